Source: an optimization exercise on an open RTL-to-GDS flow (aim: small area, a short achievable clock period and few clock cycles per item). Production flows keep margins and buffers that such runs may drop.
In this exercise RTL edits were held to simulation tests only and were not proved equivalent to the original.
Order is by start time. A run may have started before the one above it ended, and the first run may already hold edits.
The series may have gaps, and a smaller design here may also do less where the tests do not look.

==> flow/design.v <==
`timescale 1ns/10ps
package model_pkg;
    typedef logic        [8-1:0]   act_t;       
    typedef logic signed [8-1:0]   weight_t;
    typedef logic signed [16-1:0]  bias_t;
    typedef logic signed [24-1:0]   acc_t;
    typedef logic        [5-1:0] scale_t;
    typedef enum logic [1:0] {
        LOAD,
        MAC,
        EMIT
    } conv_state_e;
endpackage
`timescale 1ns/10ps
module weight_bank (
    input  logic                  clk,
    input  logic                  i_rst_n,
    input  logic                  i_weight_wr_en,
    input  logic [32-1:0] i_weight_wr_addr,
    input  logic [32-1:0] i_weight_wr_data,
    output logic [11:0][7:0]      o_k1,
    output logic [3:0][15:0]      o_b1_n,
    output logic [4:0]            o_s1,
    output logic [7:0][7:0]       o_k2,
    output logic [1:0][15:0]      o_b2_n,
    output logic [4:0]            o_s2,
    output logic [16:0]           o_s1_sel,
    output logic [16:0]           o_s1_ovf_mask
);
    logic [15:0] wd;
    logic        hi_zero;
    logic [27:0] we;
    assign wd      = i_rst_n ? i_weight_wr_data[15:0] : 16'd0;
    assign hi_zero = (i_weight_wr_addr[32-1:5] == '0);
    always_comb begin
        for (int a = 0; a < 28; a++) begin
            we[a] = !i_rst_n || (i_weight_wr_en && hi_zero && (i_weight_wr_addr[4:0] == 5'(a)));
        end
    end
    always_ff @(posedge clk) begin
        for (int a = 0; a < 12; a++) if (we[a]) o_k1[a] <= wd[7:0];
        for (int c = 0; c < 4; c++) if (we[12 + c]) o_b1_n[c] <= ~wd;
        if (we[16]) o_s1 <= wd[4:0];
        for (int a = 0; a < 8; a++) if (we[17 + a]) o_k2[a] <= wd[7:0];
        for (int c = 0; c < 2; c++) if (we[25 + c]) o_b2_n[c] <= ~wd;
        if (we[27]) o_s2 <= wd[4:0];
    end
    always_ff @(posedge clk) begin
        for (int q = 0; q < 17; q++) begin
            o_s1_sel[q] <= (o_s1 == 5'(q));
        end
        for (int p = 0; p < 17; p++) begin
            o_s1_ovf_mask[p] <= (p >= 8) && (o_s1 <= 5'(p - 8));
        end
    end
endmodule
`timescale 1ns/10ps
module fa_cell (
    input  logic a,
    input  logic b,
    input  logic c,
    output logic s,
    output logic co
);
    assign s  = a ^ b ^ c;
    assign co = (a & b) | (a & c) | (b & c);
endmodule
module dot3 (
    input  logic [2:0][7:0] x,
    input  logic [2:0][7:0] k,
    input  logic [15:0] bias_n,
    output logic [17:0] sum
);
    wire t0 = ~(k[0][0] & x[0][6]);
    wire t1 = ~(k[0][1] & x[0][5]);
    wire t2, t3;
    fa_cell u_t2 (.a(bias_n[6]), .b(t0), .c(t1), .s(t2), .co(t3));
    wire t4 = ~(k[0][2] & x[0][4]);
    wire t5 = ~(k[0][3] & x[0][3]);
    wire t6 = ~(t4 ^ t5);
    wire t7 = t4 | t5;
    wire t8 = ~(k[0][0] & x[0][7]);
    wire t9 = bias_n[7] ^ t8;
    wire t10 = bias_n[7] & t8;
    wire t11 = ~(k[0][1] & x[0][6]);
    wire t12 = ~(k[0][2] & x[0][5]);
    wire t13 = ~(k[0][3] & x[0][4]);
    wire t14, t15;
    fa_cell u_t14 (.a(t11), .b(t12), .c(t13), .s(t14), .co(t15));
    wire t16 = ~(k[0][4] & x[0][3]);
    wire t17 = ~(k[0][5] & x[0][2]);
    wire t18 = ~(k[0][6] & x[0][1]);
    wire t19, t20;
    fa_cell u_t19 (.a(t16), .b(t17), .c(t18), .s(t19), .co(t20));
    wire t21 = k[0][7] & x[0][0];
    wire t22 = ~(k[1][0] & x[1][7]);
    wire t23 = ~(k[1][1] & x[1][6]);
    wire t24, t25;
    fa_cell u_t24 (.a(t21), .b(t22), .c(t23), .s(t24), .co(t25));
    wire t26 = ~(k[1][2] & x[1][5]);
    wire t27 = ~(k[1][3] & x[1][4]);
    wire t28 = ~(t26 ^ t27);
    wire t29 = t26 | t27;
    wire t30 = ~(k[0][1] & x[0][7]);
    wire t31 = bias_n[8] ^ t30;
    wire t32 = bias_n[8] & t30;
    wire t33 = ~(k[0][2] & x[0][6]);
    wire t34 = ~(k[0][3] & x[0][5]);
    wire t35 = ~(k[0][4] & x[0][4]);
    wire t36, t37;
    fa_cell u_t36 (.a(t33), .b(t34), .c(t35), .s(t36), .co(t37));
    wire t38 = ~(k[0][5] & x[0][3]);
    wire t39 = ~(k[0][6] & x[0][2]);
    wire t40 = k[0][7] & x[0][1];
    wire t41, t42;
    fa_cell u_t41 (.a(t38), .b(t39), .c(t40), .s(t41), .co(t42));
    wire t43 = ~(k[1][1] & x[1][7]);
    wire t44 = ~(k[1][2] & x[1][6]);
    wire t45 = ~(k[1][3] & x[1][5]);
    wire t46, t47;
    fa_cell u_t46 (.a(t43), .b(t44), .c(t45), .s(t46), .co(t47));
    wire t48 = ~(k[1][4] & x[1][4]);
    wire t49 = ~(k[1][5] & x[1][3]);
    wire t50 = ~(t48 ^ t49);
    wire t51 = t48 | t49;
    wire t52 = ~(k[0][2] & x[0][7]);
    wire t53 = ~(k[0][3] & x[0][6]);
    wire t54, t55;
    fa_cell u_t54 (.a(bias_n[9]), .b(t52), .c(t53), .s(t54), .co(t55));
    wire t56 = ~(k[0][4] & x[0][5]);
    wire t57 = ~(k[0][5] & x[0][4]);
    wire t58 = ~(k[0][6] & x[0][3]);
    wire t59, t60;
    fa_cell u_t59 (.a(t56), .b(t57), .c(t58), .s(t59), .co(t60));
    wire t61 = k[0][7] & x[0][2];
    wire t62 = ~(k[1][2] & x[1][7]);
    wire t63 = ~(t61 ^ t62);
    wire t64 = t61 | t62;
    wire t65 = ~(k[0][0] & x[0][4]);
    wire t66 = ~(k[0][1] & x[0][3]);
    wire t67, t68;
    fa_cell u_t67 (.a(bias_n[4]), .b(t65), .c(t66), .s(t67), .co(t68));
    wire t69 = ~(k[0][2] & x[0][2]);
    wire t70 = ~(k[0][3] & x[0][1]);
    wire t71 = ~(t69 ^ t70);
    wire t72 = t69 | t70;
    wire t73 = ~(k[0][0] & x[0][5]);
    wire t74 = ~(k[0][1] & x[0][4]);
    wire t75, t76;
    fa_cell u_t75 (.a(bias_n[5]), .b(t73), .c(t74), .s(t75), .co(t76));
    wire t77 = ~(k[0][2] & x[0][3]);
    wire t78 = ~(k[0][3] & x[0][2]);
    wire t79 = ~(k[0][4] & x[0][1]);
    wire t80, t81;
    fa_cell u_t80 (.a(t77), .b(t78), .c(t79), .s(t80), .co(t81));
    wire t82 = ~(k[0][5] & x[0][0]);
    wire t83 = ~(k[1][0] & x[1][5]);
    wire t84 = ~(k[1][1] & x[1][4]);
    wire t85, t86;
    fa_cell u_t85 (.a(t82), .b(t83), .c(t84), .s(t85), .co(t86));
    wire t87 = ~(k[1][2] & x[1][3]);
    wire t88 = ~(k[1][3] & x[1][2]);
    wire t89 = ~(k[1][4] & x[1][1]);
    wire t90, t91;
    fa_cell u_t90 (.a(t87), .b(t88), .c(t89), .s(t90), .co(t91));
    wire t92 = ~(k[0][4] & x[0][2]);
    wire t93 = ~(k[0][5] & x[0][1]);
    wire t94 = ~(k[0][6] & x[0][0]);
    wire t95, t96;
    fa_cell u_t95 (.a(t92), .b(t93), .c(t94), .s(t95), .co(t96));
    wire t97 = ~(k[1][0] & x[1][6]);
    wire t98 = ~(k[1][1] & x[1][5]);
    wire t99 = ~(k[1][2] & x[1][4]);
    wire t100, t101;
    fa_cell u_t100 (.a(t97), .b(t98), .c(t99), .s(t100), .co(t101));
    wire t102 = ~(k[1][3] & x[1][3]);
    wire t103 = ~(k[1][4] & x[1][2]);
    wire t104 = ~(k[1][5] & x[1][1]);
    wire t105, t106;
    fa_cell u_t105 (.a(t102), .b(t103), .c(t104), .s(t105), .co(t106));
    wire t107 = ~(k[1][6] & x[1][0]);
    wire t108 = ~(k[2][0] & x[2][6]);
    wire t109 = ~(k[2][1] & x[2][5]);
    wire t110, t111;
    fa_cell u_t110 (.a(t107), .b(t108), .c(t109), .s(t110), .co(t111));
    wire t112 = ~(k[2][2] & x[2][4]);
    wire t113 = ~(k[2][3] & x[2][3]);
    wire t114 = ~(k[2][4] & x[2][2]);
    wire t115, t116;
    fa_cell u_t115 (.a(t112), .b(t113), .c(t114), .s(t115), .co(t116));
    wire t117 = ~(k[1][4] & x[1][3]);
    wire t118 = ~(k[1][5] & x[1][2]);
    wire t119 = ~(k[1][6] & x[1][1]);
    wire t120, t121;
    fa_cell u_t120 (.a(t117), .b(t118), .c(t119), .s(t120), .co(t121));
    wire t122 = k[1][7] & x[1][0];
    wire t123 = ~(k[2][0] & x[2][7]);
    wire t124 = ~(k[2][1] & x[2][6]);
    wire t125, t126;
    fa_cell u_t125 (.a(t122), .b(t123), .c(t124), .s(t125), .co(t126));
    wire t127 = ~(k[2][2] & x[2][5]);
    wire t128 = ~(k[2][3] & x[2][4]);
    wire t129 = ~(k[2][4] & x[2][3]);
    wire t130, t131;
    fa_cell u_t130 (.a(t127), .b(t128), .c(t129), .s(t130), .co(t131));
    wire t132 = ~(k[2][5] & x[2][2]);
    wire t133 = ~(k[2][6] & x[2][1]);
    wire t134 = k[2][7] & x[2][0];
    wire t135, t136;
    fa_cell u_t135 (.a(t132), .b(t133), .c(t134), .s(t135), .co(t136));
    wire t137, t138;
    fa_cell u_t137 (.a(t7), .b(t9), .c(t28), .s(t137), .co(t138));
    wire t139 = ~(t3 ^ t14);
    wire t140 = t3 | t14;
    wire t141 = ~(k[1][6] & x[1][2]);
    wire t142 = k[1][7] & x[1][1];
    wire t143 = ~(k[2][1] & x[2][7]);
    wire t144, t145;
    fa_cell u_t144 (.a(t141), .b(t142), .c(t143), .s(t144), .co(t145));
    wire t146 = ~(k[2][2] & x[2][6]);
    wire t147 = ~(k[2][3] & x[2][5]);
    wire t148 = ~(k[2][4] & x[2][4]);
    wire t149, t150;
    fa_cell u_t149 (.a(t146), .b(t147), .c(t148), .s(t149), .co(t150));
    wire t151 = ~(k[2][5] & x[2][3]);
    wire t152 = ~(k[2][6] & x[2][2]);
    wire t153 = k[2][7] & x[2][1];
    wire t154, t155;
    fa_cell u_t154 (.a(t151), .b(t152), .c(t153), .s(t154), .co(t155));
    wire t156, t157;
    fa_cell u_t156 (.a(t10), .b(t29), .c(t31), .s(t156), .co(t157));
    wire t158, t159;
    fa_cell u_t158 (.a(t50), .b(t15), .c(t20), .s(t158), .co(t159));
    wire t160, t161;
    fa_cell u_t160 (.a(t25), .b(t36), .c(t41), .s(t160), .co(t161));
    wire t162 = ~(k[1][3] & x[1][6]);
    wire t163 = ~(k[1][4] & x[1][5]);
    wire t164 = ~(k[1][5] & x[1][4]);
    wire t165, t166;
    fa_cell u_t165 (.a(t162), .b(t163), .c(t164), .s(t165), .co(t166));
    wire t167 = ~(k[1][6] & x[1][3]);
    wire t168 = k[1][7] & x[1][2];
    wire t169 = ~(k[2][2] & x[2][7]);
    wire t170, t171;
    fa_cell u_t170 (.a(t167), .b(t168), .c(t169), .s(t170), .co(t171));
    wire t172 = ~(k[2][3] & x[2][6]);
    wire t173 = ~(k[2][4] & x[2][5]);
    wire t174 = ~(k[2][5] & x[2][4]);
    wire t175, t176;
    fa_cell u_t175 (.a(t172), .b(t173), .c(t174), .s(t175), .co(t176));
    wire t177 = ~(k[2][6] & x[2][3]);
    wire t178 = k[2][7] & x[2][2];
    wire t179, t180;
    fa_cell u_t179 (.a(t177), .b(t178), .c(t32), .s(t179), .co(t180));
    wire t181, t182;
    fa_cell u_t181 (.a(t51), .b(t63), .c(t37), .s(t181), .co(t182));
    wire t183, t184;
    fa_cell u_t183 (.a(t42), .b(t47), .c(t54), .s(t183), .co(t184));
    wire t185 = ~(k[0][3] & x[0][7]);
    wire t186 = ~(k[0][4] & x[0][6]);
    wire t187, t188;
    fa_cell u_t187 (.a(bias_n[10]), .b(t185), .c(t186), .s(t187), .co(t188));
    wire t189 = ~(k[0][5] & x[0][5]);
    wire t190 = ~(k[0][6] & x[0][4]);
    wire t191 = k[0][7] & x[0][3];
    wire t192, t193;
    fa_cell u_t192 (.a(t189), .b(t190), .c(t191), .s(t192), .co(t193));
    wire t194 = ~(k[1][3] & x[1][7]);
    wire t195 = ~(k[1][4] & x[1][6]);
    wire t196 = ~(k[1][5] & x[1][5]);
    wire t197, t198;
    fa_cell u_t197 (.a(t194), .b(t195), .c(t196), .s(t197), .co(t198));
    wire t199 = ~(k[1][6] & x[1][4]);
    wire t200 = k[1][7] & x[1][3];
    wire t201 = ~(k[2][3] & x[2][7]);
    wire t202, t203;
    fa_cell u_t202 (.a(t199), .b(t200), .c(t201), .s(t202), .co(t203));
    wire t204 = ~(k[2][4] & x[2][6]);
    wire t205 = ~(k[2][5] & x[2][5]);
    wire t206 = ~(k[2][6] & x[2][4]);
    wire t207, t208;
    fa_cell u_t207 (.a(t204), .b(t205), .c(t206), .s(t207), .co(t208));
    wire t209 = k[2][7] & x[2][3];
    wire t210, t211;
    fa_cell u_t210 (.a(t209), .b(t64), .c(t55), .s(t210), .co(t211));
    wire t212 = ~(k[0][4] & x[0][7]);
    wire t213 = ~(k[0][5] & x[0][6]);
    wire t214, t215;
    fa_cell u_t214 (.a(bias_n[11]), .b(t212), .c(t213), .s(t214), .co(t215));
    wire t216 = ~(k[0][6] & x[0][5]);
    wire t217 = k[0][7] & x[0][4];
    wire t218 = ~(k[1][4] & x[1][7]);
    wire t219, t220;
    fa_cell u_t219 (.a(t216), .b(t217), .c(t218), .s(t219), .co(t220));
    wire t221 = ~(k[1][5] & x[1][6]);
    wire t222 = ~(k[1][6] & x[1][5]);
    wire t223 = k[1][7] & x[1][4];
    wire t224, t225;
    fa_cell u_t224 (.a(t221), .b(t222), .c(t223), .s(t224), .co(t225));
    wire t226 = ~(k[0][0] & x[0][2]);
    wire t227 = ~(bias_n[2] ^ t226);
    wire t228 = bias_n[2] | t226;
    wire t229 = ~(k[0][0] & x[0][3]);
    wire t230 = ~(k[0][1] & x[0][2]);
    wire t231, t232;
    fa_cell u_t231 (.a(bias_n[3]), .b(t229), .c(t230), .s(t231), .co(t232));
    wire t233 = ~(k[0][2] & x[0][1]);
    wire t234 = ~(k[0][3] & x[0][0]);
    wire t235 = ~(k[1][0] & x[1][3]);
    wire t236, t237;
    fa_cell u_t236 (.a(t233), .b(t234), .c(t235), .s(t236), .co(t237));
    wire t238 = ~(k[1][1] & x[1][2]);
    wire t239 = ~(k[1][2] & x[1][1]);
    wire t240 = ~(t238 ^ t239);
    wire t241 = t238 | t239;
    wire t242 = ~(k[0][4] & x[0][0]);
    wire t243 = ~(k[1][0] & x[1][4]);
    wire t244 = ~(k[1][1] & x[1][3]);
    wire t245, t246;
    fa_cell u_t245 (.a(t242), .b(t243), .c(t244), .s(t245), .co(t246));
    wire t247 = ~(k[1][2] & x[1][2]);
    wire t248 = ~(k[1][3] & x[1][1]);
    wire t249 = ~(k[1][4] & x[1][0]);
    wire t250, t251;
    fa_cell u_t250 (.a(t247), .b(t248), .c(t249), .s(t250), .co(t251));
    wire t252 = ~(k[2][0] & x[2][4]);
    wire t253 = ~(k[2][1] & x[2][3]);
    wire t254 = ~(k[2][2] & x[2][2]);
    wire t255, t256;
    fa_cell u_t255 (.a(t252), .b(t253), .c(t254), .s(t255), .co(t256));
    wire t257 = ~(k[2][3] & x[2][1]);
    wire t258 = ~(k[2][4] & x[2][0]);
    wire t259 = ~(t257 ^ t258);
    wire t260 = t257 | t258;
    wire t261 = ~(k[1][5] & x[1][0]);
    wire t262 = ~(k[2][0] & x[2][5]);
    wire t263 = ~(k[2][1] & x[2][4]);
    wire t264, t265;
    fa_cell u_t264 (.a(t261), .b(t262), .c(t263), .s(t264), .co(t265));
    wire t266 = ~(k[2][2] & x[2][3]);
    wire t267 = ~(k[2][3] & x[2][2]);
    wire t268 = ~(k[2][4] & x[2][1]);
    wire t269, t270;
    fa_cell u_t269 (.a(t266), .b(t267), .c(t268), .s(t269), .co(t270));
    wire t271 = ~(k[2][5] & x[2][0]);
    wire t272, t273;
    fa_cell u_t272 (.a(t271), .b(t72), .c(t68), .s(t272), .co(t273));
    wire t274, t275;
    fa_cell u_t274 (.a(t75), .b(t80), .c(t85), .s(t274), .co(t275));
    wire t276 = ~(k[2][5] & x[2][1]);
    wire t277 = ~(k[2][6] & x[2][0]);
    wire t278, t279;
    fa_cell u_t278 (.a(t276), .b(t277), .c(t6), .s(t278), .co(t279));
    wire t280, t281;
    fa_cell u_t280 (.a(t76), .b(t81), .c(t86), .s(t280), .co(t281));
    wire t282, t283;
    fa_cell u_t282 (.a(t91), .b(t95), .c(t100), .s(t282), .co(t283));
    wire t284, t285;
    fa_cell u_t284 (.a(t105), .b(t110), .c(t115), .s(t284), .co(t285));
    wire t286, t287;
    fa_cell u_t286 (.a(t96), .b(t101), .c(t106), .s(t286), .co(t287));
    wire t288, t289;
    fa_cell u_t288 (.a(t111), .b(t116), .c(t120), .s(t288), .co(t289));
    wire t290, t291;
    fa_cell u_t290 (.a(t125), .b(t130), .c(t135), .s(t290), .co(t291));
    wire t292, t293;
    fa_cell u_t292 (.a(t19), .b(t24), .c(t139), .s(t292), .co(t293));
    wire t294, t295;
    fa_cell u_t294 (.a(t121), .b(t126), .c(t131), .s(t294), .co(t295));
    wire t296, t297;
    fa_cell u_t296 (.a(t136), .b(t144), .c(t149), .s(t296), .co(t297));
    wire t298, t299;
    fa_cell u_t298 (.a(t154), .b(t46), .c(t140), .s(t298), .co(t299));
    wire t300, t301;
    fa_cell u_t300 (.a(t138), .b(t156), .c(t158), .s(t300), .co(t301));
    wire t302, t303;
    fa_cell u_t302 (.a(t145), .b(t150), .c(t155), .s(t302), .co(t303));
    wire t304, t305;
    fa_cell u_t304 (.a(t165), .b(t170), .c(t175), .s(t304), .co(t305));
    wire t306, t307;
    fa_cell u_t306 (.a(t59), .b(t179), .c(t157), .s(t306), .co(t307));
    wire t308, t309;
    fa_cell u_t308 (.a(t159), .b(t161), .c(t181), .s(t308), .co(t309));
    wire t310, t311;
    fa_cell u_t310 (.a(t166), .b(t171), .c(t176), .s(t310), .co(t311));
    wire t312, t313;
    fa_cell u_t312 (.a(t60), .b(t187), .c(t192), .s(t312), .co(t313));
    wire t314, t315;
    fa_cell u_t314 (.a(t197), .b(t202), .c(t207), .s(t314), .co(t315));
    wire t316, t317;
    fa_cell u_t316 (.a(t180), .b(t182), .c(t184), .s(t316), .co(t317));
    wire t318 = ~(k[2][4] & x[2][7]);
    wire t319 = ~(k[2][5] & x[2][6]);
    wire t320 = ~(k[2][6] & x[2][5]);
    wire t321, t322;
    fa_cell u_t321 (.a(t318), .b(t319), .c(t320), .s(t321), .co(t322));
    wire t323 = k[2][7] & x[2][4];
    wire t324, t325;
    fa_cell u_t324 (.a(t323), .b(t188), .c(t193), .s(t324), .co(t325));
    wire t326, t327;
    fa_cell u_t326 (.a(t198), .b(t203), .c(t208), .s(t326), .co(t327));
    wire t328, t329;
    fa_cell u_t328 (.a(t214), .b(t219), .c(t224), .s(t328), .co(t329));
    wire t330 = ~(k[0][5] & x[0][7]);
    wire t331 = ~(k[0][6] & x[0][6]);
    wire t332, t333;
    fa_cell u_t332 (.a(bias_n[12]), .b(t330), .c(t331), .s(t332), .co(t333));
    wire t334 = k[0][7] & x[0][5];
    wire t335 = ~(k[1][5] & x[1][7]);
    wire t336 = ~(k[1][6] & x[1][6]);
    wire t337, t338;
    fa_cell u_t337 (.a(t334), .b(t335), .c(t336), .s(t337), .co(t338));
    wire t339 = k[1][7] & x[1][5];
    wire t340 = ~(k[2][5] & x[2][7]);
    wire t341 = ~(k[2][6] & x[2][6]);
    wire t342, t343;
    fa_cell u_t342 (.a(t339), .b(t340), .c(t341), .s(t342), .co(t343));
    wire t344 = k[2][7] & x[2][5];
    wire t345, t346;
    fa_cell u_t345 (.a(t344), .b(t215), .c(t220), .s(t345), .co(t346));
    wire t347 = ~(k[0][6] & x[0][7]);
    wire t348 = k[0][7] & x[0][6];
    wire t349, t350;
    fa_cell u_t349 (.a(bias_n[13]), .b(t347), .c(t348), .s(t349), .co(t350));
    wire t351 = ~(k[0][0] & x[0][1]);
    wire t352 = ~(bias_n[1] ^ t351);
    wire t353 = bias_n[1] | t351;
    wire t354 = ~(k[0][1] & x[0][1]);
    wire t355 = ~(k[0][2] & x[0][0]);
    wire t356 = ~(k[1][0] & x[1][2]);
    wire t357, t358;
    fa_cell u_t357 (.a(t354), .b(t355), .c(t356), .s(t357), .co(t358));
    wire t359 = ~(k[1][1] & x[1][1]);
    wire t360 = ~(k[1][2] & x[1][0]);
    wire t361 = ~(k[2][0] & x[2][2]);
    wire t362, t363;
    fa_cell u_t362 (.a(t359), .b(t360), .c(t361), .s(t362), .co(t363));
    wire t364 = ~(k[1][3] & x[1][0]);
    wire t365 = ~(k[2][0] & x[2][3]);
    wire t366 = ~(k[2][1] & x[2][2]);
    wire t367, t368;
    fa_cell u_t367 (.a(t364), .b(t365), .c(t366), .s(t367), .co(t368));
    wire t369 = ~(k[2][2] & x[2][1]);
    wire t370 = ~(k[2][3] & x[2][0]);
    wire t371, t372;
    fa_cell u_t371 (.a(t369), .b(t370), .c(t228), .s(t371), .co(t372));
    wire t373 = ~(t240 ^ t231);
    wire t374 = t240 | t231;
    wire t375, t376;
    fa_cell u_t375 (.a(t241), .b(t259), .c(t71), .s(t375), .co(t376));
    wire t377, t378;
    fa_cell u_t377 (.a(t232), .b(t237), .c(t245), .s(t377), .co(t378));
    wire t379, t380;
    fa_cell u_t379 (.a(t250), .b(t255), .c(t67), .s(t379), .co(t380));
    wire t381, t382;
    fa_cell u_t381 (.a(t260), .b(t246), .c(t251), .s(t381), .co(t382));
    wire t383, t384;
    fa_cell u_t383 (.a(t256), .b(t264), .c(t269), .s(t383), .co(t384));
    wire t385, t386;
    fa_cell u_t385 (.a(t90), .b(t272), .c(t274), .s(t385), .co(t386));
    wire t387, t388;
    fa_cell u_t387 (.a(t265), .b(t270), .c(t2), .s(t387), .co(t388));
    wire t389, t390;
    fa_cell u_t389 (.a(t278), .b(t273), .c(t275), .s(t389), .co(t390));
    wire t391, t392;
    fa_cell u_t391 (.a(t280), .b(t282), .c(t284), .s(t391), .co(t392));
    wire t393, t394;
    fa_cell u_t393 (.a(t279), .b(t137), .c(t281), .s(t393), .co(t394));
    wire t395, t396;
    fa_cell u_t395 (.a(t283), .b(t285), .c(t286), .s(t395), .co(t396));
    wire t397, t398;
    fa_cell u_t397 (.a(t288), .b(t290), .c(t292), .s(t397), .co(t398));
    wire t399, t400;
    fa_cell u_t399 (.a(t287), .b(t289), .c(t291), .s(t399), .co(t400));
    wire t401, t402;
    fa_cell u_t401 (.a(t294), .b(t296), .c(t160), .s(t401), .co(t402));
    wire t403, t404;
    fa_cell u_t403 (.a(t293), .b(t298), .c(t300), .s(t403), .co(t404));
    wire t405, t406;
    fa_cell u_t405 (.a(t295), .b(t297), .c(t302), .s(t405), .co(t406));
    wire t407, t408;
    fa_cell u_t407 (.a(t304), .b(t183), .c(t299), .s(t407), .co(t408));
    wire t409, t410;
    fa_cell u_t409 (.a(t306), .b(t301), .c(t308), .s(t409), .co(t410));
    wire t411, t412;
    fa_cell u_t411 (.a(t303), .b(t305), .c(t310), .s(t411), .co(t412));
    wire t413, t414;
    fa_cell u_t413 (.a(t210), .b(t312), .c(t314), .s(t413), .co(t414));
    wire t415, t416;
    fa_cell u_t415 (.a(t307), .b(t309), .c(t316), .s(t415), .co(t416));
    wire t417, t418;
    fa_cell u_t417 (.a(t321), .b(t311), .c(t211), .s(t417), .co(t418));
    wire t419, t420;
    fa_cell u_t419 (.a(t313), .b(t315), .c(t324), .s(t419), .co(t420));
    wire t421, t422;
    fa_cell u_t421 (.a(t326), .b(t328), .c(t317), .s(t421), .co(t422));
    wire t423, t424;
    fa_cell u_t423 (.a(t322), .b(t225), .c(t332), .s(t423), .co(t424));
    wire t425, t426;
    fa_cell u_t425 (.a(t337), .b(t342), .c(t325), .s(t425), .co(t426));
    wire t427, t428;
    fa_cell u_t427 (.a(t327), .b(t329), .c(t345), .s(t427), .co(t428));
    wire t429 = ~(k[1][6] & x[1][7]);
    wire t430 = k[1][7] & x[1][6];
    wire t431 = ~(k[2][6] & x[2][7]);
    wire t432, t433;
    fa_cell u_t432 (.a(t429), .b(t430), .c(t431), .s(t432), .co(t433));
    wire t434 = k[2][7] & x[2][6];
    wire t435, t436;
    fa_cell u_t435 (.a(t434), .b(t333), .c(t338), .s(t435), .co(t436));
    wire t437, t438;
    fa_cell u_t437 (.a(t343), .b(t349), .c(t346), .s(t437), .co(t438));
    wire t439 = k[0][7] & x[0][7];
    wire t440 = k[1][7] & x[1][7];
    wire t441, t442;
    fa_cell u_t441 (.a(bias_n[14]), .b(t439), .c(t440), .s(t441), .co(t442));
    wire t443 = ~(k[0][1] & x[0][0]);
    wire t444 = ~(k[1][0] & x[1][1]);
    wire t445 = ~(k[1][1] & x[1][0]);
    wire t446, t447;
    fa_cell u_t446 (.a(t443), .b(t444), .c(t445), .s(t446), .co(t447));
    wire t448 = ~(k[2][1] & x[2][1]);
    wire t449 = ~(k[2][2] & x[2][0]);
    wire t450, t451;
    fa_cell u_t450 (.a(t448), .b(t449), .c(t353), .s(t450), .co(t451));
    wire t452 = ~(t227 ^ t357);
    wire t453 = t227 | t357;
    wire t454, t455;
    fa_cell u_t454 (.a(t358), .b(t363), .c(t367), .s(t454), .co(t455));
    wire t456, t457;
    fa_cell u_t456 (.a(t236), .b(t371), .c(t373), .s(t456), .co(t457));
    wire t458, t459;
    fa_cell u_t458 (.a(t368), .b(t372), .c(t374), .s(t458), .co(t459));
    wire t460, t461;
    fa_cell u_t460 (.a(t375), .b(t377), .c(t379), .s(t460), .co(t461));
    wire t462, t463;
    fa_cell u_t462 (.a(t376), .b(t378), .c(t380), .s(t462), .co(t463));
    wire t464, t465;
    fa_cell u_t464 (.a(t381), .b(t383), .c(t385), .s(t464), .co(t465));
    wire t466, t467;
    fa_cell u_t466 (.a(t382), .b(t384), .c(t387), .s(t466), .co(t467));
    wire t468, t469;
    fa_cell u_t468 (.a(t386), .b(t389), .c(t391), .s(t468), .co(t469));
    wire t470, t471;
    fa_cell u_t470 (.a(t388), .b(t390), .c(t393), .s(t470), .co(t471));
    wire t472, t473;
    fa_cell u_t472 (.a(t392), .b(t395), .c(t397), .s(t472), .co(t473));
    wire t474, t475;
    fa_cell u_t474 (.a(t394), .b(t396), .c(t399), .s(t474), .co(t475));
    wire t476, t477;
    fa_cell u_t476 (.a(t401), .b(t398), .c(t403), .s(t476), .co(t477));
    wire t478, t479;
    fa_cell u_t478 (.a(t400), .b(t402), .c(t405), .s(t478), .co(t479));
    wire t480, t481;
    fa_cell u_t480 (.a(t407), .b(t404), .c(t409), .s(t480), .co(t481));
    wire t482, t483;
    fa_cell u_t482 (.a(t406), .b(t411), .c(t413), .s(t482), .co(t483));
    wire t484, t485;
    fa_cell u_t484 (.a(t408), .b(t410), .c(t415), .s(t484), .co(t485));
    wire t486, t487;
    fa_cell u_t486 (.a(t412), .b(t417), .c(t414), .s(t486), .co(t487));
    wire t488, t489;
    fa_cell u_t488 (.a(t419), .b(t416), .c(t421), .s(t488), .co(t489));
    wire t490, t491;
    fa_cell u_t490 (.a(t423), .b(t418), .c(t420), .s(t490), .co(t491));
    wire t492, t493;
    fa_cell u_t492 (.a(t425), .b(t427), .c(t422), .s(t492), .co(t493));
    wire t494, t495;
    fa_cell u_t494 (.a(t432), .b(t424), .c(t435), .s(t494), .co(t495));
    wire t496, t497;
    fa_cell u_t496 (.a(t426), .b(t428), .c(t437), .s(t496), .co(t497));
    wire t498 = k[2][7] & x[2][7];
    wire t499, t500;
    fa_cell u_t499 (.a(t498), .b(t433), .c(t350), .s(t499), .co(t500));
    wire t501, t502;
    fa_cell u_t501 (.a(t441), .b(t436), .c(t438), .s(t501), .co(t502));
    wire t503 = ~(k[0][0] & x[0][0]);
    wire t504 = ~(bias_n[0] ^ t503);
    wire t505 = bias_n[0] | t503;
    wire t506 = ~(k[2][0] & x[2][1]);
    wire t507 = ~(k[2][1] & x[2][0]);
    wire t508, t509;
    fa_cell u_t508 (.a(t506), .b(t507), .c(t352), .s(t508), .co(t509));
    wire t510, t511;
    fa_cell u_t510 (.a(t447), .b(t362), .c(t450), .s(t510), .co(t511));
    wire t512, t513;
    fa_cell u_t512 (.a(t451), .b(t453), .c(t454), .s(t512), .co(t513));
    wire t514, t515;
    fa_cell u_t514 (.a(t455), .b(t457), .c(t458), .s(t514), .co(t515));
    wire t516, t517;
    fa_cell u_t516 (.a(t459), .b(t461), .c(t462), .s(t516), .co(t517));
    wire t518, t519;
    fa_cell u_t518 (.a(t463), .b(t466), .c(t465), .s(t518), .co(t519));
    wire t520, t521;
    fa_cell u_t520 (.a(t467), .b(t470), .c(t469), .s(t520), .co(t521));
    wire t522, t523;
    fa_cell u_t522 (.a(t471), .b(t474), .c(t473), .s(t522), .co(t523));
    wire t524, t525;
    fa_cell u_t524 (.a(t475), .b(t478), .c(t477), .s(t524), .co(t525));
    wire t526, t527;
    fa_cell u_t526 (.a(t479), .b(t482), .c(t481), .s(t526), .co(t527));
    wire t528, t529;
    fa_cell u_t528 (.a(t486), .b(t483), .c(t485), .s(t528), .co(t529));
    wire t530, t531;
    fa_cell u_t530 (.a(t487), .b(t490), .c(t489), .s(t530), .co(t531));
    wire t532, t533;
    fa_cell u_t532 (.a(t494), .b(t491), .c(t496), .s(t532), .co(t533));
    wire t534, t535;
    fa_cell u_t534 (.a(t499), .b(t495), .c(t497), .s(t534), .co(t535));
    wire t536 = ~bias_n[15];
    wire t537, t538;
    fa_cell u_t537 (.a(t536), .b(t442), .c(t500), .s(t537), .co(t538));
    wire t539 = ~(k[1][0] & x[1][0]);
    wire t540 = ~(k[2][0] & x[2][0]);
    wire t541 = ~(t539 ^ t540);
    wire t542 = t539 | t540;
    wire t543, t544;
    fa_cell u_t543 (.a(t505), .b(t446), .c(t508), .s(t543), .co(t544));
    wire t545, t546;
    fa_cell u_t545 (.a(t509), .b(t452), .c(t510), .s(t545), .co(t546));
    wire t547, t548;
    fa_cell u_t547 (.a(t511), .b(t456), .c(t512), .s(t547), .co(t548));
    wire t549, t550;
    fa_cell u_t549 (.a(t513), .b(t460), .c(t514), .s(t549), .co(t550));
    wire t551, t552;
    fa_cell u_t551 (.a(t515), .b(t516), .c(t464), .s(t551), .co(t552));
    wire t553, t554;
    fa_cell u_t553 (.a(t517), .b(t468), .c(t518), .s(t553), .co(t554));
    wire t555, t556;
    fa_cell u_t555 (.a(t472), .b(t519), .c(t520), .s(t555), .co(t556));
    wire t557, t558;
    fa_cell u_t557 (.a(t521), .b(t476), .c(t522), .s(t557), .co(t558));
    wire t559, t560;
    fa_cell u_t559 (.a(t480), .b(t523), .c(t524), .s(t559), .co(t560));
    wire t561, t562;
    fa_cell u_t561 (.a(t484), .b(t525), .c(t526), .s(t561), .co(t562));
    wire t563, t564;
    fa_cell u_t563 (.a(t488), .b(t527), .c(t528), .s(t563), .co(t564));
    wire t565, t566;
    fa_cell u_t565 (.a(t492), .b(t529), .c(t530), .s(t565), .co(t566));
    wire t567, t568;
    fa_cell u_t567 (.a(t493), .b(t532), .c(t531), .s(t567), .co(t568));
    wire t569, t570;
    fa_cell u_t569 (.a(t501), .b(t533), .c(t534), .s(t569), .co(t570));
    wire t571, t572;
    fa_cell u_t571 (.a(t537), .b(t502), .c(t535), .s(t571), .co(t572));
    wire [17:0] r0 = {1'b1, ~t572, ~t570, ~t568, ~t566, ~t564, ~t562, ~t560, ~t558, ~t556, ~t554, ~t552, ~t550, ~t548, ~t546, ~t544, ~t542, ~t541};
    wire [17:0] r1 = {1'b0, ~t538, ~t571, ~t569, ~t567, ~t565, ~t563, ~t561, ~t559, ~t557, ~t555, ~t553, ~t551, ~t549, ~t547, ~t545, ~t543, ~t504};
    assign sum = r0 + r1;
endmodule
module dot4cs (
    input  logic [3:0][7:0] x,
    input  logic [3:0][7:0] k,
    input  logic [15:0] bias_n,
    output logic [18:0] o_r0,
    output logic [18:0] o_r1
);
    wire t0 = ~(k[0][0] & x[0][6]);
    wire t1 = ~(bias_n[6] ^ t0);
    wire t2 = bias_n[6] | t0;
    wire t3 = ~(k[0][0] & x[0][7]);
    wire t4 = ~(k[0][1] & x[0][6]);
    wire t5, t6;
    fa_cell u_t5 (.a(bias_n[7]), .b(t3), .c(t4), .s(t5), .co(t6));
    wire t7 = ~(k[0][2] & x[0][5]);
    wire t8 = ~(k[0][3] & x[0][4]);
    wire t9 = ~(k[0][4] & x[0][3]);
    wire t10, t11;
    fa_cell u_t10 (.a(t7), .b(t8), .c(t9), .s(t10), .co(t11));
    wire t12 = ~(k[0][5] & x[0][2]);
    wire t13 = ~(k[0][6] & x[0][1]);
    wire t14 = k[0][7] & x[0][0];
    wire t15, t16;
    fa_cell u_t15 (.a(t12), .b(t13), .c(t14), .s(t15), .co(t16));
    wire t17 = ~(k[0][1] & x[0][7]);
    wire t18 = ~(k[0][2] & x[0][6]);
    wire t19, t20;
    fa_cell u_t19 (.a(bias_n[8]), .b(t17), .c(t18), .s(t19), .co(t20));
    wire t21 = ~(k[0][3] & x[0][5]);
    wire t22 = ~(k[0][4] & x[0][4]);
    wire t23 = ~(k[0][5] & x[0][3]);
    wire t24, t25;
    fa_cell u_t24 (.a(t21), .b(t22), .c(t23), .s(t24), .co(t25));
    wire t26 = ~(k[0][0] & x[0][4]);
    wire t27 = ~(k[0][1] & x[0][3]);
    wire t28, t29;
    fa_cell u_t28 (.a(bias_n[4]), .b(t26), .c(t27), .s(t28), .co(t29));
    wire t30 = ~(k[0][0] & x[0][5]);
    wire t31 = ~(k[0][1] & x[0][4]);
    wire t32, t33;
    fa_cell u_t32 (.a(bias_n[5]), .b(t30), .c(t31), .s(t32), .co(t33));
    wire t34 = ~(k[0][2] & x[0][3]);
    wire t35 = ~(k[0][3] & x[0][2]);
    wire t36 = ~(k[0][4] & x[0][1]);
    wire t37, t38;
    fa_cell u_t37 (.a(t34), .b(t35), .c(t36), .s(t37), .co(t38));
    wire t39 = ~(k[0][5] & x[0][0]);
    wire t40 = ~(k[1][0] & x[1][5]);
    wire t41 = ~(k[1][1] & x[1][4]);
    wire t42, t43;
    fa_cell u_t42 (.a(t39), .b(t40), .c(t41), .s(t42), .co(t43));
    wire t44 = ~(k[1][2] & x[1][3]);
    wire t45 = ~(k[1][3] & x[1][2]);
    wire t46 = ~(t44 ^ t45);
    wire t47 = t44 | t45;
    wire t48 = ~(k[0][1] & x[0][5]);
    wire t49 = ~(k[0][2] & x[0][4]);
    wire t50 = ~(k[0][3] & x[0][3]);
    wire t51, t52;
    fa_cell u_t51 (.a(t48), .b(t49), .c(t50), .s(t51), .co(t52));
    wire t53 = ~(k[0][4] & x[0][2]);
    wire t54 = ~(k[0][5] & x[0][1]);
    wire t55 = ~(k[0][6] & x[0][0]);
    wire t56, t57;
    fa_cell u_t56 (.a(t53), .b(t54), .c(t55), .s(t56), .co(t57));
    wire t58 = ~(k[1][0] & x[1][6]);
    wire t59 = ~(k[1][1] & x[1][5]);
    wire t60 = ~(k[1][2] & x[1][4]);
    wire t61, t62;
    fa_cell u_t61 (.a(t58), .b(t59), .c(t60), .s(t61), .co(t62));
    wire t63 = ~(k[1][3] & x[1][3]);
    wire t64 = ~(k[1][4] & x[1][2]);
    wire t65 = ~(k[1][5] & x[1][1]);
    wire t66, t67;
    fa_cell u_t66 (.a(t63), .b(t64), .c(t65), .s(t66), .co(t67));
    wire t68 = ~(k[1][6] & x[1][0]);
    wire t69 = ~(k[2][0] & x[2][6]);
    wire t70 = ~(k[2][1] & x[2][5]);
    wire t71, t72;
    fa_cell u_t71 (.a(t68), .b(t69), .c(t70), .s(t71), .co(t72));
    wire t73 = ~(k[2][2] & x[2][4]);
    wire t74 = ~(k[2][3] & x[2][3]);
    wire t75 = ~(k[2][4] & x[2][2]);
    wire t76, t77;
    fa_cell u_t76 (.a(t73), .b(t74), .c(t75), .s(t76), .co(t77));
    wire t78 = ~(k[2][5] & x[2][1]);
    wire t79 = ~(k[2][6] & x[2][0]);
    wire t80 = ~(t78 ^ t79);
    wire t81 = t78 | t79;
    wire t82 = ~(k[1][0] & x[1][7]);
    wire t83 = ~(k[1][1] & x[1][6]);
    wire t84 = ~(k[1][2] & x[1][5]);
    wire t85, t86;
    fa_cell u_t85 (.a(t82), .b(t83), .c(t84), .s(t85), .co(t86));
    wire t87 = ~(k[1][3] & x[1][4]);
    wire t88 = ~(k[1][4] & x[1][3]);
    wire t89 = ~(k[1][5] & x[1][2]);
    wire t90, t91;
    fa_cell u_t90 (.a(t87), .b(t88), .c(t89), .s(t90), .co(t91));
    wire t92 = ~(k[1][6] & x[1][1]);
    wire t93 = k[1][7] & x[1][0];
    wire t94 = ~(k[2][0] & x[2][7]);
    wire t95, t96;
    fa_cell u_t95 (.a(t92), .b(t93), .c(t94), .s(t95), .co(t96));
    wire t97 = ~(k[2][1] & x[2][6]);
    wire t98 = ~(k[2][2] & x[2][5]);
    wire t99 = ~(k[2][3] & x[2][4]);
    wire t100, t101;
    fa_cell u_t100 (.a(t97), .b(t98), .c(t99), .s(t100), .co(t101));
    wire t102 = ~(k[2][4] & x[2][3]);
    wire t103 = ~(k[2][5] & x[2][2]);
    wire t104 = ~(k[2][6] & x[2][1]);
    wire t105, t106;
    fa_cell u_t105 (.a(t102), .b(t103), .c(t104), .s(t105), .co(t106));
    wire t107 = k[2][7] & x[2][0];
    wire t108 = ~(k[3][0] & x[3][7]);
    wire t109 = ~(k[3][1] & x[3][6]);
    wire t110, t111;
    fa_cell u_t110 (.a(t107), .b(t108), .c(t109), .s(t110), .co(t111));
    wire t112 = ~(k[3][2] & x[3][5]);
    wire t113 = ~(k[3][3] & x[3][4]);
    wire t114 = ~(k[3][4] & x[3][3]);
    wire t115, t116;
    fa_cell u_t115 (.a(t112), .b(t113), .c(t114), .s(t115), .co(t116));
    wire t117 = ~(k[3][5] & x[3][2]);
    wire t118 = ~(k[3][6] & x[3][1]);
    wire t119 = k[3][7] & x[3][0];
    wire t120, t121;
    fa_cell u_t120 (.a(t117), .b(t118), .c(t119), .s(t120), .co(t121));
    wire t122 = ~(k[0][6] & x[0][2]);
    wire t123 = k[0][7] & x[0][1];
    wire t124 = ~(k[1][1] & x[1][7]);
    wire t125, t126;
    fa_cell u_t125 (.a(t122), .b(t123), .c(t124), .s(t125), .co(t126));
    wire t127 = ~(k[1][2] & x[1][6]);
    wire t128 = ~(k[1][3] & x[1][5]);
    wire t129 = ~(k[1][4] & x[1][4]);
    wire t130, t131;
    fa_cell u_t130 (.a(t127), .b(t128), .c(t129), .s(t130), .co(t131));
    wire t132 = ~(k[1][5] & x[1][3]);
    wire t133 = ~(k[1][6] & x[1][2]);
    wire t134 = k[1][7] & x[1][1];
    wire t135, t136;
    fa_cell u_t135 (.a(t132), .b(t133), .c(t134), .s(t135), .co(t136));
    wire t137 = ~(k[2][1] & x[2][7]);
    wire t138 = ~(k[2][2] & x[2][6]);
    wire t139 = ~(k[2][3] & x[2][5]);
    wire t140, t141;
    fa_cell u_t140 (.a(t137), .b(t138), .c(t139), .s(t140), .co(t141));
    wire t142 = ~(k[2][4] & x[2][4]);
    wire t143 = ~(k[2][5] & x[2][3]);
    wire t144 = ~(k[2][6] & x[2][2]);
    wire t145, t146;
    fa_cell u_t145 (.a(t142), .b(t143), .c(t144), .s(t145), .co(t146));
    wire t147 = k[2][7] & x[2][1];
    wire t148 = ~(k[3][1] & x[3][7]);
    wire t149 = ~(k[3][2] & x[3][6]);
    wire t150, t151;
    fa_cell u_t150 (.a(t147), .b(t148), .c(t149), .s(t150), .co(t151));
    wire t152 = ~(k[3][3] & x[3][5]);
    wire t153 = ~(k[3][4] & x[3][4]);
    wire t154 = ~(k[3][5] & x[3][3]);
    wire t155, t156;
    fa_cell u_t155 (.a(t152), .b(t153), .c(t154), .s(t155), .co(t156));
    wire t157 = ~(k[3][6] & x[3][2]);
    wire t158 = k[3][7] & x[3][1];
    wire t159, t160;
    fa_cell u_t159 (.a(t157), .b(t158), .c(t6), .s(t159), .co(t160));
    wire t161 = ~(t11 ^ t16);
    wire t162 = t11 | t16;
    wire t163 = ~(k[0][2] & x[0][7]);
    wire t164 = bias_n[9] ^ t163;
    wire t165 = bias_n[9] & t163;
    wire t166 = ~(k[0][3] & x[0][6]);
    wire t167 = ~(k[0][4] & x[0][5]);
    wire t168 = ~(k[0][5] & x[0][4]);
    wire t169, t170;
    fa_cell u_t169 (.a(t166), .b(t167), .c(t168), .s(t169), .co(t170));
    wire t171 = ~(k[0][6] & x[0][3]);
    wire t172 = k[0][7] & x[0][2];
    wire t173 = ~(k[1][2] & x[1][7]);
    wire t174, t175;
    fa_cell u_t174 (.a(t171), .b(t172), .c(t173), .s(t174), .co(t175));
    wire t176 = ~(k[1][3] & x[1][6]);
    wire t177 = ~(k[1][4] & x[1][5]);
    wire t178 = ~(k[1][5] & x[1][4]);
    wire t179, t180;
    fa_cell u_t179 (.a(t176), .b(t177), .c(t178), .s(t179), .co(t180));
    wire t181 = ~(k[1][6] & x[1][3]);
    wire t182 = k[1][7] & x[1][2];
    wire t183 = ~(k[2][2] & x[2][7]);
    wire t184, t185;
    fa_cell u_t184 (.a(t181), .b(t182), .c(t183), .s(t184), .co(t185));
    wire t186 = ~(k[2][3] & x[2][6]);
    wire t187 = ~(k[2][4] & x[2][5]);
    wire t188 = ~(k[2][5] & x[2][4]);
    wire t189, t190;
    fa_cell u_t189 (.a(t186), .b(t187), .c(t188), .s(t189), .co(t190));
    wire t191 = ~(k[2][6] & x[2][3]);
    wire t192 = k[2][7] & x[2][2];
    wire t193 = ~(k[3][2] & x[3][7]);
    wire t194, t195;
    fa_cell u_t194 (.a(t191), .b(t192), .c(t193), .s(t194), .co(t195));
    wire t196 = ~(k[3][3] & x[3][6]);
    wire t197 = ~(k[3][4] & x[3][5]);
    wire t198 = ~(k[3][5] & x[3][4]);
    wire t199, t200;
    fa_cell u_t199 (.a(t196), .b(t197), .c(t198), .s(t199), .co(t200));
    wire t201 = ~(k[3][6] & x[3][3]);
    wire t202 = k[3][7] & x[3][2];
    wire t203, t204;
    fa_cell u_t203 (.a(t201), .b(t202), .c(t20), .s(t203), .co(t204));
    wire t205 = ~(k[0][3] & x[0][7]);
    wire t206 = ~(k[0][4] & x[0][6]);
    wire t207, t208;
    fa_cell u_t207 (.a(bias_n[10]), .b(t205), .c(t206), .s(t207), .co(t208));
    wire t209 = ~(k[0][5] & x[0][5]);
    wire t210 = ~(k[0][6] & x[0][4]);
    wire t211 = k[0][7] & x[0][3];
    wire t212, t213;
    fa_cell u_t212 (.a(t209), .b(t210), .c(t211), .s(t212), .co(t213));
    wire t214 = ~(k[1][3] & x[1][7]);
    wire t215 = ~(k[1][4] & x[1][6]);
    wire t216 = ~(k[1][5] & x[1][5]);
    wire t217, t218;
    fa_cell u_t217 (.a(t214), .b(t215), .c(t216), .s(t217), .co(t218));
    wire t219 = ~(k[1][6] & x[1][4]);
    wire t220 = k[1][7] & x[1][3];
    wire t221 = ~(k[2][3] & x[2][7]);
    wire t222, t223;
    fa_cell u_t222 (.a(t219), .b(t220), .c(t221), .s(t222), .co(t223));
    wire t224 = ~(k[2][4] & x[2][6]);
    wire t225 = ~(k[2][5] & x[2][5]);
    wire t226 = ~(k[2][6] & x[2][4]);
    wire t227, t228;
    fa_cell u_t227 (.a(t224), .b(t225), .c(t226), .s(t227), .co(t228));
    wire t229 = k[2][7] & x[2][3];
    wire t230 = ~(k[3][3] & x[3][7]);
    wire t231 = ~(t229 ^ t230);
    wire t232 = t229 | t230;
    wire t233 = ~(k[0][4] & x[0][7]);
    wire t234 = ~(k[0][5] & x[0][6]);
    wire t235, t236;
    fa_cell u_t235 (.a(bias_n[11]), .b(t233), .c(t234), .s(t235), .co(t236));
    wire t237 = ~(k[0][6] & x[0][5]);
    wire t238 = k[0][7] & x[0][4];
    wire t239 = ~(k[1][4] & x[1][7]);
    wire t240, t241;
    fa_cell u_t240 (.a(t237), .b(t238), .c(t239), .s(t240), .co(t241));
    wire t242 = ~(k[0][0] & x[0][3]);
    wire t243 = ~(k[0][1] & x[0][2]);
    wire t244, t245;
    fa_cell u_t244 (.a(bias_n[3]), .b(t242), .c(t243), .s(t244), .co(t245));
    wire t246 = ~(k[0][2] & x[0][1]);
    wire t247 = ~(k[0][3] & x[0][0]);
    wire t248 = ~(k[1][0] & x[1][3]);
    wire t249, t250;
    fa_cell u_t249 (.a(t246), .b(t247), .c(t248), .s(t249), .co(t250));
    wire t251 = ~(k[0][2] & x[0][2]);
    wire t252 = ~(k[0][3] & x[0][1]);
    wire t253 = ~(k[0][4] & x[0][0]);
    wire t254, t255;
    fa_cell u_t254 (.a(t251), .b(t252), .c(t253), .s(t254), .co(t255));
    wire t256 = ~(k[1][0] & x[1][4]);
    wire t257 = ~(k[1][1] & x[1][3]);
    wire t258 = ~(k[1][2] & x[1][2]);
    wire t259, t260;
    fa_cell u_t259 (.a(t256), .b(t257), .c(t258), .s(t259), .co(t260));
    wire t261 = ~(k[1][3] & x[1][1]);
    wire t262 = ~(k[1][4] & x[1][0]);
    wire t263 = ~(k[2][0] & x[2][4]);
    wire t264, t265;
    fa_cell u_t264 (.a(t261), .b(t262), .c(t263), .s(t264), .co(t265));
    wire t266 = ~(k[2][1] & x[2][3]);
    wire t267 = ~(k[2][2] & x[2][2]);
    wire t268 = ~(k[2][3] & x[2][1]);
    wire t269, t270;
    fa_cell u_t269 (.a(t266), .b(t267), .c(t268), .s(t269), .co(t270));
    wire t271 = ~(k[1][4] & x[1][1]);
    wire t272 = ~(k[1][5] & x[1][0]);
    wire t273 = ~(k[2][0] & x[2][5]);
    wire t274, t275;
    fa_cell u_t274 (.a(t271), .b(t272), .c(t273), .s(t274), .co(t275));
    wire t276 = ~(k[2][1] & x[2][4]);
    wire t277 = ~(k[2][2] & x[2][3]);
    wire t278 = ~(k[2][3] & x[2][2]);
    wire t279, t280;
    fa_cell u_t279 (.a(t276), .b(t277), .c(t278), .s(t279), .co(t280));
    wire t281 = ~(k[2][4] & x[2][1]);
    wire t282 = ~(k[2][5] & x[2][0]);
    wire t283 = ~(k[3][0] & x[3][5]);
    wire t284, t285;
    fa_cell u_t284 (.a(t281), .b(t282), .c(t283), .s(t284), .co(t285));
    wire t286 = ~(k[3][1] & x[3][4]);
    wire t287 = ~(k[3][2] & x[3][3]);
    wire t288 = ~(k[3][3] & x[3][2]);
    wire t289, t290;
    fa_cell u_t289 (.a(t286), .b(t287), .c(t288), .s(t289), .co(t290));
    wire t291 = ~(k[3][4] & x[3][1]);
    wire t292 = ~(k[3][5] & x[3][0]);
    wire t293, t294;
    fa_cell u_t293 (.a(t291), .b(t292), .c(t46), .s(t293), .co(t294));
    wire t295 = ~(k[3][0] & x[3][6]);
    wire t296 = ~(k[3][1] & x[3][5]);
    wire t297 = ~(k[3][2] & x[3][4]);
    wire t298, t299;
    fa_cell u_t298 (.a(t295), .b(t296), .c(t297), .s(t298), .co(t299));
    wire t300 = ~(k[3][3] & x[3][3]);
    wire t301 = ~(k[3][4] & x[3][2]);
    wire t302 = ~(k[3][5] & x[3][1]);
    wire t303, t304;
    fa_cell u_t303 (.a(t300), .b(t301), .c(t302), .s(t303), .co(t304));
    wire t305 = ~(k[3][6] & x[3][0]);
    wire t306, t307;
    fa_cell u_t306 (.a(t305), .b(t47), .c(t80), .s(t306), .co(t307));
    wire t308, t309;
    fa_cell u_t308 (.a(t1), .b(t33), .c(t38), .s(t308), .co(t309));
    wire t310, t311;
    fa_cell u_t310 (.a(t43), .b(t51), .c(t56), .s(t310), .co(t311));
    wire t312 = ~(t61 ^ t66);
    wire t313 = t61 | t66;
    wire t314, t315;
    fa_cell u_t314 (.a(t81), .b(t2), .c(t52), .s(t314), .co(t315));
    wire t316, t317;
    fa_cell u_t316 (.a(t57), .b(t62), .c(t67), .s(t316), .co(t317));
    wire t318, t319;
    fa_cell u_t318 (.a(t72), .b(t77), .c(t85), .s(t318), .co(t319));
    wire t320, t321;
    fa_cell u_t320 (.a(t90), .b(t95), .c(t100), .s(t320), .co(t321));
    wire t322, t323;
    fa_cell u_t322 (.a(t105), .b(t110), .c(t115), .s(t322), .co(t323));
    wire t324, t325;
    fa_cell u_t324 (.a(t120), .b(t5), .c(t10), .s(t324), .co(t325));
    wire t326, t327;
    fa_cell u_t326 (.a(t86), .b(t91), .c(t96), .s(t326), .co(t327));
    wire t328, t329;
    fa_cell u_t328 (.a(t101), .b(t106), .c(t111), .s(t328), .co(t329));
    wire t330, t331;
    fa_cell u_t330 (.a(t116), .b(t121), .c(t125), .s(t330), .co(t331));
    wire t332, t333;
    fa_cell u_t332 (.a(t130), .b(t135), .c(t140), .s(t332), .co(t333));
    wire t334, t335;
    fa_cell u_t334 (.a(t145), .b(t150), .c(t155), .s(t334), .co(t335));
    wire t336, t337;
    fa_cell u_t336 (.a(t19), .b(t24), .c(t161), .s(t336), .co(t337));
    wire t338, t339;
    fa_cell u_t338 (.a(t164), .b(t126), .c(t131), .s(t338), .co(t339));
    wire t340, t341;
    fa_cell u_t340 (.a(t136), .b(t141), .c(t146), .s(t340), .co(t341));
    wire t342, t343;
    fa_cell u_t342 (.a(t151), .b(t156), .c(t25), .s(t342), .co(t343));
    wire t344, t345;
    fa_cell u_t344 (.a(t169), .b(t174), .c(t179), .s(t344), .co(t345));
    wire t346, t347;
    fa_cell u_t346 (.a(t184), .b(t189), .c(t194), .s(t346), .co(t347));
    wire t348, t349;
    fa_cell u_t348 (.a(t199), .b(t162), .c(t160), .s(t348), .co(t349));
    wire t350 = ~(k[3][4] & x[3][6]);
    wire t351 = ~(k[3][5] & x[3][5]);
    wire t352 = ~(k[3][6] & x[3][4]);
    wire t353, t354;
    fa_cell u_t353 (.a(t350), .b(t351), .c(t352), .s(t353), .co(t354));
    wire t355 = k[3][7] & x[3][3];
    wire t356, t357;
    fa_cell u_t356 (.a(t355), .b(t165), .c(t231), .s(t356), .co(t357));
    wire t358, t359;
    fa_cell u_t358 (.a(t170), .b(t175), .c(t180), .s(t358), .co(t359));
    wire t360, t361;
    fa_cell u_t360 (.a(t185), .b(t190), .c(t195), .s(t360), .co(t361));
    wire t362, t363;
    fa_cell u_t362 (.a(t200), .b(t207), .c(t212), .s(t362), .co(t363));
    wire t364, t365;
    fa_cell u_t364 (.a(t217), .b(t222), .c(t227), .s(t364), .co(t365));
    wire t366 = ~(k[1][5] & x[1][6]);
    wire t367 = ~(k[1][6] & x[1][5]);
    wire t368 = k[1][7] & x[1][4];
    wire t369, t370;
    fa_cell u_t369 (.a(t366), .b(t367), .c(t368), .s(t369), .co(t370));
    wire t371 = ~(k[2][4] & x[2][7]);
    wire t372 = ~(k[2][5] & x[2][6]);
    wire t373 = ~(k[2][6] & x[2][5]);
    wire t374, t375;
    fa_cell u_t374 (.a(t371), .b(t372), .c(t373), .s(t374), .co(t375));
    wire t376 = k[2][7] & x[2][4];
    wire t377 = ~(k[3][4] & x[3][7]);
    wire t378 = ~(k[3][5] & x[3][6]);
    wire t379, t380;
    fa_cell u_t379 (.a(t376), .b(t377), .c(t378), .s(t379), .co(t380));
    wire t381 = ~(k[3][6] & x[3][5]);
    wire t382 = k[3][7] & x[3][4];
    wire t383, t384;
    fa_cell u_t383 (.a(t381), .b(t382), .c(t232), .s(t383), .co(t384));
    wire t385, t386;
    fa_cell u_t385 (.a(t208), .b(t213), .c(t218), .s(t385), .co(t386));
    wire t387, t388;
    fa_cell u_t387 (.a(t223), .b(t228), .c(t235), .s(t387), .co(t388));
    wire t389 = ~(k[0][5] & x[0][7]);
    wire t390 = ~(k[0][6] & x[0][6]);
    wire t391, t392;
    fa_cell u_t391 (.a(bias_n[12]), .b(t389), .c(t390), .s(t391), .co(t392));
    wire t393 = k[0][7] & x[0][5];
    wire t394 = ~(k[1][5] & x[1][7]);
    wire t395 = ~(k[1][6] & x[1][6]);
    wire t396, t397;
    fa_cell u_t396 (.a(t393), .b(t394), .c(t395), .s(t396), .co(t397));
    wire t398 = k[1][7] & x[1][5];
    wire t399 = ~(k[2][5] & x[2][7]);
    wire t400 = ~(k[2][6] & x[2][6]);
    wire t401, t402;
    fa_cell u_t401 (.a(t398), .b(t399), .c(t400), .s(t401), .co(t402));
    wire t403 = k[2][7] & x[2][5];
    wire t404 = ~(k[3][5] & x[3][7]);
    wire t405 = ~(k[3][6] & x[3][6]);
    wire t406, t407;
    fa_cell u_t406 (.a(t403), .b(t404), .c(t405), .s(t406), .co(t407));
    wire t408 = ~(k[0][0] & x[0][2]);
    wire t409 = ~(k[0][1] & x[0][1]);
    wire t410, t411;
    fa_cell u_t410 (.a(bias_n[2]), .b(t408), .c(t409), .s(t410), .co(t411));
    wire t412 = ~(k[0][2] & x[0][0]);
    wire t413 = ~(k[1][0] & x[1][2]);
    wire t414 = ~(k[1][1] & x[1][1]);
    wire t415, t416;
    fa_cell u_t415 (.a(t412), .b(t413), .c(t414), .s(t415), .co(t416));
    wire t417 = ~(k[1][1] & x[1][2]);
    wire t418 = ~(k[1][2] & x[1][1]);
    wire t419 = ~(k[1][3] & x[1][0]);
    wire t420, t421;
    fa_cell u_t420 (.a(t417), .b(t418), .c(t419), .s(t420), .co(t421));
    wire t422 = ~(k[2][0] & x[2][3]);
    wire t423 = ~(k[2][1] & x[2][2]);
    wire t424 = ~(k[2][2] & x[2][1]);
    wire t425, t426;
    fa_cell u_t425 (.a(t422), .b(t423), .c(t424), .s(t425), .co(t426));
    wire t427 = ~(k[2][3] & x[2][0]);
    wire t428 = ~(k[3][0] & x[3][3]);
    wire t429 = ~(k[3][1] & x[3][2]);
    wire t430, t431;
    fa_cell u_t430 (.a(t427), .b(t428), .c(t429), .s(t430), .co(t431));
    wire t432 = ~(k[2][4] & x[2][0]);
    wire t433 = ~(k[3][0] & x[3][4]);
    wire t434 = ~(k[3][1] & x[3][3]);
    wire t435, t436;
    fa_cell u_t435 (.a(t432), .b(t433), .c(t434), .s(t435), .co(t436));
    wire t437 = ~(k[3][2] & x[3][2]);
    wire t438 = ~(k[3][3] & x[3][1]);
    wire t439 = ~(k[3][4] & x[3][0]);
    wire t440, t441;
    fa_cell u_t440 (.a(t437), .b(t438), .c(t439), .s(t440), .co(t441));
    wire t442, t443;
    fa_cell u_t442 (.a(t245), .b(t250), .c(t254), .s(t442), .co(t443));
    wire t444 = ~(t259 ^ t264);
    wire t445 = t259 | t264;
    wire t446, t447;
    fa_cell u_t446 (.a(t255), .b(t260), .c(t265), .s(t446), .co(t447));
    wire t448, t449;
    fa_cell u_t448 (.a(t270), .b(t29), .c(t274), .s(t448), .co(t449));
    wire t450, t451;
    fa_cell u_t450 (.a(t279), .b(t284), .c(t289), .s(t450), .co(t451));
    wire t452, t453;
    fa_cell u_t452 (.a(t32), .b(t37), .c(t42), .s(t452), .co(t453));
    wire t454, t455;
    fa_cell u_t454 (.a(t275), .b(t280), .c(t285), .s(t454), .co(t455));
    wire t456, t457;
    fa_cell u_t456 (.a(t290), .b(t298), .c(t303), .s(t456), .co(t457));
    wire t458, t459;
    fa_cell u_t458 (.a(t71), .b(t76), .c(t294), .s(t458), .co(t459));
    wire t460, t461;
    fa_cell u_t460 (.a(t312), .b(t306), .c(t308), .s(t460), .co(t461));
    wire t462, t463;
    fa_cell u_t462 (.a(t299), .b(t304), .c(t15), .s(t462), .co(t463));
    wire t464, t465;
    fa_cell u_t464 (.a(t313), .b(t307), .c(t309), .s(t464), .co(t465));
    wire t466, t467;
    fa_cell u_t466 (.a(t311), .b(t314), .c(t316), .s(t466), .co(t467));
    wire t468, t469;
    fa_cell u_t468 (.a(t318), .b(t320), .c(t322), .s(t468), .co(t469));
    wire t470, t471;
    fa_cell u_t470 (.a(t315), .b(t317), .c(t319), .s(t470), .co(t471));
    wire t472, t473;
    fa_cell u_t472 (.a(t321), .b(t323), .c(t325), .s(t472), .co(t473));
    wire t474, t475;
    fa_cell u_t474 (.a(t326), .b(t328), .c(t159), .s(t474), .co(t475));
    wire t476, t477;
    fa_cell u_t476 (.a(t330), .b(t332), .c(t334), .s(t476), .co(t477));
    wire t478, t479;
    fa_cell u_t478 (.a(t327), .b(t329), .c(t331), .s(t478), .co(t479));
    wire t480, t481;
    fa_cell u_t480 (.a(t333), .b(t335), .c(t338), .s(t480), .co(t481));
    wire t482, t483;
    fa_cell u_t482 (.a(t340), .b(t342), .c(t203), .s(t482), .co(t483));
    wire t484, t485;
    fa_cell u_t484 (.a(t344), .b(t346), .c(t337), .s(t484), .co(t485));
    wire t486, t487;
    fa_cell u_t486 (.a(t353), .b(t356), .c(t339), .s(t486), .co(t487));
    wire t488, t489;
    fa_cell u_t488 (.a(t341), .b(t343), .c(t204), .s(t488), .co(t489));
    wire t490, t491;
    fa_cell u_t490 (.a(t345), .b(t347), .c(t358), .s(t490), .co(t491));
    wire t492, t493;
    fa_cell u_t492 (.a(t360), .b(t362), .c(t364), .s(t492), .co(t493));
    wire t494, t495;
    fa_cell u_t494 (.a(t354), .b(t369), .c(t374), .s(t494), .co(t495));
    wire t496, t497;
    fa_cell u_t496 (.a(t379), .b(t240), .c(t383), .s(t496), .co(t497));
    wire t498, t499;
    fa_cell u_t498 (.a(t357), .b(t359), .c(t361), .s(t498), .co(t499));
    wire t500, t501;
    fa_cell u_t500 (.a(t363), .b(t365), .c(t385), .s(t500), .co(t501));
    wire t502 = k[3][7] & x[3][5];
    wire t503, t504;
    fa_cell u_t503 (.a(t502), .b(t370), .c(t375), .s(t503), .co(t504));
    wire t505, t506;
    fa_cell u_t505 (.a(t380), .b(t236), .c(t241), .s(t505), .co(t506));
    wire t507, t508;
    fa_cell u_t507 (.a(t391), .b(t396), .c(t401), .s(t507), .co(t508));
    wire t509, t510;
    fa_cell u_t509 (.a(t406), .b(t384), .c(t386), .s(t509), .co(t510));
    wire t511 = ~(k[0][6] & x[0][7]);
    wire t512 = k[0][7] & x[0][6];
    wire t513, t514;
    fa_cell u_t513 (.a(bias_n[13]), .b(t511), .c(t512), .s(t513), .co(t514));
    wire t515 = ~(k[1][6] & x[1][7]);
    wire t516 = k[1][7] & x[1][6];
    wire t517 = ~(k[2][6] & x[2][7]);
    wire t518, t519;
    fa_cell u_t518 (.a(t515), .b(t516), .c(t517), .s(t518), .co(t519));
    wire t520 = k[2][7] & x[2][6];
    wire t521 = ~(k[3][6] & x[3][7]);
    wire t522 = k[3][7] & x[3][6];
    wire t523, t524;
    fa_cell u_t523 (.a(t520), .b(t521), .c(t522), .s(t523), .co(t524));
    wire t525, t526;
    fa_cell u_t525 (.a(t392), .b(t397), .c(t402), .s(t525), .co(t526));
    wire t527 = ~(k[0][0] & x[0][1]);
    wire t528 = ~(k[0][1] & x[0][0]);
    wire t529, t530;
    fa_cell u_t529 (.a(bias_n[1]), .b(t527), .c(t528), .s(t529), .co(t530));
    wire t531 = ~(k[1][0] & x[1][1]);
    wire t532 = ~(k[1][1] & x[1][0]);
    wire t533 = ~(t531 ^ t532);
    wire t534 = t531 | t532;
    wire t535 = ~(k[1][2] & x[1][0]);
    wire t536 = ~(k[2][0] & x[2][2]);
    wire t537 = ~(k[2][1] & x[2][1]);
    wire t538, t539;
    fa_cell u_t538 (.a(t535), .b(t536), .c(t537), .s(t538), .co(t539));
    wire t540 = ~(k[2][2] & x[2][0]);
    wire t541 = ~(k[3][0] & x[3][2]);
    wire t542 = ~(k[3][1] & x[3][1]);
    wire t543, t544;
    fa_cell u_t543 (.a(t540), .b(t541), .c(t542), .s(t543), .co(t544));
    wire t545 = ~(k[3][2] & x[3][0]);
    wire t546 = ~(t545 ^ t410);
    wire t547 = t545 | t410;
    wire t548 = ~(k[3][2] & x[3][1]);
    wire t549 = ~(k[3][3] & x[3][0]);
    wire t550, t551;
    fa_cell u_t550 (.a(t548), .b(t549), .c(t411), .s(t550), .co(t551));
    wire t552, t553;
    fa_cell u_t552 (.a(t416), .b(t420), .c(t425), .s(t552), .co(t553));
    wire t554, t555;
    fa_cell u_t554 (.a(t430), .b(t244), .c(t249), .s(t554), .co(t555));
    wire t556, t557;
    fa_cell u_t556 (.a(t421), .b(t426), .c(t431), .s(t556), .co(t557));
    wire t558, t559;
    fa_cell u_t558 (.a(t435), .b(t440), .c(t269), .s(t558), .co(t559));
    wire t560, t561;
    fa_cell u_t560 (.a(t28), .b(t444), .c(t442), .s(t560), .co(t561));
    wire t562, t563;
    fa_cell u_t562 (.a(t436), .b(t441), .c(t445), .s(t562), .co(t563));
    wire t564, t565;
    fa_cell u_t564 (.a(t293), .b(t443), .c(t446), .s(t564), .co(t565));
    wire t566, t567;
    fa_cell u_t566 (.a(t448), .b(t450), .c(t452), .s(t566), .co(t567));
    wire t568, t569;
    fa_cell u_t568 (.a(t447), .b(t449), .c(t451), .s(t568), .co(t569));
    wire t570, t571;
    fa_cell u_t570 (.a(t453), .b(t454), .c(t456), .s(t570), .co(t571));
    wire t572, t573;
    fa_cell u_t572 (.a(t310), .b(t458), .c(t460), .s(t572), .co(t573));
    wire t574, t575;
    fa_cell u_t574 (.a(t455), .b(t457), .c(t462), .s(t574), .co(t575));
    wire t576, t577;
    fa_cell u_t576 (.a(t324), .b(t459), .c(t461), .s(t576), .co(t577));
    wire t578, t579;
    fa_cell u_t578 (.a(t464), .b(t466), .c(t468), .s(t578), .co(t579));
    wire t580, t581;
    fa_cell u_t580 (.a(t463), .b(t336), .c(t465), .s(t580), .co(t581));
    wire t582, t583;
    fa_cell u_t582 (.a(t467), .b(t469), .c(t470), .s(t582), .co(t583));
    wire t584, t585;
    fa_cell u_t584 (.a(t472), .b(t474), .c(t476), .s(t584), .co(t585));
    wire t586, t587;
    fa_cell u_t586 (.a(t471), .b(t473), .c(t475), .s(t586), .co(t587));
    wire t588, t589;
    fa_cell u_t588 (.a(t348), .b(t477), .c(t478), .s(t588), .co(t589));
    wire t590, t591;
    fa_cell u_t590 (.a(t480), .b(t482), .c(t484), .s(t590), .co(t591));
    wire t592, t593;
    fa_cell u_t592 (.a(t349), .b(t479), .c(t481), .s(t592), .co(t593));
    wire t594, t595;
    fa_cell u_t594 (.a(t483), .b(t486), .c(t488), .s(t594), .co(t595));
    wire t596, t597;
    fa_cell u_t596 (.a(t490), .b(t492), .c(t485), .s(t596), .co(t597));
    wire t598, t599;
    fa_cell u_t598 (.a(t494), .b(t387), .c(t496), .s(t598), .co(t599));
    wire t600, t601;
    fa_cell u_t600 (.a(t487), .b(t489), .c(t491), .s(t600), .co(t601));
    wire t602, t603;
    fa_cell u_t602 (.a(t498), .b(t493), .c(t500), .s(t602), .co(t603));
    wire t604, t605;
    fa_cell u_t604 (.a(t495), .b(t503), .c(t505), .s(t604), .co(t605));
    wire t606, t607;
    fa_cell u_t606 (.a(t388), .b(t507), .c(t497), .s(t606), .co(t607));
    wire t608, t609;
    fa_cell u_t608 (.a(t499), .b(t501), .c(t509), .s(t608), .co(t609));
    wire t610, t611;
    fa_cell u_t610 (.a(t407), .b(t513), .c(t518), .s(t610), .co(t611));
    wire t612, t613;
    fa_cell u_t612 (.a(t523), .b(t504), .c(t506), .s(t612), .co(t613));
    wire t614, t615;
    fa_cell u_t614 (.a(t508), .b(t525), .c(t510), .s(t614), .co(t615));
    wire t616 = k[0][7] & x[0][7];
    wire t617 = k[1][7] & x[1][7];
    wire t618, t619;
    fa_cell u_t618 (.a(bias_n[14]), .b(t616), .c(t617), .s(t618), .co(t619));
    wire t620 = k[2][7] & x[2][7];
    wire t621 = k[3][7] & x[3][7];
    wire t622, t623;
    fa_cell u_t622 (.a(t620), .b(t621), .c(t514), .s(t622), .co(t623));
    wire t624, t625;
    fa_cell u_t624 (.a(t519), .b(t524), .c(t526), .s(t624), .co(t625));
    wire t626 = ~(k[0][0] & x[0][0]);
    wire t627 = ~(bias_n[0] ^ t626);
    wire t628 = bias_n[0] | t626;
    wire t629 = ~(k[2][0] & x[2][1]);
    wire t630 = ~(k[2][1] & x[2][0]);
    wire t631 = ~(k[3][0] & x[3][1]);
    wire t632, t633;
    fa_cell u_t632 (.a(t629), .b(t630), .c(t631), .s(t632), .co(t633));
    wire t634 = ~(k[3][1] & x[3][0]);
    wire t635 = ~(t634 ^ t533);
    wire t636 = t634 | t533;
    wire t637, t638;
    fa_cell u_t637 (.a(t534), .b(t530), .c(t538), .s(t637), .co(t638));
    wire t639, t640;
    fa_cell u_t639 (.a(t543), .b(t415), .c(t546), .s(t639), .co(t640));
    wire t641, t642;
    fa_cell u_t641 (.a(t539), .b(t544), .c(t547), .s(t641), .co(t642));
    wire t643, t644;
    fa_cell u_t643 (.a(t550), .b(t552), .c(t554), .s(t643), .co(t644));
    wire t645, t646;
    fa_cell u_t645 (.a(t551), .b(t553), .c(t555), .s(t645), .co(t646));
    wire t647, t648;
    fa_cell u_t647 (.a(t556), .b(t558), .c(t560), .s(t647), .co(t648));
    wire t649, t650;
    fa_cell u_t649 (.a(t557), .b(t559), .c(t562), .s(t649), .co(t650));
    wire t651, t652;
    fa_cell u_t651 (.a(t561), .b(t564), .c(t566), .s(t651), .co(t652));
    wire t653, t654;
    fa_cell u_t653 (.a(t563), .b(t565), .c(t567), .s(t653), .co(t654));
    wire t655, t656;
    fa_cell u_t655 (.a(t568), .b(t570), .c(t572), .s(t655), .co(t656));
    wire t657, t658;
    fa_cell u_t657 (.a(t569), .b(t571), .c(t574), .s(t657), .co(t658));
    wire t659, t660;
    fa_cell u_t659 (.a(t573), .b(t576), .c(t578), .s(t659), .co(t660));
    wire t661, t662;
    fa_cell u_t661 (.a(t575), .b(t577), .c(t580), .s(t661), .co(t662));
    wire t663, t664;
    fa_cell u_t663 (.a(t582), .b(t579), .c(t584), .s(t663), .co(t664));
    wire t665, t666;
    fa_cell u_t665 (.a(t581), .b(t583), .c(t586), .s(t665), .co(t666));
    wire t667, t668;
    fa_cell u_t667 (.a(t588), .b(t585), .c(t590), .s(t667), .co(t668));
    wire t669, t670;
    fa_cell u_t669 (.a(t587), .b(t589), .c(t592), .s(t669), .co(t670));
    wire t671, t672;
    fa_cell u_t671 (.a(t594), .b(t591), .c(t596), .s(t671), .co(t672));
    wire t673, t674;
    fa_cell u_t673 (.a(t598), .b(t593), .c(t595), .s(t673), .co(t674));
    wire t675, t676;
    fa_cell u_t675 (.a(t600), .b(t602), .c(t597), .s(t675), .co(t676));
    wire t677, t678;
    fa_cell u_t677 (.a(t604), .b(t599), .c(t606), .s(t677), .co(t678));
    wire t679, t680;
    fa_cell u_t679 (.a(t601), .b(t603), .c(t608), .s(t679), .co(t680));
    wire t681, t682;
    fa_cell u_t681 (.a(t610), .b(t605), .c(t612), .s(t681), .co(t682));
    wire t683, t684;
    fa_cell u_t683 (.a(t607), .b(t609), .c(t614), .s(t683), .co(t684));
    wire t685, t686;
    fa_cell u_t685 (.a(t618), .b(t611), .c(t622), .s(t685), .co(t686));
    wire t687, t688;
    fa_cell u_t687 (.a(t613), .b(t624), .c(t615), .s(t687), .co(t688));
    wire t689 = ~bias_n[15];
    wire t690 = t689 ^ t619;
    wire t691 = t689 & t619;
    wire t692 = ~(t623 ^ t625);
    wire t693 = t623 | t625;
    wire t694 = ~(k[1][0] & x[1][0]);
    wire t695 = ~(k[2][0] & x[2][0]);
    wire t696 = ~(t694 ^ t695);
    wire t697 = t694 | t695;
    wire t698, t699;
    fa_cell u_t698 (.a(t628), .b(t632), .c(t529), .s(t698), .co(t699));
    wire t700, t701;
    fa_cell u_t700 (.a(t633), .b(t636), .c(t637), .s(t700), .co(t701));
    wire t702, t703;
    fa_cell u_t702 (.a(t638), .b(t640), .c(t641), .s(t702), .co(t703));
    wire t704, t705;
    fa_cell u_t704 (.a(t642), .b(t644), .c(t645), .s(t704), .co(t705));
    wire t706, t707;
    fa_cell u_t706 (.a(t646), .b(t649), .c(t648), .s(t706), .co(t707));
    wire t708, t709;
    fa_cell u_t708 (.a(t650), .b(t653), .c(t652), .s(t708), .co(t709));
    wire t710, t711;
    fa_cell u_t710 (.a(t654), .b(t657), .c(t656), .s(t710), .co(t711));
    wire t712, t713;
    fa_cell u_t712 (.a(t658), .b(t661), .c(t660), .s(t712), .co(t713));
    wire t714, t715;
    fa_cell u_t714 (.a(t662), .b(t665), .c(t664), .s(t714), .co(t715));
    wire t716, t717;
    fa_cell u_t716 (.a(t666), .b(t669), .c(t668), .s(t716), .co(t717));
    wire t718, t719;
    fa_cell u_t718 (.a(t670), .b(t673), .c(t672), .s(t718), .co(t719));
    wire t720, t721;
    fa_cell u_t720 (.a(t677), .b(t674), .c(t679), .s(t720), .co(t721));
    wire t722, t723;
    fa_cell u_t722 (.a(t681), .b(t678), .c(t680), .s(t722), .co(t723));
    wire t724, t725;
    fa_cell u_t724 (.a(t685), .b(t682), .c(t684), .s(t724), .co(t725));
    wire t726, t727;
    fa_cell u_t726 (.a(t690), .b(t686), .c(t692), .s(t726), .co(t727));
    wire t728 = ~(k[3][0] & x[3][0]);
    wire t729 = ~(t728 ^ t696);
    wire t730 = t728 | t696;
    wire t731, t732;
    fa_cell u_t731 (.a(t697), .b(t635), .c(t698), .s(t731), .co(t732));
    wire t733, t734;
    fa_cell u_t733 (.a(t699), .b(t639), .c(t700), .s(t733), .co(t734));
    wire t735, t736;
    fa_cell u_t735 (.a(t701), .b(t643), .c(t702), .s(t735), .co(t736));
    wire t737, t738;
    fa_cell u_t737 (.a(t703), .b(t704), .c(t647), .s(t737), .co(t738));
    wire t739, t740;
    fa_cell u_t739 (.a(t705), .b(t651), .c(t706), .s(t739), .co(t740));
    wire t741, t742;
    fa_cell u_t741 (.a(t707), .b(t655), .c(t708), .s(t741), .co(t742));
    wire t743, t744;
    fa_cell u_t743 (.a(t709), .b(t659), .c(t710), .s(t743), .co(t744));
    wire t745, t746;
    fa_cell u_t745 (.a(t663), .b(t711), .c(t712), .s(t745), .co(t746));
    wire t747, t748;
    fa_cell u_t747 (.a(t667), .b(t713), .c(t714), .s(t747), .co(t748));
    wire t749, t750;
    fa_cell u_t749 (.a(t671), .b(t715), .c(t716), .s(t749), .co(t750));
    wire t751, t752;
    fa_cell u_t751 (.a(t675), .b(t717), .c(t718), .s(t751), .co(t752));
    wire t753, t754;
    fa_cell u_t753 (.a(t676), .b(t720), .c(t719), .s(t753), .co(t754));
    wire t755, t756;
    fa_cell u_t755 (.a(t683), .b(t721), .c(t722), .s(t755), .co(t756));
    wire t757, t758;
    fa_cell u_t757 (.a(t687), .b(t724), .c(t723), .s(t757), .co(t758));
    wire t759, t760;
    fa_cell u_t759 (.a(t726), .b(t688), .c(t725), .s(t759), .co(t760));
    wire t761 = ~t691;
    wire t762, t763;
    fa_cell u_t762 (.a(t761), .b(t693), .c(t727), .s(t762), .co(t763));
    wire [18:0] r0 = {1'b1, ~t763, ~t760, ~t758, ~t756, ~t754, ~t752, ~t750, ~t748, ~t746, ~t744, ~t742, ~t740, ~t738, ~t736, ~t734, ~t732, ~t730, ~t729};
    wire [18:0] r1 = {1'b0, ~t691, ~t762, ~t759, ~t757, ~t755, ~t753, ~t751, ~t749, ~t747, ~t745, ~t743, ~t741, ~t739, ~t737, ~t735, ~t733, ~t731, ~t627};
    assign o_r0 = r0;
    assign o_r1 = r1;
endmodule
module rq_dec
#(
    parameter int SUM_W = 18
) (
    input  logic [SUM_W-1:0] i_sum,
    input  logic [SUM_W-2:0] i_sel,
    input  logic [SUM_W-2:0] i_ovf_mask,
    output logic [7:0]       o_act
);
    localparam int MW = SUM_W - 1;   
    logic [MW-1:0] mag;
    logic [7:0]    shifted;
    logic          ovf;
    assign mag = i_sum[MW-1:0];
    always_comb begin
        for (int j = 0; j < 8; j++) begin
            shifted[j] = 1'b0;
            for (int q = 0; q < MW - j; q++) begin
                shifted[j] = shifted[j] | (mag[j + q] & i_sel[q]);
            end
        end
    end
    assign ovf   = |(mag & i_ovf_mask);
    assign o_act = i_sum[SUM_W-1] ? 8'd0 : (shifted | {8{ovf}});
endmodule
module rq
#(
    parameter int SUM_W = 19
) (
    input  logic [SUM_W-1:0] i_sum,
    input  logic [4:0]       i_scale,
    output logic [7:0]       o_act
);
    localparam int MW = SUM_W - 1;
    logic [MW-1:0] mag;
    logic [MW-1:0] shifted;
    logic [MW-1:0] ovf_mask;
    logic          ovf;
    always_comb begin
        for (int p = 0; p < MW; p++) begin
            ovf_mask[p] = (p >= 8) && (i_scale <= 5'(p - 8));
        end
    end
    assign mag     = i_sum[MW-1:0];
    assign shifted = mag >> i_scale;
    assign ovf     = |(mag & ovf_mask);
    assign o_act   = i_sum[SUM_W-1] ? 8'd0 : (shifted[7:0] | {8{ovf}});
endmodule
`timescale 1ns/10ps
`timescale 1ns/10ps
module model
(
    input  logic                    clk,
    input  logic                    i_rst_n,
    input  model_pkg::act_t [3-1:0]    i_data,
    input  logic                    i_valid,
    input  logic [32-1:0]   i_weight_wr_data,
    input  logic [32-1:0]   i_weight_wr_addr,
    input  logic                    i_weight_wr_en,
    output model_pkg::act_t [2-1:0]   o_data,
    output logic                    o_valid,
    output logic                    o_fifo_rd_en
);
    logic [11:0][7:0] k1;
    logic [3:0][15:0] b1_n;
    logic [4:0]       s1;
    logic [7:0][7:0]  k2;
    logic [1:0][15:0] b2_n;
    logic [4:0]       s2;
    logic [16:0]      s1_sel, s1_ovf_mask;
    weight_bank u_weight_bank (
        .clk              (clk),
        .i_rst_n          (i_rst_n),
        .i_weight_wr_en   (i_weight_wr_en),
        .i_weight_wr_addr (i_weight_wr_addr),
        .i_weight_wr_data (i_weight_wr_data),
        .o_k1             (k1),
        .o_b1_n           (b1_n),
        .o_s1             (s1),
        .o_k2             (k2),
        .o_b2_n           (b2_n),
        .o_s2             (s2),
        .o_s1_sel         (s1_sel),
        .o_s1_ovf_mask    (s1_ovf_mask)
    );
    assign o_fifo_rd_en = i_valid;
    logic [3:0][17:0] l1s_q;
    logic [3:0][7:0]  l1;
    logic [1:0][18:0] l2r0_d, l2r1_d, l2r0_q, l2r1_q;
    logic [1:0][7:0]  out_d, out_q;
    logic [3:0]       vld_q;
    for (genvar c = 0; c < 4; c++) begin : g_l1
        l1_chan u_chan (
            .clk    (clk),
            .i_data (i_data),
            .i_k    (k1[3*c +: 3]),
            .i_b_n  (b1_n[c]),
            .o_sum  (l1s_q[c])
        );
        rq_dec #(.SUM_W(18)) u_rq (
            .i_sum      (l1s_q[c]),
            .i_sel      (s1_sel),
            .i_ovf_mask (s1_ovf_mask),
            .o_act      (l1[c])
        );
    end
    for (genvar c = 0; c < 2; c++) begin : g_l2
        logic [18:0] sum;
        dot4cs u_dot (
            .x      (l1),
            .k      (k2[4*c +: 4]),
            .bias_n (b2_n[c]),
            .o_r0   (l2r0_d[c]),
            .o_r1   (l2r1_d[c])
        );
        assign sum = l2r0_q[c] + l2r1_q[c];
        rq #(.SUM_W(19)) u_rq (
            .i_sum   (sum),
            .i_scale (s2),
            .o_act   (out_d[c])
        );
    end
    always_ff @(posedge clk) begin
        if (!i_rst_n) vld_q <= '0;
        else          vld_q <= {vld_q[2:0], i_valid};
    end
    always_ff @(posedge clk) begin
        l2r0_q <= l2r0_d;
        l2r1_q <= l2r1_d;
        out_q  <= out_d;
    end
    assign o_data  = out_q;
    assign o_valid = vld_q[3];
endmodule
module l1_chan (
    input  logic            clk,
    input  logic [2:0][7:0] i_data,
    input  logic [2:0][7:0] i_k,
    input  logic [15:0]     i_b_n,
    output logic [17:0]     o_sum
);
    logic [2:0][7:0] px_q;
    logic [17:0]     sum;
    dot3 u_dot (
        .x      (px_q),
        .k      (i_k),
        .bias_n (i_b_n),
        .sum    (sum)
    );
    always_ff @(posedge clk) begin
        px_q  <= i_data;
        o_sum <= sum;
    end
endmodule
==> flow/flow/run.sh <==
#!/bin/bash
set -euo pipefail
bash standard.sh SETUP_SLACK_MARGIN=6.5 finish > standard.log 2>&1
==> flow/standard.sh <==
#!/bin/bash
# synth_recipe.tcl (not shown) runs the flow's synth.tcl, then flattens the netlist and writes it again
# the make line also repeats each setting of config.mk as NAME=value (left out here)
make -C /OpenROAD-flow-scripts/flow DESIGN_CONFIG=/design/flow/config.mk WORK_HOME=/design/flow/orfs CLKGATE_MAP_FILE= SYNTH_SCRIPT=/design/flow/synth_recipe.tcl "${@:-finish}"
==> flow/config.mk <==
export PLATFORM = sky130hd
export DESIGN_NAME = model
export DESIGN_NICKNAME = model
export VERILOG_FILES = /design/flow/design.v
export SDC_FILE = /design/flow/constraint.sdc
export NUM_CORES = 4
export LEC_CHECK = 0
export ABC_CLOCK_PERIOD_IN_PS = 5000
export CAP_MARGIN = 20
export CORE_MARGIN = 2
export CORE_UTILIZATION = 55
export SETUP_SLACK_MARGIN = 5
export SLEW_MARGIN = 20
export SYNTH_HIERARCHICAL = 1
==> flow/constraint.sdc <==
create_clock -name core_clock -period 12.0 [get_ports {clk}]
set_input_delay 2.4000 -clock core_clock [delete_from_list [all_inputs] [get_ports {clk}]]
set_output_delay 2.4000 -clock core_clock [all_outputs]
set_load 0.01 [all_outputs]
==> impl_metrics.toml, run 1 <==
[min_path]
timing.hold.worst_path_depth = 1
min_delay_worst_endpoint = "vld_q[2]$_SDFF_PN0_"
hold_class = "register to register"
hold_start = "vld_q[1]$_SDFF_PN0_"

[synth]
synth_enable_flop_cells = 266
netlist.area_leader.share_pct = 41.7
post_synth_inst_count = 5026
yosysSeqAreaShare_pct = 24.4
synth_seq_cells = 555
synth.yosys.warnings = 11
ys_top_cells_by_area = "sky130_fd_sc_hd__fa_1 (42%), sky130_fd_sc_hd__edfxtp_1 (14%), sky130_fd_sc_hd__dfxtp_1 (10%)"
synth_area_per_cell_um2 = 11.2
async_reset_ff_share_pct = 0
yosysTopAreaCell = "sky130_fd_sc_hd__fa_1"
syn-cell-area_mm2 = 0.0564
synth_top_flop_cell = "sky130_fd_sc_hd__dfxtp_1"
netlist-cell-type-count = 89

[setup_path]
crit-reg2reg-launch = "u_weight_bank.o_s1_sel[6]$_DFF_P_"
crit_path_cell_trace = "buf_4 -> a22o_1 -> a221oi_1 -> a41oi_2 -> buf_4 -> nand2_1 -> fa_1 -> fa_1 -> fa_1 -> fa_1 -> fa_1 -> fa_1 -> fa_1 -> inv_1"
rr_endpoint = "l2r1_q[30]$_DFF_P_"
timing.critical_path.max_delay_family = "adder cells"
worst_r2r_path_depth = 14
startpoint_type = "register"
critical_path.endpoint_type = "register"
critPathBufInv = 3
max_stage_delay_ns = 0.57
crit_type = "register to register"
path_max_fanout = 20
worstPathArrival_ns = 5.96
critical_path_required_ns = 12.53
crit_path_top_delay_cell = "sky130_fd_sc_hd__fa_1"
critical-path-top-cell-by-count = "sky130_fd_sc_hd__fa_1"
worst_r2r_setup_slack_ns = 6.57

[timing]
fmax_ghz = 0.184
timing.final.setup_violations = 0
timing_worst_slew_pin_value_ns = 1.25
timing_max_transition_violations_final = 0
hold_violations = 0
rsz0062_at_grt = "true"
finalSetupTns_ns = 0
layout_worst_path_cycle_share_pct = 45.3
fin_skew_ns = 0.0387
period_needed_ns = 5.43
slew-limit-headroom_pct = 16.7

[routing]
drt-vias-per-instance = 6.07
post-route-drc-count = 0
drt_iter0_markers = 3836
wirelength_um = 178000
ant_nets = 0
wl_per_cell_um = 27.1
drtPass1Iterations = 7
route.vias.total = 39851

[clocking]
cts-hold-fix-buffers = 0
cts_made_buffers = 70
max-clock-path-buffers = 3
clk_latency_worst_skew_pair_ns = 0.66
ctsHtreeMaxLevel = 3
tritoncts = "built"
cts-root-buf = "sky130_fd_sc_hd__clkbuf_16"
cts_sinks = 555
worst_setup_hold_path_clk_slew_ns = 0.07

[floorplanning]
ios = 110
die_area_mm2 = 0.105
floorplan.core_area_mm2 = 0.102
core.rowCount = 117
fp.dieH_um = 324
floorplan.initialDensity_pct = 55.5
die_x_um = 324

[layout]
post_route_cells_drive_above_1_share_pct = 10.2
layout-area-overhead-vs-synth_pct = 10.5
fin_nets = 6593
instances_no_fill = 6565

[run_status]
run_status = "timing/DRC/antenna clean"

[grt]
globalRouteOverflowTotal = 0
initial_antenna_violation_count = 16
via_count_of_the_first_global_routing_pass = 42685
grt_max_degree = 53
groute.usage.overall_pct = 34.6
global_route_wire_length_before_repair_um = 269000

[place]
hpwlAfterDp_um = 134000
buffer_ports.inserted = 93
gpl.final_weighted_congestion = 0.954
placed_cells = 6314

[flow_run]
max-cap-violations = 0
[Yosys stat by module, one instance, submodules excluded, a selection]
module	area [um2]	cells inside	flops+latches	times used
weight_bank	9300	420	291	1
model	3830	350	96	1
dot3	2120	390	0	4
dot4cs	1700	373	0	2
l1_chan	841	42	42	4
fa_cell	20.0	1	0	1170
[worst max path at each step]
stage,from,to,slack (ns),cells past startpoint
2_1_floorplan,u_weight_bank.o_s1_sel[0]$_DFF_P_,l2r1_q[28]$_DFF_P_,6.52,15
3_3_place_gp,u_weight_bank.o_s1_sel[2]$_DFF_P_,l2r1_q[29]$_DFF_P_,5.72,14
3_5_place_dp,u_weight_bank.o_s1_sel[6]$_DFF_P_,l2r1_q[29]$_DFF_P_,5.80,12
4_1_cts,g_l1[0].u_chan.o_sum[12]$_DFF_P_,l2r1_q[29]$_DFF_P_,6.50,15
5_1_grt,u_weight_bank.o_k1[52]$_DFFE_PP_,g_l1[2].u_chan.o_sum[17]$_DFF_P_,6.48,15
6_report,u_weight_bank.o_s1_sel[6]$_DFF_P_,l2r1_q[30]$_DFF_P_,6.57,14
[logic make-up after synthesis]
kind of cell / Yosys count / share of synthesized area, %
compound gates: 648 / 8.96
xor+xnor: 89 / 1.38
fa+ha+maj: 1376 / 46.1
buf+inv: 678 / 4.99
flops: 555 / 24.4
mux: 44 / 1.18
other cells: 5 / 0.0333
simple gates: 1631 / 12.9
[registers in the layout, indices dropped and copies added (netlist names)]
register,count
u_weight_bank.o_s1_sel,17
u_weight_bank.o_b2_n,32
l2r1_q,38
l2r0_q,38
u_weight_bank.o_b1_n,64
g_l1.u_chan.o_sum,72
u_weight_bank.o_s1,5
u_weight_bank.o_k2,64
u_weight_bank.o_s2,5
u_weight_bank.o_k1,96
g_l1.u_chan.px_q,96
u_weight_bank.o_s1_ovf_mask,8
vld_q,4
out_q,16
[cell type report]
class | instances | area (um2)
Fill cell | 8387 | 39400
Sequential cell | 555 | 13900
Inverter | 413 | 1550
Antenna cell | 15 | 37.5
Clock inverter | 45 | 532
Clock buffer | 84 | 1920
Multi-Input combinational cell | 3800 | 40200
Tap cell | 1368 | 1710
Timing Repair Buffer | 285 | 2490
[worst reg2reg max path, delay by kind of cell (launching register included)]
family | cells | cell delay [ns]
buffers and inverters | 3 | 0.54
DFF | 1 | 0.45
adders and majority gates | 7 | 3.40
and+or+nand+nor | 1 | 0.13
AOI/OAI and AO/OA | 3 | 0.76
[per-stage QoR]
step / area [um2] / utilization, % / hold WS (ns) / setup slack (ns)
after floorplan: 56500 / - / 0.406 / 6.52
final: 62400 / 61.3 / 0.431 / 6.57
after global routing: 62300 / 61.2 / 0.438 / 6.48
after global placement: 58700 / 57.7 / 0.410 / 5.72
after CTS: 61400 / 60.3 / 0.435 / 6.50
after detailed placement: 58700 / 57.7 / 0.415 / 5.80
[synth_stat cells, types with 8 or more instances]
| master | count |
|---|---|
| sky130_fd_sc_hd__a22oi_1 | 110 |
| sky130_fd_sc_hd__a41oi_1 | 22 |
| sky130_fd_sc_hd__fa_1 | 1176 |
| sky130_fd_sc_hd__xnor2_1 | 45 |
| sky130_fd_sc_hd__xor2_1 | 44 |
| sky130_fd_sc_hd__a31oi_1 | 27 |
| sky130_fd_sc_hd__o31ai_1 | 35 |
| sky130_fd_sc_hd__nand3_1 | 31 |
| sky130_fd_sc_hd__a22oi_2 | 8 |
| sky130_fd_sc_hd__nor2_1 | 78 |
| sky130_fd_sc_hd__inv_1 | 413 |
| sky130_fd_sc_hd__o21bai_1 | 12 |
| sky130_fd_sc_hd__and3_1 | 11 |
| sky130_fd_sc_hd__nand2_1 | 1126 |
| sky130_fd_sc_hd__ha_1 | 200 |
| sky130_fd_sc_hd__nor3_1 | 15 |
| sky130_fd_sc_hd__o211ai_1 | 14 |
| sky130_fd_sc_hd__buf_4 | 20 |
| sky130_fd_sc_hd__mux2i_1 | 26 |
| sky130_fd_sc_hd__a21o_1 | 37 |
| sky130_fd_sc_hd__mux4_1 | 12 |
| sky130_fd_sc_hd__a222oi_1 | 18 |
| sky130_fd_sc_hd__o21ai_0 | 39 |
| sky130_fd_sc_hd__o21ai_1 | 14 |
| sky130_fd_sc_hd__a221oi_1 | 63 |
| sky130_fd_sc_hd__dfxtp_1 | 289 |
| sky130_fd_sc_hd__clkbuf_1 | 133 |
| sky130_fd_sc_hd__and2_1 | 262 |
| sky130_fd_sc_hd__nor2b_1 | 17 |
| sky130_fd_sc_hd__buf_2 | 96 |
| sky130_fd_sc_hd__buf_6 | 10 |
| sky130_fd_sc_hd__a211oi_1 | 13 |
| sky130_fd_sc_hd__a21oi_1 | 100 |
| sky130_fd_sc_hd__a22o_1 | 55 |
| sky130_fd_sc_hd__nand4_1 | 33 |
| sky130_fd_sc_hd__edfxtp_1 | 266 |
[cells in the final DEF, fill, tap and decap left out, types with 26 or more instances in the layout]
master	Yosys	final
sky130_fd_sc_hd__clkdlybuf4s50_1	0	91
sky130_fd_sc_hd__mux2i_1	26	26
sky130_fd_sc_hd__inv_1	413	408
sky130_fd_sc_hd__edfxtp_1	266	266
sky130_fd_sc_hd__a221oi_1	63	62
sky130_fd_sc_hd__fa_1	1176	1168
sky130_fd_sc_hd__nand4_1	33	33
sky130_fd_sc_hd__a22o_1	55	55
sky130_fd_sc_hd__nand2_1	1126	1125
sky130_fd_sc_hd__buf_4	20	167
sky130_fd_sc_hd__a22oi_1	110	109
sky130_fd_sc_hd__clkbuf_16	0	74
sky130_fd_sc_hd__nor2_1	78	77
sky130_fd_sc_hd__nand3_1	31	31
sky130_fd_sc_hd__dfxtp_1	289	226
sky130_fd_sc_hd__ha_1	200	192
sky130_fd_sc_hd__dfxtp_2	0	49
sky130_fd_sc_hd__a21o_1	37	37
sky130_fd_sc_hd__and2_1	262	259
sky130_fd_sc_hd__a21oi_1	100	98
sky130_fd_sc_hd__xor2_1	44	44
sky130_fd_sc_hd__xnor2_1	45	45
sky130_fd_sc_hd__o21ai_0	39	37
[routing by layer]
metal | track usage, % | part of all wire (%) | wire [um]
met3 | 8.00 | 9.1 | 16200
met5 | 0 | 0.021 | 37
met2 | 54.7 | 47 | 83700
met4 | 19.8 | 6.5 | 11600
met1 | 44.0 | 37 | 66100
[repair_timing]
item / 4_1_cts / 5_1_grt
pin swaps: 6 / 15
setup endpoints to repair: 51 / 49
hold endpoints to repair: 0 / 0
setup buffers: 26 / 80
gates resized for setup: 25 / 114
Testbench counts, summed over its fixed seeds: cycles 2,176, items 2,048.
Power of run 1 is not shown: default switching activity piles up to over one toggle a cycle in this logic, so the estimate is an artifact.
==> run 2, diff against run 1 <==
--- a/flow/design.v
+++ b/flow/design.v
@@ -66,585 +66,544 @@
     assign co = (a & b) | (a & c) | (b & c);
 endmodule
-module dot3 (
+module digit_dec (
+    input  logic       lo,
+    input  logic       hi,
+    output logic [3:1] d
+);
+    assign d[1] = lo & ~hi;
+    assign d[2] = ~lo & hi;
+    assign d[3] = lo & hi;
+endmodule
+module sel3n (
+    input  logic [3:1] d,
+    input  logic       x1,
+    input  logic       x2,
+    input  logic       x3,
+    output logic       y_n
+);
+    assign y_n = ~((d[1] & x1) | (d[2] & x2) | (d[3] & x3));
+endmodule
+module dot3r (
     input  logic [2:0][7:0] x,
+    input  logic [2:0][9:0] x3,       
     input  logic [2:0][7:0] k,
     input  logic [15:0] bias_n,
     output logic [17:0] sum
 );
-    wire t0 = ~(k[0][0] & x[0][6]);
-    wire t1 = ~(k[0][1] & x[0][5]);
+    wire [3:1] d_0_0;
+    digit_dec u_d_0_0 (.lo(k[0][0]), .hi(k[0][1]), .d(d_0_0));
+    wire s_0_0_0;
+    sel3n u_s_0_0_0 (.d(d_0_0), .x1(x[0][0]), .x2(1'b0), .x3(x3[0][0]), .y_n(s_0_0_0));
+    wire s_0_0_1;
+    sel3n u_s_0_0_1 (.d(d_0_0), .x1(x[0][1]), .x2(x[0][0]), .x3(x3[0][1]), .y_n(s_0_0_1));
+    wire s_0_0_2;
+    sel3n u_s_0_0_2 (.d(d_0_0), .x1(x[0][2]), .x2(x[0][1]), .x3(x3[0][2]), .y_n(s_0_0_2));
+    wire s_0_0_3;
+    sel3n u_s_0_0_3 (.d(d_0_0), .x1(x[0][3]), .x2(x[0][2]), .x3(x3[0][3]), .y_n(s_0_0_3));
+    wire s_0_0_4;
+    sel3n u_s_0_0_4 (.d(d_0_0), .x1(x[0][4]), .x2(x[0][3]), .x3(x3[0][4]), .y_n(s_0_0_4));
+    wire s_0_0_5;
+    sel3n u_s_0_0_5 (.d(d_0_0), .x1(x[0][5]), .x2(x[0][4]), .x3(x3[0][5]), .y_n(s_0_0_5));
+    wire s_0_0_6;
+    sel3n u_s_0_0_6 (.d(d_0_0), .x1(x[0][6]), .x2(x[0][5]), .x3(x3[0][6]), .y_n(s_0_0_6));
+    wire s_0_0_7;
+    sel3n u_s_0_0_7 (.d(d_0_0), .x1(x[0][7]), .x2(x[0][6]), .x3(x3[0][7]), .y_n(s_0_0_7));
+    wire s_0_0_8;
+    sel3n u_s_0_0_8 (.d(d_0_0), .x1(1'b0), .x2(x[0][7]), .x3(x3[0][8]), .y_n(s_0_0_8));
+    wire s_0_0_9;
+    sel3n u_s_0_0_9 (.d(d_0_0), .x1(1'b0), .x2(1'b0), .x3(x3[0][9]), .y_n(s_0_0_9));
+    wire [3:1] d_0_1;
+    digit_dec u_d_0_1 (.lo(k[0][2]), .hi(k[0][3]), .d(d_0_1));
+    wire s_0_1_0;
+    sel3n u_s_0_1_0 (.d(d_0_1), .x1(x[0][0]), .x2(1'b0), .x3(x3[0][0]), .y_n(s_0_1_0));
+    wire s_0_1_1;
+    sel3n u_s_0_1_1 (.d(d_0_1), .x1(x[0][1]), .x2(x[0][0]), .x3(x3[0][1]), .y_n(s_0_1_1));
+    wire s_0_1_2;
+    sel3n u_s_0_1_2 (.d(d_0_1), .x1(x[0][2]), .x2(x[0][1]), .x3(x3[0][2]), .y_n(s_0_1_2));
+    wire s_0_1_3;
+    sel3n u_s_0_1_3 (.d(d_0_1), .x1(x[0][3]), .x2(x[0][2]), .x3(x3[0][3]), .y_n(s_0_1_3));
+    wire s_0_1_4;
+    sel3n u_s_0_1_4 (.d(d_0_1), .x1(x[0][4]), .x2(x[0][3]), .x3(x3[0][4]), .y_n(s_0_1_4));
+    wire s_0_1_5;
+    sel3n u_s_0_1_5 (.d(d_0_1), .x1(x[0][5]), .x2(x[0][4]), .x3(x3[0][5]), .y_n(s_0_1_5));
+    wire s_0_1_6;
+    sel3n u_s_0_1_6 (.d(d_0_1), .x1(x[0][6]), .x2(x[0][5]), .x3(x3[0][6]), .y_n(s_0_1_6));
+    wire s_0_1_7;
+    sel3n u_s_0_1_7 (.d(d_0_1), .x1(x[0][7]), .x2(x[0][6]), .x3(x3[0][7]), .y_n(s_0_1_7));
+    wire s_0_1_8;
+    sel3n u_s_0_1_8 (.d(d_0_1), .x1(1'b0), .x2(x[0][7]), .x3(x3[0][8]), .y_n(s_0_1_8));
+    wire s_0_1_9;
+    sel3n u_s_0_1_9 (.d(d_0_1), .x1(1'b0), .x2(1'b0), .x3(x3[0][9]), .y_n(s_0_1_9));
+    wire [3:1] d_0_2;
+    digit_dec u_d_0_2 (.lo(k[0][4]), .hi(k[0][5]), .d(d_0_2));
+    wire s_0_2_0;
+    sel3n u_s_0_2_0 (.d(d_0_2), .x1(x[0][0]), .x2(1'b0), .x3(x3[0][0]), .y_n(s_0_2_0));
+    wire s_0_2_1;
+    sel3n u_s_0_2_1 (.d(d_0_2), .x1(x[0][1]), .x2(x[0][0]), .x3(x3[0][1]), .y_n(s_0_2_1));
+    wire s_0_2_2;
+    sel3n u_s_0_2_2 (.d(d_0_2), .x1(x[0][2]), .x2(x[0][1]), .x3(x3[0][2]), .y_n(s_0_2_2));
+    wire s_0_2_3;
+    sel3n u_s_0_2_3 (.d(d_0_2), .x1(x[0][3]), .x2(x[0][2]), .x3(x3[0][3]), .y_n(s_0_2_3));
+    wire s_0_2_4;
+    sel3n u_s_0_2_4 (.d(d_0_2), .x1(x[0][4]), .x2(x[0][3]), .x3(x3[0][4]), .y_n(s_0_2_4));
+    wire s_0_2_5;
+    sel3n u_s_0_2_5 (.d(d_0_2), .x1(x[0][5]), .x2(x[0][4]), .x3(x3[0][5]), .y_n(s_0_2_5));
+    wire s_0_2_6;
+    sel3n u_s_0_2_6 (.d(d_0_2), .x1(x[0][6]), .x2(x[0][5]), .x3(x3[0][6]), .y_n(s_0_2_6));
+    wire s_0_2_7;
+    sel3n u_s_0_2_7 (.d(d_0_2), .x1(x[0][7]), .x2(x[0][6]), .x3(x3[0][7]), .y_n(s_0_2_7));
+    wire s_0_2_8;
+    sel3n u_s_0_2_8 (.d(d_0_2), .x1(1'b0), .x2(x[0][7]), .x3(x3[0][8]), .y_n(s_0_2_8));
+    wire s_0_2_9;
+    sel3n u_s_0_2_9 (.d(d_0_2), .x1(1'b0), .x2(1'b0), .x3(x3[0][9]), .y_n(s_0_2_9));
+    wire [3:1] d_1_0;
+    digit_dec u_d_1_0 (.lo(k[1][0]), .hi(k[1][1]), .d(d_1_0));
+    wire s_1_0_0;
+    sel3n u_s_1_0_0 (.d(d_1_0), .x1(x[1][0]), .x2(1'b0), .x3(x3[1][0]), .y_n(s_1_0_0));
+    wire s_1_0_1;
+    sel3n u_s_1_0_1 (.d(d_1_0), .x1(x[1][1]), .x2(x[1][0]), .x3(x3[1][1]), .y_n(s_1_0_1));
+    wire s_1_0_2;
+    sel3n u_s_1_0_2 (.d(d_1_0), .x1(x[1][2]), .x2(x[1][1]), .x3(x3[1][2]), .y_n(s_1_0_2));
+    wire s_1_0_3;
+    sel3n u_s_1_0_3 (.d(d_1_0), .x1(x[1][3]), .x2(x[1][2]), .x3(x3[1][3]), .y_n(s_1_0_3));
+    wire s_1_0_4;
+    sel3n u_s_1_0_4 (.d(d_1_0), .x1(x[1][4]), .x2(x[1][3]), .x3(x3[1][4]), .y_n(s_1_0_4));
+    wire s_1_0_5;
+    sel3n u_s_1_0_5 (.d(d_1_0), .x1(x[1][5]), .x2(x[1][4]), .x3(x3[1][5]), .y_n(s_1_0_5));
+    wire s_1_0_6;
+    sel3n u_s_1_0_6 (.d(d_1_0), .x1(x[1][6]), .x2(x[1][5]), .x3(x3[1][6]), .y_n(s_1_0_6));
+    wire s_1_0_7;
+    sel3n u_s_1_0_7 (.d(d_1_0), .x1(x[1][7]), .x2(x[1][6]), .x3(x3[1][7]), .y_n(s_1_0_7));
+    wire s_1_0_8;
+    sel3n u_s_1_0_8 (.d(d_1_0), .x1(1'b0), .x2(x[1][7]), .x3(x3[1][8]), .y_n(s_1_0_8));
+    wire s_1_0_9;
+    sel3n u_s_1_0_9 (.d(d_1_0), .x1(1'b0), .x2(1'b0), .x3(x3[1][9]), .y_n(s_1_0_9));
+    wire [3:1] d_1_1;
+    digit_dec u_d_1_1 (.lo(k[1][2]), .hi(k[1][3]), .d(d_1_1));
+    wire s_1_1_0;
+    sel3n u_s_1_1_0 (.d(d_1_1), .x1(x[1][0]), .x2(1'b0), .x3(x3[1][0]), .y_n(s_1_1_0));
+    wire s_1_1_1;
+    sel3n u_s_1_1_1 (.d(d_1_1), .x1(x[1][1]), .x2(x[1][0]), .x3(x3[1][1]), .y_n(s_1_1_1));
+    wire s_1_1_2;
+    sel3n u_s_1_1_2 (.d(d_1_1), .x1(x[1][2]), .x2(x[1][1]), .x3(x3[1][2]), .y_n(s_1_1_2));
+    wire s_1_1_3;
+    sel3n u_s_1_1_3 (.d(d_1_1), .x1(x[1][3]), .x2(x[1][2]), .x3(x3[1][3]), .y_n(s_1_1_3));
+    wire s_1_1_4;
+    sel3n u_s_1_1_4 (.d(d_1_1), .x1(x[1][4]), .x2(x[1][3]), .x3(x3[1][4]), .y_n(s_1_1_4));
+    wire s_1_1_5;
+    sel3n u_s_1_1_5 (.d(d_1_1), .x1(x[1][5]), .x2(x[1][4]), .x3(x3[1][5]), .y_n(s_1_1_5));
+    wire s_1_1_6;
+    sel3n u_s_1_1_6 (.d(d_1_1), .x1(x[1][6]), .x2(x[1][5]), .x3(x3[1][6]), .y_n(s_1_1_6));
+    wire s_1_1_7;
+    sel3n u_s_1_1_7 (.d(d_1_1), .x1(x[1][7]), .x2(x[1][6]), .x3(x3[1][7]), .y_n(s_1_1_7));
+    wire s_1_1_8;
+    sel3n u_s_1_1_8 (.d(d_1_1), .x1(1'b0), .x2(x[1][7]), .x3(x3[1][8]), .y_n(s_1_1_8));
+    wire s_1_1_9;
+    sel3n u_s_1_1_9 (.d(d_1_1), .x1(1'b0), .x2(1'b0), .x3(x3[1][9]), .y_n(s_1_1_9));
+    wire [3:1] d_1_2;
+    digit_dec u_d_1_2 (.lo(k[1][4]), .hi(k[1][5]), .d(d_1_2));
+    wire s_1_2_0;
+    sel3n u_s_1_2_0 (.d(d_1_2), .x1(x[1][0]), .x2(1'b0), .x3(x3[1][0]), .y_n(s_1_2_0));
+    wire s_1_2_1;
+    sel3n u_s_1_2_1 (.d(d_1_2), .x1(x[1][1]), .x2(x[1][0]), .x3(x3[1][1]), .y_n(s_1_2_1));
+    wire s_1_2_2;
+    sel3n u_s_1_2_2 (.d(d_1_2), .x1(x[1][2]), .x2(x[1][1]), .x3(x3[1][2]), .y_n(s_1_2_2));
+    wire s_1_2_3;
+    sel3n u_s_1_2_3 (.d(d_1_2), .x1(x[1][3]), .x2(x[1][2]), .x3(x3[1][3]), .y_n(s_1_2_3));
+    wire s_1_2_4;
+    sel3n u_s_1_2_4 (.d(d_1_2), .x1(x[1][4]), .x2(x[1][3]), .x3(x3[1][4]), .y_n(s_1_2_4));
+    wire s_1_2_5;
+    sel3n u_s_1_2_5 (.d(d_1_2), .x1(x[1][5]), .x2(x[1][4]), .x3(x3[1][5]), .y_n(s_1_2_5));
+    wire s_1_2_6;
+    sel3n u_s_1_2_6 (.d(d_1_2), .x1(x[1][6]), .x2(x[1][5]), .x3(x3[1][6]), .y_n(s_1_2_6));
+    wire s_1_2_7;
+    sel3n u_s_1_2_7 (.d(d_1_2), .x1(x[1][7]), .x2(x[1][6]), .x3(x3[1][7]), .y_n(s_1_2_7));
+    wire s_1_2_8;
+    sel3n u_s_1_2_8 (.d(d_1_2), .x1(1'b0), .x2(x[1][7]), .x3(x3[1][8]), .y_n(s_1_2_8));
+    wire s_1_2_9;
+    sel3n u_s_1_2_9 (.d(d_1_2), .x1(1'b0), .x2(1'b0), .x3(x3[1][9]), .y_n(s_1_2_9));
+    wire [3:1] d_2_0;
+    digit_dec u_d_2_0 (.lo(k[2][0]), .hi(k[2][1]), .d(d_2_0));
+    wire s_2_0_0;
+    sel3n u_s_2_0_0 (.d(d_2_0), .x1(x[2][0]), .x2(1'b0), .x3(x3[2][0]), .y_n(s_2_0_0));
+    wire s_2_0_1;
+    sel3n u_s_2_0_1 (.d(d_2_0), .x1(x[2][1]), .x2(x[2][0]), .x3(x3[2][1]), .y_n(s_2_0_1));
+    wire s_2_0_2;
+    sel3n u_s_2_0_2 (.d(d_2_0), .x1(x[2][2]), .x2(x[2][1]), .x3(x3[2][2]), .y_n(s_2_0_2));
+    wire s_2_0_3;
+    sel3n u_s_2_0_3 (.d(d_2_0), .x1(x[2][3]), .x2(x[2][2]), .x3(x3[2][3]), .y_n(s_2_0_3));
+    wire s_2_0_4;
+    sel3n u_s_2_0_4 (.d(d_2_0), .x1(x[2][4]), .x2(x[2][3]), .x3(x3[2][4]), .y_n(s_2_0_4));
+    wire s_2_0_5;
+    sel3n u_s_2_0_5 (.d(d_2_0), .x1(x[2][5]), .x2(x[2][4]), .x3(x3[2][5]), .y_n(s_2_0_5));
+    wire s_2_0_6;
+    sel3n u_s_2_0_6 (.d(d_2_0), .x1(x[2][6]), .x2(x[2][5]), .x3(x3[2][6]), .y_n(s_2_0_6));
+    wire s_2_0_7;
+    sel3n u_s_2_0_7 (.d(d_2_0), .x1(x[2][7]), .x2(x[2][6]), .x3(x3[2][7]), .y_n(s_2_0_7));
+    wire s_2_0_8;
+    sel3n u_s_2_0_8 (.d(d_2_0), .x1(1'b0), .x2(x[2][7]), .x3(x3[2][8]), .y_n(s_2_0_8));
+    wire s_2_0_9;
+    sel3n u_s_2_0_9 (.d(d_2_0), .x1(1'b0), .x2(1'b0), .x3(x3[2][9]), .y_n(s_2_0_9));
+    wire [3:1] d_2_1;
+    digit_dec u_d_2_1 (.lo(k[2][2]), .hi(k[2][3]), .d(d_2_1));
+    wire s_2_1_0;
+    sel3n u_s_2_1_0 (.d(d_2_1), .x1(x[2][0]), .x2(1'b0), .x3(x3[2][0]), .y_n(s_2_1_0));
+    wire s_2_1_1;
+    sel3n u_s_2_1_1 (.d(d_2_1), .x1(x[2][1]), .x2(x[2][0]), .x3(x3[2][1]), .y_n(s_2_1_1));
+    wire s_2_1_2;
+    sel3n u_s_2_1_2 (.d(d_2_1), .x1(x[2][2]), .x2(x[2][1]), .x3(x3[2][2]), .y_n(s_2_1_2));
+    wire s_2_1_3;
+    sel3n u_s_2_1_3 (.d(d_2_1), .x1(x[2][3]), .x2(x[2][2]), .x3(x3[2][3]), .y_n(s_2_1_3));
+    wire s_2_1_4;
+    sel3n u_s_2_1_4 (.d(d_2_1), .x1(x[2][4]), .x2(x[2][3]), .x3(x3[2][4]), .y_n(s_2_1_4));
+    wire s_2_1_5;
+    sel3n u_s_2_1_5 (.d(d_2_1), .x1(x[2][5]), .x2(x[2][4]), .x3(x3[2][5]), .y_n(s_2_1_5));
+    wire s_2_1_6;
+    sel3n u_s_2_1_6 (.d(d_2_1), .x1(x[2][6]), .x2(x[2][5]), .x3(x3[2][6]), .y_n(s_2_1_6));
+    wire s_2_1_7;
+    sel3n u_s_2_1_7 (.d(d_2_1), .x1(x[2][7]), .x2(x[2][6]), .x3(x3[2][7]), .y_n(s_2_1_7));
+    wire s_2_1_8;
+    sel3n u_s_2_1_8 (.d(d_2_1), .x1(1'b0), .x2(x[2][7]), .x3(x3[2][8]), .y_n(s_2_1_8));
+    wire s_2_1_9;
+    sel3n u_s_2_1_9 (.d(d_2_1), .x1(1'b0), .x2(1'b0), .x3(x3[2][9]), .y_n(s_2_1_9));
+    wire [3:1] d_2_2;
+    digit_dec u_d_2_2 (.lo(k[2][4]), .hi(k[2][5]), .d(d_2_2));
+    wire s_2_2_0;
+    sel3n u_s_2_2_0 (.d(d_2_2), .x1(x[2][0]), .x2(1'b0), .x3(x3[2][0]), .y_n(s_2_2_0));
+    wire s_2_2_1;
+    sel3n u_s_2_2_1 (.d(d_2_2), .x1(x[2][1]), .x2(x[2][0]), .x3(x3[2][1]), .y_n(s_2_2_1));
+    wire s_2_2_2;
+    sel3n u_s_2_2_2 (.d(d_2_2), .x1(x[2][2]), .x2(x[2][1]), .x3(x3[2][2]), .y_n(s_2_2_2));
+    wire s_2_2_3;
+    sel3n u_s_2_2_3 (.d(d_2_2), .x1(x[2][3]), .x2(x[2][2]), .x3(x3[2][3]), .y_n(s_2_2_3));
+    wire s_2_2_4;
+    sel3n u_s_2_2_4 (.d(d_2_2), .x1(x[2][4]), .x2(x[2][3]), .x3(x3[2][4]), .y_n(s_2_2_4));
+    wire s_2_2_5;
+    sel3n u_s_2_2_5 (.d(d_2_2), .x1(x[2][5]), .x2(x[2][4]), .x3(x3[2][5]), .y_n(s_2_2_5));
+    wire s_2_2_6;
+    sel3n u_s_2_2_6 (.d(d_2_2), .x1(x[2][6]), .x2(x[2][5]), .x3(x3[2][6]), .y_n(s_2_2_6));
+    wire s_2_2_7;
+    sel3n u_s_2_2_7 (.d(d_2_2), .x1(x[2][7]), .x2(x[2][6]), .x3(x3[2][7]), .y_n(s_2_2_7));
+    wire s_2_2_8;
+    sel3n u_s_2_2_8 (.d(d_2_2), .x1(1'b0), .x2(x[2][7]), .x3(x3[2][8]), .y_n(s_2_2_8));
+    wire s_2_2_9;
+    sel3n u_s_2_2_9 (.d(d_2_2), .x1(1'b0), .x2(1'b0), .x3(x3[2][9]), .y_n(s_2_2_9));
+    wire t0 = s_0_0_7 ^ s_0_1_5;
+    wire t1 = s_0_0_7 & s_0_1_5;
     wire t2, t3;
-    fa_cell u_t2 (.a(bias_n[6]), .b(t0), .c(t1), .s(t2), .co(t3));
-    wire t4 = ~(k[0][2] & x[0][4]);
-    wire t5 = ~(k[0][3] & x[0][3]);
-    wire t6 = ~(t4 ^ t5);
-    wire t7 = t4 | t5;
-    wire t8 = ~(k[0][0] & x[0][7]);
-    wire t9 = bias_n[7] ^ t8;
-    wire t10 = bias_n[7] & t8;
-    wire t11 = ~(k[0][1] & x[0][6]);
-    wire t12 = ~(k[0][2] & x[0][5]);
-    wire t13 = ~(k[0][3] & x[0][4]);
+    fa_cell u_t2 (.a(s_0_2_3), .b(s_1_0_7), .c(s_1_1_5), .s(t2), .co(t3));
+    wire t4 = s_0_0_8 ^ s_0_1_6;
+    wire t5 = s_0_0_8 & s_0_1_6;
+    wire t6, t7;
+    fa_cell u_t6 (.a(s_0_2_4), .b(s_1_0_8), .c(s_1_1_6), .s(t6), .co(t7));
+    wire t8, t9;
+    fa_cell u_t8 (.a(s_1_2_4), .b(s_2_0_8), .c(s_2_1_6), .s(t8), .co(t9));
+    wire t10, t11;
+    fa_cell u_t10 (.a(s_0_0_9), .b(s_0_1_7), .c(s_0_2_5), .s(t10), .co(t11));
+    wire t12, t13;
+    fa_cell u_t12 (.a(s_1_0_9), .b(s_1_1_7), .c(s_1_2_5), .s(t12), .co(t13));
     wire t14, t15;
-    fa_cell u_t14 (.a(t11), .b(t12), .c(t13), .s(t14), .co(t15));
-    wire t16 = ~(k[0][4] & x[0][3]);
-    wire t17 = ~(k[0][5] & x[0][2]);
-    wire t18 = ~(k[0][6] & x[0][1]);
-    wire t19, t20;
-    fa_cell u_t19 (.a(t16), .b(t17), .c(t18), .s(t19), .co(t20));
-    wire t21 = k[0][7] & x[0][0];
-    wire t22 = ~(k[1][0] & x[1][7]);
-    wire t23 = ~(k[1][1] & x[1][6]);
+    fa_cell u_t14 (.a(s_2_0_9), .b(s_2_1_7), .c(s_2_2_5), .s(t14), .co(t15));
+    wire t16, t17;
+    fa_cell u_t16 (.a(s_0_1_8), .b(s_0_2_6), .c(s_1_1_8), .s(t16), .co(t17));
+    wire t18 = ~(s_1_2_6 ^ s_2_1_8);
+    wire t19 = s_1_2_6 | s_2_1_8;
+    wire t20, t21;
+    fa_cell u_t20 (.a(s_0_1_9), .b(s_0_2_7), .c(s_1_1_9), .s(t20), .co(t21));
+    wire t22 = ~(s_0_0_4 ^ s_0_1_2);
+    wire t23 = s_0_0_4 | s_0_1_2;
     wire t24, t25;
-    fa_cell u_t24 (.a(t21), .b(t22), .c(t23), .s(t24), .co(t25));
-    wire t26 = ~(k[1][2] & x[1][5]);
-    wire t27 = ~(k[1][3] & x[1][4]);
-    wire t28 = ~(t26 ^ t27);
-    wire t29 = t26 | t27;
-    wire t30 = ~(k[0][1] & x[0][7]);
-    wire t31 = bias_n[8] ^ t30;
-    wire t32 = bias_n[8] & t30;
-    wire t33 = ~(k[0][2] & x[0][6]);
-    wire t34 = ~(k[0][3] & x[0][5]);
-    wire t35 = ~(k[0][4] & x[0][4]);
-    wire t36, t37;
-    fa_cell u_t36 (.a(t33), .b(t34), .c(t35), .s(t36), .co(t37));
-    wire t38 = ~(k[0][5] & x[0][3]);
-    wire t39 = ~(k[0][6] & x[0][2]);
-    wire t40 = k[0][7] & x[0][1];
-    wire t41, t42;
-    fa_cell u_t41 (.a(t38), .b(t39), .c(t40), .s(t41), .co(t42));
-    wire t43 = ~(k[1][1] & x[1][7]);
-    wire t44 = ~(k[1][2] & x[1][6]);
-    wire t45 = ~(k[1][3] & x[1][5]);
-    wire t46, t47;
-    fa_cell u_t46 (.a(t43), .b(t44), .c(t45), .s(t46), .co(t47));
-    wire t48 = ~(k[1][4] & x[1][4]);
-    wire t49 = ~(k[1][5] & x[1][3]);
-    wire t50 = ~(t48 ^ t49);
-    wire t51 = t48 | t49;
-    wire t52 = ~(k[0][2] & x[0][7]);
-    wire t53 = ~(k[0][3] & x[0][6]);
-    wire t54, t55;
-    fa_cell u_t54 (.a(bias_n[9]), .b(t52), .c(t53), .s(t54), .co(t55));
-    wire t56 = ~(k[0][4] & x[0][5]);
-    wire t57 = ~(k[0][5] & x[0][4]);
-    wire t58 = ~(k[0][6] & x[0][3]);
-    wire t59, t60;
-    fa_cell u_t59 (.a(t56), .b(t57), .c(t58), .s(t59), .co(t60));
-    wire t61 = k[0][7] & x[0][2];
-    wire t62 = ~(k[1][2] & x[1][7]);
-    wire t63 = ~(t61 ^ t62);
-    wire t64 = t61 | t62;
-    wire t65 = ~(k[0][0] & x[0][4]);
-    wire t66 = ~(k[0][1] & x[0][3]);
+    fa_cell u_t24 (.a(s_0_0_5), .b(s_0_1_3), .c(s_0_2_1), .s(t24), .co(t25));
+    wire t26, t27;
+    fa_cell u_t26 (.a(s_0_0_6), .b(s_0_1_4), .c(s_0_2_2), .s(t26), .co(t27));
+    wire t28, t29;
+    fa_cell u_t28 (.a(s_1_0_6), .b(s_1_1_4), .c(s_1_2_2), .s(t28), .co(t29));
+    wire t30 = ~(s_2_0_6 ^ s_2_1_4);
+    wire t31 = s_2_0_6 | s_2_1_4;
+    wire t32, t33;
+    fa_cell u_t32 (.a(s_1_2_3), .b(s_2_0_7), .c(s_2_1_5), .s(t32), .co(t33));
+    wire t34 = k[0][7] & x[0][0];
+    wire t35, t36;
+    fa_cell u_t35 (.a(s_2_2_3), .b(bias_n[7]), .c(t34), .s(t35), .co(t36));
+    wire t37 = ~(k[0][6] & x[0][1]);
+    wire t38 = k[1][7] & x[1][0];
+    wire t39 = ~(k[1][6] & x[1][1]);
+    wire t40, t41;
+    fa_cell u_t40 (.a(t37), .b(t38), .c(t39), .s(t40), .co(t41));
+    wire t42 = k[2][7] & x[2][0];
+    wire t43 = ~(k[2][6] & x[2][1]);
+    wire t44 = ~(t42 ^ t43);
+    wire t45 = t42 | t43;
+    wire t46 = k[0][7] & x[0][1];
+    wire t47, t48;
+    fa_cell u_t47 (.a(s_2_2_4), .b(bias_n[8]), .c(t46), .s(t47), .co(t48));
+    wire t49 = ~(k[0][6] & x[0][2]);
+    wire t50 = k[1][7] & x[1][1];
+    wire t51 = ~(k[1][6] & x[1][2]);
+    wire t52, t53;
+    fa_cell u_t52 (.a(t49), .b(t50), .c(t51), .s(t52), .co(t53));
+    wire t54 = k[2][7] & x[2][1];
+    wire t55 = ~(k[2][6] & x[2][2]);
+    wire t56, t57;
+    fa_cell u_t56 (.a(t54), .b(t55), .c(t1), .s(t56), .co(t57));
+    wire t58, t59;
+    fa_cell u_t58 (.a(t4), .b(t3), .c(t6), .s(t58), .co(t59));
+    wire t60 = k[0][7] & x[0][2];
+    wire t61 = ~(k[0][6] & x[0][3]);
+    wire t62, t63;
+    fa_cell u_t62 (.a(bias_n[9]), .b(t60), .c(t61), .s(t62), .co(t63));
+    wire t64 = k[1][7] & x[1][2];
+    wire t65 = ~(k[1][6] & x[1][3]);
+    wire t66 = k[2][7] & x[2][2];
     wire t67, t68;
-    fa_cell u_t67 (.a(bias_n[4]), .b(t65), .c(t66), .s(t67), .co(t68));
-    wire t69 = ~(k[0][2] & x[0][2]);
-    wire t70 = ~(k[0][3] & x[0][1]);
-    wire t71 = ~(t69 ^ t70);
-    wire t72 = t69 | t70;
-    wire t73 = ~(k[0][0] & x[0][5]);
-    wire t74 = ~(k[0][1] & x[0][4]);
+    fa_cell u_t67 (.a(t64), .b(t65), .c(t66), .s(t67), .co(t68));
+    wire t69 = ~(k[2][6] & x[2][3]);
+    wire t70, t71;
+    fa_cell u_t70 (.a(t69), .b(t5), .c(t7), .s(t70), .co(t71));
+    wire t72, t73;
+    fa_cell u_t72 (.a(t9), .b(t10), .c(t12), .s(t72), .co(t73));
+    wire t74 = k[0][7] & x[0][3];
     wire t75, t76;
-    fa_cell u_t75 (.a(bias_n[5]), .b(t73), .c(t74), .s(t75), .co(t76));
-    wire t77 = ~(k[0][2] & x[0][3]);
-    wire t78 = ~(k[0][3] & x[0][2]);
-    wire t79 = ~(k[0][4] & x[0][1]);
+    fa_cell u_t75 (.a(s_2_2_6), .b(bias_n[10]), .c(t74), .s(t75), .co(t76));
+    wire t77 = ~(k[0][6] & x[0][4]);
+    wire t78 = k[1][7] & x[1][3];
+    wire t79 = ~(k[1][6] & x[1][4]);
     wire t80, t81;
     fa_cell u_t80 (.a(t77), .b(t78), .c(t79), .s(t80), .co(t81));
-    wire t82 = ~(k[0][5] & x[0][0]);
-    wire t83 = ~(k[1][0] & x[1][5]);
-    wire t84 = ~(k[1][1] & x[1][4]);
-    wire t85, t86;
-    fa_cell u_t85 (.a(t82), .b(t83), .c(t84), .s(t85), .co(t86));
-    wire t87 = ~(k[1][2] & x[1][3]);
-    wire t88 = ~(k[1][3] & x[1][2]);
-    wire t89 = ~(k[1][4] & x[1][1]);
-    wire t90, t91;
-    fa_cell u_t90 (.a(t87), .b(t88), .c(t89), .s(t90), .co(t91));
-    wire t92 = ~(k[0][4] & x[0][2]);
-    wire t93 = ~(k[0][5] & x[0][1]);
-    wire t94 = ~(k[0][6] & x[0][0]);
-    wire t95, t96;
-    fa_cell u_t95 (.a(t92), .b(t93), .c(t94), .s(t95), .co(t96));
-    wire t97 = ~(k[1][0] & x[1][6]);
-    wire t98 = ~(k[1][1] & x[1][5]);
-    wire t99 = ~(k[1][2] & x[1][4]);
+    wire t82 = k[2][7] & x[2][3];
+    wire t83 = ~(k[2][6] & x[2][4]);
+    wire t84, t85;
+    fa_cell u_t84 (.a(t82), .b(t83), .c(t18), .s(t84), .co(t85));
+    wire t86, t87;
+    fa_cell u_t86 (.a(t11), .b(t13), .c(t15), .s(t86), .co(t87));
+    wire t88, t89;
+    fa_cell u_t88 (.a(s_1_2_7), .b(s_2_1_9), .c(s_2_2_7), .s(t88), .co(t89));
+    wire t90 = k[0][7] & x[0][4];
+    wire t91 = ~(k[0][6] & x[0][5]);
+    wire t92, t93;
+    fa_cell u_t92 (.a(bias_n[11]), .b(t90), .c(t91), .s(t92), .co(t93));
+    wire t94 = k[1][7] & x[1][4];
+    wire t95 = ~(k[1][6] & x[1][5]);
+    wire t96 = k[2][7] & x[2][4];
+    wire t97, t98;
+    fa_cell u_t97 (.a(t94), .b(t95), .c(t96), .s(t97), .co(t98));
+    wire t99 = ~(k[2][6] & x[2][5]);
     wire t100, t101;
-    fa_cell u_t100 (.a(t97), .b(t98), .c(t99), .s(t100), .co(t101));
-    wire t102 = ~(k[1][3] & x[1][3]);
-    wire t103 = ~(k[1][4] & x[1][2]);
-    wire t104 = ~(k[1][5] & x[1][1]);
-    wire t105, t106;
-    fa_cell u_t105 (.a(t102), .b(t103), .c(t104), .s(t105), .co(t106));
-    wire t107 = ~(k[1][6] & x[1][0]);
-    wire t108 = ~(k[2][0] & x[2][6]);
-    wire t109 = ~(k[2][1] & x[2][5]);
-    wire t110, t111;
-    fa_cell u_t110 (.a(t107), .b(t108), .c(t109), .s(t110), .co(t111));
-    wire t112 = ~(k[2][2] & x[2][4]);
-    wire t113 = ~(k[2][3] & x[2][3]);
-    wire t114 = ~(k[2][4] & x[2][2]);
-    wire t115, t116;
-    fa_cell u_t115 (.a(t112), .b(t113), .c(t114), .s(t115), .co(t116));
-    wire t117 = ~(k[1][4] & x[1][3]);
-    wire t118 = ~(k[1][5] & x[1][2]);
-    wire t119 = ~(k[1][6] & x[1][1]);
-    wire t120, t121;
-    fa_cell u_t120 (.a(t117), .b(t118), .c(t119), .s(t120), .co(t121));
-    wire t122 = k[1][7] & x[1][0];
-    wire t123 = ~(k[2][0] & x[2][7]);
-    wire t124 = ~(k[2][1] & x[2][6]);
+    fa_cell u_t100 (.a(t99), .b(t19), .c(t17), .s(t100), .co(t101));
+    wire t102, t103;
+    fa_cell u_t102 (.a(s_0_2_8), .b(s_1_2_8), .c(s_2_2_8), .s(t102), .co(t103));
+    wire t104 = k[0][7] & x[0][5];
+    wire t105 = ~(k[0][6] & x[0][6]);
+    wire t106, t107;
+    fa_cell u_t106 (.a(bias_n[12]), .b(t104), .c(t105), .s(t106), .co(t107));
+    wire t108 = k[1][7] & x[1][5];
+    wire t109 = ~(k[1][6] & x[1][6]);
+    wire t110 = k[2][7] & x[2][5];
+    wire t111, t112;
+    fa_cell u_t111 (.a(t108), .b(t109), .c(t110), .s(t111), .co(t112));
+    wire t113, t114;
+    fa_cell u_t113 (.a(s_0_2_9), .b(s_1_2_9), .c(s_2_2_9), .s(t113), .co(t114));
+    wire t115 = k[0][7] & x[0][6];
+    wire t116 = ~(k[0][6] & x[0][7]);
+    wire t117, t118;
+    fa_cell u_t117 (.a(bias_n[13]), .b(t115), .c(t116), .s(t117), .co(t118));
+    wire t119 = ~(s_0_0_2 ^ s_0_1_0);
+    wire t120 = s_0_0_2 | s_0_1_0;
+    wire t121, t122;
+    fa_cell u_t121 (.a(s_0_0_3), .b(s_0_1_1), .c(s_1_0_3), .s(t121), .co(t122));
+    wire t123, t124;
+    fa_cell u_t123 (.a(s_0_2_0), .b(s_1_0_4), .c(s_1_1_2), .s(t123), .co(t124));
     wire t125, t126;
-    fa_cell u_t125 (.a(t122), .b(t123), .c(t124), .s(t125), .co(t126));
-    wire t127 = ~(k[2][2] & x[2][5]);
-    wire t128 = ~(k[2][3] & x[2][4]);
-    wire t129 = ~(k[2][4] & x[2][3]);
-    wire t130, t131;
-    fa_cell u_t130 (.a(t127), .b(t128), .c(t129), .s(t130), .co(t131));
-    wire t132 = ~(k[2][5] & x[2][2]);
-    wire t133 = ~(k[2][6] & x[2][1]);
-    wire t134 = k[2][7] & x[2][0];
-    wire t135, t136;
-    fa_cell u_t135 (.a(t132), .b(t133), .c(t134), .s(t135), .co(t136));
-    wire t137, t138;
-    fa_cell u_t137 (.a(t7), .b(t9), .c(t28), .s(t137), .co(t138));
-    wire t139 = ~(t3 ^ t14);
-    wire t140 = t3 | t14;
-    wire t141 = ~(k[1][6] & x[1][2]);
-    wire t142 = k[1][7] & x[1][1];
-    wire t143 = ~(k[2][1] & x[2][7]);
+    fa_cell u_t125 (.a(s_1_2_0), .b(s_2_0_4), .c(s_2_1_2), .s(t125), .co(t126));
+    wire t127, t128;
+    fa_cell u_t127 (.a(s_1_0_5), .b(s_1_1_3), .c(s_1_2_1), .s(t127), .co(t128));
+    wire t129, t130;
+    fa_cell u_t129 (.a(s_2_0_5), .b(s_2_1_3), .c(s_2_2_1), .s(t129), .co(t130));
+    wire t131 = ~(bias_n[5] ^ t23);
+    wire t132 = bias_n[5] | t23;
+    wire t133 = ~(k[0][6] & x[0][0]);
+    wire t134, t135;
+    fa_cell u_t134 (.a(s_2_2_2), .b(bias_n[6]), .c(t133), .s(t134), .co(t135));
+    wire t136 = ~(k[1][6] & x[1][0]);
+    wire t137 = ~(k[2][6] & x[2][0]);
+    wire t138, t139;
+    fa_cell u_t138 (.a(t136), .b(t137), .c(t30), .s(t138), .co(t139));
+    wire t140, t141;
+    fa_cell u_t140 (.a(t25), .b(t26), .c(t28), .s(t140), .co(t141));
+    wire t142, t143;
+    fa_cell u_t142 (.a(t31), .b(t0), .c(t44), .s(t142), .co(t143));
     wire t144, t145;
-    fa_cell u_t144 (.a(t141), .b(t142), .c(t143), .s(t144), .co(t145));
-    wire t146 = ~(k[2][2] & x[2][6]);
-    wire t147 = ~(k[2][3] & x[2][5]);
-    wire t148 = ~(k[2][4] & x[2][4]);
-    wire t149, t150;
-    fa_cell u_t149 (.a(t146), .b(t147), .c(t148), .s(t149), .co(t150));
-    wire t151 = ~(k[2][5] & x[2][3]);
-    wire t152 = ~(k[2][6] & x[2][2]);
-    wire t153 = k[2][7] & x[2][1];
+    fa_cell u_t144 (.a(t27), .b(t29), .c(t32), .s(t144), .co(t145));
+    wire t146, t147;
+    fa_cell u_t146 (.a(t2), .b(t35), .c(t40), .s(t146), .co(t147));
+    wire t148, t149;
+    fa_cell u_t148 (.a(t45), .b(t33), .c(t8), .s(t148), .co(t149));
+    wire t150, t151;
+    fa_cell u_t150 (.a(t36), .b(t41), .c(t47), .s(t150), .co(t151));
+    wire t152, t153;
+    fa_cell u_t152 (.a(t52), .b(t56), .c(t58), .s(t152), .co(t153));
     wire t154, t155;
-    fa_cell u_t154 (.a(t151), .b(t152), .c(t153), .s(t154), .co(t155));
+    fa_cell u_t154 (.a(t14), .b(t48), .c(t53), .s(t154), .co(t155));
     wire t156, t157;
-    fa_cell u_t156 (.a(t10), .b(t29), .c(t31), .s(t156), .co(t157));
+    fa_cell u_t156 (.a(t62), .b(t67), .c(t57), .s(t156), .co(t157));
     wire t158, t159;
-    fa_cell u_t158 (.a(t50), .b(t15), .c(t20), .s(t158), .co(t159));
+    fa_cell u_t158 (.a(t59), .b(t70), .c(t72), .s(t158), .co(t159));
     wire t160, t161;
-    fa_cell u_t160 (.a(t25), .b(t36), .c(t41), .s(t160), .co(t161));
-    wire t162 = ~(k[1][3] & x[1][6]);
-    wire t163 = ~(k[1][4] & x[1][5]);
-    wire t164 = ~(k[1][5] & x[1][4]);
-    wire t165, t166;
-    fa_cell u_t165 (.a(t162), .b(t163), .c(t164), .s(t165), .co(t166));
-    wire t167 = ~(k[1][6] & x[1][3]);
-    wire t168 = k[1][7] & x[1][2];
-    wire t169 = ~(k[2][2] & x[2][7]);
+    fa_cell u_t160 (.a(t16), .b(t63), .c(t68), .s(t160), .co(t161));
+    wire t162, t163;
+    fa_cell u_t162 (.a(t75), .b(t80), .c(t84), .s(t162), .co(t163));
+    wire t164, t165;
+    fa_cell u_t164 (.a(t71), .b(t73), .c(t86), .s(t164), .co(t165));
+    wire t166, t167;
+    fa_cell u_t166 (.a(t88), .b(t20), .c(t76), .s(t166), .co(t167));
+    wire t168, t169;
+    fa_cell u_t168 (.a(t81), .b(t92), .c(t97), .s(t168), .co(t169));
     wire t170, t171;
-    fa_cell u_t170 (.a(t167), .b(t168), .c(t169), .s(t170), .co(t171));
-    wire t172 = ~(k[2][3] & x[2][6]);
-    wire t173 = ~(k[2][4] & x[2][5]);
-    wire t174 = ~(k[2][5] & x[2][4]);
+    fa_cell u_t170 (.a(t85), .b(t87), .c(t100), .s(t170), .co(t171));
+    wire t172 = ~(k[2][6] & x[2][6]);
+    wire t173, t174;
+    fa_cell u_t173 (.a(t172), .b(t89), .c(t21), .s(t173), .co(t174));
     wire t175, t176;
-    fa_cell u_t175 (.a(t172), .b(t173), .c(t174), .s(t175), .co(t176));
-    wire t177 = ~(k[2][6] & x[2][3]);
-    wire t178 = k[2][7] & x[2][2];
-    wire t179, t180;
-    fa_cell u_t179 (.a(t177), .b(t178), .c(t32), .s(t179), .co(t180));
-    wire t181, t182;
-    fa_cell u_t181 (.a(t51), .b(t63), .c(t37), .s(t181), .co(t182));
-    wire t183, t184;
-    fa_cell u_t183 (.a(t42), .b(t47), .c(t54), .s(t183), .co(t184));
-    wire t185 = ~(k[0][3] & x[0][7]);
-    wire t186 = ~(k[0][4] & x[0][6]);
+    fa_cell u_t175 (.a(t102), .b(t93), .c(t98), .s(t175), .co(t176));
+    wire t177, t178;
+    fa_cell u_t177 (.a(t106), .b(t111), .c(t101), .s(t177), .co(t178));
+    wire t179 = k[1][7] & x[1][6];
+    wire t180 = ~(k[1][6] & x[1][7]);
+    wire t181 = k[2][7] & x[2][6];
+    wire t182, t183;
+    fa_cell u_t182 (.a(t179), .b(t180), .c(t181), .s(t182), .co(t183));
+    wire t184 = ~(k[2][6] & x[2][7]);
+    wire t185, t186;
+    fa_cell u_t185 (.a(t184), .b(t103), .c(t113), .s(t185), .co(t186));
     wire t187, t188;
-    fa_cell u_t187 (.a(bias_n[10]), .b(t185), .c(t186), .s(t187), .co(t188));
-    wire t189 = ~(k[0][5] & x[0][5]);
-    wire t190 = ~(k[0][6] & x[0][4]);
-    wire t191 = k[0][7] & x[0][3];
-    wire t192, t193;
-    fa_cell u_t192 (.a(t189), .b(t190), .c(t191), .s(t192), .co(t193));
-    wire t194 = ~(k[1][3] & x[1][7]);
-    wire t195 = ~(k[1][4] & x[1][6]);
-    wire t196 = ~(k[1][5] & x[1][5]);
-    wire t197, t198;
-    fa_cell u_t197 (.a(t194), .b(t195), .c(t196), .s(t197), .co(t198));
-    wire t199 = ~(k[1][6] & x[1][4]);
-    wire t200 = k[1][7] & x[1][3];
-    wire t201 = ~(k[2][3] & x[2][7]);
+    fa_cell u_t187 (.a(t107), .b(t112), .c(t117), .s(t187), .co(t188));
+    wire t189 = k[0][7] & x[0][7];
+    wire t190 = k[1][7] & x[1][7];
+    wire t191, t192;
+    fa_cell u_t191 (.a(bias_n[14]), .b(t189), .c(t190), .s(t191), .co(t192));
+    wire t193 = k[2][7] & x[2][7];
+    wire t194 = ~(t193 ^ t114);
+    wire t195 = t193 | t114;
+    wire t196, t197;
+    fa_cell u_t196 (.a(s_1_0_2), .b(s_1_1_0), .c(s_2_0_2), .s(t196), .co(t197));
+    wire t198, t199;
+    fa_cell u_t198 (.a(s_1_1_1), .b(s_2_0_3), .c(s_2_1_1), .s(t198), .co(t199));
+    wire t200 = ~(bias_n[3] ^ t120);
+    wire t201 = bias_n[3] | t120;
     wire t202, t203;
-    fa_cell u_t202 (.a(t199), .b(t200), .c(t201), .s(t202), .co(t203));
-    wire t204 = ~(k[2][4] & x[2][6]);
-    wire t205 = ~(k[2][5] & x[2][5]);
-    wire t206 = ~(k[2][6] & x[2][4]);
-    wire t207, t208;
-    fa_cell u_t207 (.a(t204), .b(t205), .c(t206), .s(t207), .co(t208));
-    wire t209 = k[2][7] & x[2][3];
+    fa_cell u_t202 (.a(s_2_2_0), .b(bias_n[4]), .c(t22), .s(t202), .co(t203));
+    wire t204, t205;
+    fa_cell u_t204 (.a(t122), .b(t123), .c(t125), .s(t204), .co(t205));
+    wire t206, t207;
+    fa_cell u_t206 (.a(t124), .b(t126), .c(t127), .s(t206), .co(t207));
+    wire t208, t209;
+    fa_cell u_t208 (.a(t129), .b(t24), .c(t131), .s(t208), .co(t209));
     wire t210, t211;
-    fa_cell u_t210 (.a(t209), .b(t64), .c(t55), .s(t210), .co(t211));
-    wire t212 = ~(k[0][4] & x[0][7]);
-    wire t213 = ~(k[0][5] & x[0][6]);
+    fa_cell u_t210 (.a(t128), .b(t130), .c(t132), .s(t210), .co(t211));
+    wire t212, t213;
+    fa_cell u_t212 (.a(t134), .b(t138), .c(t140), .s(t212), .co(t213));
     wire t214, t215;
-    fa_cell u_t214 (.a(bias_n[11]), .b(t212), .c(t213), .s(t214), .co(t215));
-    wire t216 = ~(k[0][6] & x[0][5]);
-    wire t217 = k[0][7] & x[0][4];
-    wire t218 = ~(k[1][4] & x[1][7]);
-    wire t219, t220;
-    fa_cell u_t219 (.a(t216), .b(t217), .c(t218), .s(t219), .co(t220));
-    wire t221 = ~(k[1][5] & x[1][6]);
-    wire t222 = ~(k[1][6] & x[1][5]);
-    wire t223 = k[1][7] & x[1][4];
+    fa_cell u_t214 (.a(t135), .b(t139), .c(t142), .s(t214), .co(t215));
+    wire t216, t217;
+    fa_cell u_t216 (.a(t141), .b(t144), .c(t146), .s(t216), .co(t217));
+    wire t218, t219;
+    fa_cell u_t218 (.a(t143), .b(t145), .c(t148), .s(t218), .co(t219));
+    wire t220, t221;
+    fa_cell u_t220 (.a(t147), .b(t150), .c(t152), .s(t220), .co(t221));
+    wire t222, t223;
+    fa_cell u_t222 (.a(t149), .b(t151), .c(t154), .s(t222), .co(t223));
     wire t224, t225;
-    fa_cell u_t224 (.a(t221), .b(t222), .c(t223), .s(t224), .co(t225));
-    wire t226 = ~(k[0][0] & x[0][2]);
-    wire t227 = ~(bias_n[2] ^ t226);
-    wire t228 = bias_n[2] | t226;
-    wire t229 = ~(k[0][0] & x[0][3]);
-    wire t230 = ~(k[0][1] & x[0][2]);
-    wire t231, t232;
-    fa_cell u_t231 (.a(bias_n[3]), .b(t229), .c(t230), .s(t231), .co(t232));
-    wire t233 = ~(k[0][2] & x[0][1]);
-    wire t234 = ~(k[0][3] & x[0][0]);
-    wire t235 = ~(k[1][0] & x[1][3]);
+    fa_cell u_t224 (.a(t156), .b(t153), .c(t158), .s(t224), .co(t225));
+    wire t226, t227;
+    fa_cell u_t226 (.a(t155), .b(t160), .c(t157), .s(t226), .co(t227));
+    wire t228, t229;
+    fa_cell u_t228 (.a(t162), .b(t159), .c(t164), .s(t228), .co(t229));
+    wire t230, t231;
+    fa_cell u_t230 (.a(t161), .b(t166), .c(t168), .s(t230), .co(t231));
+    wire t232, t233;
+    fa_cell u_t232 (.a(t163), .b(t165), .c(t170), .s(t232), .co(t233));
+    wire t234, t235;
+    fa_cell u_t234 (.a(t173), .b(t167), .c(t169), .s(t234), .co(t235));
     wire t236, t237;
-    fa_cell u_t236 (.a(t233), .b(t234), .c(t235), .s(t236), .co(t237));
-    wire t238 = ~(k[1][1] & x[1][2]);
-    wire t239 = ~(k[1][2] & x[1][1]);
-    wire t240 = ~(t238 ^ t239);
-    wire t241 = t238 | t239;
-    wire t242 = ~(k[0][4] & x[0][0]);
-    wire t243 = ~(k[1][0] & x[1][4]);
-    wire t244 = ~(k[1][1] & x[1][3]);
-    wire t245, t246;
-    fa_cell u_t245 (.a(t242), .b(t243), .c(t244), .s(t245), .co(t246));
-    wire t247 = ~(k[1][2] & x[1][2]);
-    wire t248 = ~(k[1][3] & x[1][1]);
-    wire t249 = ~(k[1][4] & x[1][0]);
-    wire t250, t251;
-    fa_cell u_t250 (.a(t247), .b(t248), .c(t249), .s(t250), .co(t251));
-    wire t252 = ~(k[2][0] & x[2][4]);
-    wire t253 = ~(k[2][1] & x[2][3]);
-    wire t254 = ~(k[2][2] & x[2][2]);
+    fa_cell u_t236 (.a(t175), .b(t171), .c(t177), .s(t236), .co(t237));
+    wire t238, t239;
+    fa_cell u_t238 (.a(t182), .b(t174), .c(t176), .s(t238), .co(t239));
+    wire t240, t241;
+    fa_cell u_t240 (.a(t185), .b(t187), .c(t178), .s(t240), .co(t241));
+    wire t242, t243;
+    fa_cell u_t242 (.a(t183), .b(t118), .c(t191), .s(t242), .co(t243));
+    wire t244, t245;
+    fa_cell u_t244 (.a(t194), .b(t186), .c(t188), .s(t244), .co(t245));
+    wire t246 = ~bias_n[15];
+    wire t247 = ~(t246 ^ t192);
+    wire t248 = t246 | t192;
+    wire t249 = ~(s_0_0_0 ^ s_1_0_0);
+    wire t250 = s_0_0_0 | s_1_0_0;
+    wire t251, t252;
+    fa_cell u_t251 (.a(s_0_0_1), .b(s_1_0_1), .c(s_2_0_1), .s(t251), .co(t252));
+    wire t253, t254;
+    fa_cell u_t253 (.a(s_2_1_0), .b(bias_n[2]), .c(t119), .s(t253), .co(t254));
     wire t255, t256;
-    fa_cell u_t255 (.a(t252), .b(t253), .c(t254), .s(t255), .co(t256));
-    wire t257 = ~(k[2][3] & x[2][1]);
-    wire t258 = ~(k[2][4] & x[2][0]);
-    wire t259 = ~(t257 ^ t258);
-    wire t260 = t257 | t258;
-    wire t261 = ~(k[1][5] & x[1][0]);
-    wire t262 = ~(k[2][0] & x[2][5]);
-    wire t263 = ~(k[2][1] & x[2][4]);
-    wire t264, t265;
-    fa_cell u_t264 (.a(t261), .b(t262), .c(t263), .s(t264), .co(t265));
-    wire t266 = ~(k[2][2] & x[2][3]);
-    wire t267 = ~(k[2][3] & x[2][2]);
-    wire t268 = ~(k[2][4] & x[2][1]);
+    fa_cell u_t255 (.a(t197), .b(t198), .c(t121), .s(t255), .co(t256));
+    wire t257, t258;
+    fa_cell u_t257 (.a(t199), .b(t201), .c(t202), .s(t257), .co(t258));
+    wire t259, t260;
+    fa_cell u_t259 (.a(t203), .b(t205), .c(t206), .s(t259), .co(t260));
+    wire t261, t262;
+    fa_cell u_t261 (.a(t207), .b(t209), .c(t210), .s(t261), .co(t262));
+    wire t263, t264;
+    fa_cell u_t263 (.a(t211), .b(t214), .c(t213), .s(t263), .co(t264));
+    wire t265, t266;
+    fa_cell u_t265 (.a(t215), .b(t218), .c(t217), .s(t265), .co(t266));
+    wire t267, t268;
+    fa_cell u_t267 (.a(t219), .b(t222), .c(t221), .s(t267), .co(t268));
     wire t269, t270;
-    fa_cell u_t269 (.a(t266), .b(t267), .c(t268), .s(t269), .co(t270));
-    wire t271 = ~(k[2][5] & x[2][0]);
-    wire t272, t273;
-    fa_cell u_t272 (.a(t271), .b(t72), .c(t68), .s(t272), .co(t273));
-    wire t274, t275;
-    fa_cell u_t274 (.a(t75), .b(t80), .c(t85), .s(t274), .co(t275));
-    wire t276 = ~(k[2][5] & x[2][1]);
-    wire t277 = ~(k[2][6] & x[2][0]);
-    wire t278, t279;
-    fa_cell u_t278 (.a(t276), .b(t277), .c(t6), .s(t278), .co(t279));
-    wire t280, t281;
-    fa_cell u_t280 (.a(t76), .b(t81), .c(t86), .s(t280), .co(t281));
-    wire t282, t283;
-    fa_cell u_t282 (.a(t91), .b(t95), .c(t100), .s(t282), .co(t283));
-    wire t284, t285;
-    fa_cell u_t284 (.a(t105), .b(t110), .c(t115), .s(t284), .co(t285));
-    wire t286, t287;
-    fa_cell u_t286 (.a(t96), .b(t101), .c(t106), .s(t286), .co(t287));
-    wire t288, t289;
-    fa_cell u_t288 (.a(t111), .b(t116), .c(t120), .s(t288), .co(t289));
-    wire t290, t291;
-    fa_cell u_t290 (.a(t125), .b(t130), .c(t135), .s(t290), .co(t291));
-    wire t292, t293;
-    fa_cell u_t292 (.a(t19), .b(t24), .c(t139), .s(t292), .co(t293));
-    wire t294, t295;
-    fa_cell u_t294 (.a(t121), .b(t126), .c(t131), .s(t294), .co(t295));
-    wire t296, t297;
-    fa_cell u_t296 (.a(t136), .b(t144), .c(t149), .s(t296), .co(t297));
-    wire t298, t299;
-    fa_cell u_t298 (.a(t154), .b(t46), .c(t140), .s(t298), .co(t299));
-    wire t300, t301;
-    fa_cell u_t300 (.a(t138), .b(t156), .c(t158), .s(t300), .co(t301));
-    wire t302, t303;
-    fa_cell u_t302 (.a(t145), .b(t150), .c(t155), .s(t302), .co(t303));
-    wire t304, t305;
-    fa_cell u_t304 (.a(t165), .b(t170), .c(t175), .s(t304), .co(t305));
-    wire t306, t307;
-    fa_cell u_t306 (.a(t59), .b(t179), .c(t157), .s(t306), .co(t307));
-    wire t308, t309;
-    fa_cell u_t308 (.a(t159), .b(t161), .c(t181), .s(t308), .co(t309));
-    wire t310, t311;
-    fa_cell u_t310 (.a(t166), .b(t171), .c(t176), .s(t310), .co(t311));
-    wire t312, t313;
-    fa_cell u_t312 (.a(t60), .b(t187), .c(t192), .s(t312), .co(t313));
-    wire t314, t315;
-    fa_cell u_t314 (.a(t197), .b(t202), .c(t207), .s(t314), .co(t315));
-    wire t316, t317;
-    fa_cell u_t316 (.a(t180), .b(t182), .c(t184), .s(t316), .co(t317));
-    wire t318 = ~(k[2][4] & x[2][7]);
-    wire t319 = ~(k[2][5] & x[2][6]);
-    wire t320 = ~(k[2][6] & x[2][5]);
-    wire t321, t322;
-    fa_cell u_t321 (.a(t318), .b(t319), .c(t320), .s(t321), .co(t322));
-    wire t323 = k[2][7] & x[2][4];
-    wire t324, t325;
-    fa_cell u_t324 (.a(t323), .b(t188), .c(t193), .s(t324), .co(t325));
-    wire t326, t327;
-    fa_cell u_t326 (.a(t198), .b(t203), .c(t208), .s(t326), .co(t327));
-    wire t328, t329;
-    fa_cell u_t328 (.a(t214), .b(t219), .c(t224), .s(t328), .co(t329));
-    wire t330 = ~(k[0][5] & x[0][7]);
-    wire t331 = ~(k[0][6] & x[0][6]);
-    wire t332, t333;
-    fa_cell u_t332 (.a(bias_n[12]), .b(t330), .c(t331), .s(t332), .co(t333));
-    wire t334 = k[0][7] & x[0][5];
-    wire t335 = ~(k[1][5] & x[1][7]);
-    wire t336 = ~(k[1][6] & x[1][6]);
-    wire t337, t338;
-    fa_cell u_t337 (.a(t334), .b(t335), .c(t336), .s(t337), .co(t338));
-    wire t339 = k[1][7] & x[1][5];
-    wire t340 = ~(k[2][5] & x[2][7]);
-    wire t341 = ~(k[2][6] & x[2][6]);
-    wire t342, t343;
-    fa_cell u_t342 (.a(t339), .b(t340), .c(t341), .s(t342), .co(t343));
-    wire t344 = k[2][7] & x[2][5];
-    wire t345, t346;
-    fa_cell u_t345 (.a(t344), .b(t215), .c(t220), .s(t345), .co(t346));
-    wire t347 = ~(k[0][6] & x[0][7]);
-    wire t348 = k[0][7] & x[0][6];
-    wire t349, t350;
-    fa_cell u_t349 (.a(bias_n[13]), .b(t347), .c(t348), .s(t349), .co(t350));
-    wire t351 = ~(k[0][0] & x[0][1]);
-    wire t352 = ~(bias_n[1] ^ t351);
-    wire t353 = bias_n[1] | t351;
-    wire t354 = ~(k[0][1] & x[0][1]);
-    wire t355 = ~(k[0][2] & x[0][0]);
-    wire t356 = ~(k[1][0] & x[1][2]);
-    wire t357, t358;
-    fa_cell u_t357 (.a(t354), .b(t355), .c(t356), .s(t357), .co(t358));
-    wire t359 = ~(k[1][1] & x[1][1]);
-    wire t360 = ~(k[1][2] & x[1][0]);
-    wire t361 = ~(k[2][0] & x[2][2]);
-    wire t362, t363;
-    fa_cell u_t362 (.a(t359), .b(t360), .c(t361), .s(t362), .co(t363));
-    wire t364 = ~(k[1][3] & x[1][0]);
-    wire t365 = ~(k[2][0] & x[2][3]);
-    wire t366 = ~(k[2][1] & x[2][2]);
-    wire t367, t368;
-    fa_cell u_t367 (.a(t364), .b(t365), .c(t366), .s(t367), .co(t368));
-    wire t369 = ~(k[2][2] & x[2][1]);
-    wire t370 = ~(k[2][3] & x[2][0]);
-    wire t371, t372;
-    fa_cell u_t371 (.a(t369), .b(t370), .c(t228), .s(t371), .co(t372));
-    wire t373 = ~(t240 ^ t231);
-    wire t374 = t240 | t231;
-    wire t375, t376;
-    fa_cell u_t375 (.a(t241), .b(t259), .c(t71), .s(t375), .co(t376));
-    wire t377, t378;
-    fa_cell u_t377 (.a(t232), .b(t237), .c(t245), .s(t377), .co(t378));
-    wire t379, t380;
-    fa_cell u_t379 (.a(t250), .b(t255), .c(t67), .s(t379), .co(t380));
-    wire t381, t382;
-    fa_cell u_t381 (.a(t260), .b(t246), .c(t251), .s(t381), .co(t382));
-    wire t383, t384;
-    fa_cell u_t383 (.a(t256), .b(t264), .c(t269), .s(t383), .co(t384));
-    wire t385, t386;
-    fa_cell u_t385 (.a(t90), .b(t272), .c(t274), .s(t385), .co(t386));
-    wire t387, t388;
-    fa_cell u_t387 (.a(t265), .b(t270), .c(t2), .s(t387), .co(t388));
-    wire t389, t390;
-    fa_cell u_t389 (.a(t278), .b(t273), .c(t275), .s(t389), .co(t390));
-    wire t391, t392;
-    fa_cell u_t391 (.a(t280), .b(t282), .c(t284), .s(t391), .co(t392));
-    wire t393, t394;
-    fa_cell u_t393 (.a(t279), .b(t137), .c(t281), .s(t393), .co(t394));
-    wire t395, t396;
-    fa_cell u_t395 (.a(t283), .b(t285), .c(t286), .s(t395), .co(t396));
-    wire t397, t398;
-    fa_cell u_t397 (.a(t288), .b(t290), .c(t292), .s(t397), .co(t398));
-    wire t399, t400;
-    fa_cell u_t399 (.a(t287), .b(t289), .c(t291), .s(t399), .co(t400));
-    wire t401, t402;
-    fa_cell u_t401 (.a(t294), .b(t296), .c(t160), .s(t401), .co(t402));
-    wire t403, t404;
-    fa_cell u_t403 (.a(t293), .b(t298), .c(t300), .s(t403), .co(t404));
-    wire t405, t406;
-    fa_cell u_t405 (.a(t295), .b(t297), .c(t302), .s(t405), .co(t406));
-    wire t407, t408;
-    fa_cell u_t407 (.a(t304), .b(t183), .c(t299), .s(t407), .co(t408));
-    wire t409, t410;
-    fa_cell u_t409 (.a(t306), .b(t301), .c(t308), .s(t409), .co(t410));
-    wire t411, t412;
-    fa_cell u_t411 (.a(t303), .b(t305), .c(t310), .s(t411), .co(t412));
-    wire t413, t414;
-    fa_cell u_t413 (.a(t210), .b(t312), .c(t314), .s(t413), .co(t414));
-    wire t415, t416;
-    fa_cell u_t415 (.a(t307), .b(t309), .c(t316), .s(t415), .co(t416));
-    wire t417, t418;
-    fa_cell u_t417 (.a(t321), .b(t311), .c(t211), .s(t417), .co(t418));
-    wire t419, t420;
-    fa_cell u_t419 (.a(t313), .b(t315), .c(t324), .s(t419), .co(t420));
-    wire t421, t422;
-    fa_cell u_t421 (.a(t326), .b(t328), .c(t317), .s(t421), .co(t422));
-    wire t423, t424;
-    fa_cell u_t423 (.a(t322), .b(t225), .c(t332), .s(t423), .co(t424));
-    wire t425, t426;
-    fa_cell u_t425 (.a(t337), .b(t342), .c(t325), .s(t425), .co(t426));
-    wire t427, t428;
-    fa_cell u_t427 (.a(t327), .b(t329), .c(t345), .s(t427), .co(t428));
-    wire t429 = ~(k[1][6] & x[1][7]);
-    wire t430 = k[1][7] & x[1][6];
-    wire t431 = ~(k[2][6] & x[2][7]);
-    wire t432, t433;
-    fa_cell u_t432 (.a(t429), .b(t430), .c(t431), .s(t432), .co(t433));
-    wire t434 = k[2][7] & x[2][6];
-    wire t435, t436;
-    fa_cell u_t435 (.a(t434), .b(t333), .c(t338), .s(t435), .co(t436));
-    wire t437, t438;
-    fa_cell u_t437 (.a(t343), .b(t349), .c(t346), .s(t437), .co(t438));
-    wire t439 = k[0][7] & x[0][7];
-    wire t440 = k[1][7] & x[1][7];
-    wire t441, t442;
-    fa_cell u_t441 (.a(bias_n[14]), .b(t439), .c(t440), .s(t441), .co(t442));
-    wire t443 = ~(k[0][1] & x[0][0]);
-    wire t444 = ~(k[1][0] & x[1][1]);
-    wire t445 = ~(k[1][1] & x[1][0]);
-    wire t446, t447;
-    fa_cell u_t446 (.a(t443), .b(t444), .c(t445), .s(t446), .co(t447));
-    wire t448 = ~(k[2][1] & x[2][1]);
-    wire t449 = ~(k[2][2] & x[2][0]);
-    wire t450, t451;
-    fa_cell u_t450 (.a(t448), .b(t449), .c(t353), .s(t450), .co(t451));
-    wire t452 = ~(t227 ^ t357);
-    wire t453 = t227 | t357;
-    wire t454, t455;
-    fa_cell u_t454 (.a(t358), .b(t363), .c(t367), .s(t454), .co(t455));
-    wire t456, t457;
-    fa_cell u_t456 (.a(t236), .b(t371), .c(t373), .s(t456), .co(t457));
-    wire t458, t459;
-    fa_cell u_t458 (.a(t368), .b(t372), .c(t374), .s(t458), .co(t459));
-    wire t460, t461;
-    fa_cell u_t460 (.a(t375), .b(t377), .c(t379), .s(t460), .co(t461));
-    wire t462, t463;
-    fa_cell u_t462 (.a(t376), .b(t378), .c(t380), .s(t462), .co(t463));
-    wire t464, t465;
-    fa_cell u_t464 (.a(t381), .b(t383), .c(t385), .s(t464), .co(t465));
-    wire t466, t467;
-    fa_cell u_t466 (.a(t382), .b(t384), .c(t387), .s(t466), .co(t467));
-    wire t468, t469;
-    fa_cell u_t468 (.a(t386), .b(t389), .c(t391), .s(t468), .co(t469));
-    wire t470, t471;
-    fa_cell u_t470 (.a(t388), .b(t390), .c(t393), .s(t470), .co(t471));
-    wire t472, t473;
-    fa_cell u_t472 (.a(t392), .b(t395), .c(t397), .s(t472), .co(t473));
-    wire t474, t475;
-    fa_cell u_t474 (.a(t394), .b(t396), .c(t399), .s(t474), .co(t475));
-    wire t476, t477;
-    fa_cell u_t476 (.a(t401), .b(t398), .c(t403), .s(t476), .co(t477));
-    wire t478, t479;
-    fa_cell u_t478 (.a(t400), .b(t402), .c(t405), .s(t478), .co(t479));
-    wire t480, t481;
-    fa_cell u_t480 (.a(t407), .b(t404), .c(t409), .s(t480), .co(t481));
-    wire t482, t483;
-    fa_cell u_t482 (.a(t406), .b(t411), .c(t413), .s(t482), .co(t483));
-    wire t484, t485;
-    fa_cell u_t484 (.a(t408), .b(t410), .c(t415), .s(t484), .co(t485));
-    wire t486, t487;
-    fa_cell u_t486 (.a(t412), .b(t417), .c(t414), .s(t486), .co(t487));
-    wire t488, t489;
-    fa_cell u_t488 (.a(t419), .b(t416), .c(t421), .s(t488), .co(t489));
-    wire t490, t491;
-    fa_cell u_t490 (.a(t423), .b(t418), .c(t420), .s(t490), .co(t491));
-    wire t492, t493;
-    fa_cell u_t492 (.a(t425), .b(t427), .c(t422), .s(t492), .co(t493));
-    wire t494, t495;
-    fa_cell u_t494 (.a(t432), .b(t424), .c(t435), .s(t494), .co(t495));
-    wire t496, t497;
-    fa_cell u_t496 (.a(t426), .b(t428), .c(t437), .s(t496), .co(t497));
-    wire t498 = k[2][7] & x[2][7];
-    wire t499, t500;
-    fa_cell u_t499 (.a(t498), .b(t433), .c(t350), .s(t499), .co(t500));
-    wire t501, t502;
-    fa_cell u_t501 (.a(t441), .b(t436), .c(t438), .s(t501), .co(t502));
-    wire t503 = ~(k[0][0] & x[0][0]);
-    wire t504 = ~(bias_n[0] ^ t503);
-    wire t505 = bias_n[0] | t503;
-    wire t506 = ~(k[2][0] & x[2][1]);
-    wire t507 = ~(k[2][1] & x[2][0]);
-    wire t508, t509;
-    fa_cell u_t508 (.a(t506), .b(t507), .c(t352), .s(t508), .co(t509));
-    wire t510, t511;
-    fa_cell u_t510 (.a(t447), .b(t362), .c(t450), .s(t510), .co(t511));
-    wire t512, t513;
-    fa_cell u_t512 (.a(t451), .b(t453), .c(t454), .s(t512), .co(t513));
-    wire t514, t515;
-    fa_cell u_t514 (.a(t455), .b(t457), .c(t458), .s(t514), .co(t515));
-    wire t516, t517;
-    fa_cell u_t516 (.a(t459), .b(t461), .c(t462), .s(t516), .co(t517));
-    wire t518, t519;
-    fa_cell u_t518 (.a(t463), .b(t466), .c(t465), .s(t518), .co(t519));
-    wire t520, t521;
-    fa_cell u_t520 (.a(t467), .b(t470), .c(t469), .s(t520), .co(t521));
-    wire t522, t523;
-    fa_cell u_t522 (.a(t471), .b(t474), .c(t473), .s(t522), .co(t523));
-    wire t524, t525;
-    fa_cell u_t524 (.a(t475), .b(t478), .c(t477), .s(t524), .co(t525));
-    wire t526, t527;
-    fa_cell u_t526 (.a(t479), .b(t482), .c(t481), .s(t526), .co(t527));
-    wire t528, t529;
-    fa_cell u_t528 (.a(t486), .b(t483), .c(t485), .s(t528), .co(t529));
-    wire t530, t531;
-    fa_cell u_t530 (.a(t487), .b(t490), .c(t489), .s(t530), .co(t531));
-    wire t532, t533;
-    fa_cell u_t532 (.a(t494), .b(t491), .c(t496), .s(t532), .co(t533));
-    wire t534, t535;
-    fa_cell u_t534 (.a(t499), .b(t495), .c(t497), .s(t534), .co(t535));
-    wire t536 = ~bias_n[15];
-    wire t537, t538;
-    fa_cell u_t537 (.a(t536), .b(t442), .c(t500), .s(t537), .co(t538));
-    wire t539 = ~(k[1][0] & x[1][0]);
-    wire t540 = ~(k[2][0] & x[2][0]);
-    wire t541 = ~(t539 ^ t540);
-    wire t542 = t539 | t540;
-    wire t543, t544;
-    fa_cell u_t543 (.a(t505), .b(t446), .c(t508), .s(t543), .co(t544));
-    wire t545, t546;
-    fa_cell u_t545 (.a(t509), .b(t452), .c(t510), .s(t545), .co(t546));
-    wire t547, t548;
-    fa_cell u_t547 (.a(t511), .b(t456), .c(t512), .s(t547), .co(t548));
-    wire t549, t550;
-    fa_cell u_t549 (.a(t513), .b(t460), .c(t514), .s(t549), .co(t550));
-    wire t551, t552;
-    fa_cell u_t551 (.a(t515), .b(t516), .c(t464), .s(t551), .co(t552));
-    wire t553, t554;
-    fa_cell u_t553 (.a(t517), .b(t468), .c(t518), .s(t553), .co(t554));
-    wire t555, t556;
-    fa_cell u_t555 (.a(t472), .b(t519), .c(t520), .s(t555), .co(t556));
-    wire t557, t558;
-    fa_cell u_t557 (.a(t521), .b(t476), .c(t522), .s(t557), .co(t558));
-    wire t559, t560;
-    fa_cell u_t559 (.a(t480), .b(t523), .c(t524), .s(t559), .co(t560));
-    wire t561, t562;
-    fa_cell u_t561 (.a(t484), .b(t525), .c(t526), .s(t561), .co(t562));
-    wire t563, t564;
-    fa_cell u_t563 (.a(t488), .b(t527), .c(t528), .s(t563), .co(t564));
-    wire t565, t566;
-    fa_cell u_t565 (.a(t492), .b(t529), .c(t530), .s(t565), .co(t566));
-    wire t567, t568;
-    fa_cell u_t567 (.a(t493), .b(t532), .c(t531), .s(t567), .co(t568));
-    wire t569, t570;
-    fa_cell u_t569 (.a(t501), .b(t533), .c(t534), .s(t569), .co(t570));
-    wire t571, t572;
-    fa_cell u_t571 (.a(t537), .b(t502), .c(t535), .s(t571), .co(t572));
-    wire [17:0] r0 = {1'b1, ~t572, ~t570, ~t568, ~t566, ~t564, ~t562, ~t560, ~t558, ~t556, ~t554, ~t552, ~t550, ~t548, ~t546, ~t544, ~t542, ~t541};
-    wire [17:0] r1 = {1'b0, ~t538, ~t571, ~t569, ~t567, ~t565, ~t563, ~t561, ~t559, ~t557, ~t555, ~t553, ~t551, ~t549, ~t547, ~t545, ~t543, ~t504};
+    fa_cell u_t269 (.a(t223), .b(t226), .c(t225), .s(t269), .co(t270));
+    wire t271, t272;
+    fa_cell u_t271 (.a(t227), .b(t230), .c(t229), .s(t271), .co(t272));
+    wire t273, t274;
+    fa_cell u_t273 (.a(t231), .b(t234), .c(t233), .s(t273), .co(t274));
+    wire t275, t276;
+    fa_cell u_t275 (.a(t235), .b(t238), .c(t237), .s(t275), .co(t276));
+    wire t277, t278;
+    fa_cell u_t277 (.a(t242), .b(t239), .c(t244), .s(t277), .co(t278));
+    wire t279, t280;
+    fa_cell u_t279 (.a(t195), .b(t247), .c(t243), .s(t279), .co(t280));
+    wire t281 = ~(s_2_0_0 ^ bias_n[0]);
+    wire t282 = s_2_0_0 | bias_n[0];
+    wire t283, t284;
+    fa_cell u_t283 (.a(bias_n[1]), .b(t250), .c(t251), .s(t283), .co(t284));
+    wire t285, t286;
+    fa_cell u_t285 (.a(t252), .b(t196), .c(t253), .s(t285), .co(t286));
+    wire t287, t288;
+    fa_cell u_t287 (.a(t200), .b(t254), .c(t255), .s(t287), .co(t288));
+    wire t289, t290;
+    fa_cell u_t289 (.a(t256), .b(t204), .c(t257), .s(t289), .co(t290));
+    wire t291, t292;
+    fa_cell u_t291 (.a(t208), .b(t258), .c(t259), .s(t291), .co(t292));
+    wire t293, t294;
+    fa_cell u_t293 (.a(t260), .b(t261), .c(t212), .s(t293), .co(t294));
+    wire t295, t296;
+    fa_cell u_t295 (.a(t262), .b(t216), .c(t263), .s(t295), .co(t296));
+    wire t297, t298;
+    fa_cell u_t297 (.a(t264), .b(t220), .c(t265), .s(t297), .co(t298));
+    wire t299, t300;
+    fa_cell u_t299 (.a(t266), .b(t224), .c(t267), .s(t299), .co(t300));
+    wire t301, t302;
+    fa_cell u_t301 (.a(t228), .b(t268), .c(t269), .s(t301), .co(t302));
+    wire t303, t304;
+    fa_cell u_t303 (.a(t232), .b(t270), .c(t271), .s(t303), .co(t304));
+    wire t305, t306;
+    fa_cell u_t305 (.a(t236), .b(t272), .c(t273), .s(t305), .co(t306));
+    wire t307, t308;
+    fa_cell u_t307 (.a(t240), .b(t275), .c(t274), .s(t307), .co(t308));
+    wire t309, t310;
+    fa_cell u_t309 (.a(t241), .b(t277), .c(t276), .s(t309), .co(t310));
+    wire t311, t312;
+    fa_cell u_t311 (.a(t245), .b(t279), .c(t278), .s(t311), .co(t312));
+    wire t313 = ~(t248 ^ t280);
+    wire t314 = t248 | t280;
+    wire [17:0] r0 = {~t314, ~t312, ~t310, ~t308, ~t306, ~t304, ~t302, ~t300, ~t298, ~t296, ~t294, ~t292, ~t290, ~t288, ~t286, ~t284, ~t282, ~t281};
+    wire [17:0] r1 = {1'b1, ~t313, ~t311, ~t309, ~t307, ~t305, ~t303, ~t301, ~t299, ~t297, ~t295, ~t293, ~t291, ~t289, ~t287, ~t285, ~t283, ~t249};
     assign sum = r0 + r1;
 endmodule
@@ -1511,4 +1470,6 @@
     );
     assign o_fifo_rd_en = i_valid;
+    logic [2:0][7:0]  px_q;
+    logic [2:0][9:0]  px3_q;
     logic [3:0][17:0] l1s_q;
     logic [3:0][7:0]  l1;
@@ -1519,5 +1480,6 @@
         l1_chan u_chan (
             .clk    (clk),
-            .i_data (i_data),
+            .i_x    (px_q),
+            .i_x3   (px3_q),
             .i_k    (k1[3*c +: 3]),
             .i_b_n  (b1_n[c]),
@@ -1552,4 +1514,8 @@
     end
     always_ff @(posedge clk) begin
+        for (int i = 0; i < 3; i++) begin
+            px_q[i]  <= i_data[i];
+            px3_q[i] <= 10'(i_data[i]) + {1'b0, i_data[i], 1'b0};
+        end
         l2r0_q <= l2r0_d;
         l2r1_q <= l2r1_d;
@@ -1561,13 +1527,14 @@
 module l1_chan (
     input  logic            clk,
-    input  logic [2:0][7:0] i_data,
+    input  logic [2:0][7:0] i_x,
+    input  logic [2:0][9:0] i_x3,
     input  logic [2:0][7:0] i_k,
     input  logic [15:0]     i_b_n,
     output logic [17:0]     o_sum
 );
-    logic [2:0][7:0] px_q;
-    logic [17:0]     sum;
-    dot3 u_dot (
-        .x      (px_q),
+    logic [17:0] sum;
+    dot3r u_dot (
+        .x      (i_x),
+        .x3     (i_x3),
         .k      (i_k),
         .bias_n (i_b_n),
@@ -1575,5 +1542,4 @@
     );
     always_ff @(posedge clk) begin
-        px_q  <= i_data;
         o_sum <= sum;
     end
==> flow/flow/run.sh (replaced) <==
#!/bin/bash
set -euo pipefail
bash standard.sh SETUP_SLACK_MARGIN=6.5 \
  "CTS_ARGS=-sink_clustering_enable -repair_clock_nets -dont_use_dummy_load -buf_list sky130_fd_sc_hd__clkbuf_8" \
  finish > standard.log 2>&1
--- a/flow/config.mk
+++ b/flow/config.mk
@@ -9,5 +9,5 @@
 export CAP_MARGIN = 20
 export CORE_MARGIN = 2
-export CORE_UTILIZATION = 55
+export CORE_UTILIZATION = 65
 export SETUP_SLACK_MARGIN = 5
 export SLEW_MARGIN = 20
==> impl_metrics.toml, run 2 <==
[floorplanning]
die_x_um = 293
floorplan.initialDensity_pct = 65.3
floorplan.core_area_mm2 = 0.0832
die_area_mm2 = 0.0859
fp.dieH_um = 293
core.rowCount = 106
ios = 110

[layout]
layout-area-overhead-vs-synth_pct = 9.49
layout_common_cells = "sky130_fd_sc_hd__fa_1 (953), sky130_fd_sc_hd__nand2_1 (627), sky130_fd_sc_hd__inv_1 (423)"
largest_reg_flops = 96
filler_cell_count = 6108
fin_nets = 6328
reg.largest.list = "u_weight_bank.o_k1 x96, g_l1.u_chan.o_sum x72"
post_route_cells_drive_above_1_share_pct = 11.3
regMostFlops = "u_weight_bank.o_k1"
finish.utilization_pct = 71.5
layout_commonest_cell = "sky130_fd_sc_hd__fa_1"

[synth]
post_synth_inst_count = 4795
netlist.area_leader.share_pct = 35.3
yosysTopAreaCell = "sky130_fd_sc_hd__fa_1"
synth_top_flop_cell = "sky130_fd_sc_hd__edfxtp_1"
synth_area_per_cell_um2 = 11.3
post_synth_most_frequent_cells = "sky130_fd_sc_hd__fa_1 (959), sky130_fd_sc_hd__nand2_1 (627), sky130_fd_sc_hd__inv_1 (424), sky130_fd_sc_hd__a222oi_1 (378), sky130_fd_sc_hd__edfxtp_1 (266)"
synth_seq_cells = 510
synth_enable_flop_cells = 266
synth.yosys.warnings = 11
syn-cell-area_mm2 = 0.0543
netlist-cell-type-count = 89
yosysSeqAreaShare_pct = 23.7
async_reset_ff_share_pct = 0
ys_top_cells_by_area = "sky130_fd_sc_hd__fa_1 (35%), sky130_fd_sc_hd__edfxtp_1 (15%), sky130_fd_sc_hd__dfxtp_1 (9.0%)"
synth_most_common_cell = "sky130_fd_sc_hd__fa_1"

[timing]
whs_ns = 0.438
layout_worst_path_cycle_share_pct = 45.4
fin_skew_ns = 0.0684
rsz0062_at_grt = "true"
slew-limit-headroom_pct = 17.5
hold_violations = 0
timing.final.setup_violations = 0
period_needed_ns = 5.44
finalSetupTns_ns = 0
timing_max_transition_violations_final = 0
fmax_ghz = 0.184
timing_worst_slew_pin_value_ns = 1.23

[min_path]
hold_start = "vld_q[0]$_SDFF_PN0_"
min_delay_worst_endpoint = "vld_q[1]$_SDFF_PN0_"
hold_class = "register to register"
timing.hold.worst_path_depth = 1

[setup_path]
critical_path_required_ns = 12.60
crit_path_cell_trace = "a22oi_1 -> nand4_1 -> a2111oi_4 -> buf_4 -> a41oi_4 -> buf_12 -> buf_4 -> buf_4 -> nand2_1 -> fa_1 -> fa_1 -> fa_1 -> fa_1 -> fa_1 -> fa_1 -> fa_1 -> inv_1"
max_stage_delay_ns = 0.57
crit-reg2reg-launch = "u_weight_bank.o_s1_ovf_mask[12]$_DFF_P_"
path_max_fanout = 9
critical-path-top-cell-by-count = "sky130_fd_sc_hd__fa_1"
crit_path_top_delay_cell = "sky130_fd_sc_hd__fa_1"
worstPathArrival_ns = 6.04
critical_path.endpoint_type = "register"
startpoint_type = "register"
rr_endpoint = "l2r1_q[28]$_DFF_P_"
crit_type = "register to register"
worst_r2r_setup_slack_ns = 6.56
worst_setup_path_startpoint = "u_weight_bank.o_s1_ovf_mask[12]$_DFF_P_"
worst_r2r_path_depth = 17

[clocking]
clk_latency_worst_skew_pair_ns = 0.76
cts_made_buffers = 89
cts-hold-fix-buffers = 0
worst_setup_hold_path_clk_slew_ns = 0.07
tritoncts = "built"
cts-root-buf = "sky130_fd_sc_hd__clkbuf_8"
cts_sinks = 510
max-clock-path-buffers = 3
ctsHtreeMaxLevel = 3

[routing]
route.vias.total = 43678
drt_iter0_markers = 7675
ant_nets = 0
wl_per_cell_um = 29.9
wirelength_um = 184000
drt-vias-per-instance = 7.11
drtPass1Iterations = 15
post-route-drc-count = 0

[grt]
groute.usage.overall_pct = 43.0
grt_max_degree = 53
via_count_of_the_first_global_routing_pass = 45264
globalRouteOverflowTotal = 0
global_route_wire_length_before_repair_um = 273000
initial_antenna_violation_count = 8

[run_status]
run_status = "timing/DRC/antenna clean"

[place]
buffer_ports.inserted = 93
hpwlAfterDp_um = 131000
gpl.final_weighted_congestion = 0.993

[flow_run]
max-cap-violations = 0
## run 2: area by class of cell
class	count	area (um2)	area share, %
Sequential cell	510	12900	21.8
Antenna cell	7	17.5	0.0295
Tap cell	1080	1350	2.27
Clock buffer	89	1220	2.06
Timing Repair Buffer	250	2280	3.83
Inverter	424	1590	2.68
Multi-Input combinational cell	3783	40100	67.4
## run 2: timing repair
action / CTS / global route
cloned: 0 / 1
hold endpoints to repair: 0 / 0
setup buffers: 15 / 32
pin swaps: 25 / 79
setup endpoints to repair: 55 / 52
resized for setup: 64 / 192
## run 2: worst max-delay path: cells and delay by family, from the launching register on
family | cells | cell delay (ns)
and+or+nand+nor | 2 | 0.21
buffers and inverters | 5 | 0.79
AOI/OAI and AO/OA | 3 | 0.45
DFF | 1 | 0.44
adders and majority gates | 7 | 3.38
## run 2: worst max-delay path by stage
stage | depth (start not counted) | to | slack [ns]
finish | 17 | l2r1_q[28]$_DFF_P_ | 6.56
floorplan | 15 | l2r1_q[28]$_DFF_P_ | 6.52
CTS | 15 | g_l1[1].u_chan.o_sum[17]$_DFF_P_ | 6.50
global placement | 12 | l2r1_q[28]$_DFF_P_ | 6.00
global route | 15 | g_l1[0].u_chan.o_sum[17]$_DFF_P_ | 6.45
detailed placement | 13 | l2r1_q[10]$_DFF_P_ | 5.97
## run 2: kinds of logic (layout without fill, tap and decap cells)
| kind of cell | count (synthesis) | after routing | share of synthesized area (%) |
|---|---|---|---|
| fa+ha+maj | 1178 | 1178 | 40.4 |
| mux | 41 | 41 | 1.17 |
| buf+inv | 649 | 763 | 5.06 |
| flops | 510 | 510 | 23.7 |
| compound gates | 1057 | 1057 | 16.5 |
| other cells | 9 | 163 | 0.0622 |
| simple gates | 1248 | 1248 | 11.4 |
| xor+xnor | 103 | 103 | 1.66 |
## run 2: layer usage
metal	vias up	GRT usage [%]	wire length, um	share of wire (%)
li1	17713	-	-	-
met1	21564	51.1	61000	33
met3	970	12.7	23500	13
met2	3427	66.8	81900	45
met5	-	0	32	0.017
met4	4	31.4	17100	9.3
## run 2: through the flow
stage / instance area, um2 / setup slack, ns / instances
2_1_floorplan: 54900 / 6.52 / 4942
3_3_place_gp: 57100 / 6.00 / 5999
3_5_place_dp: 57100 / 5.97 / 5999
4_1_cts: 58600 / 6.50 / 6103
5_1_grt: 59500 / 6.45 / 6139
6_report: 59500 / 6.56 / 6143
## run 2: per-module statistics from Yosys, one instance, submodules excluded, excerpt
module	area (um2)	copies in the design	flip-flops and latches
l1_chan	360	4	18
fa_cell	20.0	950	0
dot3r	1610	4	0
sel3n	10.0	360	0
weight_bank	9300	1	291
dot4cs	1700	2	0
model	5650	1	147
digit_dec	22.5	36	0
Testbench counts for the RTL of run 2, summed over its fixed seeds: cycles 2,176, items 2,048.
Power of run 2 is left out for the same reason.
==> run 3, diff against run 2 <==
==> flow/design.v (replaced) <==
`timescale 1ns/10ps
package model_pkg;
    typedef logic        [8-1:0]   act_t;       
    typedef logic signed [8-1:0]   weight_t;
    typedef logic signed [16-1:0]  bias_t;
    typedef logic signed [24-1:0]   acc_t;
    typedef logic        [5-1:0] scale_t;
    typedef enum logic [1:0] {
        LOAD,
        MAC,
        EMIT
    } conv_state_e;
endpackage
`timescale 1ns/10ps
module weight_bank (
    input  logic                  clk,
    input  logic                  i_rst_n,
    input  logic                  i_weight_wr_en,
    input  logic [32-1:0] i_weight_wr_addr,
    input  logic [32-1:0] i_weight_wr_data,
    output logic [11:0][7:0]      o_k1,
    output logic [3:0][15:0]      o_b1_n,
    output logic [4:0]            o_s1,
    output logic [7:0][7:0]       o_k2,
    output logic [1:0][15:0]      o_b2_n,
    output logic [4:0]            o_s2,
    output logic [16:0]           o_s1_sel,
    output logic [16:0]           o_s1_ovf_mask
);
    logic [15:0] wd;
    logic        hi_zero;
    logic [27:0] we;
    assign wd      = i_rst_n ? i_weight_wr_data[15:0] : 16'd0;
    assign hi_zero = (i_weight_wr_addr[32-1:5] == '0);
    always_comb begin
        for (int a = 0; a < 28; a++) begin
            we[a] = !i_rst_n || (i_weight_wr_en && hi_zero && (i_weight_wr_addr[4:0] == 5'(a)));
        end
    end
    always_ff @(posedge clk) begin
        for (int a = 0; a < 12; a++) if (we[a]) o_k1[a] <= wd[7:0];
        for (int c = 0; c < 4; c++) if (we[12 + c]) o_b1_n[c] <= ~wd;
        if (we[16]) o_s1 <= wd[4:0];
        for (int a = 0; a < 8; a++) if (we[17 + a]) o_k2[a] <= wd[7:0];
        for (int c = 0; c < 2; c++) if (we[25 + c]) o_b2_n[c] <= ~wd;
        if (we[27]) o_s2 <= wd[4:0];
    end
    always_ff @(posedge clk) begin
        for (int q = 0; q < 17; q++) begin
            o_s1_sel[q] <= (o_s1 == 5'(q));
        end
        for (int p = 0; p < 17; p++) begin
            o_s1_ovf_mask[p] <= (p >= 8) && (o_s1 <= 5'(p - 8));
        end
    end
endmodule
`timescale 1ns/10ps
module fa_cell (
    input  logic a,
    input  logic b,
    input  logic c,
    output logic s,
    output logic co
);
    assign s  = a ^ b ^ c;
    assign co = (a & b) | (a & c) | (b & c);
endmodule
module digit_dec (
    input  logic       lo,
    input  logic       hi,
    output logic [3:1] d
);
    assign d[1] = lo & ~hi;
    assign d[2] = ~lo & hi;
    assign d[3] = lo & hi;
endmodule
module sel3n (
    input  logic [3:1] d,
    input  logic       x1,
    input  logic       x2,
    input  logic       x3,
    output logic       y_n
);
    assign y_n = ~((d[1] & x1) | (d[2] & x2) | (d[3] & x3));
endmodule
module dot3t (
    input  logic [2:0][7:0] x,
    input  logic [2:0][9:0] x3,       
    input  logic [2:0][9:0] xn,       
    input  logic [2:0][7:0] k,
    input  logic [15:0] bias_n,
    output logic [17:0] sum
);
    wire [3:1] d_0_0;
    digit_dec u_d_0_0 (.lo(k[0][0]), .hi(k[0][1]), .d(d_0_0));
    wire s_0_0_0;
    sel3n u_s_0_0_0 (.d(d_0_0), .x1(x[0][0]), .x2(1'b0), .x3(x3[0][0]), .y_n(s_0_0_0));
    wire s_0_0_1;
    sel3n u_s_0_0_1 (.d(d_0_0), .x1(x[0][1]), .x2(x[0][0]), .x3(x3[0][1]), .y_n(s_0_0_1));
    wire s_0_0_2;
    sel3n u_s_0_0_2 (.d(d_0_0), .x1(x[0][2]), .x2(x[0][1]), .x3(x3[0][2]), .y_n(s_0_0_2));
    wire s_0_0_3;
    sel3n u_s_0_0_3 (.d(d_0_0), .x1(x[0][3]), .x2(x[0][2]), .x3(x3[0][3]), .y_n(s_0_0_3));
    wire s_0_0_4;
    sel3n u_s_0_0_4 (.d(d_0_0), .x1(x[0][4]), .x2(x[0][3]), .x3(x3[0][4]), .y_n(s_0_0_4));
    wire s_0_0_5;
    sel3n u_s_0_0_5 (.d(d_0_0), .x1(x[0][5]), .x2(x[0][4]), .x3(x3[0][5]), .y_n(s_0_0_5));
    wire s_0_0_6;
    sel3n u_s_0_0_6 (.d(d_0_0), .x1(x[0][6]), .x2(x[0][5]), .x3(x3[0][6]), .y_n(s_0_0_6));
    wire s_0_0_7;
    sel3n u_s_0_0_7 (.d(d_0_0), .x1(x[0][7]), .x2(x[0][6]), .x3(x3[0][7]), .y_n(s_0_0_7));
    wire s_0_0_8;
    sel3n u_s_0_0_8 (.d(d_0_0), .x1(1'b0), .x2(x[0][7]), .x3(x3[0][8]), .y_n(s_0_0_8));
    wire s_0_0_9;
    sel3n u_s_0_0_9 (.d(d_0_0), .x1(1'b0), .x2(1'b0), .x3(x3[0][9]), .y_n(s_0_0_9));
    wire [3:1] d_0_1;
    digit_dec u_d_0_1 (.lo(k[0][2]), .hi(k[0][3]), .d(d_0_1));
    wire s_0_1_0;
    sel3n u_s_0_1_0 (.d(d_0_1), .x1(x[0][0]), .x2(1'b0), .x3(x3[0][0]), .y_n(s_0_1_0));
    wire s_0_1_1;
    sel3n u_s_0_1_1 (.d(d_0_1), .x1(x[0][1]), .x2(x[0][0]), .x3(x3[0][1]), .y_n(s_0_1_1));
    wire s_0_1_2;
    sel3n u_s_0_1_2 (.d(d_0_1), .x1(x[0][2]), .x2(x[0][1]), .x3(x3[0][2]), .y_n(s_0_1_2));
    wire s_0_1_3;
    sel3n u_s_0_1_3 (.d(d_0_1), .x1(x[0][3]), .x2(x[0][2]), .x3(x3[0][3]), .y_n(s_0_1_3));
    wire s_0_1_4;
    sel3n u_s_0_1_4 (.d(d_0_1), .x1(x[0][4]), .x2(x[0][3]), .x3(x3[0][4]), .y_n(s_0_1_4));
    wire s_0_1_5;
    sel3n u_s_0_1_5 (.d(d_0_1), .x1(x[0][5]), .x2(x[0][4]), .x3(x3[0][5]), .y_n(s_0_1_5));
    wire s_0_1_6;
    sel3n u_s_0_1_6 (.d(d_0_1), .x1(x[0][6]), .x2(x[0][5]), .x3(x3[0][6]), .y_n(s_0_1_6));
    wire s_0_1_7;
    sel3n u_s_0_1_7 (.d(d_0_1), .x1(x[0][7]), .x2(x[0][6]), .x3(x3[0][7]), .y_n(s_0_1_7));
    wire s_0_1_8;
    sel3n u_s_0_1_8 (.d(d_0_1), .x1(1'b0), .x2(x[0][7]), .x3(x3[0][8]), .y_n(s_0_1_8));
    wire s_0_1_9;
    sel3n u_s_0_1_9 (.d(d_0_1), .x1(1'b0), .x2(1'b0), .x3(x3[0][9]), .y_n(s_0_1_9));
    wire [3:1] d_0_2;
    digit_dec u_d_0_2 (.lo(k[0][4]), .hi(k[0][5]), .d(d_0_2));
    wire s_0_2_0;
    sel3n u_s_0_2_0 (.d(d_0_2), .x1(x[0][0]), .x2(1'b0), .x3(x3[0][0]), .y_n(s_0_2_0));
    wire s_0_2_1;
    sel3n u_s_0_2_1 (.d(d_0_2), .x1(x[0][1]), .x2(x[0][0]), .x3(x3[0][1]), .y_n(s_0_2_1));
    wire s_0_2_2;
    sel3n u_s_0_2_2 (.d(d_0_2), .x1(x[0][2]), .x2(x[0][1]), .x3(x3[0][2]), .y_n(s_0_2_2));
    wire s_0_2_3;
    sel3n u_s_0_2_3 (.d(d_0_2), .x1(x[0][3]), .x2(x[0][2]), .x3(x3[0][3]), .y_n(s_0_2_3));
    wire s_0_2_4;
    sel3n u_s_0_2_4 (.d(d_0_2), .x1(x[0][4]), .x2(x[0][3]), .x3(x3[0][4]), .y_n(s_0_2_4));
    wire s_0_2_5;
    sel3n u_s_0_2_5 (.d(d_0_2), .x1(x[0][5]), .x2(x[0][4]), .x3(x3[0][5]), .y_n(s_0_2_5));
    wire s_0_2_6;
    sel3n u_s_0_2_6 (.d(d_0_2), .x1(x[0][6]), .x2(x[0][5]), .x3(x3[0][6]), .y_n(s_0_2_6));
    wire s_0_2_7;
    sel3n u_s_0_2_7 (.d(d_0_2), .x1(x[0][7]), .x2(x[0][6]), .x3(x3[0][7]), .y_n(s_0_2_7));
    wire s_0_2_8;
    sel3n u_s_0_2_8 (.d(d_0_2), .x1(1'b0), .x2(x[0][7]), .x3(x3[0][8]), .y_n(s_0_2_8));
    wire s_0_2_9;
    sel3n u_s_0_2_9 (.d(d_0_2), .x1(1'b0), .x2(1'b0), .x3(x3[0][9]), .y_n(s_0_2_9));
    wire [3:1] d_0_3;
    digit_dec u_d_0_3 (.lo(k[0][6]), .hi(k[0][7]), .d(d_0_3));
    wire s_0_3_0;
    sel3n u_s_0_3_0 (.d(d_0_3), .x1(x[0][0]), .x2(1'b0), .x3(xn[0][0]), .y_n(s_0_3_0));
    wire s_0_3_1;
    sel3n u_s_0_3_1 (.d(d_0_3), .x1(x[0][1]), .x2(xn[0][0]), .x3(xn[0][1]), .y_n(s_0_3_1));
    wire s_0_3_2;
    sel3n u_s_0_3_2 (.d(d_0_3), .x1(x[0][2]), .x2(xn[0][1]), .x3(xn[0][2]), .y_n(s_0_3_2));
    wire s_0_3_3;
    sel3n u_s_0_3_3 (.d(d_0_3), .x1(x[0][3]), .x2(xn[0][2]), .x3(xn[0][3]), .y_n(s_0_3_3));
    wire s_0_3_4;
    sel3n u_s_0_3_4 (.d(d_0_3), .x1(x[0][4]), .x2(xn[0][3]), .x3(xn[0][4]), .y_n(s_0_3_4));
    wire s_0_3_5;
    sel3n u_s_0_3_5 (.d(d_0_3), .x1(x[0][5]), .x2(xn[0][4]), .x3(xn[0][5]), .y_n(s_0_3_5));
    wire s_0_3_6;
    sel3n u_s_0_3_6 (.d(d_0_3), .x1(x[0][6]), .x2(xn[0][5]), .x3(xn[0][6]), .y_n(s_0_3_6));
    wire s_0_3_7;
    sel3n u_s_0_3_7 (.d(d_0_3), .x1(x[0][7]), .x2(xn[0][6]), .x3(xn[0][7]), .y_n(s_0_3_7));
    wire s_0_3_8;
    sel3n u_s_0_3_8 (.d(d_0_3), .x1(1'b0), .x2(xn[0][7]), .x3(xn[0][8]), .y_n(s_0_3_8));
    wire s_0_3_9;
    sel3n u_s_0_3_9 (.d(d_0_3), .x1(1'b0), .x2(xn[0][8]), .x3(xn[0][9]), .y_n(s_0_3_9));
    wire [3:1] d_1_0;
    digit_dec u_d_1_0 (.lo(k[1][0]), .hi(k[1][1]), .d(d_1_0));
    wire s_1_0_0;
    sel3n u_s_1_0_0 (.d(d_1_0), .x1(x[1][0]), .x2(1'b0), .x3(x3[1][0]), .y_n(s_1_0_0));
    wire s_1_0_1;
    sel3n u_s_1_0_1 (.d(d_1_0), .x1(x[1][1]), .x2(x[1][0]), .x3(x3[1][1]), .y_n(s_1_0_1));
    wire s_1_0_2;
    sel3n u_s_1_0_2 (.d(d_1_0), .x1(x[1][2]), .x2(x[1][1]), .x3(x3[1][2]), .y_n(s_1_0_2));
    wire s_1_0_3;
    sel3n u_s_1_0_3 (.d(d_1_0), .x1(x[1][3]), .x2(x[1][2]), .x3(x3[1][3]), .y_n(s_1_0_3));
    wire s_1_0_4;
    sel3n u_s_1_0_4 (.d(d_1_0), .x1(x[1][4]), .x2(x[1][3]), .x3(x3[1][4]), .y_n(s_1_0_4));
    wire s_1_0_5;
    sel3n u_s_1_0_5 (.d(d_1_0), .x1(x[1][5]), .x2(x[1][4]), .x3(x3[1][5]), .y_n(s_1_0_5));
    wire s_1_0_6;
    sel3n u_s_1_0_6 (.d(d_1_0), .x1(x[1][6]), .x2(x[1][5]), .x3(x3[1][6]), .y_n(s_1_0_6));
    wire s_1_0_7;
    sel3n u_s_1_0_7 (.d(d_1_0), .x1(x[1][7]), .x2(x[1][6]), .x3(x3[1][7]), .y_n(s_1_0_7));
    wire s_1_0_8;
    sel3n u_s_1_0_8 (.d(d_1_0), .x1(1'b0), .x2(x[1][7]), .x3(x3[1][8]), .y_n(s_1_0_8));
    wire s_1_0_9;
    sel3n u_s_1_0_9 (.d(d_1_0), .x1(1'b0), .x2(1'b0), .x3(x3[1][9]), .y_n(s_1_0_9));
    wire [3:1] d_1_1;
    digit_dec u_d_1_1 (.lo(k[1][2]), .hi(k[1][3]), .d(d_1_1));
    wire s_1_1_0;
    sel3n u_s_1_1_0 (.d(d_1_1), .x1(x[1][0]), .x2(1'b0), .x3(x3[1][0]), .y_n(s_1_1_0));
    wire s_1_1_1;
    sel3n u_s_1_1_1 (.d(d_1_1), .x1(x[1][1]), .x2(x[1][0]), .x3(x3[1][1]), .y_n(s_1_1_1));
    wire s_1_1_2;
    sel3n u_s_1_1_2 (.d(d_1_1), .x1(x[1][2]), .x2(x[1][1]), .x3(x3[1][2]), .y_n(s_1_1_2));
    wire s_1_1_3;
    sel3n u_s_1_1_3 (.d(d_1_1), .x1(x[1][3]), .x2(x[1][2]), .x3(x3[1][3]), .y_n(s_1_1_3));
    wire s_1_1_4;
    sel3n u_s_1_1_4 (.d(d_1_1), .x1(x[1][4]), .x2(x[1][3]), .x3(x3[1][4]), .y_n(s_1_1_4));
    wire s_1_1_5;
    sel3n u_s_1_1_5 (.d(d_1_1), .x1(x[1][5]), .x2(x[1][4]), .x3(x3[1][5]), .y_n(s_1_1_5));
    wire s_1_1_6;
    sel3n u_s_1_1_6 (.d(d_1_1), .x1(x[1][6]), .x2(x[1][5]), .x3(x3[1][6]), .y_n(s_1_1_6));
    wire s_1_1_7;
    sel3n u_s_1_1_7 (.d(d_1_1), .x1(x[1][7]), .x2(x[1][6]), .x3(x3[1][7]), .y_n(s_1_1_7));
    wire s_1_1_8;
    sel3n u_s_1_1_8 (.d(d_1_1), .x1(1'b0), .x2(x[1][7]), .x3(x3[1][8]), .y_n(s_1_1_8));
    wire s_1_1_9;
    sel3n u_s_1_1_9 (.d(d_1_1), .x1(1'b0), .x2(1'b0), .x3(x3[1][9]), .y_n(s_1_1_9));
    wire [3:1] d_1_2;
    digit_dec u_d_1_2 (.lo(k[1][4]), .hi(k[1][5]), .d(d_1_2));
    wire s_1_2_0;
    sel3n u_s_1_2_0 (.d(d_1_2), .x1(x[1][0]), .x2(1'b0), .x3(x3[1][0]), .y_n(s_1_2_0));
    wire s_1_2_1;
    sel3n u_s_1_2_1 (.d(d_1_2), .x1(x[1][1]), .x2(x[1][0]), .x3(x3[1][1]), .y_n(s_1_2_1));
    wire s_1_2_2;
    sel3n u_s_1_2_2 (.d(d_1_2), .x1(x[1][2]), .x2(x[1][1]), .x3(x3[1][2]), .y_n(s_1_2_2));
    wire s_1_2_3;
    sel3n u_s_1_2_3 (.d(d_1_2), .x1(x[1][3]), .x2(x[1][2]), .x3(x3[1][3]), .y_n(s_1_2_3));
    wire s_1_2_4;
    sel3n u_s_1_2_4 (.d(d_1_2), .x1(x[1][4]), .x2(x[1][3]), .x3(x3[1][4]), .y_n(s_1_2_4));
    wire s_1_2_5;
    sel3n u_s_1_2_5 (.d(d_1_2), .x1(x[1][5]), .x2(x[1][4]), .x3(x3[1][5]), .y_n(s_1_2_5));
    wire s_1_2_6;
    sel3n u_s_1_2_6 (.d(d_1_2), .x1(x[1][6]), .x2(x[1][5]), .x3(x3[1][6]), .y_n(s_1_2_6));
    wire s_1_2_7;
    sel3n u_s_1_2_7 (.d(d_1_2), .x1(x[1][7]), .x2(x[1][6]), .x3(x3[1][7]), .y_n(s_1_2_7));
    wire s_1_2_8;
    sel3n u_s_1_2_8 (.d(d_1_2), .x1(1'b0), .x2(x[1][7]), .x3(x3[1][8]), .y_n(s_1_2_8));
    wire s_1_2_9;
    sel3n u_s_1_2_9 (.d(d_1_2), .x1(1'b0), .x2(1'b0), .x3(x3[1][9]), .y_n(s_1_2_9));
    wire [3:1] d_1_3;
    digit_dec u_d_1_3 (.lo(k[1][6]), .hi(k[1][7]), .d(d_1_3));
    wire s_1_3_0;
    sel3n u_s_1_3_0 (.d(d_1_3), .x1(x[1][0]), .x2(1'b0), .x3(xn[1][0]), .y_n(s_1_3_0));
    wire s_1_3_1;
    sel3n u_s_1_3_1 (.d(d_1_3), .x1(x[1][1]), .x2(xn[1][0]), .x3(xn[1][1]), .y_n(s_1_3_1));
    wire s_1_3_2;
    sel3n u_s_1_3_2 (.d(d_1_3), .x1(x[1][2]), .x2(xn[1][1]), .x3(xn[1][2]), .y_n(s_1_3_2));
    wire s_1_3_3;
    sel3n u_s_1_3_3 (.d(d_1_3), .x1(x[1][3]), .x2(xn[1][2]), .x3(xn[1][3]), .y_n(s_1_3_3));
    wire s_1_3_4;
    sel3n u_s_1_3_4 (.d(d_1_3), .x1(x[1][4]), .x2(xn[1][3]), .x3(xn[1][4]), .y_n(s_1_3_4));
    wire s_1_3_5;
    sel3n u_s_1_3_5 (.d(d_1_3), .x1(x[1][5]), .x2(xn[1][4]), .x3(xn[1][5]), .y_n(s_1_3_5));
    wire s_1_3_6;
    sel3n u_s_1_3_6 (.d(d_1_3), .x1(x[1][6]), .x2(xn[1][5]), .x3(xn[1][6]), .y_n(s_1_3_6));
    wire s_1_3_7;
    sel3n u_s_1_3_7 (.d(d_1_3), .x1(x[1][7]), .x2(xn[1][6]), .x3(xn[1][7]), .y_n(s_1_3_7));
    wire s_1_3_8;
    sel3n u_s_1_3_8 (.d(d_1_3), .x1(1'b0), .x2(xn[1][7]), .x3(xn[1][8]), .y_n(s_1_3_8));
    wire s_1_3_9;
    sel3n u_s_1_3_9 (.d(d_1_3), .x1(1'b0), .x2(xn[1][8]), .x3(xn[1][9]), .y_n(s_1_3_9));
    wire [3:1] d_2_0;
    digit_dec u_d_2_0 (.lo(k[2][0]), .hi(k[2][1]), .d(d_2_0));
    wire s_2_0_0;
    sel3n u_s_2_0_0 (.d(d_2_0), .x1(x[2][0]), .x2(1'b0), .x3(x3[2][0]), .y_n(s_2_0_0));
    wire s_2_0_1;
    sel3n u_s_2_0_1 (.d(d_2_0), .x1(x[2][1]), .x2(x[2][0]), .x3(x3[2][1]), .y_n(s_2_0_1));
    wire s_2_0_2;
    sel3n u_s_2_0_2 (.d(d_2_0), .x1(x[2][2]), .x2(x[2][1]), .x3(x3[2][2]), .y_n(s_2_0_2));
    wire s_2_0_3;
    sel3n u_s_2_0_3 (.d(d_2_0), .x1(x[2][3]), .x2(x[2][2]), .x3(x3[2][3]), .y_n(s_2_0_3));
    wire s_2_0_4;
    sel3n u_s_2_0_4 (.d(d_2_0), .x1(x[2][4]), .x2(x[2][3]), .x3(x3[2][4]), .y_n(s_2_0_4));
    wire s_2_0_5;
    sel3n u_s_2_0_5 (.d(d_2_0), .x1(x[2][5]), .x2(x[2][4]), .x3(x3[2][5]), .y_n(s_2_0_5));
    wire s_2_0_6;
    sel3n u_s_2_0_6 (.d(d_2_0), .x1(x[2][6]), .x2(x[2][5]), .x3(x3[2][6]), .y_n(s_2_0_6));
    wire s_2_0_7;
    sel3n u_s_2_0_7 (.d(d_2_0), .x1(x[2][7]), .x2(x[2][6]), .x3(x3[2][7]), .y_n(s_2_0_7));
    wire s_2_0_8;
    sel3n u_s_2_0_8 (.d(d_2_0), .x1(1'b0), .x2(x[2][7]), .x3(x3[2][8]), .y_n(s_2_0_8));
    wire s_2_0_9;
    sel3n u_s_2_0_9 (.d(d_2_0), .x1(1'b0), .x2(1'b0), .x3(x3[2][9]), .y_n(s_2_0_9));
    wire [3:1] d_2_1;
    digit_dec u_d_2_1 (.lo(k[2][2]), .hi(k[2][3]), .d(d_2_1));
    wire s_2_1_0;
    sel3n u_s_2_1_0 (.d(d_2_1), .x1(x[2][0]), .x2(1'b0), .x3(x3[2][0]), .y_n(s_2_1_0));
    wire s_2_1_1;
    sel3n u_s_2_1_1 (.d(d_2_1), .x1(x[2][1]), .x2(x[2][0]), .x3(x3[2][1]), .y_n(s_2_1_1));
    wire s_2_1_2;
    sel3n u_s_2_1_2 (.d(d_2_1), .x1(x[2][2]), .x2(x[2][1]), .x3(x3[2][2]), .y_n(s_2_1_2));
    wire s_2_1_3;
    sel3n u_s_2_1_3 (.d(d_2_1), .x1(x[2][3]), .x2(x[2][2]), .x3(x3[2][3]), .y_n(s_2_1_3));
    wire s_2_1_4;
    sel3n u_s_2_1_4 (.d(d_2_1), .x1(x[2][4]), .x2(x[2][3]), .x3(x3[2][4]), .y_n(s_2_1_4));
    wire s_2_1_5;
    sel3n u_s_2_1_5 (.d(d_2_1), .x1(x[2][5]), .x2(x[2][4]), .x3(x3[2][5]), .y_n(s_2_1_5));
    wire s_2_1_6;
    sel3n u_s_2_1_6 (.d(d_2_1), .x1(x[2][6]), .x2(x[2][5]), .x3(x3[2][6]), .y_n(s_2_1_6));
    wire s_2_1_7;
    sel3n u_s_2_1_7 (.d(d_2_1), .x1(x[2][7]), .x2(x[2][6]), .x3(x3[2][7]), .y_n(s_2_1_7));
    wire s_2_1_8;
    sel3n u_s_2_1_8 (.d(d_2_1), .x1(1'b0), .x2(x[2][7]), .x3(x3[2][8]), .y_n(s_2_1_8));
    wire s_2_1_9;
    sel3n u_s_2_1_9 (.d(d_2_1), .x1(1'b0), .x2(1'b0), .x3(x3[2][9]), .y_n(s_2_1_9));
    wire [3:1] d_2_2;
    digit_dec u_d_2_2 (.lo(k[2][4]), .hi(k[2][5]), .d(d_2_2));
    wire s_2_2_0;
    sel3n u_s_2_2_0 (.d(d_2_2), .x1(x[2][0]), .x2(1'b0), .x3(x3[2][0]), .y_n(s_2_2_0));
    wire s_2_2_1;
    sel3n u_s_2_2_1 (.d(d_2_2), .x1(x[2][1]), .x2(x[2][0]), .x3(x3[2][1]), .y_n(s_2_2_1));
    wire s_2_2_2;
    sel3n u_s_2_2_2 (.d(d_2_2), .x1(x[2][2]), .x2(x[2][1]), .x3(x3[2][2]), .y_n(s_2_2_2));
    wire s_2_2_3;
    sel3n u_s_2_2_3 (.d(d_2_2), .x1(x[2][3]), .x2(x[2][2]), .x3(x3[2][3]), .y_n(s_2_2_3));
    wire s_2_2_4;
    sel3n u_s_2_2_4 (.d(d_2_2), .x1(x[2][4]), .x2(x[2][3]), .x3(x3[2][4]), .y_n(s_2_2_4));
    wire s_2_2_5;
    sel3n u_s_2_2_5 (.d(d_2_2), .x1(x[2][5]), .x2(x[2][4]), .x3(x3[2][5]), .y_n(s_2_2_5));
    wire s_2_2_6;
    sel3n u_s_2_2_6 (.d(d_2_2), .x1(x[2][6]), .x2(x[2][5]), .x3(x3[2][6]), .y_n(s_2_2_6));
    wire s_2_2_7;
    sel3n u_s_2_2_7 (.d(d_2_2), .x1(x[2][7]), .x2(x[2][6]), .x3(x3[2][7]), .y_n(s_2_2_7));
    wire s_2_2_8;
    sel3n u_s_2_2_8 (.d(d_2_2), .x1(1'b0), .x2(x[2][7]), .x3(x3[2][8]), .y_n(s_2_2_8));
    wire s_2_2_9;
    sel3n u_s_2_2_9 (.d(d_2_2), .x1(1'b0), .x2(1'b0), .x3(x3[2][9]), .y_n(s_2_2_9));
    wire [3:1] d_2_3;
    digit_dec u_d_2_3 (.lo(k[2][6]), .hi(k[2][7]), .d(d_2_3));
    wire s_2_3_0;
    sel3n u_s_2_3_0 (.d(d_2_3), .x1(x[2][0]), .x2(1'b0), .x3(xn[2][0]), .y_n(s_2_3_0));
    wire s_2_3_1;
    sel3n u_s_2_3_1 (.d(d_2_3), .x1(x[2][1]), .x2(xn[2][0]), .x3(xn[2][1]), .y_n(s_2_3_1));
    wire s_2_3_2;
    sel3n u_s_2_3_2 (.d(d_2_3), .x1(x[2][2]), .x2(xn[2][1]), .x3(xn[2][2]), .y_n(s_2_3_2));
    wire s_2_3_3;
    sel3n u_s_2_3_3 (.d(d_2_3), .x1(x[2][3]), .x2(xn[2][2]), .x3(xn[2][3]), .y_n(s_2_3_3));
    wire s_2_3_4;
    sel3n u_s_2_3_4 (.d(d_2_3), .x1(x[2][4]), .x2(xn[2][3]), .x3(xn[2][4]), .y_n(s_2_3_4));
    wire s_2_3_5;
    sel3n u_s_2_3_5 (.d(d_2_3), .x1(x[2][5]), .x2(xn[2][4]), .x3(xn[2][5]), .y_n(s_2_3_5));
    wire s_2_3_6;
    sel3n u_s_2_3_6 (.d(d_2_3), .x1(x[2][6]), .x2(xn[2][5]), .x3(xn[2][6]), .y_n(s_2_3_6));
    wire s_2_3_7;
    sel3n u_s_2_3_7 (.d(d_2_3), .x1(x[2][7]), .x2(xn[2][6]), .x3(xn[2][7]), .y_n(s_2_3_7));
    wire s_2_3_8;
    sel3n u_s_2_3_8 (.d(d_2_3), .x1(1'b0), .x2(xn[2][7]), .x3(xn[2][8]), .y_n(s_2_3_8));
    wire s_2_3_9;
    sel3n u_s_2_3_9 (.d(d_2_3), .x1(1'b0), .x2(xn[2][8]), .x3(xn[2][9]), .y_n(s_2_3_9));
    wire t0 = ~(s_0_0_4 ^ s_0_1_2);
    wire t1 = s_0_0_4 | s_0_1_2;
    wire t2, t3;
    fa_cell u_t2 (.a(s_0_0_5), .b(s_0_1_3), .c(s_0_2_1), .s(t2), .co(t3));
    wire t4, t5;
    fa_cell u_t4 (.a(s_0_0_6), .b(s_0_1_4), .c(s_0_2_2), .s(t4), .co(t5));
    wire t6, t7;
    fa_cell u_t6 (.a(s_0_3_0), .b(s_1_0_6), .c(s_1_1_4), .s(t6), .co(t7));
    wire t8 = ~(s_1_2_2 ^ s_1_3_0);
    wire t9 = s_1_2_2 | s_1_3_0;
    wire t10, t11;
    fa_cell u_t10 (.a(s_0_0_7), .b(s_0_1_5), .c(s_0_2_3), .s(t10), .co(t11));
    wire t12, t13;
    fa_cell u_t12 (.a(s_0_3_1), .b(s_1_0_7), .c(s_1_1_5), .s(t12), .co(t13));
    wire t14, t15;
    fa_cell u_t14 (.a(s_1_2_3), .b(s_1_3_1), .c(s_2_0_7), .s(t14), .co(t15));
    wire t16 = ~(s_2_1_5 ^ s_2_2_3);
    wire t17 = s_2_1_5 | s_2_2_3;
    wire t18, t19;
    fa_cell u_t18 (.a(s_0_0_8), .b(s_0_1_6), .c(s_0_2_4), .s(t18), .co(t19));
    wire t20, t21;
    fa_cell u_t20 (.a(s_0_3_2), .b(s_1_0_8), .c(s_1_1_6), .s(t20), .co(t21));
    wire t22, t23;
    fa_cell u_t22 (.a(s_1_2_4), .b(s_1_3_2), .c(s_2_0_8), .s(t22), .co(t23));
    wire t24, t25;
    fa_cell u_t24 (.a(s_2_1_6), .b(s_2_2_4), .c(s_2_3_2), .s(t24), .co(t25));
    wire t26, t27;
    fa_cell u_t26 (.a(s_0_0_9), .b(s_0_1_7), .c(s_0_2_5), .s(t26), .co(t27));
    wire t28, t29;
    fa_cell u_t28 (.a(s_0_3_3), .b(s_1_0_9), .c(s_1_1_7), .s(t28), .co(t29));
    wire t30, t31;
    fa_cell u_t30 (.a(s_1_2_5), .b(s_1_3_3), .c(s_2_0_9), .s(t30), .co(t31));
    wire t32, t33;
    fa_cell u_t32 (.a(s_2_1_7), .b(s_2_2_5), .c(s_2_3_3), .s(t32), .co(t33));
    wire t34, t35;
    fa_cell u_t34 (.a(s_0_1_8), .b(s_0_2_6), .c(s_0_3_4), .s(t34), .co(t35));
    wire t36, t37;
    fa_cell u_t36 (.a(s_1_1_8), .b(s_1_2_6), .c(s_1_3_4), .s(t36), .co(t37));
    wire t38 = ~(s_2_1_8 ^ s_2_2_6);
    wire t39 = s_2_1_8 | s_2_2_6;
    wire t40, t41;
    fa_cell u_t40 (.a(s_0_1_9), .b(s_0_2_7), .c(s_0_3_5), .s(t40), .co(t41));
    wire t42, t43;
    fa_cell u_t42 (.a(s_1_1_9), .b(s_1_2_7), .c(s_1_3_5), .s(t42), .co(t43));
    wire t44 = ~(s_0_0_2 ^ s_0_1_0);
    wire t45 = s_0_0_2 | s_0_1_0;
    wire t46, t47;
    fa_cell u_t46 (.a(s_0_0_3), .b(s_0_1_1), .c(s_1_0_3), .s(t46), .co(t47));
    wire t48, t49;
    fa_cell u_t48 (.a(s_0_2_0), .b(s_1_0_4), .c(s_1_1_2), .s(t48), .co(t49));
    wire t50, t51;
    fa_cell u_t50 (.a(s_1_2_0), .b(s_2_0_4), .c(s_2_1_2), .s(t50), .co(t51));
    wire t52, t53;
    fa_cell u_t52 (.a(s_1_0_5), .b(s_1_1_3), .c(s_1_2_1), .s(t52), .co(t53));
    wire t54, t55;
    fa_cell u_t54 (.a(s_2_0_5), .b(s_2_1_3), .c(s_2_2_1), .s(t54), .co(t55));
    wire t56 = ~(bias_n[5] ^ t1);
    wire t57 = bias_n[5] | t1;
    wire t58, t59;
    fa_cell u_t58 (.a(s_2_0_6), .b(s_2_1_4), .c(s_2_2_2), .s(t58), .co(t59));
    wire t60, t61;
    fa_cell u_t60 (.a(s_2_3_0), .b(bias_n[6]), .c(t8), .s(t60), .co(t61));
    wire t62, t63;
    fa_cell u_t62 (.a(t3), .b(t4), .c(t6), .s(t62), .co(t63));
    wire t64, t65;
    fa_cell u_t64 (.a(s_2_3_1), .b(bias_n[7]), .c(t9), .s(t64), .co(t65));
    wire t66, t67;
    fa_cell u_t66 (.a(t16), .b(t5), .c(t7), .s(t66), .co(t67));
    wire t68, t69;
    fa_cell u_t68 (.a(t10), .b(t12), .c(t14), .s(t68), .co(t69));
    wire t70, t71;
    fa_cell u_t70 (.a(bias_n[8]), .b(t17), .c(t11), .s(t70), .co(t71));
    wire t72, t73;
    fa_cell u_t72 (.a(t13), .b(t15), .c(t18), .s(t72), .co(t73));
    wire t74, t75;
    fa_cell u_t74 (.a(t20), .b(t22), .c(t24), .s(t74), .co(t75));
    wire t76, t77;
    fa_cell u_t76 (.a(bias_n[9]), .b(t19), .c(t21), .s(t76), .co(t77));
    wire t78, t79;
    fa_cell u_t78 (.a(t23), .b(t25), .c(t26), .s(t78), .co(t79));
    wire t80, t81;
    fa_cell u_t80 (.a(t28), .b(t30), .c(t32), .s(t80), .co(t81));
    wire t82, t83;
    fa_cell u_t82 (.a(s_2_3_4), .b(bias_n[10]), .c(t38), .s(t82), .co(t83));
    wire t84, t85;
    fa_cell u_t84 (.a(t27), .b(t29), .c(t31), .s(t84), .co(t85));
    wire t86, t87;
    fa_cell u_t86 (.a(t33), .b(t34), .c(t36), .s(t86), .co(t87));
    wire t88, t89;
    fa_cell u_t88 (.a(s_2_1_9), .b(s_2_2_7), .c(s_2_3_5), .s(t88), .co(t89));
    wire t90, t91;
    fa_cell u_t90 (.a(bias_n[11]), .b(t39), .c(t35), .s(t90), .co(t91));
    wire t92, t93;
    fa_cell u_t92 (.a(t37), .b(t40), .c(t42), .s(t92), .co(t93));
    wire t94, t95;
    fa_cell u_t94 (.a(s_0_2_8), .b(s_0_3_6), .c(s_1_2_8), .s(t94), .co(t95));
    wire t96, t97;
    fa_cell u_t96 (.a(s_1_3_6), .b(s_2_2_8), .c(s_2_3_6), .s(t96), .co(t97));
    wire t98, t99;
    fa_cell u_t98 (.a(bias_n[12]), .b(t41), .c(t43), .s(t98), .co(t99));
    wire t100, t101;
    fa_cell u_t100 (.a(s_0_2_9), .b(s_0_3_7), .c(s_1_2_9), .s(t100), .co(t101));
    wire t102, t103;
    fa_cell u_t102 (.a(s_1_3_7), .b(s_2_2_9), .c(s_2_3_7), .s(t102), .co(t103));
    wire t104, t105;
    fa_cell u_t104 (.a(s_1_0_2), .b(s_1_1_0), .c(s_2_0_2), .s(t104), .co(t105));
    wire t106, t107;
    fa_cell u_t106 (.a(s_1_1_1), .b(s_2_0_3), .c(s_2_1_1), .s(t106), .co(t107));
    wire t108 = ~(bias_n[3] ^ t45);
    wire t109 = bias_n[3] | t45;
    wire t110, t111;
    fa_cell u_t110 (.a(s_2_2_0), .b(bias_n[4]), .c(t0), .s(t110), .co(t111));
    wire t112, t113;
    fa_cell u_t112 (.a(t47), .b(t48), .c(t50), .s(t112), .co(t113));
    wire t114, t115;
    fa_cell u_t114 (.a(t49), .b(t51), .c(t52), .s(t114), .co(t115));
    wire t116, t117;
    fa_cell u_t116 (.a(t54), .b(t2), .c(t56), .s(t116), .co(t117));
    wire t118, t119;
    fa_cell u_t118 (.a(t53), .b(t55), .c(t57), .s(t118), .co(t119));
    wire t120, t121;
    fa_cell u_t120 (.a(t58), .b(t60), .c(t62), .s(t120), .co(t121));
    wire t122, t123;
    fa_cell u_t122 (.a(t59), .b(t61), .c(t64), .s(t122), .co(t123));
    wire t124, t125;
    fa_cell u_t124 (.a(t63), .b(t66), .c(t68), .s(t124), .co(t125));
    wire t126, t127;
    fa_cell u_t126 (.a(t65), .b(t67), .c(t69), .s(t126), .co(t127));
    wire t128, t129;
    fa_cell u_t128 (.a(t70), .b(t72), .c(t74), .s(t128), .co(t129));
    wire t130, t131;
    fa_cell u_t130 (.a(t71), .b(t73), .c(t75), .s(t130), .co(t131));
    wire t132, t133;
    fa_cell u_t132 (.a(t76), .b(t78), .c(t80), .s(t132), .co(t133));
    wire t134, t135;
    fa_cell u_t134 (.a(t82), .b(t77), .c(t79), .s(t134), .co(t135));
    wire t136, t137;
    fa_cell u_t136 (.a(t81), .b(t84), .c(t86), .s(t136), .co(t137));
    wire t138, t139;
    fa_cell u_t138 (.a(t88), .b(t83), .c(t85), .s(t138), .co(t139));
    wire t140, t141;
    fa_cell u_t140 (.a(t87), .b(t90), .c(t92), .s(t140), .co(t141));
    wire t142, t143;
    fa_cell u_t142 (.a(t89), .b(t94), .c(t96), .s(t142), .co(t143));
    wire t144, t145;
    fa_cell u_t144 (.a(t91), .b(t93), .c(t98), .s(t144), .co(t145));
    wire t146, t147;
    fa_cell u_t146 (.a(bias_n[13]), .b(t95), .c(t97), .s(t146), .co(t147));
    wire t148, t149;
    fa_cell u_t148 (.a(t100), .b(t102), .c(t99), .s(t148), .co(t149));
    wire t150, t151;
    fa_cell u_t150 (.a(s_0_3_8), .b(s_1_3_8), .c(s_2_3_8), .s(t150), .co(t151));
    wire t152, t153;
    fa_cell u_t152 (.a(bias_n[14]), .b(t101), .c(t103), .s(t152), .co(t153));
    wire t154, t155;
    fa_cell u_t154 (.a(s_0_3_9), .b(s_1_3_9), .c(s_2_3_9), .s(t154), .co(t155));
    wire t156 = ~(s_0_0_0 ^ s_1_0_0);
    wire t157 = s_0_0_0 | s_1_0_0;
    wire t158, t159;
    fa_cell u_t158 (.a(s_0_0_1), .b(s_1_0_1), .c(s_2_0_1), .s(t158), .co(t159));
    wire t160, t161;
    fa_cell u_t160 (.a(s_2_1_0), .b(bias_n[2]), .c(t44), .s(t160), .co(t161));
    wire t162, t163;
    fa_cell u_t162 (.a(t105), .b(t106), .c(t46), .s(t162), .co(t163));
    wire t164, t165;
    fa_cell u_t164 (.a(t107), .b(t109), .c(t110), .s(t164), .co(t165));
    wire t166, t167;
    fa_cell u_t166 (.a(t111), .b(t113), .c(t114), .s(t166), .co(t167));
    wire t168, t169;
    fa_cell u_t168 (.a(t115), .b(t117), .c(t118), .s(t168), .co(t169));
    wire t170, t171;
    fa_cell u_t170 (.a(t119), .b(t122), .c(t121), .s(t170), .co(t171));
    wire t172, t173;
    fa_cell u_t172 (.a(t123), .b(t125), .c(t126), .s(t172), .co(t173));
    wire t174, t175;
    fa_cell u_t174 (.a(t127), .b(t129), .c(t130), .s(t174), .co(t175));
    wire t176, t177;
    fa_cell u_t176 (.a(t131), .b(t133), .c(t134), .s(t176), .co(t177));
    wire t178, t179;
    fa_cell u_t178 (.a(t135), .b(t138), .c(t137), .s(t178), .co(t179));
    wire t180, t181;
    fa_cell u_t180 (.a(t142), .b(t139), .c(t141), .s(t180), .co(t181));
    wire t182, t183;
    fa_cell u_t182 (.a(t143), .b(t146), .c(t145), .s(t182), .co(t183));
    wire t184, t185;
    fa_cell u_t184 (.a(t150), .b(t147), .c(t152), .s(t184), .co(t185));
    wire t186 = ~t151;
    wire t187, t188;
    fa_cell u_t187 (.a(bias_n[15]), .b(t186), .c(t154), .s(t187), .co(t188));
    wire t189 = ~(s_2_0_0 ^ bias_n[0]);
    wire t190 = s_2_0_0 | bias_n[0];
    wire t191, t192;
    fa_cell u_t191 (.a(bias_n[1]), .b(t157), .c(t158), .s(t191), .co(t192));
    wire t193, t194;
    fa_cell u_t193 (.a(t159), .b(t104), .c(t160), .s(t193), .co(t194));
    wire t195, t196;
    fa_cell u_t195 (.a(t108), .b(t161), .c(t162), .s(t195), .co(t196));
    wire t197, t198;
    fa_cell u_t197 (.a(t163), .b(t112), .c(t164), .s(t197), .co(t198));
    wire t199, t200;
    fa_cell u_t199 (.a(t116), .b(t165), .c(t166), .s(t199), .co(t200));
    wire t201, t202;
    fa_cell u_t201 (.a(t167), .b(t168), .c(t120), .s(t201), .co(t202));
    wire t203, t204;
    fa_cell u_t203 (.a(t169), .b(t124), .c(t170), .s(t203), .co(t204));
    wire t205, t206;
    fa_cell u_t205 (.a(t128), .b(t171), .c(t172), .s(t205), .co(t206));
    wire t207, t208;
    fa_cell u_t207 (.a(t132), .b(t173), .c(t174), .s(t207), .co(t208));
    wire t209, t210;
    fa_cell u_t209 (.a(t136), .b(t175), .c(t176), .s(t209), .co(t210));
    wire t211, t212;
    fa_cell u_t211 (.a(t140), .b(t177), .c(t178), .s(t211), .co(t212));
    wire t213, t214;
    fa_cell u_t213 (.a(t144), .b(t179), .c(t180), .s(t213), .co(t214));
    wire t215, t216;
    fa_cell u_t215 (.a(t148), .b(t181), .c(t182), .s(t215), .co(t216));
    wire t217, t218;
    fa_cell u_t217 (.a(t149), .b(t184), .c(t183), .s(t217), .co(t218));
    wire t219 = ~t187;
    wire t220, t221;
    fa_cell u_t220 (.a(t153), .b(t219), .c(t185), .s(t220), .co(t221));
    wire t222 = t155 ^ t188;
    wire t223 = t155 & t188;
    wire [17:0] r0 = {t223, ~t221, ~t218, ~t216, ~t214, ~t212, ~t210, ~t208, ~t206, ~t204, ~t202, ~t200, ~t198, ~t196, ~t194, ~t192, ~t190, ~t189};
    wire [17:0] r1 = {1'b1, t222, ~t220, ~t217, ~t215, ~t213, ~t211, ~t209, ~t207, ~t205, ~t203, ~t201, ~t199, ~t197, ~t195, ~t193, ~t191, ~t156};
    assign sum = r0 + r1;
endmodule
module dot4s (
    input  logic [3:0][7:0] x,
    input  logic [3:0][7:0] k,
    output logic [18:0] o_r0,
    output logic [18:0] o_r1
);
    wire t0 = ~(k[0][0] & x[0][4]);
    wire t1 = ~(k[0][1] & x[0][3]);
    wire t2 = ~(t0 ^ t1);
    wire t3 = t0 | t1;
    wire t4 = ~(k[0][0] & x[0][5]);
    wire t5 = ~(k[0][1] & x[0][4]);
    wire t6 = ~(k[0][2] & x[0][3]);
    wire t7, t8;
    fa_cell u_t7 (.a(t4), .b(t5), .c(t6), .s(t7), .co(t8));
    wire t9 = ~(k[0][3] & x[0][2]);
    wire t10 = ~(k[0][4] & x[0][1]);
    wire t11 = ~(k[0][5] & x[0][0]);
    wire t12, t13;
    fa_cell u_t12 (.a(t9), .b(t10), .c(t11), .s(t12), .co(t13));
    wire t14 = ~(k[1][0] & x[1][5]);
    wire t15 = ~(k[1][1] & x[1][4]);
    wire t16 = ~(k[1][2] & x[1][3]);
    wire t17, t18;
    fa_cell u_t17 (.a(t14), .b(t15), .c(t16), .s(t17), .co(t18));
    wire t19 = ~(k[0][0] & x[0][6]);
    wire t20 = ~(k[0][1] & x[0][5]);
    wire t21 = ~(k[0][2] & x[0][4]);
    wire t22, t23;
    fa_cell u_t22 (.a(t19), .b(t20), .c(t21), .s(t22), .co(t23));
    wire t24 = ~(k[0][3] & x[0][3]);
    wire t25 = ~(k[0][4] & x[0][2]);
    wire t26 = ~(k[0][5] & x[0][1]);
    wire t27, t28;
    fa_cell u_t27 (.a(t24), .b(t25), .c(t26), .s(t27), .co(t28));
    wire t29 = ~(k[0][6] & x[0][0]);
    wire t30 = ~(k[1][0] & x[1][6]);
    wire t31 = ~(k[1][1] & x[1][5]);
    wire t32, t33;
    fa_cell u_t32 (.a(t29), .b(t30), .c(t31), .s(t32), .co(t33));
    wire t34 = ~(k[1][2] & x[1][4]);
    wire t35 = ~(k[1][3] & x[1][3]);
    wire t36 = ~(k[1][4] & x[1][2]);
    wire t37, t38;
    fa_cell u_t37 (.a(t34), .b(t35), .c(t36), .s(t37), .co(t38));
    wire t39 = ~(k[1][5] & x[1][1]);
    wire t40 = ~(k[1][6] & x[1][0]);
    wire t41 = ~(k[2][0] & x[2][6]);
    wire t42, t43;
    fa_cell u_t42 (.a(t39), .b(t40), .c(t41), .s(t42), .co(t43));
    wire t44 = ~(k[2][1] & x[2][5]);
    wire t45 = ~(k[2][2] & x[2][4]);
    wire t46 = ~(k[2][3] & x[2][3]);
    wire t47, t48;
    fa_cell u_t47 (.a(t44), .b(t45), .c(t46), .s(t47), .co(t48));
    wire t49 = ~(k[0][0] & x[0][7]);
    wire t50 = ~(k[0][1] & x[0][6]);
    wire t51 = ~(k[0][2] & x[0][5]);
    wire t52, t53;
    fa_cell u_t52 (.a(t49), .b(t50), .c(t51), .s(t52), .co(t53));
    wire t54 = ~(k[0][3] & x[0][4]);
    wire t55 = ~(k[0][4] & x[0][3]);
    wire t56 = ~(k[0][5] & x[0][2]);
    wire t57, t58;
    fa_cell u_t57 (.a(t54), .b(t55), .c(t56), .s(t57), .co(t58));
    wire t59 = ~(k[0][6] & x[0][1]);
    wire t60 = ~(k[1][0] & x[1][7]);
    wire t61 = ~(k[1][1] & x[1][6]);
    wire t62, t63;
    fa_cell u_t62 (.a(t59), .b(t60), .c(t61), .s(t62), .co(t63));
    wire t64 = ~(k[1][2] & x[1][5]);
    wire t65 = ~(k[1][3] & x[1][4]);
    wire t66 = ~(k[1][4] & x[1][3]);
    wire t67, t68;
    fa_cell u_t67 (.a(t64), .b(t65), .c(t66), .s(t67), .co(t68));
    wire t69 = ~(k[1][5] & x[1][2]);
    wire t70 = ~(k[1][6] & x[1][1]);
    wire t71 = ~(k[2][0] & x[2][7]);
    wire t72, t73;
    fa_cell u_t72 (.a(t69), .b(t70), .c(t71), .s(t72), .co(t73));
    wire t74 = ~(k[2][1] & x[2][6]);
    wire t75 = ~(k[2][2] & x[2][5]);
    wire t76 = ~(k[2][3] & x[2][4]);
    wire t77, t78;
    fa_cell u_t77 (.a(t74), .b(t75), .c(t76), .s(t77), .co(t78));
    wire t79 = ~(k[2][4] & x[2][3]);
    wire t80 = ~(k[2][5] & x[2][2]);
    wire t81 = ~(k[2][6] & x[2][1]);
    wire t82, t83;
    fa_cell u_t82 (.a(t79), .b(t80), .c(t81), .s(t82), .co(t83));
    wire t84 = ~(k[3][0] & x[3][7]);
    wire t85 = ~(k[3][1] & x[3][6]);
    wire t86 = ~(t84 ^ t85);
    wire t87 = t84 | t85;
    wire t88 = ~(k[0][1] & x[0][7]);
    wire t89 = ~(k[0][2] & x[0][6]);
    wire t90 = ~(k[0][3] & x[0][5]);
    wire t91, t92;
    fa_cell u_t91 (.a(t88), .b(t89), .c(t90), .s(t91), .co(t92));
    wire t93 = ~(k[0][4] & x[0][4]);
    wire t94 = ~(k[0][5] & x[0][3]);
    wire t95 = ~(k[0][6] & x[0][2]);
    wire t96, t97;
    fa_cell u_t96 (.a(t93), .b(t94), .c(t95), .s(t96), .co(t97));
    wire t98 = k[0][7] & x[0][1];
    wire t99 = ~(k[1][1] & x[1][7]);
    wire t100 = ~(k[1][2] & x[1][6]);
    wire t101, t102;
    fa_cell u_t101 (.a(t98), .b(t99), .c(t100), .s(t101), .co(t102));
    wire t103 = ~(k[1][3] & x[1][5]);
    wire t104 = ~(k[1][4] & x[1][4]);
    wire t105 = ~(k[1][5] & x[1][3]);
    wire t106, t107;
    fa_cell u_t106 (.a(t103), .b(t104), .c(t105), .s(t106), .co(t107));
    wire t108 = ~(k[1][6] & x[1][2]);
    wire t109 = k[1][7] & x[1][1];
    wire t110 = ~(k[2][1] & x[2][7]);
    wire t111, t112;
    fa_cell u_t111 (.a(t108), .b(t109), .c(t110), .s(t111), .co(t112));
    wire t113 = ~(k[2][2] & x[2][6]);
    wire t114 = ~(k[2][3] & x[2][5]);
    wire t115 = ~(k[2][4] & x[2][4]);
    wire t116, t117;
    fa_cell u_t116 (.a(t113), .b(t114), .c(t115), .s(t116), .co(t117));
    wire t118 = ~(k[2][5] & x[2][3]);
    wire t119 = ~(k[2][6] & x[2][2]);
    wire t120 = k[2][7] & x[2][1];
    wire t121, t122;
    fa_cell u_t121 (.a(t118), .b(t119), .c(t120), .s(t121), .co(t122));
    wire t123 = ~(k[3][1] & x[3][7]);
    wire t124 = ~(k[3][2] & x[3][6]);
    wire t125 = ~(k[3][3] & x[3][5]);
    wire t126, t127;
    fa_cell u_t126 (.a(t123), .b(t124), .c(t125), .s(t126), .co(t127));
    wire t128 = ~(k[3][4] & x[3][4]);
    wire t129 = ~(k[3][5] & x[3][3]);
    wire t130 = ~(t128 ^ t129);
    wire t131 = t128 | t129;
    wire t132 = ~(k[0][2] & x[0][7]);
    wire t133 = ~(k[0][3] & x[0][6]);
    wire t134 = t132 ^ t133;
    wire t135 = t132 & t133;
    wire t136 = ~(k[0][4] & x[0][5]);
    wire t137 = ~(k[0][5] & x[0][4]);
    wire t138 = ~(k[0][6] & x[0][3]);
    wire t139, t140;
    fa_cell u_t139 (.a(t136), .b(t137), .c(t138), .s(t139), .co(t140));
    wire t141 = k[0][7] & x[0][2];
    wire t142 = ~(k[1][2] & x[1][7]);
    wire t143 = ~(k[1][3] & x[1][6]);
    wire t144, t145;
    fa_cell u_t144 (.a(t141), .b(t142), .c(t143), .s(t144), .co(t145));
    wire t146 = ~(k[1][4] & x[1][5]);
    wire t147 = ~(k[1][5] & x[1][4]);
    wire t148 = ~(k[1][6] & x[1][3]);
    wire t149, t150;
    fa_cell u_t149 (.a(t146), .b(t147), .c(t148), .s(t149), .co(t150));
    wire t151 = k[1][7] & x[1][2];
    wire t152 = ~(k[2][2] & x[2][7]);
    wire t153 = ~(k[2][3] & x[2][6]);
    wire t154, t155;
    fa_cell u_t154 (.a(t151), .b(t152), .c(t153), .s(t154), .co(t155));
    wire t156 = ~(k[2][4] & x[2][5]);
    wire t157 = ~(k[2][5] & x[2][4]);
    wire t158 = ~(k[2][6] & x[2][3]);
    wire t159, t160;
    fa_cell u_t159 (.a(t156), .b(t157), .c(t158), .s(t159), .co(t160));
    wire t161 = k[2][7] & x[2][2];
    wire t162 = ~(k[3][2] & x[3][7]);
    wire t163 = ~(k[3][3] & x[3][6]);
    wire t164, t165;
    fa_cell u_t164 (.a(t161), .b(t162), .c(t163), .s(t164), .co(t165));
    wire t166 = ~(k[3][4] & x[3][5]);
    wire t167 = ~(k[3][5] & x[3][4]);
    wire t168 = ~(t166 ^ t167);
    wire t169 = t166 | t167;
    wire t170 = ~(k[0][3] & x[0][7]);
    wire t171 = ~(k[0][4] & x[0][6]);
    wire t172 = ~(k[0][5] & x[0][5]);
    wire t173, t174;
    fa_cell u_t173 (.a(t170), .b(t171), .c(t172), .s(t173), .co(t174));
    wire t175 = ~(k[0][6] & x[0][4]);
    wire t176 = k[0][7] & x[0][3];
    wire t177 = ~(k[1][3] & x[1][7]);
    wire t178, t179;
    fa_cell u_t178 (.a(t175), .b(t176), .c(t177), .s(t178), .co(t179));
    wire t180 = ~(k[1][4] & x[1][6]);
    wire t181 = ~(k[1][5] & x[1][5]);
    wire t182 = ~(k[1][6] & x[1][4]);
    wire t183, t184;
    fa_cell u_t183 (.a(t180), .b(t181), .c(t182), .s(t183), .co(t184));
    wire t185 = k[1][7] & x[1][3];
    wire t186 = ~(k[2][3] & x[2][7]);
    wire t187 = ~(k[2][4] & x[2][6]);
    wire t188, t189;
    fa_cell u_t188 (.a(t185), .b(t186), .c(t187), .s(t188), .co(t189));
    wire t190 = ~(k[2][5] & x[2][5]);
    wire t191 = ~(k[2][6] & x[2][4]);
    wire t192 = ~(t190 ^ t191);
    wire t193 = t190 | t191;
    wire t194 = ~(k[0][4] & x[0][7]);
    wire t195 = ~(k[0][5] & x[0][6]);
    wire t196 = ~(k[0][6] & x[0][5]);
    wire t197, t198;
    fa_cell u_t197 (.a(t194), .b(t195), .c(t196), .s(t197), .co(t198));
    wire t199 = ~(k[0][0] & x[0][3]);
    wire t200 = ~(k[0][1] & x[0][2]);
    wire t201 = ~(k[0][2] & x[0][1]);
    wire t202, t203;
    fa_cell u_t202 (.a(t199), .b(t200), .c(t201), .s(t202), .co(t203));
    wire t204 = ~(k[0][3] & x[0][0]);
    wire t205 = ~(k[1][0] & x[1][3]);
    wire t206 = ~(t204 ^ t205);
    wire t207 = t204 | t205;
    wire t208 = ~(k[0][2] & x[0][2]);
    wire t209 = ~(k[0][3] & x[0][1]);
    wire t210 = ~(k[0][4] & x[0][0]);
    wire t211, t212;
    fa_cell u_t211 (.a(t208), .b(t209), .c(t210), .s(t211), .co(t212));
    wire t213 = ~(k[1][0] & x[1][4]);
    wire t214 = ~(k[1][1] & x[1][3]);
    wire t215 = ~(k[1][2] & x[1][2]);
    wire t216, t217;
    fa_cell u_t216 (.a(t213), .b(t214), .c(t215), .s(t216), .co(t217));
    wire t218 = ~(k[1][3] & x[1][1]);
    wire t219 = ~(k[1][4] & x[1][0]);
    wire t220 = ~(k[2][0] & x[2][4]);
    wire t221, t222;
    fa_cell u_t221 (.a(t218), .b(t219), .c(t220), .s(t221), .co(t222));
    wire t223 = ~(k[2][1] & x[2][3]);
    wire t224 = ~(k[2][2] & x[2][2]);
    wire t225 = ~(k[2][3] & x[2][1]);
    wire t226, t227;
    fa_cell u_t226 (.a(t223), .b(t224), .c(t225), .s(t226), .co(t227));
    wire t228 = ~(k[1][3] & x[1][2]);
    wire t229 = ~(k[1][4] & x[1][1]);
    wire t230 = ~(k[1][5] & x[1][0]);
    wire t231, t232;
    fa_cell u_t231 (.a(t228), .b(t229), .c(t230), .s(t231), .co(t232));
    wire t233 = ~(k[2][0] & x[2][5]);
    wire t234 = ~(k[2][1] & x[2][4]);
    wire t235 = ~(k[2][2] & x[2][3]);
    wire t236, t237;
    fa_cell u_t236 (.a(t233), .b(t234), .c(t235), .s(t236), .co(t237));
    wire t238 = ~(k[2][3] & x[2][2]);
    wire t239 = ~(k[2][4] & x[2][1]);
    wire t240 = ~(k[2][5] & x[2][0]);
    wire t241, t242;
    fa_cell u_t241 (.a(t238), .b(t239), .c(t240), .s(t241), .co(t242));
    wire t243 = ~(k[3][0] & x[3][5]);
    wire t244 = ~(k[3][1] & x[3][4]);
    wire t245 = ~(k[3][2] & x[3][3]);
    wire t246, t247;
    fa_cell u_t246 (.a(t243), .b(t244), .c(t245), .s(t246), .co(t247));
    wire t248 = ~(k[3][3] & x[3][2]);
    wire t249 = ~(k[3][4] & x[3][1]);
    wire t250 = ~(k[3][5] & x[3][0]);
    wire t251, t252;
    fa_cell u_t251 (.a(t248), .b(t249), .c(t250), .s(t251), .co(t252));
    wire t253 = ~(k[2][4] & x[2][2]);
    wire t254 = ~(k[2][5] & x[2][1]);
    wire t255 = ~(k[2][6] & x[2][0]);
    wire t256, t257;
    fa_cell u_t256 (.a(t253), .b(t254), .c(t255), .s(t256), .co(t257));
    wire t258 = ~(k[3][0] & x[3][6]);
    wire t259 = ~(k[3][1] & x[3][5]);
    wire t260 = ~(k[3][2] & x[3][4]);
    wire t261, t262;
    fa_cell u_t261 (.a(t258), .b(t259), .c(t260), .s(t261), .co(t262));
    wire t263 = ~(k[3][3] & x[3][3]);
    wire t264 = ~(k[3][4] & x[3][2]);
    wire t265 = ~(k[3][5] & x[3][1]);
    wire t266, t267;
    fa_cell u_t266 (.a(t263), .b(t264), .c(t265), .s(t266), .co(t267));
    wire t268 = ~(k[3][6] & x[3][0]);
    wire t269, t270;
    fa_cell u_t269 (.a(t268), .b(t8), .c(t13), .s(t269), .co(t270));
    wire t271, t272;
    fa_cell u_t271 (.a(t18), .b(t22), .c(t27), .s(t271), .co(t272));
    wire t273 = ~(t32 ^ t37);
    wire t274 = t32 | t37;
    wire t275 = ~(k[3][2] & x[3][5]);
    wire t276 = ~(k[3][3] & x[3][4]);
    wire t277 = ~(k[3][4] & x[3][3]);
    wire t278, t279;
    fa_cell u_t278 (.a(t275), .b(t276), .c(t277), .s(t278), .co(t279));
    wire t280 = ~(k[3][5] & x[3][2]);
    wire t281 = ~(k[3][6] & x[3][1]);
    wire t282, t283;
    fa_cell u_t282 (.a(t280), .b(t281), .c(t86), .s(t282), .co(t283));
    wire t284, t285;
    fa_cell u_t284 (.a(t23), .b(t28), .c(t33), .s(t284), .co(t285));
    wire t286, t287;
    fa_cell u_t286 (.a(t38), .b(t43), .c(t48), .s(t286), .co(t287));
    wire t288, t289;
    fa_cell u_t288 (.a(t52), .b(t57), .c(t62), .s(t288), .co(t289));
    wire t290, t291;
    fa_cell u_t290 (.a(t67), .b(t72), .c(t77), .s(t290), .co(t291));
    wire t292 = ~(k[3][6] & x[3][2]);
    wire t293 = k[3][7] & x[3][1];
    wire t294, t295;
    fa_cell u_t294 (.a(t292), .b(t293), .c(t87), .s(t294), .co(t295));
    wire t296, t297;
    fa_cell u_t296 (.a(t130), .b(t53), .c(t58), .s(t296), .co(t297));
    wire t298, t299;
    fa_cell u_t298 (.a(t63), .b(t68), .c(t73), .s(t298), .co(t299));
    wire t300, t301;
    fa_cell u_t300 (.a(t78), .b(t83), .c(t91), .s(t300), .co(t301));
    wire t302, t303;
    fa_cell u_t302 (.a(t96), .b(t101), .c(t106), .s(t302), .co(t303));
    wire t304, t305;
    fa_cell u_t304 (.a(t111), .b(t116), .c(t121), .s(t304), .co(t305));
    wire t306 = ~(k[3][6] & x[3][3]);
    wire t307 = k[3][7] & x[3][2];
    wire t308, t309;
    fa_cell u_t308 (.a(t306), .b(t307), .c(t131), .s(t308), .co(t309));
    wire t310, t311;
    fa_cell u_t310 (.a(t134), .b(t168), .c(t92), .s(t310), .co(t311));
    wire t312, t313;
    fa_cell u_t312 (.a(t97), .b(t102), .c(t107), .s(t312), .co(t313));
    wire t314, t315;
    fa_cell u_t314 (.a(t112), .b(t117), .c(t122), .s(t314), .co(t315));
    wire t316, t317;
    fa_cell u_t316 (.a(t127), .b(t139), .c(t144), .s(t316), .co(t317));
    wire t318, t319;
    fa_cell u_t318 (.a(t149), .b(t154), .c(t159), .s(t318), .co(t319));
    wire t320 = k[2][7] & x[2][3];
    wire t321 = ~(k[3][3] & x[3][7]);
    wire t322 = ~(k[3][4] & x[3][6]);
    wire t323, t324;
    fa_cell u_t323 (.a(t320), .b(t321), .c(t322), .s(t323), .co(t324));
    wire t325 = ~(k[3][5] & x[3][5]);
    wire t326 = ~(k[3][6] & x[3][4]);
    wire t327 = k[3][7] & x[3][3];
    wire t328, t329;
    fa_cell u_t328 (.a(t325), .b(t326), .c(t327), .s(t328), .co(t329));
    wire t330, t331;
    fa_cell u_t330 (.a(t135), .b(t169), .c(t192), .s(t330), .co(t331));
    wire t332, t333;
    fa_cell u_t332 (.a(t140), .b(t145), .c(t150), .s(t332), .co(t333));
    wire t334, t335;
    fa_cell u_t334 (.a(t155), .b(t160), .c(t165), .s(t334), .co(t335));
    wire t336, t337;
    fa_cell u_t336 (.a(t173), .b(t178), .c(t183), .s(t336), .co(t337));
    wire t338 = k[0][7] & x[0][4];
    wire t339 = ~(k[1][4] & x[1][7]);
    wire t340 = ~(k[1][5] & x[1][6]);
    wire t341, t342;
    fa_cell u_t341 (.a(t338), .b(t339), .c(t340), .s(t341), .co(t342));
    wire t343 = ~(k[1][6] & x[1][5]);
    wire t344 = k[1][7] & x[1][4];
    wire t345 = ~(k[2][4] & x[2][7]);
    wire t346, t347;
    fa_cell u_t346 (.a(t343), .b(t344), .c(t345), .s(t346), .co(t347));
    wire t348 = ~(k[2][5] & x[2][6]);
    wire t349 = ~(k[2][6] & x[2][5]);
    wire t350 = k[2][7] & x[2][4];
    wire t351, t352;
    fa_cell u_t351 (.a(t348), .b(t349), .c(t350), .s(t351), .co(t352));
    wire t353 = ~(k[3][4] & x[3][7]);
    wire t354 = ~(k[3][5] & x[3][6]);
    wire t355 = ~(k[3][6] & x[3][5]);
    wire t356, t357;
    fa_cell u_t356 (.a(t353), .b(t354), .c(t355), .s(t356), .co(t357));
    wire t358 = k[3][7] & x[3][4];
    wire t359, t360;
    fa_cell u_t359 (.a(t358), .b(t193), .c(t174), .s(t359), .co(t360));
    wire t361, t362;
    fa_cell u_t361 (.a(t179), .b(t184), .c(t189), .s(t361), .co(t362));
    wire t363 = ~(k[0][5] & x[0][7]);
    wire t364 = ~(k[0][6] & x[0][6]);
    wire t365 = k[0][7] & x[0][5];
    wire t366, t367;
    fa_cell u_t366 (.a(t363), .b(t364), .c(t365), .s(t366), .co(t367));
    wire t368 = ~(k[1][5] & x[1][7]);
    wire t369 = ~(k[1][6] & x[1][6]);
    wire t370 = k[1][7] & x[1][5];
    wire t371, t372;
    fa_cell u_t371 (.a(t368), .b(t369), .c(t370), .s(t371), .co(t372));
    wire t373 = ~(k[2][5] & x[2][7]);
    wire t374 = ~(k[2][6] & x[2][6]);
    wire t375 = k[2][7] & x[2][5];
    wire t376, t377;
    fa_cell u_t376 (.a(t373), .b(t374), .c(t375), .s(t376), .co(t377));
    wire t378 = ~(k[0][0] & x[0][2]);
    wire t379 = ~(k[0][1] & x[0][1]);
    wire t380 = ~(k[0][2] & x[0][0]);
    wire t381, t382;
    fa_cell u_t381 (.a(t378), .b(t379), .c(t380), .s(t381), .co(t382));
    wire t383 = ~(k[1][0] & x[1][2]);
    wire t384 = ~(k[1][1] & x[1][1]);
    wire t385 = ~(t383 ^ t384);
    wire t386 = t383 | t384;
    wire t387 = ~(k[1][1] & x[1][2]);
    wire t388 = ~(k[1][2] & x[1][1]);
    wire t389 = ~(k[1][3] & x[1][0]);
    wire t390, t391;
    fa_cell u_t390 (.a(t387), .b(t388), .c(t389), .s(t390), .co(t391));
    wire t392 = ~(k[2][0] & x[2][3]);
    wire t393 = ~(k[2][1] & x[2][2]);
    wire t394 = ~(k[2][2] & x[2][1]);
    wire t395, t396;
    fa_cell u_t395 (.a(t392), .b(t393), .c(t394), .s(t395), .co(t396));
    wire t397 = ~(k[2][3] & x[2][0]);
    wire t398 = ~(k[3][0] & x[3][3]);
    wire t399 = ~(k[3][1] & x[3][2]);
    wire t400, t401;
    fa_cell u_t400 (.a(t397), .b(t398), .c(t399), .s(t400), .co(t401));
    wire t402 = ~(k[2][4] & x[2][0]);
    wire t403 = ~(k[3][0] & x[3][4]);
    wire t404 = ~(k[3][1] & x[3][3]);
    wire t405, t406;
    fa_cell u_t405 (.a(t402), .b(t403), .c(t404), .s(t405), .co(t406));
    wire t407 = ~(k[3][2] & x[3][2]);
    wire t408 = ~(k[3][3] & x[3][1]);
    wire t409 = ~(k[3][4] & x[3][0]);
    wire t410, t411;
    fa_cell u_t410 (.a(t407), .b(t408), .c(t409), .s(t410), .co(t411));
    wire t412, t413;
    fa_cell u_t412 (.a(t207), .b(t2), .c(t203), .s(t412), .co(t413));
    wire t414 = ~(t211 ^ t216);
    wire t415 = t211 | t216;
    wire t416, t417;
    fa_cell u_t416 (.a(t3), .b(t212), .c(t217), .s(t416), .co(t417));
    wire t418, t419;
    fa_cell u_t418 (.a(t222), .b(t227), .c(t231), .s(t418), .co(t419));
    wire t420, t421;
    fa_cell u_t420 (.a(t236), .b(t241), .c(t246), .s(t420), .co(t421));
    wire t422, t423;
    fa_cell u_t422 (.a(t251), .b(t7), .c(t12), .s(t422), .co(t423));
    wire t424, t425;
    fa_cell u_t424 (.a(t232), .b(t237), .c(t242), .s(t424), .co(t425));
    wire t426, t427;
    fa_cell u_t426 (.a(t247), .b(t252), .c(t256), .s(t426), .co(t427));
    wire t428, t429;
    fa_cell u_t428 (.a(t261), .b(t266), .c(t42), .s(t428), .co(t429));
    wire t430, t431;
    fa_cell u_t430 (.a(t47), .b(t273), .c(t269), .s(t430), .co(t431));
    wire t432, t433;
    fa_cell u_t432 (.a(t257), .b(t262), .c(t267), .s(t432), .co(t433));
    wire t434, t435;
    fa_cell u_t434 (.a(t278), .b(t82), .c(t274), .s(t434), .co(t435));
    wire t436, t437;
    fa_cell u_t436 (.a(t282), .b(t270), .c(t272), .s(t436), .co(t437));
    wire t438, t439;
    fa_cell u_t438 (.a(t284), .b(t286), .c(t288), .s(t438), .co(t439));
    wire t440, t441;
    fa_cell u_t440 (.a(t279), .b(t126), .c(t294), .s(t440), .co(t441));
    wire t442, t443;
    fa_cell u_t442 (.a(t283), .b(t285), .c(t287), .s(t442), .co(t443));
    wire t444, t445;
    fa_cell u_t444 (.a(t289), .b(t291), .c(t296), .s(t444), .co(t445));
    wire t446, t447;
    fa_cell u_t446 (.a(t298), .b(t300), .c(t302), .s(t446), .co(t447));
    wire t448, t449;
    fa_cell u_t448 (.a(t164), .b(t295), .c(t308), .s(t448), .co(t449));
    wire t450, t451;
    fa_cell u_t450 (.a(t297), .b(t299), .c(t301), .s(t450), .co(t451));
    wire t452, t453;
    fa_cell u_t452 (.a(t303), .b(t305), .c(t310), .s(t452), .co(t453));
    wire t454, t455;
    fa_cell u_t454 (.a(t312), .b(t314), .c(t316), .s(t454), .co(t455));
    wire t456, t457;
    fa_cell u_t456 (.a(t323), .b(t328), .c(t188), .s(t456), .co(t457));
    wire t458, t459;
    fa_cell u_t458 (.a(t309), .b(t330), .c(t311), .s(t458), .co(t459));
    wire t460, t461;
    fa_cell u_t460 (.a(t313), .b(t315), .c(t317), .s(t460), .co(t461));
    wire t462, t463;
    fa_cell u_t462 (.a(t319), .b(t332), .c(t334), .s(t462), .co(t463));
    wire t464, t465;
    fa_cell u_t464 (.a(t324), .b(t329), .c(t341), .s(t464), .co(t465));
    wire t466, t467;
    fa_cell u_t466 (.a(t346), .b(t351), .c(t356), .s(t466), .co(t467));
    wire t468, t469;
    fa_cell u_t468 (.a(t197), .b(t331), .c(t333), .s(t468), .co(t469));
    wire t470, t471;
    fa_cell u_t470 (.a(t335), .b(t337), .c(t359), .s(t470), .co(t471));
    wire t472 = ~(k[3][5] & x[3][7]);
    wire t473 = ~(k[3][6] & x[3][6]);
    wire t474 = k[3][7] & x[3][5];
    wire t475, t476;
    fa_cell u_t475 (.a(t472), .b(t473), .c(t474), .s(t475), .co(t476));
    wire t477, t478;
    fa_cell u_t477 (.a(t342), .b(t347), .c(t352), .s(t477), .co(t478));
    wire t479, t480;
    fa_cell u_t479 (.a(t357), .b(t198), .c(t366), .s(t479), .co(t480));
    wire t481, t482;
    fa_cell u_t481 (.a(t371), .b(t376), .c(t360), .s(t481), .co(t482));
    wire t483 = ~(k[0][6] & x[0][7]);
    wire t484 = k[0][7] & x[0][6];
    wire t485 = ~(k[1][6] & x[1][7]);
    wire t486, t487;
    fa_cell u_t486 (.a(t483), .b(t484), .c(t485), .s(t486), .co(t487));
    wire t488 = k[1][7] & x[1][6];
    wire t489 = ~(k[2][6] & x[2][7]);
    wire t490 = k[2][7] & x[2][6];
    wire t491, t492;
    fa_cell u_t491 (.a(t488), .b(t489), .c(t490), .s(t491), .co(t492));
    wire t493 = ~(k[3][6] & x[3][7]);
    wire t494 = k[3][7] & x[3][6];
    wire t495, t496;
    fa_cell u_t495 (.a(t493), .b(t494), .c(t367), .s(t495), .co(t496));
    wire t497 = ~(k[0][0] & x[0][1]);
    wire t498 = ~(k[0][1] & x[0][0]);
    wire t499 = ~(k[1][0] & x[1][1]);
    wire t500, t501;
    fa_cell u_t500 (.a(t497), .b(t498), .c(t499), .s(t500), .co(t501));
    wire t502 = ~(k[1][2] & x[1][0]);
    wire t503 = ~(k[2][0] & x[2][2]);
    wire t504 = ~(k[2][1] & x[2][1]);
    wire t505, t506;
    fa_cell u_t505 (.a(t502), .b(t503), .c(t504), .s(t505), .co(t506));
    wire t507 = ~(k[2][2] & x[2][0]);
    wire t508 = ~(k[3][0] & x[3][2]);
    wire t509 = ~(k[3][1] & x[3][1]);
    wire t510, t511;
    fa_cell u_t510 (.a(t507), .b(t508), .c(t509), .s(t510), .co(t511));
    wire t512 = ~(k[3][2] & x[3][1]);
    wire t513 = ~(k[3][3] & x[3][0]);
    wire t514, t515;
    fa_cell u_t514 (.a(t512), .b(t513), .c(t386), .s(t514), .co(t515));
    wire t516, t517;
    fa_cell u_t516 (.a(t206), .b(t382), .c(t390), .s(t516), .co(t517));
    wire t518 = ~(t395 ^ t400);
    wire t519 = t395 | t400;
    wire t520, t521;
    fa_cell u_t520 (.a(t391), .b(t396), .c(t401), .s(t520), .co(t521));
    wire t522, t523;
    fa_cell u_t522 (.a(t405), .b(t410), .c(t221), .s(t522), .co(t523));
    wire t524, t525;
    fa_cell u_t524 (.a(t226), .b(t414), .c(t412), .s(t524), .co(t525));
    wire t526, t527;
    fa_cell u_t526 (.a(t406), .b(t411), .c(t17), .s(t526), .co(t527));
    wire t528, t529;
    fa_cell u_t528 (.a(t415), .b(t413), .c(t416), .s(t528), .co(t529));
    wire t530, t531;
    fa_cell u_t530 (.a(t418), .b(t420), .c(t422), .s(t530), .co(t531));
    wire t532, t533;
    fa_cell u_t532 (.a(t417), .b(t419), .c(t421), .s(t532), .co(t533));
    wire t534, t535;
    fa_cell u_t534 (.a(t423), .b(t424), .c(t426), .s(t534), .co(t535));
    wire t536, t537;
    fa_cell u_t536 (.a(t428), .b(t271), .c(t430), .s(t536), .co(t537));
    wire t538, t539;
    fa_cell u_t538 (.a(t425), .b(t427), .c(t429), .s(t538), .co(t539));
    wire t540, t541;
    fa_cell u_t540 (.a(t432), .b(t290), .c(t434), .s(t540), .co(t541));
    wire t542, t543;
    fa_cell u_t542 (.a(t431), .b(t436), .c(t438), .s(t542), .co(t543));
    wire t544, t545;
    fa_cell u_t544 (.a(t433), .b(t304), .c(t435), .s(t544), .co(t545));
    wire t546, t547;
    fa_cell u_t546 (.a(t440), .b(t437), .c(t442), .s(t546), .co(t547));
    wire t548, t549;
    fa_cell u_t548 (.a(t439), .b(t444), .c(t446), .s(t548), .co(t549));
    wire t550, t551;
    fa_cell u_t550 (.a(t318), .b(t441), .c(t448), .s(t550), .co(t551));
    wire t552, t553;
    fa_cell u_t552 (.a(t443), .b(t445), .c(t447), .s(t552), .co(t553));
    wire t554, t555;
    fa_cell u_t554 (.a(t450), .b(t452), .c(t454), .s(t554), .co(t555));
    wire t556, t557;
    fa_cell u_t556 (.a(t456), .b(t336), .c(t449), .s(t556), .co(t557));
    wire t558, t559;
    fa_cell u_t558 (.a(t451), .b(t453), .c(t458), .s(t558), .co(t559));
    wire t560, t561;
    fa_cell u_t560 (.a(t455), .b(t460), .c(t462), .s(t560), .co(t561));
    wire t562, t563;
    fa_cell u_t562 (.a(t457), .b(t361), .c(t464), .s(t562), .co(t563));
    wire t564, t565;
    fa_cell u_t564 (.a(t466), .b(t459), .c(t461), .s(t564), .co(t565));
    wire t566, t567;
    fa_cell u_t566 (.a(t463), .b(t468), .c(t470), .s(t566), .co(t567));
    wire t568, t569;
    fa_cell u_t568 (.a(t475), .b(t362), .c(t465), .s(t568), .co(t569));
    wire t570, t571;
    fa_cell u_t570 (.a(t467), .b(t477), .c(t479), .s(t570), .co(t571));
    wire t572, t573;
    fa_cell u_t572 (.a(t469), .b(t471), .c(t481), .s(t572), .co(t573));
    wire t574, t575;
    fa_cell u_t574 (.a(t476), .b(t372), .c(t377), .s(t574), .co(t575));
    wire t576, t577;
    fa_cell u_t576 (.a(t486), .b(t491), .c(t478), .s(t576), .co(t577));
    wire t578, t579;
    fa_cell u_t578 (.a(t480), .b(t495), .c(t482), .s(t578), .co(t579));
    wire t580 = k[0][7] & x[0][7];
    wire t581 = k[1][7] & x[1][7];
    wire t582 = k[2][7] & x[2][7];
    wire t583, t584;
    fa_cell u_t583 (.a(t580), .b(t581), .c(t582), .s(t583), .co(t584));
    wire t585 = k[3][7] & x[3][7];
    wire t586, t587;
    fa_cell u_t586 (.a(t585), .b(t487), .c(t492), .s(t586), .co(t587));
    wire t588 = ~(k[1][1] & x[1][0]);
    wire t589 = ~(k[2][0] & x[2][1]);
    wire t590 = ~(k[2][1] & x[2][0]);
    wire t591, t592;
    fa_cell u_t591 (.a(t588), .b(t589), .c(t590), .s(t591), .co(t592));
    wire t593 = ~(k[3][2] & x[3][0]);
    wire t594, t595;
    fa_cell u_t594 (.a(t593), .b(t385), .c(t501), .s(t594), .co(t595));
    wire t596 = ~(t505 ^ t510);
    wire t597 = t505 | t510;
    wire t598, t599;
    fa_cell u_t598 (.a(t506), .b(t511), .c(t202), .s(t598), .co(t599));
    wire t600, t601;
    fa_cell u_t600 (.a(t514), .b(t518), .c(t516), .s(t600), .co(t601));
    wire t602, t603;
    fa_cell u_t602 (.a(t515), .b(t519), .c(t517), .s(t602), .co(t603));
    wire t604, t605;
    fa_cell u_t604 (.a(t520), .b(t522), .c(t524), .s(t604), .co(t605));
    wire t606, t607;
    fa_cell u_t606 (.a(t521), .b(t523), .c(t526), .s(t606), .co(t607));
    wire t608, t609;
    fa_cell u_t608 (.a(t525), .b(t528), .c(t530), .s(t608), .co(t609));
    wire t610, t611;
    fa_cell u_t610 (.a(t527), .b(t529), .c(t531), .s(t610), .co(t611));
    wire t612, t613;
    fa_cell u_t612 (.a(t532), .b(t534), .c(t536), .s(t612), .co(t613));
    wire t614, t615;
    fa_cell u_t614 (.a(t533), .b(t535), .c(t538), .s(t614), .co(t615));
    wire t616, t617;
    fa_cell u_t616 (.a(t540), .b(t537), .c(t542), .s(t616), .co(t617));
    wire t618, t619;
    fa_cell u_t618 (.a(t539), .b(t541), .c(t544), .s(t618), .co(t619));
    wire t620, t621;
    fa_cell u_t620 (.a(t546), .b(t543), .c(t548), .s(t620), .co(t621));
    wire t622, t623;
    fa_cell u_t622 (.a(t545), .b(t550), .c(t547), .s(t622), .co(t623));
    wire t624, t625;
    fa_cell u_t624 (.a(t552), .b(t549), .c(t554), .s(t624), .co(t625));
    wire t626, t627;
    fa_cell u_t626 (.a(t551), .b(t556), .c(t553), .s(t626), .co(t627));
    wire t628, t629;
    fa_cell u_t628 (.a(t558), .b(t560), .c(t555), .s(t628), .co(t629));
    wire t630, t631;
    fa_cell u_t630 (.a(t562), .b(t557), .c(t559), .s(t630), .co(t631));
    wire t632, t633;
    fa_cell u_t632 (.a(t561), .b(t564), .c(t566), .s(t632), .co(t633));
    wire t634, t635;
    fa_cell u_t634 (.a(t563), .b(t568), .c(t570), .s(t634), .co(t635));
    wire t636, t637;
    fa_cell u_t636 (.a(t565), .b(t567), .c(t572), .s(t636), .co(t637));
    wire t638, t639;
    fa_cell u_t638 (.a(t574), .b(t569), .c(t576), .s(t638), .co(t639));
    wire t640, t641;
    fa_cell u_t640 (.a(t571), .b(t573), .c(t578), .s(t640), .co(t641));
    wire t642, t643;
    fa_cell u_t642 (.a(t583), .b(t575), .c(t496), .s(t642), .co(t643));
    wire t644, t645;
    fa_cell u_t644 (.a(t586), .b(t577), .c(t579), .s(t644), .co(t645));
    wire t646 = ~(k[0][0] & x[0][0]);
    wire t647 = ~(k[1][0] & x[1][0]);
    wire t648 = ~(t646 ^ t647);
    wire t649 = t646 | t647;
    wire t650 = ~(k[3][0] & x[3][1]);
    wire t651 = ~(k[3][1] & x[3][0]);
    wire t652, t653;
    fa_cell u_t652 (.a(t650), .b(t651), .c(t591), .s(t652), .co(t653));
    wire t654, t655;
    fa_cell u_t654 (.a(t592), .b(t381), .c(t596), .s(t654), .co(t655));
    wire t656, t657;
    fa_cell u_t656 (.a(t597), .b(t595), .c(t598), .s(t656), .co(t657));
    wire t658, t659;
    fa_cell u_t658 (.a(t599), .b(t601), .c(t602), .s(t658), .co(t659));
    wire t660, t661;
    fa_cell u_t660 (.a(t603), .b(t606), .c(t605), .s(t660), .co(t661));
    wire t662, t663;
    fa_cell u_t662 (.a(t607), .b(t610), .c(t609), .s(t662), .co(t663));
    wire t664, t665;
    fa_cell u_t664 (.a(t611), .b(t614), .c(t613), .s(t664), .co(t665));
    wire t666, t667;
    fa_cell u_t666 (.a(t615), .b(t618), .c(t617), .s(t666), .co(t667));
    wire t668, t669;
    fa_cell u_t668 (.a(t619), .b(t622), .c(t621), .s(t668), .co(t669));
    wire t670, t671;
    fa_cell u_t670 (.a(t623), .b(t626), .c(t625), .s(t670), .co(t671));
    wire t672, t673;
    fa_cell u_t672 (.a(t627), .b(t630), .c(t629), .s(t672), .co(t673));
    wire t674, t675;
    fa_cell u_t674 (.a(t634), .b(t631), .c(t633), .s(t674), .co(t675));
    wire t676, t677;
    fa_cell u_t676 (.a(t638), .b(t635), .c(t637), .s(t676), .co(t677));
    wire t678, t679;
    fa_cell u_t678 (.a(t642), .b(t639), .c(t641), .s(t678), .co(t679));
    wire t680 = ~t584;
    wire t681, t682;
    fa_cell u_t681 (.a(t680), .b(t587), .c(t643), .s(t681), .co(t682));
    wire t683 = ~(k[2][0] & x[2][0]);
    wire t684 = ~(k[3][0] & x[3][0]);
    wire t685 = ~(t683 ^ t684);
    wire t686 = t683 | t684;
    wire t687, t688;
    fa_cell u_t687 (.a(t649), .b(t500), .c(t652), .s(t687), .co(t688));
    wire t689, t690;
    fa_cell u_t689 (.a(t653), .b(t594), .c(t654), .s(t689), .co(t690));
    wire t691, t692;
    fa_cell u_t691 (.a(t655), .b(t656), .c(t600), .s(t691), .co(t692));
    wire t693, t694;
    fa_cell u_t693 (.a(t657), .b(t658), .c(t604), .s(t693), .co(t694));
    wire t695, t696;
    fa_cell u_t695 (.a(t659), .b(t608), .c(t660), .s(t695), .co(t696));
    wire t697, t698;
    fa_cell u_t697 (.a(t661), .b(t612), .c(t662), .s(t697), .co(t698));
    wire t699, t700;
    fa_cell u_t699 (.a(t663), .b(t616), .c(t664), .s(t699), .co(t700));
    wire t701, t702;
    fa_cell u_t701 (.a(t620), .b(t665), .c(t666), .s(t701), .co(t702));
    wire t703, t704;
    fa_cell u_t703 (.a(t624), .b(t667), .c(t668), .s(t703), .co(t704));
    wire t705, t706;
    fa_cell u_t705 (.a(t628), .b(t669), .c(t670), .s(t705), .co(t706));
    wire t707, t708;
    fa_cell u_t707 (.a(t632), .b(t671), .c(t672), .s(t707), .co(t708));
    wire t709, t710;
    fa_cell u_t709 (.a(t636), .b(t673), .c(t674), .s(t709), .co(t710));
    wire t711, t712;
    fa_cell u_t711 (.a(t640), .b(t675), .c(t676), .s(t711), .co(t712));
    wire t713, t714;
    fa_cell u_t713 (.a(t644), .b(t678), .c(t677), .s(t713), .co(t714));
    wire t715, t716;
    fa_cell u_t715 (.a(t681), .b(t645), .c(t679), .s(t715), .co(t716));
    wire t717 = t584 ^ t682;
    wire t718 = t584 & t682;
    wire [18:0] r0 = {1'b1, ~t718, ~t716, ~t714, ~t712, ~t710, ~t708, ~t706, ~t704, ~t702, ~t700, ~t698, ~t696, ~t694, ~t692, ~t690, ~t688, ~t686, ~t685};
    wire [18:0] r1 = {1'b0, 1'b0, ~t717, ~t715, ~t713, ~t711, ~t709, ~t707, ~t705, ~t703, ~t701, ~t699, ~t697, ~t695, ~t693, ~t691, ~t689, ~t687, ~t648};
    assign o_r0 = r0;
    assign o_r1 = r1;
endmodule
module rq_dec
#(
    parameter int SUM_W = 18
) (
    input  logic [SUM_W-1:0] i_sum,
    input  logic [SUM_W-2:0] i_sel,
    input  logic [SUM_W-2:0] i_ovf_mask,
    output logic [7:0]       o_act
);
    localparam int MW = SUM_W - 1;   
    logic [MW-1:0] mag;
    logic [7:0]    shifted;
    logic          ovf;
    assign mag = i_sum[MW-1:0];
    always_comb begin
        for (int j = 0; j < 8; j++) begin
            shifted[j] = 1'b0;
            for (int q = 0; q < MW - j; q++) begin
                shifted[j] = shifted[j] | (mag[j + q] & i_sel[q]);
            end
        end
    end
    assign ovf   = |(mag & i_ovf_mask);
    assign o_act = i_sum[SUM_W-1] ? 8'd0 : (shifted | {8{ovf}});
endmodule
module rq
#(
    parameter int SUM_W = 19
) (
    input  logic [SUM_W-1:0] i_sum,
    input  logic [4:0]       i_scale,
    output logic [7:0]       o_act
);
    localparam int MW = SUM_W - 1;
    logic [MW-1:0] mag;
    logic [MW-1:0] shifted;
    logic [MW-1:0] ovf_mask;
    logic          ovf;
    always_comb begin
        for (int p = 0; p < MW; p++) begin
            ovf_mask[p] = (p >= 8) && (i_scale <= 5'(p - 8));
        end
    end
    assign mag     = i_sum[MW-1:0];
    assign shifted = mag >> i_scale;
    assign ovf     = |(mag & ovf_mask);
    assign o_act   = i_sum[SUM_W-1] ? 8'd0 : (shifted[7:0] | {8{ovf}});
endmodule
module rq_fast
#(
    parameter int SUM_W = 19
) (
    input  logic [SUM_W-1:0] i_sum,
    input  logic [4:0]       i_scale,
    output logic [7:0]       o_act
);
    logic [SUM_W-2:0] sel;
    logic [SUM_W-2:0] ovf_mask;
    always_comb begin
        for (int q = 0; q < SUM_W - 1; q++) begin
            sel[q] = (i_scale == 5'(q));
        end
        for (int p = 0; p < SUM_W - 1; p++) begin
            ovf_mask[p] = (p >= 8) && (i_scale <= 5'(p - 8));
        end
    end
    rq_dec #(.SUM_W(SUM_W)) u_rq (
        .i_sum      (i_sum),
        .i_sel      (sel),
        .i_ovf_mask (ovf_mask),
        .o_act      (o_act)
    );
endmodule
`timescale 1ns/10ps
`timescale 1ns/10ps
module model
(
    input  logic                    clk,
    input  logic                    i_rst_n,
    input  model_pkg::act_t [3-1:0]    i_data,
    input  logic                    i_valid,
    input  logic [32-1:0]   i_weight_wr_data,
    input  logic [32-1:0]   i_weight_wr_addr,
    input  logic                    i_weight_wr_en,
    output model_pkg::act_t [2-1:0]   o_data,
    output logic                    o_valid,
    output logic                    o_fifo_rd_en
);
    logic [11:0][7:0] k1;
    logic [3:0][15:0] b1_n;
    logic [4:0]       s1;
    logic [7:0][7:0]  k2;
    logic [1:0][15:0] b2_n;
    logic [4:0]       s2;
    logic [16:0]      s1_sel, s1_ovf_mask;
    weight_bank u_weight_bank (
        .clk              (clk),
        .i_rst_n          (i_rst_n),
        .i_weight_wr_en   (i_weight_wr_en),
        .i_weight_wr_addr (i_weight_wr_addr),
        .i_weight_wr_data (i_weight_wr_data),
        .o_k1             (k1),
        .o_b1_n           (b1_n),
        .o_s1             (s1),
        .o_k2             (k2),
        .o_b2_n           (b2_n),
        .o_s2             (s2),
        .o_s1_sel         (s1_sel),
        .o_s1_ovf_mask    (s1_ovf_mask)
    );
    assign o_fifo_rd_en = i_valid;
    logic [2:0][7:0]  px_q;
    logic [2:0][9:0]  px3_q, pxn_q;
    logic [3:0][17:0] l1s_q;
    logic [3:0][7:0]  l1;
    logic [3:0]       l1b0_q;
    logic [1:0][18:0] l2r0_d, l2r1_d, l2r0_q, l2r1_q;
    logic [1:0][7:0]  out_d, out_q;
    logic [3:0]       vld_q;
    for (genvar c = 0; c < 4; c++) begin : g_l1
        l1_chan u_chan (
            .clk    (clk),
            .i_x    (px_q),
            .i_x3   (px3_q),
            .i_xn   (pxn_q),
            .i_k    (k1[3*c +: 3]),
            .i_b_n  (b1_n[c]),
            .o_sum  (l1s_q[c])
        );
        rq_dec #(.SUM_W(18)) u_rq (
            .i_sum      (l1s_q[c]),
            .i_sel      (s1_sel),
            .i_ovf_mask (s1_ovf_mask),
            .o_act      (l1[c])
        );
    end
    for (genvar c = 0; c < 2; c++) begin : g_l2
        logic [18:0] sum;
        logic [15:0] bias_u;     
        logic [2:0]  n_k7;       
        dot4s u_dot (
            .x    (l1),
            .k    (k2[4*c +: 4]),
            .o_r0 (l2r0_d[c]),
            .o_r1 (l2r1_d[c])
        );
        assign bias_u = {b2_n[c][15], ~b2_n[c][14:0]};
        always_comb begin
            n_k7 = '0;
            for (int i = 0; i < 4; i++) begin
                n_k7 = n_k7 + 3'(~(k2[4*c + i][7] & l1b0_q[i]));
            end
        end
        assign sum = l2r0_q[c] + l2r1_q[c] + 19'(bias_u) + (19'(n_k7) << 7);
        rq_fast #(.SUM_W(19)) u_rq (
            .i_sum   (sum),
            .i_scale (s2),
            .o_act   (out_d[c])
        );
    end
    always_ff @(posedge clk) begin
        if (!i_rst_n) vld_q <= '0;
        else          vld_q <= {vld_q[2:0], i_valid};
    end
    always_ff @(posedge clk) begin
        for (int i = 0; i < 3; i++) begin
            px_q[i]  <= i_data[i];
            px3_q[i] <= 10'(i_data[i]) + {1'b0, i_data[i], 1'b0};
            pxn_q[i] <= 10'd0 - 10'(i_data[i]);
        end
        for (int i = 0; i < 4; i++) begin
            l1b0_q[i] <= l1[i][0];
        end
        l2r0_q <= l2r0_d;
        l2r1_q <= l2r1_d;
        out_q  <= out_d;
    end
    assign o_data  = out_q;
    assign o_valid = vld_q[3];
endmodule
module l1_chan (
    input  logic            clk,
    input  logic [2:0][7:0] i_x,
    input  logic [2:0][9:0] i_x3,
    input  logic [2:0][9:0] i_xn,
    input  logic [2:0][7:0] i_k,
    input  logic [15:0]     i_b_n,
    output logic [17:0]     o_sum
);
    logic [17:0] sum;
    dot3t u_dot (
        .x      (i_x),
        .x3     (i_x3),
        .xn     (i_xn),
        .k      (i_k),
        .bias_n (i_b_n),
        .sum    (sum)
    );
    always_ff @(posedge clk) begin
        o_sum <= sum;
    end
endmodule
==> flow/flow/run.sh (replaced) <==
#!/bin/bash
set -euo pipefail
bash standard.sh SETUP_SLACK_MARGIN=6.7 \
  "CTS_ARGS=-sink_clustering_enable -repair_clock_nets -dont_use_dummy_load -buf_list sky130_fd_sc_hd__clkbuf_8" \
  finish > standard.log 2>&1
--- a/flow/config.mk
+++ b/flow/config.mk
@@ -9,5 +9,5 @@
 export CAP_MARGIN = 20
 export CORE_MARGIN = 2
-export CORE_UTILIZATION = 65
+export CORE_UTILIZATION = 55
 export SETUP_SLACK_MARGIN = 5
 export SLEW_MARGIN = 20
==> impl_metrics.toml, run 3 <==
[setup_path]
critical_path_required_ns = 12.60
startpoint_type = "register"
crit_path_top_delay_cell = "sky130_fd_sc_hd__a222oi_1"
crit_path_cell_trace = "and2_4 -> a222oi_1 -> fa_1 -> fa_1 -> fa_2 -> fa_2 -> fa_1 -> inv_2 -> ha_4 -> a21oi_2 -> o21ai_2 -> a32oi_1 -> o211ai_1 -> o31ai_1 -> xor2_1"
crit-reg2reg-launch = "u_weight_bank.o_k1[3]$_DFFE_PP_"
worst_r2r_path_depth = 15
rr_endpoint = "g_l1[0].u_chan.o_sum[17]$_DFF_P_"
max_stage_delay_ns = 0.59
critical_path.endpoint_type = "register"
critical-path-top-cell-by-count = "sky130_fd_sc_hd__fa_1"
crit_type = "register to register"
path_max_fanout = 7
worst_r2r_setup_slack_ns = 6.62
worst_setup_path_startpoint = "u_weight_bank.o_k1[3]$_DFFE_PP_"
worstPathArrival_ns = 5.98
worstSetupEndpoint = "g_l1[0].u_chan.o_sum[17]$_DFF_P_"

[layout]
largest_reg_flops = 96
filler_cell_count = 8102
post_route_cells_drive_above_1_share_pct = 15.8
layout_commonest_cell = "sky130_fd_sc_hd__fa_1"
layout_common_cells = "sky130_fd_sc_hd__fa_1 (806), sky130_fd_sc_hd__nand2_1 (527), sky130_fd_sc_hd__a222oi_1 (504)"
reg.largest.list = "u_weight_bank.o_k1 x96, g_l1.u_chan.o_sum x72"
fin_nets = 6427
layout-area-overhead-vs-synth_pct = 12.7
regMostFlops = "u_weight_bank.o_k1"

[grt]
groute.usage.overall_pct = 40.5
grt_max_degree = 49
globalRouteOverflowTotal = 0
initial_antenna_violation_count = 12
via_count_of_the_first_global_routing_pass = 45592
global_route_wire_length_before_repair_um = 303000

[floorplanning]
core.rowCount = 115
die_x_um = 319
ios = 110
die_area_mm2 = 0.102
fp.dieH_um = 319
floorplan.initialDensity_pct = 55.5
floorplan.core_area_mm2 = 0.0984

[synth]
post_synth_most_frequent_cells = "sky130_fd_sc_hd__fa_1 (889), sky130_fd_sc_hd__nand2_1 (530), sky130_fd_sc_hd__a222oi_1 (504), sky130_fd_sc_hd__inv_1 (478), sky130_fd_sc_hd__dfxtp_1 (269)"
netlist.area_leader.share_pct = 32.6
synth_area_per_cell_um2 = 11.3
synth_enable_flop_cells = 266
yosysSeqAreaShare_pct = 24.5
yosysTopAreaCell = "sky130_fd_sc_hd__fa_1"
syn-cell-area_mm2 = 0.0547
ys_top_cells_by_area = "sky130_fd_sc_hd__fa_1 (33%), sky130_fd_sc_hd__edfxtp_1 (15%), sky130_fd_sc_hd__dfxtp_1 (9.9%)"
synth_seq_cells = 535
post_synth_inst_count = 4819
synth_top_flop_cell = "sky130_fd_sc_hd__dfxtp_1"
synth.yosys.warnings = 12
synth_most_common_cell = "sky130_fd_sc_hd__fa_1"
netlist-cell-type-count = 79
async_reset_ff_share_pct = 0

[place]
buffer_ports.inserted = 93
hpwlAfterDp_um = 146000
gpl.final_weighted_congestion = 0.988
dp_slack_ns = 6.05

[routing]
post-route-drc-count = 0
route.vias.total = 45350
drt_iter0_markers = 8903
ant_nets = 0
drt-vias-per-instance = 6.98
wl_per_cell_um = 32.3
wirelength_um = 210000
drtPass1Iterations = 17

[timing]
fin_skew_ns = 0.0682
slew-limit-headroom_pct = 13.1
timing_max_transition_violations_final = 0
finalSetupTns_ns = 0
timing_worst_slew_pin_value_ns = 1.30
smallest_setup_slack_after_layout_ns = 6.62
timing.final.setup_violations = 0
period_needed_ns = 5.38
hold_violations = 0
rsz0062_at_grt = "true"
fmax_ghz = 0.186
layout_worst_path_cycle_share_pct = 44.8

[min_path]
timing.hold.worst_path_depth = 1
hold_class = "register to register"

[clocking]
cts_made_buffers = 101
ctsHtreeMaxLevel = 3
cts_sinks = 535
clk_latency_worst_skew_pair_ns = 0.78
tritoncts = "built"
cts-root-buf = "sky130_fd_sc_hd__clkbuf_8"
worst_setup_hold_path_clk_slew_ns = 0.06
max-clock-path-buffers = 3

[flow_run]
max-cap-violations = 0

[run_status]
run_status = "timing/DRC/antenna clean"
## run 3: cell count changes in the layout (fill, tap and decap cells not counted), moves of 53 or more
| cell | previous run | this run |
|---|---|---|
| sky130_fd_sc_hd__conb_1 | 156 | 210 |
| sky130_fd_sc_hd__fa_1 | 953 | 806 |
| sky130_fd_sc_hd__a222oi_1 | 378 | 504 |
| sky130_fd_sc_hd__fa_2 | 6 | 83 |
| sky130_fd_sc_hd__a22oi_1 | 110 | 163 |
| sky130_fd_sc_hd__and2_1 | 196 | 101 |
| sky130_fd_sc_hd__nand2_1 | 627 | 527 |
## run 3: area by class of cell
class | instances | area [um2] | share of cell area (%)
well taps | 1287 | 1610 | 2.61
inverters | 478 | 1790 | 2.91
diodes | 20 | 50.0 | 0.0812
clock buffers | 101 | 1390 | 2.26
multi-input cells | 3780 | 40400 | 65.6
repair buffers | 296 | 2860 | 4.64
flip-flops and latches | 535 | 13500 | 21.9
## run 3: repair_timing
item / in CTS / in global routing
pin swaps: 86 / 198
setup buffers: 21 / 65
gates cloned: 0 / 7
setup endpoints to repair: 57 / 61
hold buffers: 0 / 0
resized for setup: 192 / 293
## run 3: kinds of logic (layout without fill, tap and decap cells)
logic type,after synthesis,in the layout,share of synthesized area (%)
AO/OA/AOI/OAI,1208,1208,19.5
adder cells (fa/ha/maj),1143,1143,38.4
AND/OR/NAND/NOR,1081,1084,9.88
buffers and inverters,706,875,5.52
flip-flops,535,535,24.5
XOR/XNOR,133,133,2.13
other,11,230,0.0755
multiplexers,2,2,0.0366
## run 3: metrics by stage
stage | hold slack [ns] | std cells | instance area, um2 | utilization [%]
2_1_floorplan | 0.406 | 5018 | 55500 | -
3_3_place_gp | 0.414 | 6282 | 57800 | 58.7
3_5_place_dp | 0.422 | 6282 | 57800 | 58.7
4_1_cts | 0.441 | 6404 | 59900 | 60.8
5_1_grt | 0.464 | 6478 | 61600 | 62.5
6_report | 0.437 | 6497 | 61600 | 62.6
## run 3: worst min-delay path by stage
| stage | from | end |
|---|---|---|
| after floorplan | vld_q[1]$_SDFF_PN0_ | vld_q[2]$_SDFF_PN0_ |
| after global placement | vld_q[1]$_SDFF_PN0_ | vld_q[2]$_SDFF_PN0_ |
| after detailed placement | vld_q[2]$_SDFF_PN0_ | vld_q[3]$_SDFF_PN0_ |
| after CTS | vld_q[1]$_SDFF_PN0_ | vld_q[2]$_SDFF_PN0_ |
| after global routing | vld_q[0]$_SDFF_PN0_ | vld_q[1]$_SDFF_PN0_ |
| final | vld_q[1]$_SDFF_PN0_ | vld_q[2]$_SDFF_PN0_ |
## run 3: routing by layer
metal / routed length [um] / up-vias / global-route usage (%)
li1: - / 18431 / -
met1: 78400 / 22270 / 54.5
met2: 84100 / 3935 / 55.8
met3: 36100 / 698 / 18.8
met4: 11100 / 16 / 17.5
met5: 234 / - / 1.09
## run 3: worst max-delay path: cells and delay by family, from the launching register on
family          cells  cell delay (ns)
compound gates      6             1.43
xor+xnor            1             0.40
fa+ha+maj           6             2.63
buf+inv             1             0.08
flops               1             0.46
simple gates        1             0.21
## run 3: Yosys stat by module (local to each module, per instance), a selection
module	cells	cell area [um2]	copies in the design	flip-flops and latches
dot3t	173	1140	4	0
dot4s	357	1620	2	0
l1_chan	18	360	4	18
sel3n	1	10.0	480	0
fa_cell	1	20.0	840	0
weight_bank	420	9300	1	291
model	719	8030	1	172
digit_dec	3	22.5	48	0
Testbench counts for the RTL of run 3, summed over its fixed seeds: cycles 2,176, items 2,048.
Power of run 3 is left out for the same reason.
==> run 4, diff against run 3 <==
--- a/flow/config.mk
+++ b/flow/config.mk
@@ -9,5 +9,5 @@
 export CAP_MARGIN = 20
 export CORE_MARGIN = 2
-export CORE_UTILIZATION = 55
+export CORE_UTILIZATION = 45
 export SETUP_SLACK_MARGIN = 5
 export SLEW_MARGIN = 20
==> impl_metrics.toml, run 4 <==
[run_status]
run_status = "timing/DRC/antenna clean"

[timing]
timing_worst_slew_pin_value_ns = 1.25
fin_skew_ns = 0.0695
timing.final.setup_violations = 0
rsz0062_at_grt = "true"
timing_max_transition_violations_final = 0
fmax_ghz = 0.185
finalSetupTns_ns = 0
hold_violations = 0
slew-limit-headroom_pct = 16.3
period_needed_ns = 5.41
layout_worst_path_cycle_share_pct = 45.1

[routing]
wirelength_um = 197000
drt_iter0_markers = 8481
drtPass1Iterations = 22
wl_per_cell_um = 28.8
ant_nets = 0
drt-vias-per-instance = 6.49
route.vias.total = 44233
post-route-drc-count = 0

[clocking]
worst_setup_hold_path_clk_slew_ns = 0.06
clk_latency_worst_skew_pair_ns = 0.83
max-clock-path-buffers = 3
tritoncts = "built"
cts-hold-fix-buffers = 0
cts-root-buf = "sky130_fd_sc_hd__clkbuf_8"
cts_made_buffers = 98
ctsHtreeMaxLevel = 3
cts_sinks = 535

[grt]
via_count_of_the_first_global_routing_pass = 44532
initial_antenna_violation_count = 7
groute.usage.overall_pct = 31.2
global_route_wire_length_before_repair_um = 290000
globalRouteOverflowTotal = 0
grt_max_degree = 49

[layout]
filler_cell_count = 10776
reg.largest.list = "u_weight_bank.o_k1 x96, g_l1.u_chan.o_sum x72"
regMostFlops = "u_weight_bank.o_k1"
layout_common_cells = "sky130_fd_sc_hd__fa_1 (809), sky130_fd_sc_hd__nand2_1 (526), sky130_fd_sc_hd__a222oi_1 (504)"
post_route_cells_drive_above_1_share_pct = 15.4
largest_reg_flops = 96
fin_nets = 6431
layout_commonest_cell = "sky130_fd_sc_hd__fa_1"
layout-area-overhead-vs-synth_pct = 13.1

[floorplanning]
die_x_um = 353
floorplan.core_area_mm2 = 0.120
core.rowCount = 127
ios = 110
die_area_mm2 = 0.124
fp.dieH_um = 353
floorplan.initialDensity_pct = 45.4

[synth]
post_synth_inst_count = 4819
netlist-cell-type-count = 79
async_reset_ff_share_pct = 0
syn-cell-area_mm2 = 0.0547
synth_enable_flop_cells = 266
synth_top_flop_cell = "sky130_fd_sc_hd__dfxtp_1"
synth.yosys.warnings = 12
yosysSeqAreaShare_pct = 24.5
ys_top_cells_by_area = "sky130_fd_sc_hd__fa_1 (33%), sky130_fd_sc_hd__edfxtp_1 (15%), sky130_fd_sc_hd__dfxtp_1 (9.9%)"
synth_most_common_cell = "sky130_fd_sc_hd__fa_1"
synth_seq_cells = 535
netlist.area_leader.share_pct = 32.6
synth_area_per_cell_um2 = 11.3
post_synth_most_frequent_cells = "sky130_fd_sc_hd__fa_1 (889), sky130_fd_sc_hd__nand2_1 (530), sky130_fd_sc_hd__a222oi_1 (504), sky130_fd_sc_hd__inv_1 (478), sky130_fd_sc_hd__dfxtp_1 (269)"
yosysTopAreaCell = "sky130_fd_sc_hd__fa_1"

[setup_path]
startpoint_type = "register"
critical_path_required_ns = 12.69
path_max_fanout = 10
worstPathArrival_ns = 6.10
crit_type = "register to register"
critical_path.endpoint_type = "register"

[min_path]
hold_class = "register to register"

[place]
buffer_ports.inserted = 93
hpwlAfterDp_um = 144000
gpl.final_weighted_congestion = 0.945

[flow_run]
max-cap-violations = 0
==> run 4: per-module statistics from Yosys (local to each module, per instance), a selection <==
module       flip-flops and latches  copies in the design  cells inside  cell area [um2]
dot4s                             0                     2           357             1620
digit_dec                         0                    48             3             22.5
dot3t                             0                     4           173             1140
fa_cell                           0                   840             1             20.0
weight_bank                     291                     1           420             9300
model                           172                     1           719             8030
l1_chan                          18                     4            18              360
sel3n                             0                   480             1             10.0
==> run 4: kinds of logic after synthesis <==
logic type / Yosys count / synth area share [%]
other: 11 / 0.0755
adders and majority gates: 1143 / 38.4
xor gates and xnor gates: 133 / 2.13
muxes: 2 / 0.0366
buffers and inverters: 706 / 5.52
DFF: 535 / 24.5
AOI/OAI and AO/OA: 1208 / 19.5
and+or+nand+nor: 1081 / 9.88
==> run 4: path summary, 6_finish.rpt <==
path	startpoint	end	slack (ns)	cells after the start
min reg2reg	vld_q[2]$_SDFF_PN0_	vld_q[3]$_SDFF_PN0_	0.43	1
min	vld_q[2]$_SDFF_PN0_	vld_q[3]$_SDFF_PN0_	0.43	1
max reg2reg	u_weight_bank.o_k1[29]$_DFFE_PP_	g_l1[1].u_chan.o_sum[16]$_DFF_P_	6.59	14
max	u_weight_bank.o_k1[29]$_DFFE_PP_	g_l1[1].u_chan.o_sum[16]$_DFF_P_	6.59	14
==> run 4: repair_timing <==
item	in CTS	in global routing
endpoints found under the setup margin	63	63
gates cloned	0	1
resized for setup	171	228
setup buffers	56	52
pin swaps	101	187
==> run 4: cell type report <==
class	count	area, um2	share of cell area (%)
Antenna cell	6	15.0	0.0243
Timing Repair Buffer	306	2850	4.61
Multi-Input combinational cell	3777	40300	65.3
Tap cell	1612	2020	3.26
Inverter	478	1790	2.90
Clock buffer	98	1350	2.18
Sequential cell	535	13500	21.8
==> run 4: through the flow <==
step	hold slack, ns	setup WS, ns	instance area [um2]	cells	utilization [%]
final	0.431	6.59	61800	6812	51.4
after global routing	0.447	6.57	61800	6808	51.4
after CTS	0.430	6.63	60500	6752	50.3
after detailed placement	0.422	5.91	58200	6598	48.4
after global placement	0.408	5.90	58200	6598	48.3
after floorplan	0.406	6.70	55500	5018	-
==> run 4: critical path, cell delays in order (launching register included) <==
cell and delay (ns):
sky130_fd_sc_hd__edfxtp_1 0.43, sky130_fd_sc_hd__and2_4 0.23, sky130_fd_sc_hd__a222oi_1 0.58, sky130_fd_sc_hd__fa_1 0.56, sky130_fd_sc_hd__fa_2 0.39, sky130_fd_sc_hd__fa_1 0.54
sky130_fd_sc_hd__fa_1 0.45, sky130_fd_sc_hd__fa_2 0.60, sky130_fd_sc_hd__inv_2 0.06, sky130_fd_sc_hd__ha_4 0.24, sky130_fd_sc_hd__a21o_2 0.19, sky130_fd_sc_hd__a21o_1 0.17
sky130_fd_sc_hd__a221o_2 0.39, sky130_fd_sc_hd__a221oi_2 0.26, sky130_fd_sc_hd__xnor2_1 0.19
==> run 4: per-layer routing <==
layer	vias up	wire [um]	GRT usage (%)
met5	-	13	0
met4	2	14400	19.2
met3	647	22100	7.95
met2	3134	87800	48.0
met1	22009	72200	39.4
li1	18441	-	-
Power of run 4 is left out for the same reason.

static timing again, ports no longer ideal:
The flow's constraints put no driver on any port. The routed layouts listed below were extracted and timed again, unchanged, in two steps. Step 1, drivers: a clkbuf_16 drives clk and a buf_2 each remaining input, both assumed. Step 2 times the ports against the registers' clock, not the clock port: input delays grow and output delays shrink by t, the midpoint of the rising clock arrivals with the driver on. a / b / c = ideal / step 1 / step 2; a / b = the first two.
run	shift t [ns]	slack for setup (ns)	worst setup path at the end	latest minus earliest clock arrival (ns)	worst slew at a driven data input, ns
run 1	0.716	6.568 / 6.568 / 6.251	input to register	0.040 / 0.040	0.05
run 2	0.792	6.557 / 6.557 / 6.067	input to register	0.069 / 0.069	0.04
run 3	0.819	6.625 / 6.625 / 6.625	register to register	0.083 / 0.083	0.06
run 4	0.855	6.593 / 6.593 / 6.066	input to register	0.085 / 0.085	0.08
After both steps every run listed still meets setup and hold. The setup slack of run 4, which loses most, moves by 0.000 ns with the drivers and by -0.527 ns with both steps.
